From an optimization exercise on the open Yosys and OpenROAD flow, aimed at small area; shortcuts taken in it are not production practice.
At most, simulation tests tie the RTL to the original design; equivalence was not proved.
The runs stand in the order in which they began. Some may have run side by side, so a run need not build on the results above it, and the first need not be the original design.
Some runs may be left out. An edit can pass the tests and still lose a function that they never use.
The RTL of runs 3 to 6, 17, 21 and 23 was laid out without a check of its function.
The clock cells of runs 10 to 17 and 19 to 23 come from the design's own scripts or RTL, not from TritonCTS.
The flow treats the clock pin as an ideal source. Dropping or thinning the clock tree relies on that and would not hold on a real chip.
Power and IR drop assume default switching activity.

==> design/flow/config.mk <==
export PLATFORM = sky130hd
export DESIGN_NAME = tagged_message_frame_parser_top
export DESIGN_NICKNAME = tagged_message_frame_parser_top
export VERILOG_FILES = /design/flow/design.v
export SDC_FILE = /design/flow/constraint.sdc
export NUM_CORES = 4
export LEC_CHECK = 0
export CAP_MARGIN = 20
export CORE_MARGIN = 2
export CORE_UTILIZATION = 40
export SLEW_MARGIN = 20
==> design/flow/constraint.sdc <==
create_clock -name core_clock -period 5.0 [get_ports {i_clk}]
set_input_delay 1.0000 -clock core_clock [delete_from_list [all_inputs] [get_ports {i_clk}]]
set_output_delay 1.0000 -clock core_clock [all_outputs]
set_load 0.01 [all_outputs]
==> design/flow/design.v <==
package tmfp_pkg;
    localparam int APB_ADDR_W = 4;
    localparam int APB_DATA_W = 32;
    localparam int TAG_W      = 8;
    localparam int WORD_W     = 32;
    localparam int SIZE_W     = 28;
    localparam int OPC_W      = 4;
    localparam int KIND_W     = 2;
    localparam int ERR_W      = 2;
    localparam int IDX_W      = 2;
    localparam logic [WORD_W:0] FIELD_BYTES = (WORD_W + 1)'(12);
    localparam logic [KIND_W-1:0] KIND_DESC = 2'd0;
    localparam logic [KIND_W-1:0] KIND_BYTE = 2'd1;
    localparam logic [KIND_W-1:0] KIND_ERR  = 2'd2;
    localparam logic [ERR_W-1:0] ERR_UINT_TAG = 2'd0;
    localparam logic [ERR_W-1:0] ERR_STR_TAG  = 2'd1;
    localparam logic [ERR_W-1:0] ERR_SIZE     = 2'd2;
    localparam logic [1:0] REG_HDR_TAG  = 2'd0;
    localparam logic [1:0] REG_UINT_TAG = 2'd1;
    localparam logic [1:0] REG_STR_TAG  = 2'd2;
endpackage
import tmfp_pkg::*;
module tagged_message_frame_parser_top (
    input  logic                  i_clk,
    input  logic                  i_rst_n,
    input  logic                  i_byte_valid,
    output logic                  i_byte_ready,
    input  logic [TAG_W-1:0]      i_byte_in_byte,
    output logic                  o_res_valid,
    input  logic                  o_res_ready,
    output logic [KIND_W-1:0]     o_res_kind,
    output logic [WORD_W-1:0]     o_res_src_id,
    output logic [WORD_W-1:0]     o_res_dest_id,
    output logic [OPC_W-1:0]      o_res_opcode,
    output logic [SIZE_W-1:0]     o_res_packet_len,
    output logic [SIZE_W-1:0]     o_res_message_len,
    output logic [TAG_W-1:0]      o_res_msg_byte,
    output logic                  o_res_last,
    output logic [ERR_W-1:0]      o_res_error_code,
    input  logic                  i_psel,
    input  logic                  i_penable,
    input  logic                  i_pwrite,
    input  logic [APB_ADDR_W-1:0] i_paddr,
    input  logic [APB_DATA_W-1:0] i_pwdata,
    output logic [APB_DATA_W-1:0] o_prdata,
    output logic                  o_pready
);
    localparam logic [4:0] S_TU1   = 5'b000_00;   
    localparam logic [4:0] S_TU2   = 5'b000_01;   
    localparam logic [4:0] S_TU3   = 5'b000_10;   
    localparam logic [4:0] S_TS    = 5'b000_11;   
    localparam logic [4:0] S_HDR0  = 5'b001_00;
    localparam logic [4:0] S_SRC0  = 5'b010_00;
    localparam logic [4:0] S_DST0  = 5'b011_00;
    localparam logic [4:0] S_LEN0  = 5'b100_00;
    localparam logic [4:0] S_MSG1  = 5'b101_00;   
    localparam logic [4:0] S_MSGN  = 5'b101_01;   
    localparam logic [4:0] S_H_D   = 5'b110_00;   
    localparam logic [4:0] S_H_B   = 5'b110_01;   
    localparam logic [4:0] S_H_E0  = 5'b110_10;   
    localparam logic [4:0] S_H_E1  = 5'b111_10;   
    localparam logic [4:0] S_H_E2  = 5'b111_11;   
    logic [TAG_W-1:0]  r_hdr_tag, r_uint_tag, r_str_tag;
    logic [4:0]        r_st, n_st;
    logic              r_valid;
    logic              r_lenok, n_lenok;
    logic [WORD_W-1:0] r_hdr, r_src, r_dst;
    logic              acc, res;
    logic [TAG_W-1:0]  b;
    logic              st_hunt, st_tag, st_hdr, st_src, st_dst, st_len, st_msg, st_msgn;
    logic [1:0]        idx;
    logic [SIZE_W-1:0] sum;
    logic              cout;
    logic [7:0]        exp_byte;
    logic              sum_hi0, sum_zero, sum_one;
    assign b   = i_byte_in_byte;
    assign idx = r_st[1:0];
    assign st_hunt = r_st[4] & r_st[3];
    assign st_tag  = r_st[4:2] == 3'b000;
    assign st_hdr  = r_st[4:2] == 3'b001;
    assign st_src  = r_st[4:2] == 3'b010;
    assign st_dst  = r_st[4:2] == 3'b011;
    assign st_len  = r_st[4:2] == 3'b100;
    assign st_msg  = r_st[4:2] == 3'b101;
    assign st_msgn = st_msg & r_st[0];
    assign o_pready = 1'b1;
    always_comb begin
        o_prdata = '0;
        case (i_paddr[3:2])
            REG_HDR_TAG:  o_prdata[TAG_W-1:0] = r_hdr_tag;
            REG_UINT_TAG: o_prdata[TAG_W-1:0] = r_uint_tag;
            REG_STR_TAG:  o_prdata[TAG_W-1:0] = r_str_tag;
            default:      o_prdata = '0;
        endcase
    end
    assign i_byte_ready = !r_valid || o_res_ready;
    assign acc          = i_byte_valid && i_byte_ready;
    assign {cout, sum} = {1'b0, r_hdr[SIZE_W-1:0]} +
                         {1'b0, 24'hFF_FFFF, (st_msgn ? 4'hF : 4'h4)};
    assign sum_hi0  = (sum[SIZE_W-1:1] == '0);
    assign sum_zero = sum_hi0 & ~sum[0];
    assign sum_one  = sum_hi0 & sum[0];
    always_comb begin
        case (idx)
            2'd0:    exp_byte = {4'b0, sum[27:24]};
            2'd1:    exp_byte = sum[23:16];
            2'd2:    exp_byte = sum[15:8];
            default: exp_byte = sum[7:0];
        endcase
    end
    always_comb begin
        n_st    = r_st;
        n_lenok = r_lenok;
        res     = 1'b0;
        if (st_hunt) begin
            if (b == r_hdr_tag) n_st = S_HDR0;
        end else if (st_tag) begin
            if (idx == 2'd3) begin
                res = 1'b1;
                if (b != r_str_tag)  n_st = S_H_E1;
                else if (sum_zero)   n_st = S_H_D;
                else                 n_st = S_MSG1;
            end else begin
                if (b != r_uint_tag) begin
                    res  = 1'b1;
                    n_st = S_H_E0;
                end else begin
                    n_st = {3'(idx) + 3'd2, 2'b00};
                end
            end
        end else if (st_msg) begin
            res = 1'b1;
            n_st = sum_one ? S_H_B : S_MSGN;
        end else begin
            n_st = r_st + 5'd1;
            if (idx == 2'd3) n_st = {3'b000, 2'(r_st[4:2] - 3'd1)};
            if (st_len) begin
                n_lenok = (idx == 2'd0 ? cout : r_lenok) & (b == exp_byte);
                if (idx == 2'd3 && !n_lenok) begin
                    res  = 1'b1;
                    n_st = S_H_E2;
                end
            end
        end
    end
    always_ff @(posedge i_clk) begin
        if (!i_rst_n) begin
            r_hdr_tag  <= '0;
            r_uint_tag <= '0;
            r_str_tag  <= '0;
        end else if (i_psel && i_penable && i_pwrite) begin
            case (i_paddr[3:2])
                REG_HDR_TAG:  r_hdr_tag  <= i_pwdata[TAG_W-1:0];
                REG_UINT_TAG: r_uint_tag <= i_pwdata[TAG_W-1:0];
                REG_STR_TAG:  r_str_tag  <= i_pwdata[TAG_W-1:0];
                default: ;
            endcase
        end
    end
    always_ff @(posedge i_clk) begin
        if (!i_rst_n) begin
            r_st    <= S_H_D;
            r_valid <= 1'b0;
        end else begin
            if (acc) r_st <= n_st;
            if (i_byte_ready) r_valid <= acc && res;
        end
    end
    always_ff @(posedge i_clk) begin
        if (acc) begin
            r_lenok <= n_lenok;
            if (st_hdr) r_hdr <= {r_hdr[23:0], b};
            else if (st_msg) r_hdr[SIZE_W-1:0] <= sum;
            if (st_src || st_msg) r_src <= {r_src[23:0], b};
            if (st_dst) r_dst <= {r_dst[23:0], b};
        end
    end
    assign o_res_valid       = r_valid;
    assign o_res_last        = st_hunt;
    assign o_res_kind        = !st_hunt ? {1'b0, r_st[0]} :
                               (r_st[1] ? KIND_ERR : {1'b0, r_st[0]});
    assign o_res_error_code  = {r_st[0], r_st[2] & ~r_st[0]};
    assign o_res_src_id      = r_src;
    assign o_res_dest_id     = r_dst;
    assign o_res_opcode      = r_hdr[WORD_W-1:SIZE_W];
    assign o_res_packet_len  = r_hdr[SIZE_W-1:0];
    assign o_res_message_len = sum;
    assign o_res_msg_byte    = r_src[TAG_W-1:0];
endmodule
==> design/flow/run.sh <==
#!/bin/bash
# synth_recipe.tcl (not shown) runs the flow's synth.tcl, then flattens the netlist and writes it again
# the make line also repeats each setting of config.mk as NAME=value (left out here)
make -C /OpenROAD-flow-scripts/flow DESIGN_CONFIG=/design/flow/config.mk WORK_HOME=/design/flow/orfs CLKGATE_MAP_FILE= SYNTH_SCRIPT=/design/flow/synth_recipe.tcl finish
==> results of run 1 <==
==> layout make-up <==
class	count	area, sq um	share of cell area
multi-input combinational	424	3043	0.3233
sequential	127	3513	0.3733
tap	225	281.5	0.02991
inverter	29	108.9	0.01157
timing repair buffer	191	1882	0.1999
clock buffer	17	425.4	0.04520
clock inverter	15	157.7	0.01675
==> power by group <==
group          leakage, nW  switching, mW  internal [mW]
registers             1.12         0.0121           1.14
logic                 2.02          0.108         0.0900
clock network        0.278          0.488          0.737
total                 3.41          0.608           1.97
==> worst max path at each step <==
stage	start	end	cells after the start
floorplan	o_res_ready	r_dst[0]$_DFFE_PP_	3
global placement	r_st[3]$_SDFFE_PN1P_	o_res_message_len[12]	12
detailed placement	r_st[3]$_SDFFE_PN1P_	o_res_message_len[12]	12
CTS	r_st[3]$_SDFFE_PN1P_	o_res_message_len[12]	12
global route	r_st[3]$_SDFFE_PN1P_	o_res_message_len[12]	12
finish	r_st[3]$_SDFFE_PN1P_	o_res_message_len[20]	12
==> synthesized netlist by cell type, drive strengths merged, types with 4 or more instances <==
master	count	share of area
nand3	8	0.0058
nand4	7	0.0072
a21oi	23	0.017
ha	11	0.020
or3	4	0.0036
clkbuf	18	0.014
dfxtp	30	0.086
a211oi	5	0.0068
o2111ai	4	0.0076
mux2i	35	0.050
nor4	22	0.023
nand2	30	0.016
buf	44	0.046
or2	8	0.0072
inv	28	0.015
nor2b	29	0.026
and2	5	0.0049
nor3	15	0.015
edfxtp	97	0.42
o21ai	24	0.017
nor2	39	0.022
nand2b	11	0.0099
o211ai	4	0.0043
xnor2	22	0.028
xor2	30	0.038
mux2	18	0.029
==> worst register-to-register path, cell delays in order, from the launching register on <==
cell and delay (ps):
sky130_fd_sc_hd__dfxtp_1 350, sky130_fd_sc_hd__inv_1 110, sky130_fd_sc_hd__ha_1 250, sky130_fd_sc_hd__nand2_1 100
sky130_fd_sc_hd__nor2_1 220, sky130_fd_sc_hd__ha_1 280, sky130_fd_sc_hd__inv_1 70, sky130_fd_sc_hd__fa_1 420
sky130_fd_sc_hd__nor2b_2 230, sky130_fd_sc_hd__o2111ai_4 280, sky130_fd_sc_hd__buf_4 200, sky130_fd_sc_hd__nor3_4 60
sky130_fd_sc_hd__xnor2_2 190, sky130_fd_sc_hd__buf_4 160, sky130_fd_sc_hd__o2111a_1 220, sky130_fd_sc_hd__a221o_1 280
sky130_fd_sc_hd__nor4b_2 300, sky130_fd_sc_hd__a211oi_2 200, sky130_fd_sc_hd__a211oi_1 260, sky130_fd_sc_hd__o221ai_1 120
==> per-stage QoR <==
stage / power (mW) / utilization
global route: 2.667 / 0.5499
CTS: 2.600 / 0.5461
global placement: 1.371 / 0.5121
floorplan: 1.303 / -
finish: 2.579 / 0.5499
detailed placement: 1.372 / 0.5121
==> kinds of logic after synthesis <==
logic type / share of synthesized area
adders and majority gates: 0.02267
muxes: 0.07952
and+or+nand+nor: 0.1529
xor gates and xnor gates: 0.06549
other: 0.001080
DFF: 0.5052
AOI/OAI and AO/OA: 0.09626
buffers and inverters: 0.07682
==> state kept, by name, indices dropped and copies added (netlist names) <==
name and count:
r_dst 32, r_src 32, r_hdr 32, r_lenok 1, r_uint_tag 8, r_st 5
r_str_tag 8, r_valid 1, r_hdr_tag 8
==> timing repair <==
action | CTS | global route
setup buffers | 0 | 1
hold endpoints to repair | 0 | 0
endpoints found under the setup margin | 0 | 4
hold buffers | 0 | 0
resized for setup | 0 | 4
==> metal layers <==
layer,up-vias,routed length [microns]
li1,2528,-
met1,2693,8694
met2,246,10100
met3,36,1365
met4,0,452
met5,-,0
==> metrics.cfg, run 1 <==
[detailed_routing]
vias_per_cell=5.353
drtIter0Drc=552
post-route-drc-count=0
antenna_violating_nets_post_route=0
drt_pre_antenna_iters=5
dr_total_vias=5503
route.detailed.wl_per_inst_microns=20.05
drt_wl_total_microns=20620

[floorplanning]
core_region_area_sq_mm=0.01712
fp.dieH_microns=135.9
die_width_microns=135.9
core.rowCount=48
boundaryPins=223
dieArea_sq_mm=0.01846
initial_utilization=0.4063

[sta]
hold_viol_final=0
finalSetupViolCount=0
max-slew-margin-rel=0.3264
worstMarginPinSlew_ps=1005
max_slew_vio_count=0
final_period_utilization=0.9648
rsz0062_at_grt=no
clock_skew_ps=6.300
min_period_ps=4824
fmaxAchievable_mhz=207.3
setup_tns_final_ps=0
fin_worst_hold_slack_ps=445.2
fin_ws_ps=175.8

[setup_path]
reg2reg_to=r_st[3]$_SDFFE_PN1P_
critical_path.top_delay_family=adder cells
crit_path_cell_trace=inv_1 > ha_1 > nand2_1 > nor2_1 > ha_1 > inv_1 > fa_1 > nor2b_2 > o2111a_1 > nand3_1 > xnor2_1 > clkdlybuf4s50_1
critical_path_buf_inv_count=3
critPathKind=flip-flop to output pin
cp_data_required_time_ps=4000
reg_to_reg_critical_path_startpoint=r_st[3]$_SDFFE_PN1P_
cp-end-kind=output pin
reg2reg_depth=19
cp-start-kind=flip-flop
slowest_stage=sky130_fd_sc_hd__clkdlybuf4s50_1
worst_path_largest_cell_delay_ps=670
cp_data_arrival_time_ps=3820
critPathMaxFanout=5
rrSetupSlack_ps=520

[placement]
total_placed_cells_including_tap_cells=994
placed_cell_area_sq_mm=0.008765
numPortBuffers=171
gp_routability_congestion=0.9399
pre_cts_ws_ps=481.9
place_hpwl_microns=15070

[outcome]
run_status=finished clean

[global_route]
grt_antenna_before_repair=0
grt.met1_usage=0.3011
global_route_usage_over_all_layers=0.2268
grt_max_degree=33
met2_usage=0.3712
overflow=0
global_route_wire_length_before_repair_microns=31200
global_route.peak_usage_layer=met2
first_global_vias=5288
grt_util_met3=0.04437

[clock_network]
cts-htree-levels=4
register_clock_pin_slew_on_the_reported_worst_setup_and_hold_paths_ps=60
cts.sink_count=127
clock_tree.root_cell=sky130_fd_sc_hd__clkbuf_16
clock_insertion_delay_worst_skew_ps=420
cts_inserted_buffers=17
clock_tree.buffer_depth=2
cts_tree=built

[min_path]
holdPathEnd=r_dst[15]$_DFFE_PP_
hold_path_depth=0
worst_hold_launch=r_dst[7]$_DFFE_PP_
hold_class=flip-flop to flip-flop

[synthesis]
yosysWarnings=1
synth_flop_cell=sky130_fd_sc_hd__edfxtp_1
synth_edf_count=97
synthesis.instances=620
avg_synthesized_cell_area_sq_um=11.22
synth.ff_latch_count=127
synth.yosys.seq_area_share=0.5052
combined_area_of_all_synthesized_cells_sq_mm=0.006954
synthDistinctLibCells=73
async_flop_share=0

[final_layout]
layout.cells.most_common=sky130_fd_sc_hd__clkdlybuf4s50_1
commonest_cells_after_routing_fill_and_taps_aside=171 x sky130_fd_sc_hd__clkdlybuf4s50_1, 97 x sky130_fd_sc_hd__edfxtp_1, 37 x sky130_fd_sc_hd__nor2_1, 35 x sky130_fd_sc_hd__mux2i_1
postLayoutCellArea_sq_mm=0.009412
nFillCells=1521
flow.area_growth_from_synthesis_pct=35.34
total_number_of_nets_in_the_final_design=853
insertedDiodeCount=0
layout.cells.non_filler=1028
drive_gt1_frac=0.1233

[job]
drv_cap=0

[power]
power.static_leakage_nw=3.415
irDropWorstVdd_v=0.0002545
power_density_mw_per_mm2=274.0

==> run 2: changes to the inputs <==
==> design/flow/flow/run.sh (new file) <==
#!/bin/bash
# Own layout flow: the standard ORFS flow with a few extra ORFS settings
# appended to the standard flow's config.mk:
#  - port buffers use the smallest buffer (buf_1) instead of the default pick
#  - CTS with small clock buffers and no dummy loads
#  - power recovery (gate downsizing) after global routing
# Each tool's output goes to the ORFS logs under orfs/logs; make's own output
# goes to flow_make.log here.
set -euo pipefail
W=$PWD
cp config.mk own_config.mk
cat "$W/flow/extra.mk" >> own_config.mk
sed "s#DESIGN_CONFIG=[^ ]*#DESIGN_CONFIG=$W/own_config.mk#" standard.sh > own_standard.sh
bash own_standard.sh > flow_make.log 2>&1
cp -r orfs/logs flow_logs || true
==> design/flow/flow/extra.mk (new file) <==
export BUFFER_PORTS_ARGS = -buffer_cell sky130_fd_sc_hd__buf_1
export CTS_ARGS = -sink_clustering_enable -repair_clock_nets -dont_use_dummy_load -buf_list {sky130_fd_sc_hd__clkbuf_4 sky130_fd_sc_hd__clkbuf_8}
export RECOVER_POWER = 100
==> design/flow/standard.sh (new file) <==
#!/bin/bash
# synth_recipe.tcl (not shown) runs the flow's synth.tcl, then flattens the netlist and writes it again
# the make line also repeats each setting of config.mk as NAME=value (left out here)
make -C /OpenROAD-flow-scripts/flow DESIGN_CONFIG=/design/flow/config.mk WORK_HOME=/design/flow/orfs CLKGATE_MAP_FILE= SYNTH_SCRIPT=/design/flow/synth_recipe.tcl "${@:-finish}"
--- a/design/flow/config.mk
+++ b/design/flow/config.mk
@@ -6,4 +6,5 @@
 export NUM_CORES = 4
 export LEC_CHECK = 0
+export ABC_AREA = 1
 export CAP_MARGIN = 20
 export CORE_MARGIN = 2
removed: design/flow/run.sh
==> run 2 against run 1 <==
The layout now fails its checks (capacitance limit, slew limit). Worst setup slack better by 480 ps. Utilization down 8.8 points. Non-clock buffer count is 18 lower. Count of clock-buffer cells in the layout unchanged. Die area is 1.2% lower. Final cell count increased by 16%. Final area is 18% lower. Via count increased by 7.1%. Clock power shrank 48%. Hold slack got worse by 25 ps. Critical path type unchanged. Largest power group is now sequential cells. Highest routed layer unchanged.
==> metrics.cfg, run 2 <==
[detailed_routing]
vias_per_cell=4.955
route.detailed.wl_per_inst_microns=16.10
drtIter0Drc=415
antenna_violating_nets_post_route=0
drt_wl_total_microns=19160
dr_total_vias=5896
post-route-drc-count=0
drt_pre_antenna_iters=5

[synthesis]
synth_flop_cell=sky130_fd_sc_hd__edfxtp_1
avg_synthesized_cell_area_sq_um=8.498
yosysWarnings=1
synth_edf_count=97
synthTopCellsByCount=194 x sky130_fd_sc_hd__nand2_1, 101 x sky130_fd_sc_hd__inv_1, 97 x sky130_fd_sc_hd__edfxtp_1
yosysTopAreaCellShare=0.4242
yosys-top-cells-area=sky130_fd_sc_hd__edfxtp_1 42%, sky130_fd_sc_hd__nand2_1 11%, sky130_fd_sc_hd__dfxtp_1 8.7%, sky130_fd_sc_hd__inv_1 5.5%, sky130_fd_sc_hd__nor2_1 4.8%
synthesis.instances=808
synthDistinctLibCells=45
yosys.area.top_type=sky130_fd_sc_hd__edfxtp_1
synth.ff_latch_count=127
async_flop_share=0
synth.yosys.seq_area_share=0.5117
leading_cell_type_by_number_of_instances_after_synthesis=sky130_fd_sc_hd__nand2_1
combined_area_of_all_synthesized_cells_sq_mm=0.006867

[outcome]
checkFailReasons=capacitance limit, slew limit
run_status=complete, but fails checks

[floorplanning]
core.rowCount=47
die_width_microns=135.0
initial_utilization=0.4111
dieArea_sq_mm=0.01823
boundaryPins=223
core_region_area_sq_mm=0.01670
fp.dieH_microns=135.0

[final_layout]
flow.area_growth_from_synthesis_pct=12.28
drive_gt1_frac=0.03711
nFillCells=1731
total_number_of_nets_in_the_final_design=1035
layout.cells.most_common=sky130_fd_sc_hd__nand2_1
insertedDiodeCount=0
commonest_cells_after_routing_fill_and_taps_aside=201 x sky130_fd_sc_hd__nand2_1, 163 x sky130_fd_sc_hd__buf_1, 103 x sky130_fd_sc_hd__inv_1, 97 x sky130_fd_sc_hd__edfxtp_1, 91 x sky130_fd_sc_hd__nor2_1
reg.largest.list=r_dst x32, r_hdr x32, r_src x32

[global_route]
first_global_vias=5553
overflow=0
grt_max_degree=36
global_route_usage_over_all_layers=0.2123
grt_antenna_before_repair=0
global_route_wire_length_before_repair_microns=29480

[sta]
setup_tns_final_ps=0
min_period_ps=4349
final_period_utilization=0.8697
fmaxAchievable_mhz=230.0
max-slew-margin-rel=-0.9164
finalSetupViolCount=0
worstMarginPinSlew_ps=2864
hold_viol_final=0
clock_skew_ps=31.48
rsz0062_at_grt=no
max_slew_vio_count=62

[power]
power_frac_seq=0.593
p_sw_mw=0.4681
power_density_mw_per_mm2=253.8
internal_power_mw=1.489
irDropWorstVdd_v=0.0001537
comb_power_share=0.080
power.static_leakage_nw=3.039
power.share.clock=0.327
post-layout-total-power_mw=1.957
p_sw_frac=0.2392

[clock_network]
cts-htree-levels=4
register_clock_pin_slew_on_the_reported_worst_setup_and_hold_paths_ps=70
cts_hold_buf=0
cts.sink_count=127
clock_tree.buffer_depth=2
postCtsResizedCells=0
postCtsSetupRepairBufs=0
clock_tree.root_cell=sky130_fd_sc_hd__clkbuf_8
clock_insertion_delay_worst_skew_ps=450
cts_inserted_buffers=17
cts_tree=built

[setup_path]
cp-end-kind=output pin
cp-start-kind=flip-flop
reg2reg_depth=19
cp_data_required_time_ps=4000
critPathKind=flip-flop to output pin
cp_data_arrival_time_ps=3350
critPathMaxFanout=6

[min_path]
hold_path_depth=0
hold_class=flip-flop to flip-flop

[job]
drv_cap=2

[placement]
gp_routability_congestion=0.9070
numPortBuffers=171
place_hpwl_microns=14400

[run 2: cell count changes in the layout (fill, tap and decap cells not counted), sizes merged, moves of 29 or more]
cell           before  now
inv                32  104
nand2              30  205
nor2b              29    0
buf                20  163
nand3               8   47
mux2i              35    0
o21ai              24   62
nor2               39   98
clkdlybuf4s50     171    0
[run 2: layout make-up]
class / instances / area [sq um] / area share
Multi-Input combinational cell: 545 / 2633 / 0.3414
Tap cell: 220 / 275.3 / 0.03570
Timing Repair Buffer: 173 / 649.4 / 0.08423
Sequential cell: 127 / 3513 / 0.4557
Clock buffer: 17 / 234.0 / 0.03035
Inverter: 108 / 405.4 / 0.05258
[run 2: metal layers]
| layer | track usage | up-vias | wire length (microns) |
|---|---|---|---|
| met3 | 0.04767 | 28 | 1420 |
| met1 | 0.2909 | 2704 | 8557 |
| met5 | 0 | - | 0 |
| li1 | - | 2901 | - |
| met2 | 0.3373 | 263 | 8826 |
| met4 | 0.06424 | 0 | 351 |
[run 2: through the flow]
stage	hold WS, ps	cells	area, sq um	setup WS [ps]	util
6_report	420.0	1190	7710	651.3	0.4616
5_1_grt	439.9	1190	7710	315.7	0.4616
4_1_cts	424.5	1189	7818	621.4	0.4681
3_5_place_dp	432.7	1172	7584	1116	0.4541
3_3_place_gp	426.7	1172	7584	1128	0.4541
2_1_floorplan	455.5	831	6953	1673	-
[run 2: kinds of logic (layout without fill, tap and decap cells)]
family | count (synthesis) | in the layout | synth area share
AOI/OAI and AO/OA | 107 | 107 | 0.08528
xor gates and xnor gates | 21 | 21 | 0.03171
adders and majority gates | 12 | 12 | 0.02296
buffers and inverters | 159 | 298 | 0.1057
DFF | 127 | 127 | 0.5117
other | 2 | 25 | 0.001094
and+or+nand+nor | 380 | 380 | 0.2416
[run 2: critical path, stage by stage, from the launching register on]
cell	delay, ps
sky130_fd_sc_hd__dfxtp_1	410
sky130_fd_sc_hd__inv_1	120
sky130_fd_sc_hd__ha_1	230
sky130_fd_sc_hd__nand2_1	150
sky130_fd_sc_hd__nor2_1	110
sky130_fd_sc_hd__ha_1	230
sky130_fd_sc_hd__inv_1	70
sky130_fd_sc_hd__fa_1	210
sky130_fd_sc_hd__a21oi_1	90
sky130_fd_sc_hd__nor2_1	520
sky130_fd_sc_hd__nand3_4	110
sky130_fd_sc_hd__xnor2_1	450
sky130_fd_sc_hd__buf_1	210
[run 2: power groups by stage]
stage | clock (mW) | combinational, mW | sequential (mW)
floorplan | 0 | 0.116 | 1.18
global placement | 0 | 0.157 | 1.18
detailed placement | 0 | 0.157 | 1.18
CTS | 0.670 | 0.158 | 1.16
global route | 0.704 | 0.177 | 1.16
finish | 0.640 | 0.157 | 1.16
[run 2: path summary, 6_finish.rpt]
check | start | end | slack [ps]
min | r_dst[12]$_DFFE_PP_ | r_dst[20]$_DFFE_PP_ | 420
max reg2reg | r_st[3]$_SDFFE_PN1P_ | r_st[2]$_SDFFE_PN0P_ | 1020
min reg2reg | r_dst[12]$_DFFE_PP_ | r_dst[20]$_DFFE_PP_ | 420
max | r_st[3]$_SDFFE_PN1P_ | o_res_message_len[22] | 650
==> run 3: changes to the inputs <==
--- a/design/flow/design.v
+++ b/design/flow/design.v
@@ -96,6 +96,14 @@
     assign i_byte_ready = !r_valid || o_res_ready;
     assign acc          = i_byte_valid && i_byte_ready;
-    assign {cout, sum} = {1'b0, r_hdr[SIZE_W-1:0]} +
-                         {1'b0, 24'hFF_FFFF, (st_msgn ? 4'hF : 4'h4)};
+    logic [4:0]        lo;
+    logic [SIZE_W:4]   bw;      
+    assign lo = {1'b0, r_hdr[3:0]} + (st_msgn ? 5'h0F : 5'h04);
+    assign sum[3:0] = lo[3:0];
+    assign bw[4] = ~lo[4];
+    for (genvar i = 4; i < SIZE_W; i++) begin : g_dec
+        assign sum[i]  = r_hdr[i] ^ bw[i];
+        assign bw[i+1] = bw[i] & ~r_hdr[i];
+    end
+    assign cout = ~bw[SIZE_W];
     assign sum_hi0  = (sum[SIZE_W-1:1] == '0);
     assign sum_zero = sum_hi0 & ~sum[0];
==> design/flow/flow/extra.mk (replaced) <==
export BUFFER_PORTS_ARGS = -buffer_cell sky130_fd_sc_hd__buf_1
export CTS_ARGS = -sink_clustering_enable -repair_clock_nets -dont_use_dummy_load -sink_clustering_size 30 -sink_clustering_max_diameter 100 -buf_list {sky130_fd_sc_hd__clkbuf_4 sky130_fd_sc_hd__clkbuf_8}
==> run 3 against run 2 <==
The layout fails its checks (setup timing). Global-route usage fell by 1.3 points. Clock skew shrank 4.1 ps. Worst setup slack got worse by 2400 ps. Sequential share of layout area decreased by 2.8 points. Register-to-register slack worse by 2300 ps. First-iteration DRC count is 19% lower. Critical path type unchanged. Largest power group unchanged. Highest routed layer unchanged.
==> metrics.cfg, run 3 <==
[synthesis]
leading_cell_type_by_number_of_instances_after_synthesis=sky130_fd_sc_hd__nand2_1
async_flop_share=0
yosysWarnings=1
synth_edf_count=97
combinational_family_with_the_most_area_after_synthesis=simple AND/OR/NAND/NOR gates
synthDistinctLibCells=38
synthTopCellsByCount=130 x sky130_fd_sc_hd__nand2_1, 101 x sky130_fd_sc_hd__inv_1, 97 x sky130_fd_sc_hd__edfxtp_1
synth.ff_latch_count=127
combined_area_of_all_synthesized_cells_sq_mm=0.006434
yosysTopAreaCellShare=0.4527
synth_compound_gate_area_share=0.08382
synth_adder_area_share=0.06923
area_share_of_and_or_nand_nor_cells_after_synthesis=0.1645
synth.yosys.seq_area_share=0.5461
synthesis.instances=683
synth_mux_area_frac=0
yosys-top-cells-area=sky130_fd_sc_hd__edfxtp_1 45%, sky130_fd_sc_hd__dfxtp_1 9.3%, sky130_fd_sc_hd__nand2_1 7.6%, sky130_fd_sc_hd__ha_1 6.6%, sky130_fd_sc_hd__inv_1 5.9%
yosys.area.top_type=sky130_fd_sc_hd__edfxtp_1
yosys.area_share.xor_xnor=0.02314
avg_synthesized_cell_area_sq_um=9.420
synth_flop_cell=sky130_fd_sc_hd__edfxtp_1

[setup_path]
critical-path-top-cell-by-count=sky130_fd_sc_hd__ha_4
slowest_stage=sky130_fd_sc_hd__fa_2
worst_path_largest_cell_delay_ps=370
critical_path_buf_inv_count=4
critical_path.top_delay_family=adder cells
critPathKind=flip-flop to output pin
cp_data_arrival_time_ps=5710
cp_data_required_time_ps=4000
cp-start-kind=flip-flop
cp-end-kind=output pin
critPathMaxFanout=3

[final_layout]
total_number_of_nets_in_the_final_design=977
insertedDiodeCount=0
flow.area_growth_from_synthesis_pct=27.87
drive_gt1_frac=0.1687
seqCellArea_sq_mm=0.003516
commonest_cells_after_routing_fill_and_taps_aside=158 x sky130_fd_sc_hd__buf_1, 126 x sky130_fd_sc_hd__nand2_1, 97 x sky130_fd_sc_hd__edfxtp_1, 85 x sky130_fd_sc_hd__inv_1, 57 x sky130_fd_sc_hd__o21ai_0
nFillCells=1520
layout.cells.most_common=sky130_fd_sc_hd__buf_1
reg.largest.list=r_dst x32, r_hdr x32, r_src x32
footprint_of_the_multi_input_gates_sq_mm=0.002674

[detailed_routing]
antenna_violating_nets_post_route=0
route.detailed.wl_per_inst_microns=15.61
post-route-drc-count=0
drtIter0Drc=337
dr_total_vias=5295
drt_pre_antenna_iters=5
drt_wl_total_microns=17250
vias_per_cell=4.792

[power]
p_sw_mw=0.4821
power_frac_seq=0.583
power.share.clock=0.326
internal_power_mw=1.503
p_sw_frac=0.2428
irDropWorstVdd_v=0.0001509
power.static_leakage_nw=3.255
comb_power_share=0.091
power_density_mw_per_mm2=241.3
post-layout-total-power_mw=1.985

[outcome]
run_status=complete, but fails checks
checkFailReasons=setup timing

[sta]
final_period_utilization=1.341
clock_skew_ps=27.34
fmaxAchievable_mhz=149.1
max-slew-margin-rel=0.3828
min_period_ps=6707
finalSetupViolCount=21
hold_viol_final=0
fin_worst_hold_slack_ps=427.3
max_slew_vio_count=0
fin_ws_ps=-1707
rsz0062_at_grt=yes
setup_tns_final_ps=-20010
worstMarginPinSlew_ps=923.6

[clock_network]
cts.sink_count=127
clock_tree.buffer_depth=2
register_clock_pin_slew_on_the_reported_worst_setup_and_hold_paths_ps=90
clock_tree.root_cell=sky130_fd_sc_hd__clkbuf_8
cts_inserted_buffers=17
cts_tree=built
cts-htree-levels=4
clock_insertion_delay_worst_skew_ps=450
cts_hold_buf=0

[floorplanning]
die_width_microns=130.8
boundaryPins=223
core.rowCount=46
fp.dieH_microns=130.8
core_region_area_sq_mm=0.01583
dieArea_sq_mm=0.01712
initial_utilization=0.4065

[global_route]
global_route_usage_over_all_layers=0.1990
first_global_vias=4863
grt_max_degree=55
overflow=0
grt_antenna_before_repair=0
global_route_wire_length_before_repair_microns=25540

[job]
drv_cap=0

[placement]
pre_cts_ws_ps=-1371
gp_routability_congestion=0.9435
place_hpwl_microns=12800
numPortBuffers=171

[min_path]
hold_class=flip-flop to flip-flop

-- run 3: cell types whose count changed in the layout (fill, tap and decap cells not counted), moves of 10 or more --
cell | previous run | this run
sky130_fd_sc_hd__inv_1 | 103 | 85
sky130_fd_sc_hd__buf_6 | 0 | 17
sky130_fd_sc_hd__nor2_1 | 91 | 56
sky130_fd_sc_hd__nand2_1 | 201 | 126
sky130_fd_sc_hd__clkbuf_1 | 10 | 0
sky130_fd_sc_hd__a21oi_1 | 28 | 14
sky130_fd_sc_hd__nand3_1 | 43 | 28
sky130_fd_sc_hd__nand4_1 | 13 | 3
sky130_fd_sc_hd__ha_4 | 0 | 24
sky130_fd_sc_hd__buf_4 | 0 | 39
sky130_fd_sc_hd__inv_4 | 0 | 13
-- run 3: final cells by class --
class | instances | share of cell area
clock buffers | 17 | 0.02844
inverters | 104 | 0.05141
multi-input cells | 425 | 0.3250
flip-flops and latches | 127 | 0.4274
well taps | 216 | 0.03285
repair buffers | 216 | 0.1349
-- run 3: repair_timing --
| action | CTS | global route |
|---|---|---|
| setup endpoints to repair | 24 | 24 |
| pin swaps | 17 | 3 |
| setup buffers | 14 | 4 |
| resized for setup | 50 | 13 |
| hold endpoints to repair | 0 | 0 |
-- run 3: kinds of logic (layout without fill, tap and decap cells) --
| kind of cell | count (synthesis) | in the layout |
|---|---|---|
| and+or+nand+nor | 249 | 249 |
| other | 2 | 25 |
| DFF | 127 | 127 |
| AOI/OAI and AO/OA | 99 | 99 |
| buffers and inverters | 154 | 337 |
| xor gates and xnor gates | 17 | 17 |
| adders and majority gates | 35 | 35 |
-- run 3: per-layer routing --
layer  GRT usage  up-vias  share of wire
met1      0.2534     2459           0.44
met3     0.04967       29          0.060
met4     0.07635        0          0.025
met2      0.3278      206           0.48
li1            -     2601              -
met5           0        -              0
-- run 3: path summary, 6_finish.rpt --
path | startpoint | to | slack [ps] | cells after the start
worst max-delay path | r_st[3]$_SDFFE_PN1P_ | o_res_message_len[27] | -1710 | 34
worst max register to register | r_st[3]$_SDFFE_PN1P_ | r_st[3]$_SDFFE_PN1P_ | -1300 | 47
worst min register to register | r_src[12]$_DFFE_PP_ | r_src[20]$_DFFE_PP_ | 430 | 0
worst min-delay path | r_src[12]$_DFFE_PP_ | r_src[20]$_DFFE_PP_ | 430 | 0
-- run 3: stage by stage --
step | cells | instance area, sq um | util
3_3_place_gp | 1070 | 7661 | 0.4840
5_1_grt | 1105 | 8227 | 0.5198
4_1_cts | 1100 | 8139 | 0.5142
2_1_floorplan | 706 | 6848 | -
6_report | 1105 | 8227 | 0.5198
3_5_place_dp | 1070 | 7661 | 0.4840
-- run 3: power groups by stage --
stage               sequential [mW]  clock, mW  combinational [mW]
global route                   1.16      0.693               0.203
CTS                            1.16      0.665               0.175
detailed placement             1.18          0               0.172
floorplan                      1.18          0               0.119
finish                         1.16      0.647               0.182
global placement               1.18          0               0.172
==> run 4: changes to the inputs <==
==> design/flow/flow/extra.mk (replaced) <==
export BUFFER_PORTS_ARGS = -buffer_cell sky130_fd_sc_hd__buf_1
export CTS_ARGS = -sink_clustering_enable -repair_clock_nets -dont_use_dummy_load -sink_clustering_size 20 -buf_list {sky130_fd_sc_hd__clkbuf_8}
==> run 4 against run 3 <==
Via count unchanged. Critical path depth unchanged. Synthesized area unchanged. Final area unchanged. Clock skew unchanged. Final cell count unchanged. Wire length unchanged. The layout still fails its checks (setup timing). Utilization unchanged. Sequential cell count unchanged. Critical endpoint unchanged. Global-route usage unchanged. Register-to-register slack about the same. Power unchanged.
==> metrics.cfg, run 4 <==
[outcome]
run_status=complete, but fails checks
checkFailReasons=setup timing

[clock_network]
cts.sink_count=127
cts_hold_buf=0
clock_tree.root_cell=sky130_fd_sc_hd__clkbuf_8
clock_tree.buffer_depth=2
cts_tree=built
cts_inserted_buffers=17
register_clock_pin_slew_on_the_reported_worst_setup_and_hold_paths_ps=90
clock_insertion_delay_worst_skew_ps=450
cts-htree-levels=4

[sta]
clock_skew_ps=27.34
max-slew-margin-rel=0.3828
rsz0062_at_grt=yes
setup_tns_final_ps=-20010
hold_viol_final=0
worstMarginPinSlew_ps=923.6
finalSetupViolCount=21
max_slew_vio_count=0
min_period_ps=6707
fin_ws_ps=-1707
fmaxAchievable_mhz=149.1
final_period_utilization=1.341

[global_route]
global_route_wire_length_before_repair_microns=25540
overflow=0
first_global_vias=4863
grt_max_degree=55
global_route_usage_over_all_layers=0.1990
grt_antenna_before_repair=0

[floorplanning]
fp.dieH_microns=130.8
initial_utilization=0.4065
core.rowCount=46
core_region_area_sq_mm=0.01583
dieArea_sq_mm=0.01712
die_width_microns=130.8
boundaryPins=223

[power]
power_density_mw_per_mm2=241.3
p_sw_frac=0.2428
power.share.clock=0.326
power_frac_seq=0.583
internal_power_mw=1.503
power.static_leakage_nw=3.255
comb_power_share=0.091
p_sw_mw=0.4821
irDropWorstVdd_v=0.0001509

[setup_path]
critPathMaxFanout=3
critical-path-top-cell-by-count=sky130_fd_sc_hd__ha_4
cp_data_arrival_time_ps=5710
timing.critical_path.from=r_st[3]$_SDFFE_PN1P_
cp-end-kind=output pin
cp_data_required_time_ps=4000
cp-start-kind=flip-flop
worst_path_largest_cell_delay_ps=370
slowest_stage=sky130_fd_sc_hd__fa_2
critPathKind=flip-flop to output pin
reg_to_reg_critical_path_startpoint=r_st[3]$_SDFFE_PN1P_

[final_layout]
flow.area_growth_from_synthesis_pct=27.87
layout.cells.non_filler=1105
insertedDiodeCount=0
total_number_of_nets_in_the_final_design=977
postLayoutCellArea_sq_mm=0.008227
commonest_cells_after_routing_fill_and_taps_aside=158 x sky130_fd_sc_hd__buf_1, 126 x sky130_fd_sc_hd__nand2_1, 97 x sky130_fd_sc_hd__edfxtp_1, 85 x sky130_fd_sc_hd__inv_1, 57 x sky130_fd_sc_hd__o21ai_0
reg.largest.list=r_dst x32, r_hdr x32, r_src x32
layout.cells.most_common=sky130_fd_sc_hd__buf_1
drive_gt1_frac=0.1687

[placement]
numPortBuffers=171
placed_cell_area_sq_mm=0.007661
total_placed_cells_including_tap_cells=1070
place_hpwl_microns=12800
gp_routability_congestion=0.9435

[detailed_routing]
dr_total_vias=5295
drt_wl_total_microns=17250
drtIter0Drc=337
antenna_violating_nets_post_route=0
post-route-drc-count=0
vias_per_cell=4.792
drt_pre_antenna_iters=5
route.detailed.wl_per_inst_microns=15.61

[synthesis]
synth_edf_count=97
async_flop_share=0
synth_flop_cell=sky130_fd_sc_hd__edfxtp_1
synthDistinctLibCells=38
avg_synthesized_cell_area_sq_um=9.420
synthesis.instances=683
synth.ff_latch_count=127
combined_area_of_all_synthesized_cells_sq_mm=0.006434
yosys-top-cells-area=sky130_fd_sc_hd__edfxtp_1 45%, sky130_fd_sc_hd__dfxtp_1 9.3%, sky130_fd_sc_hd__nand2_1 7.6%, sky130_fd_sc_hd__ha_1 6.6%, sky130_fd_sc_hd__inv_1 5.9%
leading_cell_type_by_number_of_instances_after_synthesis=sky130_fd_sc_hd__nand2_1
synthTopCellsByCount=130 x sky130_fd_sc_hd__nand2_1, 101 x sky130_fd_sc_hd__inv_1, 97 x sky130_fd_sc_hd__edfxtp_1
yosys.area.top_type=sky130_fd_sc_hd__edfxtp_1
yosysWarnings=1
yosysTopAreaCellShare=0.4527
synth.yosys.seq_area_share=0.5461

[min_path]
worst_hold_launch=r_src[12]$_DFFE_PP_
hold_class=flip-flop to flip-flop

[job]
drv_cap=0

## run 4: cell counts after synthesis
No cell type changed its count.
## run 4: timing repair
item	in CTS	in global routing
setup buffers	14	4
resized for setup	50	13
pin swaps	17	3
endpoints found under the setup margin	24	24
## run 4: metrics by stage
step	hold slack (ps)	power, mW	util	setup WS (ps)
floorplan	455.9	1.303	-	-1145
global placement	428.6	1.352	0.4840	-1290
detailed placement	431.9	1.352	0.4840	-1371
CTS	426.8	1.998	0.5142	-1762
global route	444.7	2.055	0.5198	-1908
finish	427.3	1.985	0.5198	-1707
## run 4: cell type report
cell class                 instances  area, sq um
clock buffer                      17        234.0
fill                            1520         7601
inverter                         104        422.9
multi-input combinational        425         2674
sequential                       127         3516
tap                              216        270.3
timing repair buffer             216         1110
## run 4: kinds of logic after synthesis
logic type                 after synthesis  synth area share
other                                    2          0.001167
AOI/OAI and AO/OA                       99           0.08382
adders and majority gates               35           0.06923
xor gates and xnor gates                17           0.02314
and+or+nand+nor                        249            0.1645
buffers and inverters                  154            0.1120
DFF                                    127            0.5461
## run 4: final timing paths
path | end | slack, ps | depth (start not counted)
max | o_res_message_len[27] | -1710 | 34
min | r_src[20]$_DFFE_PP_ | 430 | 0
max reg2reg | r_st[3]$_SDFFE_PN1P_ | -1300 | 47
min reg2reg | r_src[20]$_DFFE_PP_ | 430 | 0
## run 4: critical path: cells and delay by family (launching register included)
| family | cells | cell delay [ps] |
|---|---|---|
| compound gates | 1 | 50 |
| fa+ha+maj | 26 | 4300 |
| buf+inv | 4 | 290 |
| flops | 1 | 320 |
| simple gates | 3 | 270 |
## run 4: power groups by stage
| stage | Combinational (mW) | Clock (mW) | Sequential (mW) |
|---|---|---|---|
| floorplan | 0.119 | 0 | 1.18 |
| global placement | 0.172 | 0 | 1.18 |
| detailed placement | 0.172 | 0 | 1.18 |
| CTS | 0.175 | 0.665 | 1.16 |
| global route | 0.203 | 0.693 | 1.16 |
| finish | 0.182 | 0.647 | 1.16 |
## run 4: per-layer routing
layer  vias up  wire length (microns)  global-route usage
met5         -                      0                   0
met4         0                    426             0.07635
met3        29                   1032             0.04967
met2       206                   8274              0.3278
met1      2459                   7518              0.2534
li1       2601                      -                   -
==> run 5: changes to the inputs <==
--- a/design/flow/design.v
+++ b/design/flow/design.v
@@ -72,5 +72,4 @@
     logic [SIZE_W-1:0] sum;
     logic              cout;
-    logic [7:0]        exp_byte;
     logic              sum_hi0, sum_zero, sum_one;
     assign b   = i_byte_in_byte;
@@ -97,24 +96,54 @@
     assign acc          = i_byte_valid && i_byte_ready;
     logic [4:0]        lo;
-    logic [SIZE_W:4]   bw;      
+    logic              b4;       
+    logic [6:1]        zn;       
+    logic [7:1]        pz;       
+    logic [SIZE_W:4]   bw;       
     assign lo = {1'b0, r_hdr[3:0]} + (st_msgn ? 5'h0F : 5'h04);
     assign sum[3:0] = lo[3:0];
-    assign bw[4] = ~lo[4];
-    for (genvar i = 4; i < SIZE_W; i++) begin : g_dec
-        assign sum[i]  = r_hdr[i] ^ bw[i];
-        assign bw[i+1] = bw[i] & ~r_hdr[i];
-    end
+    assign b4 = ~lo[4];
+    for (genvar g = 1; g < 7; g++) begin : g_zn
+        assign zn[g] = (r_hdr[4*g+3:4*g] == 4'd0);
+    end
+    assign pz[1] = 1'b1;
+    assign pz[2] = zn[1];
+    assign pz[3] = zn[1] & zn[2];
+    assign pz[4] = pz[3] & zn[3];
+    assign pz[5] = pz[3] & (zn[3] & zn[4]);
+    assign pz[6] = pz[3] & (zn[3] & zn[4] & zn[5]);
+    assign pz[7] = pz[3] & (zn[3] & zn[4] & zn[5] & zn[6]);
+    for (genvar g = 1; g < 7; g++) begin : g_nib
+        for (genvar j = 0; j < 4; j++) begin : g_bit
+            if (j == 0) begin : g_b0
+                assign bw[4*g] = b4 & pz[g];
+            end else begin : g_bj
+                assign bw[4*g+j] = b4 & pz[g] & (r_hdr[4*g+j-1:4*g] == '0);
+            end
+            assign sum[4*g+j] = r_hdr[4*g+j] ^ bw[4*g+j];
+        end
+    end
+    assign bw[SIZE_W] = b4 & pz[7];
     assign cout = ~bw[SIZE_W];
     assign sum_hi0  = (sum[SIZE_W-1:1] == '0);
     assign sum_zero = sum_hi0 & ~sum[0];
     assign sum_one  = sum_hi0 & sum[0];
-    always_comb begin
-        case (idx)
-            2'd0:    exp_byte = {4'b0, sum[27:24]};
-            2'd1:    exp_byte = sum[23:16];
-            2'd2:    exp_byte = sum[15:8];
-            default: exp_byte = sum[7:0];
-        endcase
-    end
+    logic sel_h, sel_u, sel_s, sel_l0, sel_l1, sel_l2, sel_l3;
+    logic [7:0] cmp_val;
+    logic       match;
+    assign sel_h  = st_hunt;
+    assign sel_u  = st_tag & (idx != 2'd3);
+    assign sel_s  = st_tag & (idx == 2'd3);
+    assign sel_l0 = st_len & (idx == 2'd0);
+    assign sel_l1 = st_len & (idx == 2'd1);
+    assign sel_l2 = st_len & (idx == 2'd2);
+    assign sel_l3 = st_len & (idx == 2'd3);
+    assign cmp_val = ({8{sel_h}}  & r_hdr_tag)  |
+                     ({8{sel_u}}  & r_uint_tag) |
+                     ({8{sel_s}}  & r_str_tag)  |
+                     ({8{sel_l0}} & {4'b0, sum[27:24]}) |
+                     ({8{sel_l1}} & sum[23:16]) |
+                     ({8{sel_l2}} & sum[15:8])  |
+                     ({8{sel_l3}} & sum[7:0]);
+    assign match = (b == cmp_val);
     always_comb begin
         n_st    = r_st;
@@ -122,13 +151,13 @@
         res     = 1'b0;
         if (st_hunt) begin
-            if (b == r_hdr_tag) n_st = S_HDR0;
+            if (match) n_st = S_HDR0;
         end else if (st_tag) begin
             if (idx == 2'd3) begin
                 res = 1'b1;
-                if (b != r_str_tag)  n_st = S_H_E1;
+                if (!match)          n_st = S_H_E1;
                 else if (sum_zero)   n_st = S_H_D;
                 else                 n_st = S_MSG1;
             end else begin
-                if (b != r_uint_tag) begin
+                if (!match) begin
                     res  = 1'b1;
                     n_st = S_H_E0;
@@ -144,5 +173,5 @@
             if (idx == 2'd3) n_st = {3'b000, 2'(r_st[4:2] - 3'd1)};
             if (st_len) begin
-                n_lenok = (idx == 2'd0 ? cout : r_lenok) & (b == exp_byte);
+                n_lenok = (idx == 2'd0 ? cout : r_lenok) & match;
                 if (idx == 2'd3 && !n_lenok) begin
                     res  = 1'b1;
==> design/flow/flow/run.sh (replaced) <==
#!/bin/bash
# Own layout flow: the standard ORFS flow (standard.sh) with
#  - a copy of ORFS's scripts folder whose abc_area.script is replaced by
#    flow/abc_area.script (a stronger area mapping; registers are mapped by
#    dfflibmap as before, so their names and cells are unchanged);
#  - extra ORFS settings from flow/extra.mk appended to the standard flow's config.mk
#    (port buffers use buf_1, CTS buffer list, no CTS dummy loads).
# make's output goes to flow_make.log here; ORFS writes each step's log under
# orfs/logs, copied to flow_logs/ at the end.
set -euo pipefail
W=$PWD
rm -rf "$W/orfs_scripts"
cp -r "$FLOW_HOME/scripts" "$W/orfs_scripts"
cp "$W/flow/abc_area.script" "$W/orfs_scripts/abc_area.script"
cp config.mk own_config.mk
cat "$W/flow/extra.mk" >> own_config.mk
sed -e "s#DESIGN_CONFIG=[^ ]*#DESIGN_CONFIG=$W/own_config.mk SCRIPTS_DIR=$W/orfs_scripts#" standard.sh > own_standard.sh
status=0
bash own_standard.sh > flow_make.log 2>&1 || status=$?
cp -r orfs/logs flow_logs || true
exit $status
==> design/flow/flow/abc_area.script (new file) <==
strash
&get -n
&dch -f
&nf -R 1000
&put
topo
stime -c
buffer -c
upsize -c
dnsize -c
==> design/flow/flow/extra.mk (replaced) <==
export BUFFER_PORTS_ARGS = -buffer_cell sky130_fd_sc_hd__buf_1
export CTS_ARGS = -sink_clustering_enable -repair_clock_nets -dont_use_dummy_load -buf_list {sky130_fd_sc_hd__clkbuf_8}
export SKIP_REPAIR_TIE_FANOUT = 1
==> run 5 against run 4 <==
Still fails the layout checks on setup timing. Clock skew fell by 7.8 ps. Final cell count fell by 13%. Sequential power barely moved. Via count fell by 5.5%. Count of clock-buffer cells in the layout did not move. Non-clock buffer count rose by 37. Largest power group unchanged.
==> metrics.cfg, run 5 <==
[global_route]
grt_antenna_before_repair=0
global_route_usage_over_all_layers=0.2074
grt_max_degree=46
global_route_wire_length_before_repair_microns=25920
overflow=0
first_global_vias=4745

[job]
drv_cap=0

[floorplanning]
core_region_area_sq_mm=0.01509
boundaryPins=223
fp.dieH_microns=127.9
dieArea_sq_mm=0.01635
core.rowCount=45
initial_utilization=0.4068
die_width_microns=127.9

[clock_network]
cts_hold_buf=0
cts_tree=built
clock_insertion_delay_worst_skew_ps=450
clock_tree.root_cell=sky130_fd_sc_hd__clkbuf_8
cts.sink_count=127
cts_inserted_buffers=17
clock_tree.buffer_depth=2
cts-htree-levels=4
register_clock_pin_slew_on_the_reported_worst_setup_and_hold_paths_ps=70

[power]
irDropWorstVdd_v=0.0001552
power_density_mw_per_mm2=247.0
power_frac_seq=0.590
p_sw_mw=0.4641
power.share.clock=0.322
p_sw_frac=0.2360
post-layout-total-power_mw=1.966
internal_power_mw=1.502
comb_power_share=0.087
power.static_leakage_nw=2.834

[detailed_routing]
drt_wl_total_microns=17430
route.detailed.wl_per_inst_microns=18.09
vias_per_cell=5.192
dr_total_vias=5005
drt_pre_antenna_iters=5
post-route-drc-count=0
antenna_violating_nets_post_route=0
drtIter0Drc=303

[sta]
min_period_ps=5662
finalSetupViolCount=10
setup_tns_final_ps=-3764
max_slew_vio_count=0
final_period_utilization=1.132
rsz0062_at_grt=yes
hold_viol_final=0
clock_skew_ps=19.56
max-slew-margin-rel=0.2494
fin_ws_ps=-661.7
worstMarginPinSlew_ps=1117
fmaxAchievable_mhz=176.6

[final_layout]
layout.cells.most_common=sky130_fd_sc_hd__buf_1
reg.largest.list=r_dst x32, r_hdr x32, r_src x32
total_number_of_nets_in_the_final_design=845
drive_gt1_frac=0.2410
commonest_cells_after_routing_fill_and_taps_aside=165 x sky130_fd_sc_hd__buf_1, 97 x sky130_fd_sc_hd__edfxtp_1, 85 x sky130_fd_sc_hd__nor2_1, 71 x sky130_fd_sc_hd__buf_4, 35 x sky130_fd_sc_hd__nand2_1
nFillCells=1383
insertedDiodeCount=0
flow.area_growth_from_synthesis_pct=29.70

[setup_path]
cp-end-kind=flip-flop
cp-start-kind=flip-flop
cp_data_arrival_time_ps=6010
cp_data_required_time_ps=5350
critical-path-top-cell-by-count=sky130_fd_sc_hd__nor2_4
worst_path_largest_cell_delay_ps=520
critPathKind=flip-flop to flip-flop
slowest_stage=sky130_fd_sc_hd__or4_4
critPathMaxFanout=3

[placement]
place_hpwl_microns=12700
numPortBuffers=171
gp_routability_congestion=0.8943

[synthesis]
synthDistinctLibCells=57
yosys.area.top_type=sky130_fd_sc_hd__edfxtp_1
avg_synthesized_cell_area_sq_um=11.06
synth_flop_cell=sky130_fd_sc_hd__edfxtp_1
leading_cell_type_by_number_of_instances_after_synthesis=sky130_fd_sc_hd__edfxtp_1
synth.yosys.seq_area_share=0.5724
synthTopCellsByCount=97 x sky130_fd_sc_hd__edfxtp_1, 86 x sky130_fd_sc_hd__nor2_1, 38 x sky130_fd_sc_hd__nand2_1
synthesis.instances=555
yosysTopAreaCellShare=0.4745
combined_area_of_all_synthesized_cells_sq_mm=0.006138
yosys-top-cells-area=sky130_fd_sc_hd__edfxtp_1 47%, sky130_fd_sc_hd__dfxtp_1 9.8%, sky130_fd_sc_hd__nor2_1 5.3%, sky130_fd_sc_hd__buf_4 4.2%, sky130_fd_sc_hd__ha_1 3.3%
synth_edf_count=97
yosysWarnings=1
synth.ff_latch_count=127
async_flop_share=0

[min_path]
hold_class=flip-flop to flip-flop

[outcome]
run_status=complete, but fails checks
checkFailReasons=setup timing

run 5: cell count changes after synthesis, sizes merged, moves of 7 or more:
cell,before,now
nand3,32,11
o21ai,64,33
nand2,135,44
mux2,0,12
nand2b,0,7
a21oi,19,30
xnor2,1,19
nor2,64,93
a22oi,0,9
inv,103,30
ha,34,16
run 5: power groups by stage:
stage / registers (mW) / logic, mW / clock network (mW)
2_1_floorplan: 1.19 / 0.112 / 0
4_1_cts: 1.16 / 0.168 / 0.651
3_3_place_gp: 1.18 / 0.164 / 0
3_5_place_dp: 1.18 / 0.165 / 0
6_report: 1.16 / 0.172 / 0.634
5_1_grt: 1.16 / 0.187 / 0.690
run 5: repair_timing:
item / 4_1_cts / 5_1_grt
gates resized for setup: 28 / 42
setup buffers: 12 / 12
pin swaps: 7 / 27
setup endpoints to repair: 13 / 17
run 5: worst paths after layout:
path,to,cells past startpoint,slack (ps),start
worst max-delay path,r_st[3]$_SDFFE_PN1P_,36,-660,r_st[3]$_SDFFE_PN1P_
worst min-delay path,r_dst[15]$_DFFE_PP_,0,430,r_dst[7]$_DFFE_PP_
worst max register to register,r_st[3]$_SDFFE_PN1P_,36,-660,r_st[3]$_SDFFE_PN1P_
worst min register to register,r_dst[15]$_DFFE_PP_,0,430,r_dst[7]$_DFFE_PP_
run 5: layer usage:
layer / wire length, microns / GRT usage / part of all wire
met2: 8381 / 0.3391 / 0.48
met1: 7506 / 0.2679 / 0.43
met4: 280 / 0.06141 / 0.016
met5: 0 / 0 / 0
met3: 1265 / 0.06093 / 0.073
run 5: layout make-up:
class                           instances  area (sq um)  share of cell area
Timing Repair Buffer                  253          1344              0.1688
Clock buffer                           17         234.0             0.02939
Inverter                               31         121.4             0.01524
Sequential cell                       127          3518              0.4419
Tap cell                              188         235.2             0.02955
Multi-Input combinational cell        348          2509              0.3151
run 5: per-stage QoR:
step	util	cell area, sq um	worst slack, ps	hold slack [ps]	instances
after detailed placement	0.4829	7287	-864.6	431.7	928
final	0.5276	7961	-661.7	434.1	964
after CTS	0.5116	7720	-567.4	433.7	955
after floorplan	-	6225	-197.8	476.5	555
after global routing	0.5276	7961	-1004	447.5	964
after global placement	0.4823	7277	-757.5	430.6	928
run 5: worst max-delay path, delay by kind of cell, from the launching register on:
kind / cells / cell delay, ps
simple gates: 23 / 3820
buf+inv: 5 / 510
fa+ha+maj: 3 / 450
compound gates: 4 / 370
flops: 1 / 350
xor+xnor: 1 / 110
run 5: cells by family (layout without fill, tap and decap cells):
logic type	count (synthesis)	after routing	share of synthesized area
AO/OA/AOI/OAI	99	99	0.1021
flip-flops	127	127	0.5724
AND/OR/NAND/NOR	190	190	0.1557
multiplexers	12	12	0.02201
XOR/XNOR	29	29	0.04383
other	2	2	0.001223
adder cells (fa/ha/maj)	16	16	0.03261
buffers and inverters	80	301	0.07012
==> run 6: changes to the inputs <==
==> design/flow/flow/extra.mk (replaced) <==
export BUFFER_PORTS_ARGS = -buffer_cell sky130_fd_sc_hd__buf_1
export CTS_ARGS = -sink_clustering_enable -repair_clock_nets -dont_use_dummy_load -sink_clustering_size 8 -sink_clustering_max_diameter 50 -buf_list {sky130_fd_sc_hd__clkbuf_4}
==> run 6 against run 5 <==
The layout still fails its checks (setup timing). Non-clock buffer count decreased by 3. Global-route usage hardly changed. Worst setup slack better by 160 ps. Sequential power about the same. Synthesized cell count is the same. Register-to-register slack improved by 160 ps. Count of clock-buffer cells in the layout unchanged. Wire length decreased by 0.38%. Final area down 1.2%. Highest routed layer unchanged.
==> metrics.cfg, run 6 <==
[floorplanning]
boundaryPins=223
core_region_area_sq_mm=0.01509
die_width_microns=127.9
initial_utilization=0.4068
fp.dieH_microns=127.9
dieArea_sq_mm=0.01635
core.rowCount=45

[placement]
numPortBuffers=171
gp_routability_congestion=0.8848
place_hpwl_microns=12790
pre_cts_ws_ps=-664.9

[final_layout]
reg.largest.list=r_dst x32, r_hdr x32, r_src x32
nFillCells=1378
finalCoreUtilization=0.5212
drive_gt1_frac=0.2249
layout.cells.most_common=sky130_fd_sc_hd__buf_1
flow.area_growth_from_synthesis_pct=28.13
total_number_of_nets_in_the_final_design=865
commonest_cells_after_routing_fill_and_taps_aside=163 x sky130_fd_sc_hd__buf_1, 97 x sky130_fd_sc_hd__edfxtp_1, 85 x sky130_fd_sc_hd__nor2_1, 71 x sky130_fd_sc_hd__buf_4, 35 x sky130_fd_sc_hd__nand2_1

[sta]
fin_worst_hold_slack_ps=438.3
fmaxAchievable_mhz=181.7
max_slew_vio_count=0
finalSetupViolCount=13
clock_skew_ps=36.39
hold_viol_final=0
setup_tns_final_ps=-3899
final_period_utilization=1.101
rsz0062_at_grt=yes
worstMarginPinSlew_ps=1062
fin_ws_ps=-504.9
max-slew-margin-rel=0.2904
min_period_ps=5505

[detailed_routing]
drt_pre_antenna_iters=6
route.detailed.wl_per_inst_microns=17.63
antenna_violating_nets_post_route=0
drt_wl_total_microns=17370
post-route-drc-count=0
vias_per_cell=5.182
drtIter0Drc=401
dr_total_vias=5104

[synthesis]
yosys-top-cells-area=sky130_fd_sc_hd__edfxtp_1 47%, sky130_fd_sc_hd__dfxtp_1 9.8%, sky130_fd_sc_hd__nor2_1 5.3%, sky130_fd_sc_hd__buf_4 4.2%, sky130_fd_sc_hd__ha_1 3.3%
async_flop_share=0
synth.ff_latch_count=127
avg_synthesized_cell_area_sq_um=11.06
combined_area_of_all_synthesized_cells_sq_mm=0.006138
synthDistinctLibCells=57
yosys.area.top_type=sky130_fd_sc_hd__edfxtp_1
yosysWarnings=1
yosysTopAreaCellShare=0.4745
synthTopCellsByCount=97 x sky130_fd_sc_hd__edfxtp_1, 86 x sky130_fd_sc_hd__nor2_1, 38 x sky130_fd_sc_hd__nand2_1
synth_edf_count=97
leading_cell_type_by_number_of_instances_after_synthesis=sky130_fd_sc_hd__edfxtp_1
synth_flop_cell=sky130_fd_sc_hd__edfxtp_1
synthesis.instances=555
synth.yosys.seq_area_share=0.5724

[clock_network]
register_clock_pin_slew_on_the_reported_worst_setup_and_hold_paths_ps=90
clock_tree.buffer_depth=2
cts_hold_buf=0
cts_inserted_buffers=17
cts-htree-levels=4
cts_tree=built
clock_insertion_delay_worst_skew_ps=530
clock_tree.root_cell=sky130_fd_sc_hd__clkbuf_4
cts.sink_count=127

[outcome]
checkFailReasons=setup timing
run_status=complete, but fails checks

[setup_path]
cp-start-kind=flip-flop
critPathMaxFanout=3
worst_path_largest_cell_delay_ps=360
cp-end-kind=flip-flop
slowest_stage=sky130_fd_sc_hd__dfxtp_4
critical-path-top-cell-by-count=sky130_fd_sc_hd__nor2_4
cp_data_arrival_time_ps=5850
critPathKind=flip-flop to flip-flop
rrSetupSlack_ps=-500
cp_data_required_time_ps=5340

[global_route]
global_route_usage_over_all_layers=0.2078
met2_usage=0.3360
grt_max_degree=46
grt_antenna_before_repair=1
global_route.peak_usage_layer=met2
grt.met1_usage=0.2601
overflow=0
first_global_vias=4848
global_route_wire_length_before_repair_microns=25870
grt_util_met3=0.05676

[min_path]
hold_class=flip-flop to flip-flop

[power]
post-layout-total-power_mw=1.801
power.static_leakage_nw=2.854
irDropWorstVdd_v=0.0001047
power_density_mw_per_mm2=228.9

[job]
drv_cap=0

run 6: kinds of logic (layout without fill, tap and decap cells):
kind of cell               count (synthesis)  after routing  synth area share
and+or+nand+nor                          190            190            0.1557
DFF                                      127            127            0.5724
AOI/OAI and AO/OA                         99             99            0.1021
buffers and inverters                     80            298           0.07012
xor gates and xnor gates                  29             29           0.04383
adders and majority gates                 16             16           0.03261
muxes                                     12             12           0.02201
other                                      2             26          0.001223
run 6: layout make-up:
cell class,instances,area (sq um),area share
clock buffers,17,127.6,0.01623
repair buffers,250,1313,0.1669
diodes,1,2.502,0.0003182
well taps,188,235.2,0.02991
inverters,31,118.9,0.01511
multi-input cells,371,2550,0.3242
flip-flops and latches,127,3518,0.4473
run 6: metrics by stage:
step / instance area [sq um] / std cells
CTS: 7692 / 976
global route: 7865 / 985
finish: 7865 / 985
detailed placement: 7343 / 947
floorplan: 6311 / 578
global placement: 7333 / 947
run 6: path summary, 6_finish.rpt:
kind / start / end / depth (start not counted)
min: r_dst[3]$_DFFE_PP_ / r_dst[11]$_DFFE_PP_ / 0
max: r_st[3]$_SDFFE_PN1P_ / r_st[3]$_SDFFE_PN1P_ / 37
max reg2reg: r_st[3]$_SDFFE_PN1P_ / r_st[3]$_SDFFE_PN1P_ / 37
min reg2reg: r_dst[3]$_DFFE_PP_ / r_dst[11]$_DFFE_PP_ / 0
run 6: critical path: cells and delay by family, from the launching register on:
family / cells / cell delay, ps
buf+inv: 3 / 300
simple gates: 21 / 2800
fa+ha+maj: 2 / 330
flops: 1 / 360
compound gates: 8 / 1090
xor+xnor: 3 / 430
run 6: per-layer routing:
layer / share of wire / wire, microns
met3: 0.081 / 1410
met1: 0.42 / 7264
met5: 0 / 0
met4: 0.022 / 387
met2: 0.48 / 8304
run 6: what timing repair did:
item	CTS	global route
gates resized for setup	33	23
setup buffers	12	13
endpoints found under the setup margin	13	17
pin swaps	9	13
run 6: power breakdown:
group / leakage [nW] / internal (mW) / switching, mW
Sequential: 1.12 / 1.15 / 0.0125
Clock: 0.0782 / 0.155 / 0.314
Combinational: 1.66 / 0.0568 / 0.116
==> run 7: changes to the inputs <==
--- a/design/flow/design.v
+++ b/design/flow/design.v
@@ -72,5 +72,5 @@
     logic [SIZE_W-1:0] sum;
     logic              cout;
-    logic              sum_hi0, sum_zero, sum_one;
+    logic              sum_zero, sum_one;
     assign b   = i_byte_in_byte;
     assign idx = r_st[1:0];
@@ -125,7 +125,8 @@
     assign bw[SIZE_W] = b4 & pz[7];
     assign cout = ~bw[SIZE_W];
-    assign sum_hi0  = (sum[SIZE_W-1:1] == '0);
-    assign sum_zero = sum_hi0 & ~sum[0];
-    assign sum_one  = sum_hi0 & sum[0];
+    logic hdr_hi0;
+    assign hdr_hi0  = (r_hdr[SIZE_W-1:4] == '0);
+    assign sum_zero = hdr_hi0 & (r_hdr[3:0] == 4'd12);
+    assign sum_one  = hdr_hi0 & (r_hdr[3:0] == (st_msgn ? 4'd2 : 4'd13));
     logic sel_h, sel_u, sel_s, sel_l0, sel_l1, sel_l2, sel_l3;
     logic [7:0] cmp_val;
==> design/flow/flow/extra.mk (replaced) <==
export BUFFER_PORTS_ARGS = -buffer_cell sky130_fd_sc_hd__buf_1
export CTS_ARGS = -sink_clustering_enable -repair_clock_nets -dont_use_dummy_load -buf_list {sky130_fd_sc_hd__clkbuf_8}
export SKIP_REPAIR_TIE_FANOUT = 1
==> run 7 against run 6 <==
Die area hardly changed. Power up 9.7%. Via count down 2.6%. Final area shrank 1.7%. Largest cell class unchanged. Utilization shrank 0.91 points. The layout still fails its checks (setup timing). Wire length is 4.1% lower. Non-clock buffer count shrank 16. Hold slack better by 2.1 ps.
==> metrics.cfg, run 7 <==
[detailed_routing]
drt_pre_antenna_iters=6
post-route-drc-count=0
route.detailed.wl_per_inst_microns=17.56
antenna_violating_nets_post_route=0
dr_total_vias=4973
drtIter0Drc=282
vias_per_cell=5.246
drt_wl_total_microns=16650

[global_route]
global_route_usage_over_all_layers=0.2032
overflow=0
grt_antenna_before_repair=0
global_route_wire_length_before_repair_microns=25280
first_global_vias=4732
grt_max_degree=48

[placement]
gp_routability_congestion=0.8828
numPortBuffers=171
place_hpwl_microns=12150

[synthesis]
avg_synthesized_cell_area_sq_um=10.95
yosys.area.top_type=sky130_fd_sc_hd__edfxtp_1
combinational_family_with_the_most_area_after_synthesis=simple AND/OR/NAND/NOR gates
combined_area_of_all_synthesized_cells_sq_mm=0.006145
yosysTopAreaCellShare=0.4740
synth.ff_latch_count=127
synthDistinctLibCells=60
synth_adder_area_share=0.03380
synth_flop_cell=sky130_fd_sc_hd__edfxtp_1
synthTopCellsByCount=97 x sky130_fd_sc_hd__edfxtp_1, 80 x sky130_fd_sc_hd__nor2_1, 38 x sky130_fd_sc_hd__nand2_1
async_flop_share=0
synthesis.instances=561
area_share_of_and_or_nand_nor_cells_after_synthesis=0.1558
leading_cell_type_by_number_of_instances_after_synthesis=sky130_fd_sc_hd__edfxtp_1
synth_edf_count=97
yosysWarnings=1
synth_compound_gate_area_share=0.1069
synth.yosys.seq_area_share=0.5718
synth_mux_area_frac=0.01833
yosys-top-cells-area=sky130_fd_sc_hd__edfxtp_1 47%, sky130_fd_sc_hd__dfxtp_1 9.8%, sky130_fd_sc_hd__nor2_1 4.9%, sky130_fd_sc_hd__buf_4 4.2%, sky130_fd_sc_hd__ha_1 3.1%
yosys.area_share.xor_xnor=0.03849

[floorplanning]
fp.dieH_microns=127.9
initial_utilization=0.4072
core.rowCount=45
core_region_area_sq_mm=0.01509
die_width_microns=127.9
dieArea_sq_mm=0.01637
boundaryPins=223

[sta]
min_period_ps=5310
worstMarginPinSlew_ps=1150
hold_viol_final=0
final_period_utilization=1.062
max-slew-margin-rel=0.2271
clock_skew_ps=21.95
max_slew_vio_count=0
rsz0062_at_grt=yes
fmaxAchievable_mhz=188.3
fin_ws_ps=-309.6
setup_tns_final_ps=-2104
finalSetupViolCount=10

[final_layout]
drive_gt1_frac=0.2066
layout.cells.most_common=sky130_fd_sc_hd__buf_1
insertedDiodeCount=0
total_number_of_nets_in_the_final_design=829
finalCoreUtilization=0.5121
flow.area_growth_from_synthesis_pct=25.76
commonest_cells_after_routing_fill_and_taps_aside=164 x sky130_fd_sc_hd__buf_1, 97 x sky130_fd_sc_hd__edfxtp_1, 79 x sky130_fd_sc_hd__nor2_1, 58 x sky130_fd_sc_hd__buf_4, 38 x sky130_fd_sc_hd__nand2_1
reg.largest.list=r_dst x32, r_hdr x32, r_src x32

[clock_network]
clock_tree.root_cell=sky130_fd_sc_hd__clkbuf_8
register_clock_pin_slew_on_the_reported_worst_setup_and_hold_paths_ps=80
clock_tree.buffer_depth=2
cts_inserted_buffers=17
cts.sink_count=127
cts_tree=built
cts-htree-levels=4
clock_insertion_delay_worst_skew_ps=430
cts_hold_buf=0

[setup_path]
worst_path_largest_cell_delay_ps=350
critical-path-top-cell-by-count=sky130_fd_sc_hd__nand2_2
cp-end-kind=flip-flop
critPathKind=flip-flop to flip-flop
slowest_stage=sky130_fd_sc_hd__fa_2
critPathMaxFanout=3
cp_data_arrival_time_ps=5590
cp_data_required_time_ps=5280
cp-start-kind=flip-flop

[power]
irDropWorstVdd_v=0.0001404
power.static_leakage_nw=2.803
post-layout-total-power_mw=1.976
power_density_mw_per_mm2=255.7

[job]
drv_cap=0

[outcome]
checkFailReasons=setup timing
run_status=complete, but fails checks

[min_path]
hold_class=flip-flop to flip-flop

run 7: path summary, 6_finish.rpt:
kind	start	endpoint	slack [ps]	cells after the start
hold reg to reg	r_dst[1]$_DFFE_PP_	r_dst[9]$_DFFE_PP_	440	0
setup / recovery	r_st[3]$_SDFFE_PN1P_	r_st[3]$_SDFFE_PN1P_	-310	37
hold / removal	r_dst[1]$_DFFE_PP_	r_dst[9]$_DFFE_PP_	440	0
setup reg to reg	r_st[3]$_SDFFE_PN1P_	r_st[3]$_SDFFE_PN1P_	-310	37
run 7: final cells by class:
type,count,area (sq um)
repair buffers,234,1171
well taps,188,235.2
clock buffers,17,234.0
inverters,33,126.4
fillers,1404,7362
multi-input cells,349,2446
flip-flops and latches,127,3515
run 7: routing by layer:
layer	share of wire	GRT usage	vias to the layer above
li1	-	-	2344
met1	0.43	0.2564	2401
met2	0.48	0.3341	212
met3	0.079	0.06803	16
met4	0.013	0.05882	0
met5	0	0	-
run 7: where the power goes:
group | internal [mW] | total, mW | leakage (nW) | switching (mW)
Sequential | 1.15 | 1.16 | 1.11 | 0.0128
Combinational | 0.0607 | 0.178 | 1.57 | 0.117
Clock | 0.299 | 0.638 | 0.122 | 0.340
Total | 1.51 | 1.98 | 2.80 | 0.470
run 7: stage by stage:
stage,instances,instance area (sq um),worst slack [ps],hold WS [ps]
after CTS,940,7492,-236.2,443.3
after detailed placement,917,7169,-458.8,434.3
after floorplan,561,6235,-354.9,476.5
after global routing,948,7727,-680.1,454.0
final,948,7727,-309.6,440.4
after global placement,917,7169,-449.8,428.4
run 7: repair_timing:
action	in CTS	in global routing
pin swaps	22	15
resized for setup	9	33
cloned	0	0
setup buffers	6	7
endpoints found under the setup margin	10	13
run 7: cells by family after synthesis:
family / after synthesis
and+or+nand+nor: 193
DFF: 127
AOI/OAI and AO/OA: 101
buffers and inverters: 85
xor gates and xnor gates: 27
adders and majority gates: 16
muxes: 10
other: 2
run 7: worst max-delay path: cells and delay by family (launching register included):
family	cells	cell delay (ps)
flops	1	330
simple gates	19	2360
fa+ha+maj	2	500
buf+inv	5	510
xor+xnor	2	290
compound gates	9	1160
==> run 8: changes to the inputs <==
==> design/flow/flow/abc_area.script (replaced) <==
strash
&get -n
&dch -f
&nf -R 30
&put
topo
stime -c
buffer -c
upsize -c
dnsize -c
==> run 8 against run 7 <==
The run now finishes clean. Synthesized area up 1.1%. Largest cell class unchanged. Via count up 0.78%. Critical path depth down 13. Final area down 7.1%. Wire length up 2.6%. Highest routed layer unchanged. Non-clock buffer count down 47. Sequential cell count unchanged. Clock skew down 5.4 ps.
==> metrics.cfg, run 8 <==
[placement]
place_hpwl_microns=12620
total_placed_cells_including_tap_cells=898
gp_routability_congestion=0.8954
numPortBuffers=171
pre_cts_ws_ps=171.5

[setup_path]
crit_path_cell_trace=inv_1 > ha_2 > and4_1 > fa_1 > nor2_1 > a21oi_2 > buf_4 > buf_4 > or3_1 > inv_1 > ha_1 > xor2_2 > a22oi_2 > nand3_1 > xor2_1 > nor4_1 > o2111ai_1 > nor3_4 > o221a_4 > nor2_2 > a21oi_4 > o211ai_1 > a32oi_1 > nor2_1
worst_path_largest_cell_delay_ps=400
cp_data_required_time_ps=5310
cp-start-kind=flip-flop
critPathKind=flip-flop to flip-flop
critPathMaxFanout=11
slowest_stage=sky130_fd_sc_hd__fa_1
critical_path_buf_inv_count=4
critical_path.top_delay_family=simple AND/OR/NAND/NOR gates
cp_data_arrival_time_ps=5080
cp-end-kind=flip-flop

[floorplanning]
boundaryPins=223
dieArea_sq_mm=0.01655
core.rowCount=45
initial_utilization=0.4087
core_region_area_sq_mm=0.01520
die_width_microns=128.6
fp.dieH_microns=128.6

[power]
p_sw_mw=0.4574
internal_power_mw=1.496
post-layout-total-power_mw=1.953
power_density_mw_per_mm2=272.1
power.static_leakage_nw=2.540
irDropWorstVdd_v=0.0001778
power_frac_seq=0.595
p_sw_frac=0.2342
power.share.clock=0.322
comb_power_share=0.083

[min_path]
hold_class=flip-flop to flip-flop

[sta]
hold_viol_final=0
final_period_utilization=0.9525
setup_tns_final_ps=0
worstMarginPinSlew_ps=1164
min_period_ps=4763
fin_ws_ps=237.5
max-slew-margin-rel=0.2220
max_slew_vio_count=0
finalSetupViolCount=0
clock_skew_ps=16.58
fmaxAchievable_mhz=210.0

[final_layout]
commonest_cells_after_routing_fill_and_taps_aside=171 x sky130_fd_sc_hd__buf_1, 97 x sky130_fd_sc_hd__edfxtp_1, 83 x sky130_fd_sc_hd__nor2_1, 44 x sky130_fd_sc_hd__nand2_1, 31 x sky130_fd_sc_hd__inv_1
insertedDiodeCount=0
total_number_of_nets_in_the_final_design=798
layout.cells.non_filler=917
drive_gt1_frac=0.09328
flow.area_growth_from_synthesis_pct=15.53
reg.largest.list=r_dst x32, r_hdr x32, r_src x32
layout.cells.most_common=sky130_fd_sc_hd__buf_1

[job]
drv_cap=0

[synthesis]
yosysTopAreaCellShare=0.4688
yosys-top-cells-area=sky130_fd_sc_hd__edfxtp_1 47%, sky130_fd_sc_hd__dfxtp_1 9.7%, sky130_fd_sc_hd__nor2_1 5.0%, sky130_fd_sc_hd__buf_4 4.1%, sky130_fd_sc_hd__ha_1 3.0%
synth.ff_latch_count=127
combined_area_of_all_synthesized_cells_sq_mm=0.006213
yosysWarnings=1
synth_edf_count=97
synthDistinctLibCells=59
synth.yosys.seq_area_share=0.5654
synth_flop_cell=sky130_fd_sc_hd__edfxtp_1
leading_cell_type_by_number_of_instances_after_synthesis=sky130_fd_sc_hd__edfxtp_1
yosys.area.top_type=sky130_fd_sc_hd__edfxtp_1
async_flop_share=0
avg_synthesized_cell_area_sq_um=10.73
synthTopCellsByCount=97 x sky130_fd_sc_hd__edfxtp_1, 83 x sky130_fd_sc_hd__nor2_1, 44 x sky130_fd_sc_hd__nand2_1
synthesis.instances=579

[global_route]
global_route_wire_length_before_repair_microns=25480
overflow=0
first_global_vias=4642
grt_antenna_before_repair=0
grt_max_degree=49
global_route_usage_over_all_layers=0.2036

[clock_network]
clock_tree.buffer_depth=2
cts_tree=built
cts-htree-levels=4
cts_hold_buf=0
register_clock_pin_slew_on_the_reported_worst_setup_and_hold_paths_ps=60
clock_tree.root_cell=sky130_fd_sc_hd__clkbuf_8
clock_insertion_delay_worst_skew_ps=430
cts_inserted_buffers=17
cts.sink_count=127

[detailed_routing]
vias_per_cell=5.466
antenna_violating_nets_post_route=0
drt_wl_total_microns=17080
post-route-drc-count=0
drtIter0Drc=383
route.detailed.wl_per_inst_microns=18.62
drt_pre_antenna_iters=8
dr_total_vias=5012

[outcome]
run_status=finished clean

-- run 8: cell types whose count changed after synthesis, sizes merged, moves of 3 or more --
| cell | previous run | this run |
|---|---|---|
| a22oi | 11 | 14 |
| o22ai | 0 | 3 |
| nor3 | 10 | 7 |
| xnor2 | 16 | 11 |
| o221ai | 4 | 1 |
| a31oi | 2 | 7 |
| and2 | 6 | 3 |
| nand3 | 10 | 15 |
| o41ai | 0 | 3 |
| a222oi | 6 | 3 |
| or3 | 1 | 7 |
| or2 | 2 | 6 |
| nand2b | 8 | 5 |
-- run 8: stage by stage --
stage	hold WS (ps)	cell area, sq um	utilization
detailed placement	433.4	6879	0.4525
global placement	432.3	6879	0.4525
floorplan	476.5	6213	-
CTS	440.5	7113	0.4679
finish	441.4	7178	0.4722
global route	436.6	7178	0.4722
-- run 8: per-layer routing --
metal / wire [microns] / track usage / vias up / part of all wire
met5: 0 / 0 / - / 0
met4: 208 / 0.05179 / 0 / 0.012
met3: 1163 / 0.04366 / 12 / 0.068
met2: 8179 / 0.3370 / 254 / 0.48
met1: 7525 / 0.2744 / 2399 / 0.44
li1: - / - / 2347 / -
-- run 8: final cells by class --
class,count,area [sq um]
Clock buffer,17,234.0
Tap cell,188,235.2
Multi-Input combinational cell,366,2313
Fill cell,1475,8024
Sequential cell,127,3513
Timing Repair Buffer,187,762.0
Inverter,32,120.1
-- run 8: cell families after synthesis --
logic type,Yosys count,share of synthesized area
other,2,0.001209
flip-flops,127,0.5654
AO/OA/AOI/OAI,113,0.1220
XOR/XNOR,24,0.03383
multiplexers,9,0.01631
buffers and inverters,86,0.07289
adder cells (fa/ha/maj),16,0.03343
AND/OR/NAND/NOR,202,0.1549
-- run 8: power by group through the flow --
stage	Clock, mW	Sequential [mW]	Combinational [mW]
floorplan	0	1.19	0.115
global placement	0	1.18	0.158
detailed placement	0	1.18	0.161
CTS	0.650	1.16	0.161
global route	0.692	1.16	0.179
finish	0.630	1.16	0.162
-- run 8: what timing repair did --
action	CTS	global route
setup buffers	0	2
gates resized for setup	0	9
setup endpoints to repair	0	6
-- run 8: worst paths after layout --
check                             from                    to  cells past startpoint  slack, ps
hold reg to reg     r_src[8]$_DFFE_PP_   r_src[16]$_DFFE_PP_                      0        440
setup / recovery  r_st[3]$_SDFFE_PN1P_  r_st[0]$_SDFFE_PN0P_                     24        240
hold / removal      r_src[8]$_DFFE_PP_   r_src[16]$_DFFE_PP_                      0        440
setup reg to reg  r_st[3]$_SDFFE_PN1P_  r_st[0]$_SDFFE_PN0P_                     24        240
==> run 9: changes to the inputs <==
--- a/design/flow/design.v
+++ b/design/flow/design.v
@@ -61,5 +61,9 @@
     localparam logic [4:0] S_H_E1  = 5'b111_10;   
     localparam logic [4:0] S_H_E2  = 5'b111_11;   
+    logic [TAG_W-1:0]  r_hdr_tag_n, r_uint_tag_n, r_str_tag_n;
     logic [TAG_W-1:0]  r_hdr_tag, r_uint_tag, r_str_tag;
+    assign r_hdr_tag  = ~r_hdr_tag_n;
+    assign r_uint_tag = ~r_uint_tag_n;
+    assign r_str_tag  = ~r_str_tag_n;
     logic [4:0]        r_st, n_st;
     logic              r_valid;
@@ -184,12 +188,12 @@
     always_ff @(posedge i_clk) begin
         if (!i_rst_n) begin
-            r_hdr_tag  <= '0;
-            r_uint_tag <= '0;
-            r_str_tag  <= '0;
+            r_hdr_tag_n  <= '1;
+            r_uint_tag_n <= '1;
+            r_str_tag_n  <= '1;
         end else if (i_psel && i_penable && i_pwrite) begin
             case (i_paddr[3:2])
-                REG_HDR_TAG:  r_hdr_tag  <= i_pwdata[TAG_W-1:0];
-                REG_UINT_TAG: r_uint_tag <= i_pwdata[TAG_W-1:0];
-                REG_STR_TAG:  r_str_tag  <= i_pwdata[TAG_W-1:0];
+                REG_HDR_TAG:  r_hdr_tag_n  <= ~i_pwdata[TAG_W-1:0];
+                REG_UINT_TAG: r_uint_tag_n <= ~i_pwdata[TAG_W-1:0];
+                REG_STR_TAG:  r_str_tag_n  <= ~i_pwdata[TAG_W-1:0];
                 default: ;
             endcase
==> design/flow/flow/abc_area.script (replaced) <==
strash
&get -n
&deepsyn -T 60
&dch -f
&nf -R 30
&put
topo
stime -c
buffer -c
upsize -c
dnsize -c
==> run 9 against run 8 <==
Power fell by 1.1%. Largest cell class unchanged. Utilization is 0.81 points higher. Die area shrank 3.9%. Critical path type unchanged. Combinational power down 9%. Still clean. Largest power group unchanged. Sequential power hardly changed.
==> metrics.cfg, run 9 <==
[outcome]
run_status=finished clean

[synthesis]
async_flop_share=0
yosysWarnings=1
combinational_family_with_the_most_area_after_synthesis=simple AND/OR/NAND/NOR gates
area_share_of_and_or_nand_nor_cells_after_synthesis=0.1289
synth.ff_latch_count=127
leading_cell_type_by_number_of_instances_after_synthesis=sky130_fd_sc_hd__edfxtp_1
synth.yosys.seq_area_share=0.5893
synth_edf_count=97
synth_adder_area_share=0.03484
combined_area_of_all_synthesized_cells_sq_mm=0.005962
synthTopCellsByCount=97 x sky130_fd_sc_hd__edfxtp_1, 65 x sky130_fd_sc_hd__nor2_1, 44 x sky130_fd_sc_hd__a21oi_1
yosys-top-cells-area=sky130_fd_sc_hd__edfxtp_1 49%, sky130_fd_sc_hd__dfxtp_1 10%, sky130_fd_sc_hd__buf_4 4.3%, sky130_fd_sc_hd__nor2_1 4.1%, sky130_fd_sc_hd__a21oi_1 3.7%
synth_compound_gate_area_share=0.1129
synthesis.instances=520
yosysTopAreaCellShare=0.4886
synthDistinctLibCells=53
synth_mux_area_frac=0.01868
avg_synthesized_cell_area_sq_um=11.47
synth_flop_cell=sky130_fd_sc_hd__edfxtp_1
yosys.area_share.xor_xnor=0.04113
yosys.area.top_type=sky130_fd_sc_hd__edfxtp_1

[final_layout]
drive_gt1_frac=0.1041
commonest_cells_after_routing_fill_and_taps_aside=171 x sky130_fd_sc_hd__buf_1, 97 x sky130_fd_sc_hd__edfxtp_1, 65 x sky130_fd_sc_hd__nor2_1, 43 x sky130_fd_sc_hd__a21oi_1, 31 x sky130_fd_sc_hd__inv_1
total_number_of_nets_in_the_final_design=751
layout.cells.most_common=sky130_fd_sc_hd__buf_1
insertedDiodeCount=0
flow.area_growth_from_synthesis_pct=17.08
finalCoreUtilization=0.4803
reg.largest.list=r_dst x32, r_hdr x32, r_src x32

[sta]
max_slew_vio_count=0
finalSetupViolCount=0
clock_skew_ps=18.20
worstMarginPinSlew_ps=1080
fmaxAchievable_mhz=216.4
min_period_ps=4621
final_period_utilization=0.9242
setup_tns_final_ps=0
hold_viol_final=0
rsz0062_at_grt=no
max-slew-margin-rel=0.2746

[min_path]
hold_path_depth=0
hold_class=flip-flop to flip-flop

[setup_path]
slowest_stage=sky130_fd_sc_hd__fa_2
crit_path_cell_trace=ha_1 > nand3_1 > inv_1 > and2_1 > fa_2 > nor3_2 > o311a_1 > buf_4 > nand2_1 > nor3_2 > ha_1 > xnor2_1 > o22ai_1 > nor3_1 > xnor2_1 > nor3_1 > nand3_1 > nor4_4 > buf_4 > nand2_1 > nor2_1 > a211oi_1 > a221oi_2
cp-end-kind=flip-flop
cp.depth=23
critical_path_buf_inv_count=3
cp_data_arrival_time_ps=4970
critPathMaxFanout=5
reg2reg_depth=23
cp-start-kind=flip-flop
critical_path.top_delay_family=simple AND/OR/NAND/NOR gates
critPathKind=flip-flop to flip-flop
worst_path_largest_cell_delay_ps=400
cp_data_required_time_ps=5350

[detailed_routing]
vias_per_cell=5.454
dr_total_vias=4723
route.detailed.wl_per_inst_microns=19.15
post-route-drc-count=0
drtIter0Drc=367
drt_pre_antenna_iters=7
drt_wl_total_microns=16590
antenna_violating_nets_post_route=0

[power]
power_density_mw_per_mm2=276.8
p_sw_mw=0.4457
comb_power_share=0.077
power.static_leakage_nw=2.411
irDropWorstVdd_v=0.0001825
power_frac_seq=0.599
p_sw_frac=0.2306
power.share.clock=0.325
internal_power_mw=1.487

[floorplanning]
boundaryPins=223
core.rowCount=44
core_region_area_sq_mm=0.01453
dieArea_sq_mm=0.01590
initial_utilization=0.4102
fp.dieH_microns=126.1
die_width_microns=126.1

[clock_network]
register_clock_pin_slew_on_the_reported_worst_setup_and_hold_paths_ps=80
cts_tree=built
clock_insertion_delay_worst_skew_ps=450
cts-htree-levels=4
postCtsSetupRepairBufs=0
clock_tree.root_cell=sky130_fd_sc_hd__clkbuf_8
cts_inserted_buffers=17
clock_tree.buffer_depth=2
cts.sink_count=127

[global_route]
overflow=0
global_route_usage_over_all_layers=0.2073
global_route_wire_length_before_repair_microns=25250
first_global_vias=4512
grt_antenna_before_repair=0
grt_max_degree=49

[placement]
gp_routability_congestion=0.9228
numPortBuffers=171
place_hpwl_microns=12390

[job]
drv_cap=0

run 9: timing repair:
item | 4_1_cts | 5_1_grt
setup endpoints to repair | 0 | 6
gates resized for setup | 0 | 8
hold buffers | 0 | 0
run 9: cell families after synthesis:
family,after synthesis
simple gates,152
flops,127
compound gates,103
buf+inv,82
xor+xnor,28
fa+ha+maj,16
mux,10
other cells,2
run 9: power by group through the flow:
stage | combinational [mW] | sequential, mW | clock (mW)
5_1_grt | 0.164 | 1.16 | 0.687
4_1_cts | 0.146 | 1.16 | 0.644
6_report | 0.148 | 1.16 | 0.628
3_3_place_gp | 0.143 | 1.18 | 0
2_1_floorplan | 0.0989 | 1.19 | 0
3_5_place_dp | 0.146 | 1.18 | 0
run 9: worst paths after layout:
check                            start                   end  slack, ps
setup / recovery  r_st[2]$_SDFFE_PN0P_  r_st[2]$_SDFFE_PN0P_        380
setup reg to reg  r_st[2]$_SDFFE_PN0P_  r_st[2]$_SDFFE_PN0P_        380
hold / removal     r_src[19]$_DFFE_PP_   r_src[27]$_DFFE_PP_        440
hold reg to reg    r_src[19]$_DFFE_PP_   r_src[27]$_DFFE_PP_        440
run 9: layout make-up:
cell class              instances  area [sq um]
multi-input cells             311          2057
clock buffers                  17         234.0
repair buffers                196         829.5
flip-flops and latches        127          3513
fillers                      1379          7553
well taps                     184         230.2
inverters                      31         116.4
run 9: worst reg2reg max path, stage by stage, from the launching register on:
cell,delay [ps]
sky130_fd_sc_hd__dfxtp_1,360
sky130_fd_sc_hd__ha_1,230
sky130_fd_sc_hd__nand3_1,130
sky130_fd_sc_hd__inv_1,100
sky130_fd_sc_hd__and2_1,200
sky130_fd_sc_hd__fa_2,400
sky130_fd_sc_hd__nor3_2,230
sky130_fd_sc_hd__o311a_1,230
sky130_fd_sc_hd__buf_4,140
sky130_fd_sc_hd__nand2_1,90
sky130_fd_sc_hd__nor3_2,170
sky130_fd_sc_hd__ha_1,190
sky130_fd_sc_hd__xnor2_1,200
sky130_fd_sc_hd__o22ai_1,160
sky130_fd_sc_hd__nor3_1,280
sky130_fd_sc_hd__xnor2_1,90
sky130_fd_sc_hd__nor3_1,180
sky130_fd_sc_hd__nand3_1,170
sky130_fd_sc_hd__nor4_4,200
sky130_fd_sc_hd__buf_4,190
sky130_fd_sc_hd__nand2_1,90
sky130_fd_sc_hd__nor2_1,150
sky130_fd_sc_hd__a211oi_1,120
sky130_fd_sc_hd__a221oi_2,240
run 9: per-stage QoR:
stage	hold WS (ps)	std cells	total power, mW	setup slack, ps	cell area (sq um)
4_1_cts	446.1	866	1.947	134.3	6953
3_5_place_dp	433.9	849	1.325	184.3	6719
5_1_grt	461.6	866	2.009	73.96	6980
6_report	444.1	866	1.932	379.1	6980
2_1_floorplan	470.9	520	1.284	328.4	5962
3_3_place_gp	426.9	849	1.321	306.8	6719
run 9: per-layer routing:
metal / vias up / wire length [microns] / track usage
li1: 2172 / - / -
met1: 2263 / 6964 / 0.2726
met2: 262 / 7748 / 0.3286
met3: 26 / 1509 / 0.05650
met4: 0 / 366 / 0.07951
met5: - / 0 / 0
==> run 10: changes to the inputs <==
--- a/design/flow/flow/run.sh
+++ b/design/flow/flow/run.sh
@@ -4,4 +4,7 @@
 #    flow/abc_area.script (a stronger area mapping; registers are mapped by
 #    dfflibmap as before, so their names and cells are unchanged);
+#  - cts.tcl in that copy builds the clock tree with flow/manual_cts.tcl
+#    (a root buffer driving 8 leaf buffers, each at the centre of a balanced
+#    cluster of flip-flops) instead of clock_tree_synthesis;
 #  - extra ORFS settings from flow/extra.mk appended to the standard flow's config.mk
 #    (port buffers use buf_1, CTS buffer list, no CTS dummy loads).
@@ -13,4 +16,7 @@
 cp -r "$FLOW_HOME/scripts" "$W/orfs_scripts"
 cp "$W/flow/abc_area.script" "$W/orfs_scripts/abc_area.script"
+grep -q '^log_cmd clock_tree_synthesis {\*}\$cts_args$' "$W/orfs_scripts/cts.tcl"
+sed -i "s#^log_cmd clock_tree_synthesis {\*}\\\$cts_args\$#source $W/flow/manual_cts.tcl; manual_cts sky130_fd_sc_hd__clkbuf_8 8 sky130_fd_sc_hd__clkbuf_8#" "$W/orfs_scripts/cts.tcl"
+grep -q 'manual_cts sky130' "$W/orfs_scripts/cts.tcl"
 cp config.mk own_config.mk
 cat "$W/flow/extra.mk" >> own_config.mk
==> design/flow/flow/abc_area.script (replaced) <==
strash
&get -n
&deepsyn -T 60
&dch -f
&nf -R 30
&put
topo
stime -c
==> design/flow/flow/extra.mk (replaced) <==
export BUFFER_PORTS_ARGS = -buffer_cell sky130_fd_sc_hd__buf_1
export SKIP_REPAIR_TIE_FANOUT = 1
==> design/flow/flow/manual_cts.tcl (new file) <==
# Manual clock tree: the clock port drives NG leaf buffers directly, each
# placed at the centroid of a balanced cluster of flip-flop clock pins.
proc manual_cts {buf_master ng {root_master ""}} {
  set block [ord::get_db_block]
  set db [ord::get_db]
  set clknet [$block findNet i_clk]
  set master [$db findMaster $buf_master]
  set sinks {}
  foreach it [$clknet getITerms] {
    set inst [$it getInst]
    set bb [$inst getBBox]
    set x [expr {([$bb xMin] + [$bb xMax]) / 2}]
    set y [expr {([$bb yMin] + [$bb yMax]) / 2}]
    lappend sinks [list $it $x $y]
  }
  # recursive bisection into ng groups (ng a power of two), alternating axis
  set groups [list $sinks]
  set axis 1
  while {[llength $groups] < $ng} {
    set new {}
    foreach g $groups {
      set s [lsort -integer -index $axis $g]
      set h [expr {[llength $s] / 2}]
      lappend new [lrange $s 0 [expr {$h - 1}]] [lrange $s $h end]
    }
    set groups $new
    set axis [expr {3 - $axis}]
  }
  set src $clknet
  if {$root_master ne ""} {
    set rinst [odb::dbInst_create $block [$db findMaster $root_master] "clkbuf_root"]
    set sx 0; set sy 0
    foreach s $sinks { set sx [expr {$sx + [lindex $s 1]}]; set sy [expr {$sy + [lindex $s 2]}] }
    $rinst setLocation [expr {$sx / [llength $sinks]}] [expr {$sy / [llength $sinks]}]
    $rinst setPlacementStatus PLACED
    set src [odb::dbNet_create $block "clknet_root"]
    $src setSigType CLOCK
    [$rinst findITerm A] connect $clknet
    [$rinst findITerm X] connect $src
  }
  set k 0
  foreach g $groups {
    set sx 0; set sy 0
    foreach s $g { set sx [expr {$sx + [lindex $s 1]}]; set sy [expr {$sy + [lindex $s 2]}] }
    set n [llength $g]
    set cx [expr {$sx / $n}]; set cy [expr {$sy / $n}]
    set inst [odb::dbInst_create $block $master "clkbuf_leaf_$k"]
    $inst setLocation $cx $cy
    $inst setPlacementStatus PLACED
    set net [odb::dbNet_create $block "clknet_leaf_$k"]
    $net setSigType CLOCK
    [$inst findITerm A] connect $src
    [$inst findITerm X] connect $net
    foreach s $g { set it [lindex $s 0]; $it disconnect; $it connect $net }
    incr k
  }
}
==> run 10 against run 9 <==
Highest routed layer unchanged. Register-to-register slack got worse by 40 ps. Largest power group unchanged. Largest cell class unchanged. Via count fell by 1.3%. Final cell count fell by 0.58%. Combinational power fell by 3%.
==> metrics.cfg, run 10 <==
[setup_path]
critPathKind=flip-flop to flip-flop
slowest_stage=sky130_fd_sc_hd__fa_2
worst_path_largest_cell_delay_ps=410
critical_path.top_delay_family=compound AO/OA/AOI/OAI gates
crit_path_cell_trace=clkinv_1 > ha_1 > nand3_1 > clkinv_1 > and2_0 > fa_2 > nor3_4 > o311a_1 > buf_4 > nand2b_1 > buf_4 > xor2_1 > o221ai_1 > a221oi_1 > xnor2_1 > nor4_2 > buf_4 > o211a_1 > o211ai_1 > nor2_1 > o311ai_0
cp-start-kind=flip-flop
critical-path-top-cell-by-count=sky130_fd_sc_hd__buf_4
cp_data_arrival_time_ps=4960
cp_data_required_time_ps=5300
critical_path_buf_inv_count=5
cp-end-kind=flip-flop
critPathMaxFanout=5

[floorplanning]
core.rowCount=44
die_width_microns=124.6
initial_utilization=0.4047
boundaryPins=223
fp.dieH_microns=124.6
core_region_area_sq_mm=0.01437
dieArea_sq_mm=0.01552

[synthesis]
yosys.area.top_type=sky130_fd_sc_hd__edfxtp_1
leading_cell_type_by_number_of_instances_after_synthesis=sky130_fd_sc_hd__edfxtp_1
async_flop_share=0
yosysTopAreaCellShare=0.5009
synth.ff_latch_count=127
yosys-top-cells-area=sky130_fd_sc_hd__edfxtp_1 50%, sky130_fd_sc_hd__dfxtp_1 10%, sky130_fd_sc_hd__buf_4 4.4%, sky130_fd_sc_hd__nor2_1 4.2%, sky130_fd_sc_hd__a21oi_1 3.8%
avg_synthesized_cell_area_sq_um=11.56
synthDistinctLibCells=42
synth.yosys.seq_area_share=0.6041
synth_flop_cell=sky130_fd_sc_hd__edfxtp_1
synthTopCellsByCount=97 x sky130_fd_sc_hd__edfxtp_1, 65 x sky130_fd_sc_hd__nor2_1, 44 x sky130_fd_sc_hd__a21oi_1
synth_edf_count=97
synthesis.instances=503
yosysWarnings=1
combined_area_of_all_synthesized_cells_sq_mm=0.005816

[final_layout]
total_number_of_nets_in_the_final_design=746
nFillCells=1363
drive_gt1_frac=0.06795
commonest_cells_after_routing_fill_and_taps_aside=171 x sky130_fd_sc_hd__buf_1, 97 x sky130_fd_sc_hd__edfxtp_1, 65 x sky130_fd_sc_hd__nor2_1, 43 x sky130_fd_sc_hd__a21oi_1, 31 x sky130_fd_sc_hd__clkinv_1
layout.cells.most_common=sky130_fd_sc_hd__buf_1
insertedDiodeCount=0
postLayoutCellArea_sq_mm=0.006824
flow.area_growth_from_synthesis_pct=17.34
layout.cells.non_filler=861
reg.largest.list=r_dst x32, r_hdr x32, r_src x32

[sta]
rsz0062_at_grt=no
hold_viol_final=0
final_period_utilization=0.9313
max_slew_vio_count=0
min_period_ps=4657
clock_skew_ps=15.30
finalSetupViolCount=0
fmaxAchievable_mhz=214.8
worstMarginPinSlew_ps=1216
setup_tns_final_ps=0
max-slew-margin-rel=0.1810
fin_ws_ps=343.4

[power]
irDropWorstVdd_v=0.0001536
power.static_leakage_nw=2.242
post-layout-total-power_mw=1.775
power_density_mw_per_mm2=260.0

[global_route]
global_route_wire_length_before_repair_microns=24840
grt_antenna_before_repair=0
global_route_usage_over_all_layers=0.1982
first_global_vias=4452
overflow=0
grt_max_degree=49

[placement]
pre_cts_ws_ps=142.0
placed_cell_area_sq_mm=0.006651
total_placed_cells_including_tap_cells=851
numPortBuffers=171
place_hpwl_microns=12290
gp_routability_congestion=0.8939

[min_path]
hold_class=flip-flop to flip-flop

[detailed_routing]
drt_pre_antenna_iters=5
dr_total_vias=4662
drt_wl_total_microns=16360
antenna_violating_nets_post_route=0
drtIter0Drc=325
post-route-drc-count=0
vias_per_cell=5.415
route.detailed.wl_per_inst_microns=19.00

[clock_network]
register_clock_pin_slew_on_the_reported_worst_setup_and_hold_paths_ps=110
clock_insertion_delay_worst_skew_ps=400

[outcome]
run_status=finished clean

[job]
drv_cap=0

run 10: logic make-up after synthesis:
group,Yosys count,share of synthesized area
other,2,0.001291
adders and majority gates,16,0.03571
AOI/OAI and AO/OA,103,0.1108
xor gates and xnor gates,28,0.04217
and+or+nand+nor,152,0.1228
muxes,10,0.01915
buffers and inverters,65,0.06390
DFF,127,0.6041
run 10: routing by layer:
layer  global-route usage  share of wire
met5                    0              0
met1               0.2667           0.43
met2               0.3427           0.48
met3              0.03479          0.080
met4              0.03106          0.014
run 10: cell type report:
| class | count | area [sq um] | share of cell area |
|---|---|---|---|
| sequential | 127 | 3513 | 0.5149 |
| multi-input combinational | 311 | 1988 | 0.2913 |
| timing repair buffer | 199 | 852.1 | 0.1249 |
| tap | 184 | 230.2 | 0.03374 |
| buffer | 9 | 123.9 | 0.01815 |
| inverter | 31 | 116.4 | 0.01705 |
run 10: report_power, final:
part           internal (mW)  switching, mW  leakage (nW)
logic                 0.0416          0.102          1.06
clock network          0.163          0.313        0.0647
registers               1.14         0.0109          1.12
total                   1.35          0.425          2.24
run 10: timing repair:
item                                    CTS  global route
endpoints found under the setup margin    0             6
setup buffers                             0             1
gates resized for setup                   0             9
hold buffers                              0             0
run 10: worst paths after layout:
| check | from | endpoint | slack, ps | depth (start not counted) |
|---|---|---|---|---|
| worst max register to register | r_st[3]$_SDFFE_PN1P_ | r_st[3]$_SDFFE_PN1P_ | 340 | 21 |
| worst min register to register | r_src[9]$_DFFE_PP_ | r_src[17]$_DFFE_PP_ | 450 | 0 |
| worst max-delay path | r_st[3]$_SDFFE_PN1P_ | r_st[3]$_SDFFE_PN1P_ | 340 | 21 |
| worst min-delay path | r_src[9]$_DFFE_PP_ | r_src[17]$_DFFE_PP_ | 450 | 0 |
run 10: metrics by stage:
step | hold slack (ps) | utilization
after floorplan | 470.9 | -
after CTS | 433.3 | 0.4715
after detailed placement | 433.3 | 0.4629
after global routing | 472.1 | 0.4749
after global placement | 426.8 | 0.4629
final | 454.7 | 0.4749
==> run 11: changes to the inputs <==
==> design/flow/flow/abc_area.script (replaced) <==
strash
&get -n
&deepsyn -T 60
&dch -f
&nf -R 30
&put
topo
stime -c
buffer -c
upsize -c
dnsize -c
==> run 11 against run 10 <==
Critical path depth fell by 2. Critical path type unchanged. Final cell count fell by 0.35%. Hold slack gained 1.8 ps. First-iteration DRC count rose by 9.5%. Register-to-register slack improved by 20 ps. Final area increased by 0.68%. Largest cell class unchanged.
==> metrics.cfg, run 11 <==
[outcome]
run_status=finished clean

[setup_path]
cp_data_arrival_time_ps=4950
slowest_stage=sky130_fd_sc_hd__fa_2
critPathKind=flip-flop to flip-flop
critPathMaxFanout=5
cp-end-kind=flip-flop
timing.critical_path.from=r_st[2]$_SDFFE_PN0P_
rrSetupSlack_ps=360
reg2reg_depth=19
cp-start-kind=flip-flop
cp-endpoint=r_st[2]$_SDFFE_PN0P_
crit_path_cell_trace=ha_1 > nand3_1 > inv_1 > and2_1 > fa_2 > nor3_2 > o311a_1 > or2b_2 > buf_4 > xor2_1 > o221ai_1 > a221oi_1 > xnor2_1 > nor4_4 > buf_4 > nand2_1 > nor2_1 > a211oi_1 > a221oi_2
reg2reg_to=r_st[2]$_SDFFE_PN0P_
critical-path-top-cell-by-count=sky130_fd_sc_hd__buf_4
cp_data_required_time_ps=5310
reg_to_reg_critical_path_startpoint=r_st[2]$_SDFFE_PN0P_
worst_path_largest_cell_delay_ps=400

[sta]
rsz0062_at_grt=no
max-slew-margin-rel=0.2095
clock_skew_ps=12.08
hold_viol_final=0
worstMarginPinSlew_ps=1177
fin_ws_ps=360.0
setup_tns_final_ps=0
max_slew_vio_count=0
fmaxAchievable_mhz=215.5
final_period_utilization=0.9280
finalSetupViolCount=0
min_period_ps=4640

[clock_network]
register_clock_pin_slew_on_the_reported_worst_setup_and_hold_paths_ps=100
postCtsSetupRepairBufs=0
clock_insertion_delay_worst_skew_ps=390

[synthesis]
synthTopCellsByCount=97 x sky130_fd_sc_hd__edfxtp_1, 65 x sky130_fd_sc_hd__nor2_1, 44 x sky130_fd_sc_hd__a21oi_1
synthesis.instances=520
synth.ff_latch_count=127
synth.yosys.seq_area_share=0.5893
yosys.area.top_type=sky130_fd_sc_hd__edfxtp_1
synth_edf_count=97
combined_area_of_all_synthesized_cells_sq_mm=0.005962
yosysWarnings=1
synth_flop_cell=sky130_fd_sc_hd__edfxtp_1
avg_synthesized_cell_area_sq_um=11.47
leading_cell_type_by_number_of_instances_after_synthesis=sky130_fd_sc_hd__edfxtp_1
yosysTopAreaCellShare=0.4886
yosys-top-cells-area=sky130_fd_sc_hd__edfxtp_1 49%, sky130_fd_sc_hd__dfxtp_1 10%, sky130_fd_sc_hd__buf_4 4.3%, sky130_fd_sc_hd__nor2_1 4.1%, sky130_fd_sc_hd__a21oi_1 3.7%
synthDistinctLibCells=53
async_flop_share=0

[floorplanning]
core.rowCount=44
fp.dieH_microns=126.1
die_width_microns=126.1
dieArea_sq_mm=0.01590
initial_utilization=0.4102
core_region_area_sq_mm=0.01453
boundaryPins=223

[job]
drv_cap=0

[power]
post-layout-total-power_mw=1.772
power.static_leakage_nw=2.354
power_density_mw_per_mm2=257.9
irDropWorstVdd_v=0.0001918

[detailed_routing]
drt_wl_total_microns=16580
route.detailed.wl_per_inst_microns=19.32
post-route-drc-count=0
dr_total_vias=4711
antenna_violating_nets_post_route=0
vias_per_cell=5.491
drtIter0Drc=356
drt_pre_antenna_iters=5

[placement]
gp_routability_congestion=0.9228
pre_cts_ws_ps=184.3
place_hpwl_microns=12390
numPortBuffers=171

[final_layout]
flow.area_growth_from_synthesis_pct=15.24
layout.cells.most_common=sky130_fd_sc_hd__buf_1
footprint_of_the_multi_input_gates_sq_mm=0.002057
commonest_cells_after_routing_fill_and_taps_aside=171 x sky130_fd_sc_hd__buf_1, 97 x sky130_fd_sc_hd__edfxtp_1, 65 x sky130_fd_sc_hd__nor2_1, 43 x sky130_fd_sc_hd__a21oi_1, 31 x sky130_fd_sc_hd__inv_1
total_number_of_nets_in_the_final_design=743
drive_gt1_frac=0.09347
nFillCells=1401
insertedDiodeCount=0
reg.largest.list=r_dst x32, r_hdr x32, r_src x32
seqCellArea_sq_mm=0.003513

[min_path]
hold_class=flip-flop to flip-flop

[global_route]
first_global_vias=4486
global_route_usage_over_all_layers=0.1957
global_route_wire_length_before_repair_microns=25190
grt_antenna_before_repair=0
grt_max_degree=49
overflow=0

==> run 11: cell count changes after synthesis, moves of 2 or more <==
cell / before / now
sky130_fd_sc_hd__inv_1: 0 / 31
sky130_fd_sc_hd__nor4_4: 0 / 2
sky130_fd_sc_hd__o211ai_2: 0 / 2
sky130_fd_sc_hd__o21ai_1: 0 / 2
sky130_fd_sc_hd__nor4_1: 6 / 2
sky130_fd_sc_hd__clkinv_1: 31 / 0
sky130_fd_sc_hd__o211ai_1: 4 / 2
sky130_fd_sc_hd__nor4_2: 0 / 2
sky130_fd_sc_hd__o21ai_0: 13 / 11
sky130_fd_sc_hd__clkbuf_1: 0 / 16
sky130_fd_sc_hd__mux2_2: 0 / 9
sky130_fd_sc_hd__mux2_1: 9 / 0
==> run 11: layout make-up <==
cell class              count  area share
flip-flops and latches    127      0.5114
multi-input cells         311      0.2994
repair buffers            196      0.1207
well taps                 184     0.03351
plain buffers               9     0.01803
inverters                  31     0.01694
==> run 11: logic make-up (layout without fill, tap and decap cells) <==
family          after synthesis  in the layout  synth area share
mux                          10             10           0.01868
xor+xnor                     28             28           0.04113
compound gates              103            103            0.1129
fa+ha+maj                    16             16           0.03484
simple gates                152            152            0.1289
flops                       127            127            0.5893
buf+inv                      82            236           0.07303
other cells                   2              2          0.001260
==> run 11: stage by stage <==
step / hold slack (ps) / std cells / util / instance area, sq um
floorplan: 470.9 / 520 / - / 5962
global placement: 426.9 / 849 / 0.4623 / 6719
detailed placement: 433.9 / 849 / 0.4623 / 6719
CTS: 433.9 / 858 / 0.4708 / 6843
global route: 469.6 / 858 / 0.4727 / 6870
finish: 456.5 / 858 / 0.4727 / 6870
==> run 11: worst max-delay path, delay by kind of cell, from the launching register on <==
| kind | cells | cell delay, ps |
|---|---|---|
| and+or+nand+nor | 7 | 1440 |
| AOI/OAI and AO/OA | 5 | 1170 |
| adders and majority gates | 2 | 630 |
| xor gates and xnor gates | 2 | 520 |
| buffers and inverters | 3 | 440 |
| DFF | 1 | 370 |
==> run 11: layer usage <==
metal | GRT usage | vias to the layer above | routed length, microns
met5 | 0 | - | 0
met4 | 0.04072 | 0 | 370
met3 | 0.03314 | 30 | 1503
met2 | 0.3261 | 246 | 7777
met1 | 0.2712 | 2280 | 6924
li1 | - | 2155 | -
==> run 11: power by group <==
part / internal, mW / total, mW / leakage [nW] / switching, mW
Combinational: 0.0429 / 0.147 / 1.17 / 0.104
Clock: 0.163 / 0.470 / 0.0647 / 0.306
Sequential: 1.14 / 1.15 / 1.12 / 0.0109
Total: 1.35 / 1.77 / 2.35 / 0.421
==> run 11: worst min-delay path by stage <==
stage	start	to	slack, ps	cells past startpoint
after floorplan	r_hdr_tag_n[5]$_SDFFE_PN1P_	r_hdr_tag_n[5]$_SDFFE_PN1P_	470	2
after global placement	r_src[8]$_DFFE_PP_	r_src[16]$_DFFE_PP_	430	0
after detailed placement	r_dst[8]$_DFFE_PP_	r_dst[16]$_DFFE_PP_	430	0
after CTS	r_dst[8]$_DFFE_PP_	r_dst[16]$_DFFE_PP_	430	0
after global routing	r_src[20]$_DFFE_PP_	r_src[28]$_DFFE_PP_	470	0
final	r_src[9]$_DFFE_PP_	r_src[17]$_DFFE_PP_	460	0
==> run 11: repair_timing <==
item                                    4_1_cts  5_1_grt
gates resized for setup                       0        8
endpoints found under the setup margin        0        6
hold buffers                                  0        0
==> run 12: changes to the inputs <==
==> design/flow/flow/abc_area.script (replaced) <==
strash
&get -n
&deepsyn -T 60
&dch -f
&nf -R 30
&put
topo
stime -c
==> design/flow/flow/extra.mk (replaced) <==
export BUFFER_PORTS_ARGS = -buffer_cell sky130_fd_sc_hd__buf_1
export SKIP_REPAIR_TIE_FANOUT = 1
export REMOVE_ABC_BUFFERS = 1
--- a/design/flow/config.mk
+++ b/design/flow/config.mk
@@ -10,3 +10,4 @@
 export CORE_MARGIN = 2
 export CORE_UTILIZATION = 40
+export GPL_TIMING_DRIVEN = 0
 export SLEW_MARGIN = 20
==> run 12 against run 11 <==
Largest cell class unchanged. Clock skew is 6.2 ps higher. Power is 0.26% higher. Global-route usage is 0.14 points higher. Sequential share of layout area is 0.36 points higher. Still clean on timing, DRC and antenna. Die area is 2.4% lower. Final area is 0.56% lower.
==> metrics.cfg, run 12 <==
[outcome]
run_status=finished clean

[setup_path]
cp-end-kind=flip-flop
critical_path_buf_inv_count=3
cp-start-kind=flip-flop
critical_path.top_delay_family=simple AND/OR/NAND/NOR gates
cp_data_required_time_ps=5290
crit_path_cell_trace=clkinv_2 > ha_2 > nand3_2 > clkinv_2 > and2_1 > fa_2 > nor3_2 > o311a_1 > nand2b_1 > nor2_2 > ha_2 > xor2_2 > a221o_1 > nor3_2 > xnor2_1 > nor3_1 > nand3_1 > nor4_4 > buf_4 > nand2_1 > nor2_1 > a211oi_1 > a221oi_1
critPathMaxFanout=5
cp_data_arrival_time_ps=5070
worst_path_largest_cell_delay_ps=400
critPathKind=flip-flop to flip-flop
slowest_stage=sky130_fd_sc_hd__fa_2

[global_route]
global_route_usage_over_all_layers=0.1971
grt_util_met3=0.02964
overflow=0
global_route_wire_length_before_repair_microns=24610
grt_max_degree=41
first_global_vias=4353
met2_usage=0.3375
grt_antenna_before_repair=0
global_route.peak_usage_layer=met2
grt.met1_usage=0.2670

[synthesis]
synth_flop_cell=sky130_fd_sc_hd__edfxtp_1
synthTopCellsByCount=97 x sky130_fd_sc_hd__edfxtp_1, 65 x sky130_fd_sc_hd__nor2_1, 44 x sky130_fd_sc_hd__a21oi_1
yosys.area.top_type=sky130_fd_sc_hd__edfxtp_1
leading_cell_type_by_number_of_instances_after_synthesis=sky130_fd_sc_hd__edfxtp_1
yosysTopAreaCellShare=0.5009
synth_edf_count=97
synthesis.instances=503
avg_synthesized_cell_area_sq_um=11.56
combined_area_of_all_synthesized_cells_sq_mm=0.005816
synthDistinctLibCells=42
synth.yosys.seq_area_share=0.6041
async_flop_share=0
yosys-top-cells-area=sky130_fd_sc_hd__edfxtp_1 50%, sky130_fd_sc_hd__dfxtp_1 10%, sky130_fd_sc_hd__buf_4 4.4%, sky130_fd_sc_hd__nor2_1 4.2%, sky130_fd_sc_hd__a21oi_1 3.8%
yosysWarnings=1
synth.ff_latch_count=127

[sta]
clock_skew_ps=18.29
finalSetupViolCount=0
worstMarginPinSlew_ps=1181
max_slew_vio_count=0
fmaxAchievable_mhz=209.5
max-slew-margin-rel=0.2042
min_period_ps=4774
setup_tns_final_ps=0
fin_ws_ps=226.2
hold_viol_final=0
final_period_utilization=0.9548

[job]
drv_cap=0

[detailed_routing]
drt_wl_total_microns=16420
route.detailed.wl_per_inst_microns=19.41
dr_total_vias=4676
antenna_violating_nets_post_route=0
vias_per_cell=5.527
drtIter0Drc=289
post-route-drc-count=0
drt_pre_antenna_iters=5

[floorplanning]
boundaryPins=223
fp.dieH_microns=124.6
initial_utilization=0.4047
core_region_area_sq_mm=0.01437
die_width_microns=124.6
dieArea_sq_mm=0.01552
core.rowCount=44

[placement]
pre_cts_ws_ps=-1218
place_hpwl_microns=12110
gp_routability_congestion=0.8704
numPortBuffers=171

[clock_network]
cts_hold_buf=0
register_clock_pin_slew_on_the_reported_worst_setup_and_hold_paths_ps=110
clock_insertion_delay_worst_skew_ps=400

[final_layout]
flow.area_growth_from_synthesis_pct=17.47
reg.largest.list=r_dst x32, r_hdr x32, r_src x32
insertedDiodeCount=0
total_number_of_nets_in_the_final_design=731
commonest_cells_after_routing_fill_and_taps_aside=171 x sky130_fd_sc_hd__buf_1, 97 x sky130_fd_sc_hd__edfxtp_1, 64 x sky130_fd_sc_hd__nor2_1, 43 x sky130_fd_sc_hd__a21oi_1, 29 x sky130_fd_sc_hd__clkinv_1
layout.cells.most_common=sky130_fd_sc_hd__buf_1
drive_gt1_frac=0.07553

[min_path]
hold_class=flip-flop to flip-flop

[power]
power_density_mw_per_mm2=260.0
irDropWorstVdd_v=0.0001558
power.static_leakage_nw=2.197

## run 12: layout make-up
cell class,instances,area (sq um)
timing repair buffer,184,775.7
inverter,31,118.9
multi-input combinational,311,2064
sequential,127,3518
fill,1391,7537
tap,184,230.2
buffer,9,123.9
## run 12: cell families after synthesis
kind of cell	count (synthesis)	share of synthesized area
other	2	0.001291
buffers and inverters	65	0.06390
adder cells (fa/ha/maj)	16	0.03571
XOR/XNOR	28	0.04217
flip-flops	127	0.6041
AO/OA/AOI/OAI	103	0.1108
multiplexers	10	0.01915
AND/OR/NAND/NOR	152	0.1228
## run 12: timing repair
action                                  4_1_cts  5_1_grt
endpoints found under the setup margin        7        7
setup buffers                                 2        6
pin swaps                                     3       11
resized for setup                            10       19
## run 12: final timing paths
kind	slack, ps	depth (start not counted)	from	end
max	230	23	r_st[3]$_SDFFE_PN1P_	r_st[2]$_SDFFE_PN0P_
min	460	0	r_src[8]$_DFFE_PP_	r_src[16]$_DFFE_PP_
max reg2reg	230	23	r_st[3]$_SDFFE_PN1P_	r_st[2]$_SDFFE_PN0P_
min reg2reg	460	0	r_src[8]$_DFFE_PP_	r_src[16]$_DFFE_PP_
## run 12: layer usage
| metal | share of wire | vias to the layer above |
|---|---|---|
| met4 | 0.027 | 0 |
| li1 | - | 2134 |
| met3 | 0.080 | 35 |
| met2 | 0.48 | 235 |
| met1 | 0.41 | 2272 |
| met5 | 0 | - |
## run 12: stage by stage
step | utilization | std cells | instance area [sq um] | hold WS, ps | power (mW)
4_1_cts | 0.4673 | 840 | 6715 | 436.2 | 1.658
3_5_place_dp | 0.4542 | 829 | 6526 | 436.2 | 1.318
5_1_grt | 0.4754 | 846 | 6832 | 475.3 | 1.846
2_1_floorplan | - | 469 | 5560 | 470.9 | 1.257
6_report | 0.4754 | 846 | 6832 | 457.2 | 1.776
3_3_place_gp | 0.4477 | 824 | 6432 | 427.9 | 1.310
## run 12: power by group
group	switching (mW)	internal [mW]	leakage [nW]	total (mW)
registers	0.0175	1.14	1.12	1.16
clock network	0.311	0.163	0.0647	0.475
logic	0.0976	0.0424	1.01	0.140
total	0.426	1.35	2.20	1.78
==> run 13: changes to the inputs <==
==> design/flow/flow/extra.mk (replaced) <==
export BUFFER_PORTS_ARGS = -buffer_cell sky130_fd_sc_hd__buf_1
export SKIP_REPAIR_TIE_FANOUT = 1
--- a/design/flow/config.mk
+++ b/design/flow/config.mk
@@ -9,5 +9,4 @@
 export CAP_MARGIN = 20
 export CORE_MARGIN = 2
-export CORE_UTILIZATION = 40
-export GPL_TIMING_DRIVEN = 0
+export CORE_UTILIZATION = 65
 export SLEW_MARGIN = 20
==> run 13 against run 12 <==
Final cell count is 7.8% lower. Highest routed layer unchanged. Combinational power is 3% higher. Sequential cell count stayed put. Wire length is 7.2% lower. Register-to-register slack better by 200 ps. Critical endpoint is now r_st[4]$_SDFFE_PN1P_. Synthesized cell count stayed put. Utilization is 30 points higher. Synthesized area stayed put. Largest cell class unchanged. Largest power group unchanged.
==> metrics.cfg, run 13 <==
[global_route]
grt_antenna_before_repair=0
grt_util_met3=0.05319
grt_max_degree=49
global_route.peak_usage_layer=met2
overflow=0
met2_usage=0.5259
grt.met1_usage=0.3910
global_route_wire_length_before_repair_microns=23570
global_route_usage_over_all_layers=0.3003
first_global_vias=4421

[detailed_routing]
drt_wl_total_microns=15240
drtIter0Drc=394
antenna_violating_nets_post_route=0
drt_pre_antenna_iters=5
dr_total_vias=4713
post-route-drc-count=0
vias_per_cell=6.042
route.detailed.wl_per_inst_microns=19.53

[placement]
place_hpwl_microns=11480
gp_routability_congestion=0.9509
pre_cts_ws_ps=100.3
numPortBuffers=171

[synthesis]
leading_cell_type_by_number_of_instances_after_synthesis=sky130_fd_sc_hd__edfxtp_1
async_flop_share=0
avg_synthesized_cell_area_sq_um=11.56
synthesis.instances=503
yosys.area.top_type=sky130_fd_sc_hd__edfxtp_1
combined_area_of_all_synthesized_cells_sq_mm=0.005816
yosys-top-cells-area=sky130_fd_sc_hd__edfxtp_1 50%, sky130_fd_sc_hd__dfxtp_1 10%, sky130_fd_sc_hd__buf_4 4.4%, sky130_fd_sc_hd__nor2_1 4.2%, sky130_fd_sc_hd__a21oi_1 3.8%
synthTopCellsByCount=97 x sky130_fd_sc_hd__edfxtp_1, 65 x sky130_fd_sc_hd__nor2_1, 44 x sky130_fd_sc_hd__a21oi_1
synth_edf_count=97
synth.yosys.seq_area_share=0.6041
yosysTopAreaCellShare=0.5009
synth.ff_latch_count=127
yosysWarnings=1
synthDistinctLibCells=42
synth_flop_cell=sky130_fd_sc_hd__edfxtp_1

[sta]
fmaxAchievable_mhz=218.5
final_period_utilization=0.9152
fin_worst_hold_slack_ps=455.6
max_slew_vio_count=0
clock_skew_ps=18.95
finalSetupViolCount=0
fin_ws_ps=423.8
min_period_ps=4576
rsz0062_at_grt=no
max-slew-margin-rel=0.3199
worstMarginPinSlew_ps=1009
hold_viol_final=0
setup_tns_final_ps=0

[job]
drv_cap=0

[setup_path]
timing.critical_path.from=r_st[3]$_SDFFE_PN1P_
cp-start-kind=flip-flop
critical_path_buf_inv_count=3
worst_path_largest_cell_delay_ps=390
slowest_stage=sky130_fd_sc_hd__fa_2
cp.depth=23
reg2reg_to=r_st[4]$_SDFFE_PN1P_
rrSetupSlack_ps=420
reg2reg_depth=23
crit_path_cell_trace=clkinv_1 > ha_1 > nand3_1 > clkinv_1 > and2_0 > fa_2 > nor3_2 > o311a_1 > nand2_1 > nor3_2 > ha_1 > xnor2_1 > o22ai_1 > nor3_2 > xnor2_1 > nor3_1 > nand3_1 > nor4_2 > buf_4 > o211a_4 > o211ai_1 > nand3b_1 > nand4_1
critical_path.top_delay_family=simple AND/OR/NAND/NOR gates
critical-path-top-cell-by-count=sky130_fd_sc_hd__nor3_2
cp-end-kind=flip-flop
critPathKind=flip-flop to flip-flop
cp_data_arrival_time_ps=4820
cp_data_required_time_ps=5250
reg_to_reg_critical_path_startpoint=r_st[3]$_SDFFE_PN1P_
critPathMaxFanout=5
cp-endpoint=r_st[4]$_SDFFE_PN1P_

[power]
irDropWorstVdd_v=0.0001731
post-layout-total-power_mw=1.760
power.static_leakage_nw=2.216
power_density_mw_per_mm2=261.8

[final_layout]
flow.area_growth_from_synthesis_pct=15.62
total_number_of_nets_in_the_final_design=741
commonest_cells_after_routing_fill_and_taps_aside=171 x sky130_fd_sc_hd__buf_1, 97 x sky130_fd_sc_hd__edfxtp_1, 64 x sky130_fd_sc_hd__nor2_1, 43 x sky130_fd_sc_hd__a21oi_1, 31 x sky130_fd_sc_hd__clkinv_1
layout.cells.most_common=sky130_fd_sc_hd__buf_1
reg.largest.list=r_dst x32, r_hdr x32, r_src x32
nFillCells=587
finalCoreUtilization=0.7748
insertedDiodeCount=0
drive_gt1_frac=0.07143

[clock_network]
clock_insertion_delay_worst_skew_ps=390
register_clock_pin_slew_on_the_reported_worst_setup_and_hold_paths_ps=110
cts_hold_buf=0

[floorplanning]
dieArea_sq_mm=0.009720
initial_utilization=0.6701
die_width_microns=98.59
core_region_area_sq_mm=0.008678
boundaryPins=223
core.rowCount=34
fp.dieH_microns=98.59

[min_path]
hold_class=flip-flop to flip-flop

[outcome]
run_status=finished clean

## run 13: power breakdown
part           total, mW  switching [mW]  internal, mW
Combinational      0.144           0.101        0.0428
Clock              0.461           0.298         0.163
Sequential          1.16          0.0111          1.14
## run 13: logic make-up (layout without fill, tap and decap cells)
family                     Yosys count  after routing  synth area share
AOI/OAI and AO/OA                  103            103            0.1108
xor gates and xnor gates            28             28           0.04217
adders and majority gates           16             16           0.03571
buffers and inverters               65            234           0.06390
DFF                                127            127            0.6041
muxes                               10             10           0.01915
other                                2              2          0.001291
and+or+nand+nor                    152            152            0.1228
## run 13: worst register-to-register path: cells and delay by family, from the launching register on
family	cells	cell delay, ps
adders and majority gates	3	800
and+or+nand+nor	11	1890
buffers and inverters	3	380
AOI/OAI and AO/OA	4	690
xor gates and xnor gates	2	320
DFF	1	360
## run 13: area by class of cell
class,count,area (sq um),area share
sequential,127,3513,0.5225
multi-input combinational,311,2021,0.3005
timing repair buffer,194,814.5,0.1211
tap,108,135.1,0.02010
buffer,9,123.9,0.01842
inverter,31,116.4,0.01731
## run 13: how the worst min path moves through the flow
stage | from | to | depth (start not counted)
after floorplan | r_hdr_tag_n[5]$_SDFFE_PN1P_ | r_hdr_tag_n[5]$_SDFFE_PN1P_ | 2
after global placement | r_dst[19]$_DFFE_PP_ | r_dst[27]$_DFFE_PP_ | 0
after detailed placement | r_dst[16]$_DFFE_PP_ | r_dst[24]$_DFFE_PP_ | 0
after CTS | r_dst[16]$_DFFE_PP_ | r_dst[24]$_DFFE_PP_ | 0
after global routing | r_dst[23]$_DFFE_PP_ | r_dst[31]$_DFFE_PP_ | 0
final | r_dst[16]$_DFFE_PP_ | r_dst[24]$_DFFE_PP_ | 0
## run 13: routing by layer
metal,part of all wire,wire length (microns)
met1,0.37,5574
met2,0.51,7766
met3,0.097,1481
met4,0.027,413
met5,0,0
## run 13: through the flow
stage | cell area [sq um] | instances
CTS | 6635 | 778
finish | 6724 | 780
global route | 6724 | 780
floorplan | 5816 | 503
detailed placement | 6511 | 769
global placement | 6511 | 769
## run 13: repair_timing
| action | in CTS | in global routing |
|---|---|---|
| gates resized for setup | 0 | 15 |
| setup buffers | 0 | 2 |
| hold endpoints to repair | 0 | 0 |
| endpoints found under the setup margin | 0 | 9 |
==> run 14: changes to the inputs <==
==> design/flow/flow/abc_area.script (replaced) <==
strash
&get -n
&deepsyn -T 60
&dch -f
&nf -R 10
&put
topo
stime -c
==> run 14 against run 13 <==
Final cell count increased by 1.0%. Clock skew decreased by 3.6 ps. Utilization increased by 0.55 points. Synthesized area increased by 0.90%. Combinational power increased by 5%. Critical path depth decreased by 1.
==> metrics.cfg, run 14 <==
[synthesis]
synthDistinctLibCells=48
synthTopCellsByCount=97 x sky130_fd_sc_hd__edfxtp_1, 59 x sky130_fd_sc_hd__nor2_1, 48 x sky130_fd_sc_hd__a21oi_1
synth.yosys.seq_area_share=0.5987
synth_flop_cell=sky130_fd_sc_hd__edfxtp_1
leading_cell_type_by_number_of_instances_after_synthesis=sky130_fd_sc_hd__edfxtp_1
async_flop_share=0
yosysWarnings=1
yosys-top-cells-area=sky130_fd_sc_hd__edfxtp_1 50%, sky130_fd_sc_hd__dfxtp_1 10%, sky130_fd_sc_hd__buf_4 4.3%, sky130_fd_sc_hd__a21oi_1 4.1%, sky130_fd_sc_hd__nor2_1 3.8%
yosys.area.top_type=sky130_fd_sc_hd__edfxtp_1
synth.ff_latch_count=127
synthesis.instances=504
combined_area_of_all_synthesized_cells_sq_mm=0.005868
avg_synthesized_cell_area_sq_um=11.64
synth_edf_count=97
yosysTopAreaCellShare=0.4964

[power]
power.static_leakage_nw=2.285
power_density_mw_per_mm2=260.3
irDropWorstVdd_v=0.0001830

[final_layout]
finalCoreUtilization=0.7803
layout.cells.most_common=sky130_fd_sc_hd__buf_1
flow.area_growth_from_synthesis_pct=15.97
commonest_cells_after_routing_fill_and_taps_aside=171 x sky130_fd_sc_hd__buf_1, 97 x sky130_fd_sc_hd__edfxtp_1, 59 x sky130_fd_sc_hd__nor2_1, 47 x sky130_fd_sc_hd__a21oi_1, 33 x sky130_fd_sc_hd__clkinv_1
nFillCells=570
postLayoutCellArea_sq_mm=0.006805
drive_gt1_frac=0.07353
total_number_of_nets_in_the_final_design=749
insertedDiodeCount=0
reg.largest.list=r_dst x32, r_hdr x32, r_src x32
layout.cells.non_filler=788

[setup_path]
cp-end-kind=flip-flop
crit_path_cell_trace=clkinv_1 > ha_1 > nand3_1 > clkinv_1 > and2_0 > fa_2 > nor3_2 > o311a_1 > nand2_2 > nor4_2 > ha_1 > xnor2_1 > o22ai_1 > nor3_1 > xnor2_1 > nor3_1 > nand3_1 > nor4_2 > buf_4 > nor2b_1 > a21oi_1 > a221o_1
cp_data_arrival_time_ps=4970
critPathKind=flip-flop to flip-flop
cp-start-kind=flip-flop
cp.depth=22
critical_path_buf_inv_count=3
rrSetupSlack_ps=320
critical_path.top_delay_family=simple AND/OR/NAND/NOR gates
cp_data_required_time_ps=5290
worst_path_largest_cell_delay_ps=380
critPathMaxFanout=6
reg2reg_depth=22
slowest_stage=sky130_fd_sc_hd__fa_2

[floorplanning]
die_width_microns=99.02
dieArea_sq_mm=0.009804
fp.dieH_microns=99.02
core_region_area_sq_mm=0.008721
core.rowCount=34
initial_utilization=0.6729
boundaryPins=223

[sta]
fmaxAchievable_mhz=213.5
setup_tns_final_ps=0
finalSetupViolCount=0
fin_ws_ps=317.1
worstMarginPinSlew_ps=1062
final_period_utilization=0.9366
max_slew_vio_count=0
min_period_ps=4683
hold_viol_final=0
max-slew-margin-rel=0.2906
clock_skew_ps=15.37

[detailed_routing]
post-route-drc-count=0
vias_per_cell=6.090
route.detailed.wl_per_inst_microns=20.18
dr_total_vias=4799
antenna_violating_nets_post_route=0
drtIter0Drc=495
drt_wl_total_microns=15900
drt_pre_antenna_iters=5

[placement]
placed_cell_area_sq_mm=0.006629
numPortBuffers=171
total_placed_cells_including_tap_cells=777
place_hpwl_microns=11620
gp_routability_congestion=0.8853
pre_cts_ws_ps=31.49

[clock_network]
register_clock_pin_slew_on_the_reported_worst_setup_and_hold_paths_ps=110
cts_hold_buf=0
clock_insertion_delay_worst_skew_ps=390

[min_path]
hold_path_depth=0
hold_class=flip-flop to flip-flop

[global_route]
global_route_wire_length_before_repair_microns=24210
grt_antenna_before_repair=0
overflow=0
first_global_vias=4533
global_route_usage_over_all_layers=0.3103
grt_max_degree=48

[outcome]
run_status=finished clean

[job]
drv_cap=0

==> run 14: worst paths after layout <==
check | startpoint | end
worst max-delay path | r_st[3]$_SDFFE_PN1P_ | r_st[3]$_SDFFE_PN1P_
worst max register to register | r_st[3]$_SDFFE_PN1P_ | r_st[3]$_SDFFE_PN1P_
worst min register to register | r_dst[21]$_DFFE_PP_ | r_dst[29]$_DFFE_PP_
worst min-delay path | r_dst[21]$_DFFE_PP_ | r_dst[29]$_DFFE_PP_
==> run 14: cells by family (layout without fill, tap and decap cells) <==
| kind of cell | after synthesis | after routing | share of synthesized area |
|---|---|---|---|
| buf+inv | 67 | 243 | 0.06460 |
| xor+xnor | 28 | 28 | 0.04179 |
| mux | 11 | 11 | 0.02090 |
| compound gates | 110 | 110 | 0.1200 |
| simple gates | 143 | 143 | 0.1173 |
| fa+ha+maj | 16 | 16 | 0.03539 |
| flops | 127 | 127 | 0.5987 |
| other cells | 2 | 2 | 0.001280 |
==> run 14: what timing repair did <==
| item | 4_1_cts | 5_1_grt |
|---|---|---|
| endpoints found under the setup margin | 3 | 6 |
| resized for setup | 1 | 9 |
| cloned | 0 | 0 |
| endpoints found under the hold margin | 0 | 0 |
| pin swaps | 0 | 5 |
| setup buffers | 0 | 1 |
==> run 14: power by group <==
| part | switching [mW] | internal (mW) | total, mW |
|---|---|---|---|
| Clock | 0.303 | 0.163 | 0.467 |
| Sequential | 0.00992 | 1.14 | 1.15 |
| Combinational | 0.104 | 0.0461 | 0.151 |
==> run 14: worst reg2reg max path: stages, from the launching register on <==
cell                       delay (ps)
sky130_fd_sc_hd__dfxtp_1          350
sky130_fd_sc_hd__clkinv_1          80
sky130_fd_sc_hd__ha_1             200
sky130_fd_sc_hd__nand3_1          130
sky130_fd_sc_hd__clkinv_1         150
sky130_fd_sc_hd__and2_0           200
sky130_fd_sc_hd__fa_2             380
sky130_fd_sc_hd__nor3_2           210
sky130_fd_sc_hd__o311a_1          240
sky130_fd_sc_hd__nand2_2          140
sky130_fd_sc_hd__nor4_2           200
sky130_fd_sc_hd__ha_1             200
sky130_fd_sc_hd__xnor2_1          190
sky130_fd_sc_hd__o22ai_1          140
sky130_fd_sc_hd__nor3_1           250
sky130_fd_sc_hd__xnor2_1          100
sky130_fd_sc_hd__nor3_1           210
sky130_fd_sc_hd__nand3_1          190
sky130_fd_sc_hd__nor4_2           230
sky130_fd_sc_hd__buf_4            200
sky130_fd_sc_hd__nor2b_1          170
sky130_fd_sc_hd__a21oi_1          100
sky130_fd_sc_hd__a221o_1          330
==> run 14: area by class of cell <==
| type | count | area, sq um | area share |
|---|---|---|---|
| Buffer | 9 | 123.9 | 0.01820 |
| Inverter | 33 | 123.9 | 0.01820 |
| Multi-Input combinational cell | 310 | 2044 | 0.3004 |
| Sequential cell | 127 | 3513 | 0.5163 |
| Tap cell | 108 | 135.1 | 0.01986 |
| Timing Repair Buffer | 201 | 864.6 | 0.1270 |
==> run 14: per-stage QoR <==
step           hold slack, ps  power (mW)
2_1_floorplan           474.0       1.279
3_3_place_gp            426.9       1.322
3_5_place_dp            430.2       1.326
4_1_cts                 430.2       1.664
5_1_grt                 460.9       1.825
6_report                455.0       1.771
==> run 14: routing by layer <==
layer | track usage | part of all wire
met3 | 0.04681 | 0.10
met2 | 0.5301 | 0.49
met1 | 0.4300 | 0.38
met4 | 0.05901 | 0.022
met5 | 0 | 0
==> run 15: changes to the inputs <==
==> design/flow/flow/abc_area.script (replaced) <==
strash
&get -n
&deepsyn -T 60
&dch -f
&nf -R 1000
&put
topo
stime -c
==> run 15 against run 14 <==
Die area decreased by 1.2%. Sequential power is essentially flat. Hold slack better by 2.6 ps. Critical path depth shrank 6. Combinational power down 4%. Sequential share of layout area increased by 0.71 points. Synthesized cell count is 0.79% lower. Maximum frequency is 2.0% higher.
==> metrics.cfg, run 15 <==
[final_layout]
insertedDiodeCount=0
postLayoutCellArea_sq_mm=0.006713
layout.cells.most_common=sky130_fd_sc_hd__buf_1
flow.area_growth_from_synthesis_pct=15.82
drive_gt1_frac=0.07429
layout.cells.non_filler=781
reg.largest.list=r_dst x32, r_hdr x32, r_src x32
commonest_cells_after_routing_fill_and_taps_aside=171 x sky130_fd_sc_hd__buf_1, 97 x sky130_fd_sc_hd__edfxtp_1, 56 x sky130_fd_sc_hd__nor2_1, 49 x sky130_fd_sc_hd__a21oi_1, 31 x sky130_fd_sc_hd__clkinv_1
total_number_of_nets_in_the_final_design=742
nFillCells=601

[global_route]
global_route_wire_length_before_repair_microns=23560
overflow=0
grt_antenna_before_repair=0
global_route_usage_over_all_layers=0.3044
first_global_vias=4475
grt_max_degree=46

[synthesis]
synthTopCellsByCount=97 x sky130_fd_sc_hd__edfxtp_1, 58 x sky130_fd_sc_hd__nor2_1, 50 x sky130_fd_sc_hd__a21oi_1
synth.ff_latch_count=127
synthDistinctLibCells=40
yosysWarnings=1
synth_adder_area_share=0.03584
yosys.area.top_type=sky130_fd_sc_hd__edfxtp_1
leading_cell_type_by_number_of_instances_after_synthesis=sky130_fd_sc_hd__edfxtp_1
yosys.area_share.xor_xnor=0.04231
synth_compound_gate_area_share=0.1116
synth_flop_cell=sky130_fd_sc_hd__edfxtp_1
yosys-top-cells-area=sky130_fd_sc_hd__edfxtp_1 50%, sky130_fd_sc_hd__dfxtp_1 10%, sky130_fd_sc_hd__buf_4 4.4%, sky130_fd_sc_hd__a21oi_1 4.3%, sky130_fd_sc_hd__nor2_1 3.8%
synth_mux_area_frac=0.02504
yosysTopAreaCellShare=0.5026
combinational_family_with_the_most_area_after_synthesis=simple AND/OR/NAND/NOR gates
async_flop_share=0
area_share_of_and_or_nand_nor_cells_after_synthesis=0.1136
synth_edf_count=97
synth.yosys.seq_area_share=0.6062
avg_synthesized_cell_area_sq_um=11.59
synthesis.instances=500
combined_area_of_all_synthesized_cells_sq_mm=0.005796

[detailed_routing]
drt_pre_antenna_iters=5
post-route-drc-count=0
antenna_violating_nets_post_route=0
drtIter0Drc=394
vias_per_cell=6.069
route.detailed.wl_per_inst_microns=19.76
drt_wl_total_microns=15430
dr_total_vias=4740

[setup_path]
cp_data_arrival_time_ps=3590
reg2reg_to=r_st[2]$_SDFFE_PN0P_
crit_path_cell_trace=clkinv_1 > ha_1 > nand3_2 > clkinv_1 > fa_2 > nor3_2 > a21oi_2 > nor4_2 > nand2_1 > buf_4 > nor2_1 > nand2_1 > nor2_1 > xnor2_1 > clkinv_1 > buf_1
critPathMaxFanout=6
cp_data_required_time_ps=4000
reg_to_reg_critical_path_startpoint=r_st[3]$_SDFFE_PN1P_
critical_path_buf_inv_count=5
cp-end-kind=output pin
slowest_stage=sky130_fd_sc_hd__fa_2
reg2reg_depth=25
critical_path.top_delay_family=simple AND/OR/NAND/NOR gates
critPathKind=flip-flop to output pin
rrSetupSlack_ps=410
worst_path_largest_cell_delay_ps=390
cp-start-kind=flip-flop
critical-path-top-cell-by-count=sky130_fd_sc_hd__clkinv_1

[sta]
min_period_ps=4590
max-slew-margin-rel=0.2209
fmaxAchievable_mhz=217.9
finalSetupViolCount=0
final_period_utilization=0.9180
fin_worst_hold_slack_ps=457.7
hold_viol_final=0
worstMarginPinSlew_ps=1160
clock_skew_ps=14.41
fin_ws_ps=410.2
max_slew_vio_count=0

[floorplanning]
die_width_microns=98.43
boundaryPins=223
dieArea_sq_mm=0.009687
core.rowCount=34
fp.dieH_microns=98.43
initial_utilization=0.6678
core_region_area_sq_mm=0.008678

[power]
power_density_mw_per_mm2=262.4
power.static_leakage_nw=2.254
post-layout-total-power_mw=1.762
irDropWorstVdd_v=0.0002016

[min_path]
holdPathEnd=r_src[20]$_DFFE_PP_
hold_path_depth=0
hold_class=flip-flop to flip-flop
worst_hold_launch=r_src[12]$_DFFE_PP_

[placement]
pre_cts_ws_ps=-63.35
total_placed_cells_including_tap_cells=772
place_hpwl_microns=11480
numPortBuffers=171
placed_cell_area_sq_mm=0.006533
gp_routability_congestion=0.8960

[clock_network]
clock_insertion_delay_worst_skew_ps=380
register_clock_pin_slew_on_the_reported_worst_setup_and_hold_paths_ps=100
postCtsSetupRepairBufs=0

[job]
drv_cap=0

[outcome]
run_status=finished clean

-- run 15: area by class of cell --
class / count / area [sq um] / share of cell area
sequential: 127 / 3513 / 0.5234
inverter: 31 / 116.4 / 0.01733
multi-input combinational: 308 / 1979 / 0.2949
timing repair buffer: 198 / 844.6 / 0.1258
tap: 108 / 135.1 / 0.02013
buffer: 9 / 123.9 / 0.01845
-- run 15: report_power, final --
group / switching [mW] / internal [mW]
sequential: 0.0107 / 1.15
clock: 0.298 / 0.163
combinational: 0.102 / 0.0427
-- run 15: worst max-delay path by stage --
stage,end,startpoint,cells past startpoint,slack (ps)
after floorplan,r_st[0]$_SDFFE_PN0P_,r_st[3]$_SDFFE_PN1P_,25,30
after global placement,r_st[3]$_SDFFE_PN1P_,r_st[3]$_SDFFE_PN1P_,25,70
after detailed placement,r_st[3]$_SDFFE_PN1P_,r_st[3]$_SDFFE_PN1P_,25,-60
after CTS,r_st[2]$_SDFFE_PN0P_,r_st[3]$_SDFFE_PN1P_,27,100
after global routing,r_st[2]$_SDFFE_PN0P_,r_st[3]$_SDFFE_PN1P_,27,-20
final,o_res_message_len[27],r_st[3]$_SDFFE_PN1P_,16,410
-- run 15: cell families after synthesis --
family                     Yosys count
buffers and inverters               65
other                                2
DFF                                127
AOI/OAI and AO/OA                  109
and+or+nand+nor                    140
muxes                               13
xor gates and xnor gates            28
adders and majority gates           16
-- run 15: metal layers --
metal	GRT usage	up-vias	wire length, microns
met2	0.5358	299	7868
met3	0.05390	43	1401
met5	0	-	0
met4	0.07482	0	374
li1	-	2151	-
met1	0.3960	2247	5787
-- run 15: stage by stage --
stage	TNS, ps	util
6_report	0	0.7735
3_5_place_dp	-187.5	0.7527
4_1_cts	0	0.7700
3_3_place_gp	0	0.7527
2_1_floorplan	0	-
5_1_grt	-20.05	0.7735
-- run 15: what timing repair did --
action                                  in CTS  in global routing
resized for setup                            5                  9
endpoints found under the setup margin       4                  7
pin swaps                                    2                  6
hold buffers                                 0                  0
==> run 16: changes to the inputs <==
==> design/flow/flow/abc_area.script (replaced) <==
strash
&get -n
&deepsyn -T 60
&dch -f
&nf -R 30
&put
topo
stime -c
==> design/flow/flow/extra.mk (replaced) <==
export BUFFER_PORTS_ARGS = -buffer_cell sky130_fd_sc_hd__buf_1
export SKIP_REPAIR_TIE_FANOUT = 1
export GPL_KEEP_OVERFLOW = 0
==> run 16 against run 15 <==
Worst setup slack worse by 190 ps. Final cell count down 1.8%. Clock skew down 0.79 ps.
==> metrics.cfg, run 16 <==
[power]
power.static_leakage_nw=2.189
power_density_mw_per_mm2=262.3
irDropWorstVdd_v=0.0002182
post-layout-total-power_mw=1.766

[synthesis]
combined_area_of_all_synthesized_cells_sq_mm=0.005816
yosysTopAreaCellShare=0.5009
synth_edf_count=97
avg_synthesized_cell_area_sq_um=11.56
yosys.area.top_type=sky130_fd_sc_hd__edfxtp_1
async_flop_share=0
synth.ff_latch_count=127
synthDistinctLibCells=42
yosys-top-cells-area=sky130_fd_sc_hd__edfxtp_1 50%, sky130_fd_sc_hd__dfxtp_1 10%, sky130_fd_sc_hd__buf_4 4.4%, sky130_fd_sc_hd__nor2_1 4.2%, sky130_fd_sc_hd__a21oi_1 3.8%
leading_cell_type_by_number_of_instances_after_synthesis=sky130_fd_sc_hd__edfxtp_1
yosysWarnings=1
synth_flop_cell=sky130_fd_sc_hd__edfxtp_1
synth.yosys.seq_area_share=0.6041
synthesis.instances=503
synthTopCellsByCount=97 x sky130_fd_sc_hd__edfxtp_1, 65 x sky130_fd_sc_hd__nor2_1, 44 x sky130_fd_sc_hd__a21oi_1

[final_layout]
total_number_of_nets_in_the_final_design=728
flow.area_growth_from_synthesis_pct=15.75
commonest_cells_after_routing_fill_and_taps_aside=171 x sky130_fd_sc_hd__buf_1, 97 x sky130_fd_sc_hd__edfxtp_1, 63 x sky130_fd_sc_hd__nor2_1, 42 x sky130_fd_sc_hd__a21oi_1, 30 x sky130_fd_sc_hd__clkinv_1
layout.cells.non_filler=767
drive_gt1_frac=0.06980
finalCoreUtilization=0.7757
postLayoutCellArea_sq_mm=0.006731
layout.cells.most_common=sky130_fd_sc_hd__buf_1
insertedDiodeCount=0
reg.largest.list=r_dst x32, r_hdr x32, r_src x32
nFillCells=581

[sta]
fin_ws_ps=223.7
fmaxAchievable_mhz=209.4
clock_skew_ps=13.62
finalSetupViolCount=0
hold_viol_final=0
max_slew_vio_count=0
worstMarginPinSlew_ps=1153
fin_worst_hold_slack_ps=457.4
final_period_utilization=0.9553
max-slew-margin-rel=0.2231
min_period_ps=4776
setup_tns_final_ps=0

[floorplanning]
core_region_area_sq_mm=0.008678
core.rowCount=34
boundaryPins=223
die_width_microns=98.59
dieArea_sq_mm=0.009720
initial_utilization=0.6701
fp.dieH_microns=98.59

[setup_path]
cp-end-kind=flip-flop
worst_path_largest_cell_delay_ps=430
slowest_stage=sky130_fd_sc_hd__fa_2
critical_path.top_delay_family=simple AND/OR/NAND/NOR gates
critPathMaxFanout=6
crit_path_cell_trace=clkinv_1 > ha_2 > nand3_4 > clkinv_2 > and2_1 > fa_2 > o21ai_2 > a21oi_2 > nor4_4 > nand2_2 > nor2_2 > ha_2 > xnor2_2 > o22ai_2 > nor3_2 > xnor2_1 > nor3_1 > nand3_1 > nor4_4 > buf_4 > nand2_1 > nor2_2 > a211oi_1 > a221oi_1
cp_data_arrival_time_ps=5080
cp_data_required_time_ps=5310
critical_path_buf_inv_count=3
critPathKind=flip-flop to flip-flop
cp-start-kind=flip-flop

[detailed_routing]
drt_wl_total_microns=15400
antenna_violating_nets_post_route=0
dr_total_vias=4735
vias_per_cell=6.173
drtIter0Drc=377
post-route-drc-count=0
drt_pre_antenna_iters=5
route.detailed.wl_per_inst_microns=20.07

[job]
drv_cap=0

[min_path]
hold_class=flip-flop to flip-flop

[clock_network]
clock_insertion_delay_worst_skew_ps=390
register_clock_pin_slew_on_the_reported_worst_setup_and_hold_paths_ps=100

[global_route]
grt_antenna_before_repair=0
global_route_usage_over_all_layers=0.2953
overflow=0
first_global_vias=4369
grt_max_degree=34
global_route_wire_length_before_repair_microns=23010

[placement]
pre_cts_ws_ps=-1104
total_placed_cells_including_tap_cells=753
place_hpwl_microns=11090
placed_cell_area_sq_mm=0.006435
numPortBuffers=171
gp_routability_congestion=0.9258

[outcome]
run_status=finished clean

-- run 16: logic make-up after synthesis --
logic type                 after synthesis  share of synthesized area
AOI/OAI and AO/OA                      103                     0.1108
xor gates and xnor gates                28                    0.04217
adders and majority gates               16                    0.03571
buffers and inverters                   65                    0.06390
DFF                                    127                     0.6041
muxes                                   10                    0.01915
other                                    2                   0.001291
and+or+nand+nor                        152                     0.1228
-- run 16: worst paths after layout --
path	startpoint	endpoint	slack (ps)	cells after the start
worst min-delay path	r_src[23]$_DFFE_PP_	r_src[31]$_DFFE_PP_	460	0
worst max register to register	r_st[3]$_SDFFE_PN1P_	r_st[2]$_SDFFE_PN0P_	220	24
worst min register to register	r_src[23]$_DFFE_PP_	r_src[31]$_DFFE_PP_	460	0
worst max-delay path	r_st[3]$_SDFFE_PN1P_	r_st[2]$_SDFFE_PN0P_	220	24
-- run 16: area by class of cell --
cell class / instances / area, sq um / area share
sequential: 127 / 3517 / 0.5225
multi-input combinational: 311 / 2081 / 0.3091
timing repair buffer: 181 / 757.0 / 0.1125
tap: 108 / 135.1 / 0.02007
buffer: 9 / 123.9 / 0.01840
inverter: 31 / 117.6 / 0.01747
-- run 16: per-layer routing --
| layer | up-vias | share of wire | GRT usage |
|---|---|---|---|
| met5 | - | 0 | 0 |
| met2 | 300 | 0.49 | 0.5065 |
| li1 | 2128 | - | - |
| met4 | 0 | 0.031 | 0.08325 |
| met3 | 44 | 0.096 | 0.05603 |
| met1 | 2263 | 0.38 | 0.3892 |
-- run 16: repair_timing --
| action | in CTS | in global routing |
|---|---|---|
| gates resized for setup | 9 | 21 |
| setup buffers | 2 | 3 |
| hold buffers | 0 | 0 |
| pin swaps | 3 | 9 |
| endpoints found under the setup margin | 7 | 11 |
-- run 16: power by group --
part	switching [mW]	total (mW)	leakage, nW	internal (mW)
logic	0.0950	0.135	1.01	0.0402
registers	0.0183	1.16	1.12	1.14
clock network	0.305	0.468	0.0647	0.163
-- run 16: worst register-to-register path, stage by stage, from the launching register on --
cell and delay [ps]:
sky130_fd_sc_hd__dfxtp_4 390, sky130_fd_sc_hd__clkinv_1 120, sky130_fd_sc_hd__ha_2 230, sky130_fd_sc_hd__nand3_4 130, sky130_fd_sc_hd__clkinv_2 110, sky130_fd_sc_hd__and2_1 200
sky130_fd_sc_hd__fa_2 430, sky130_fd_sc_hd__o21ai_2 190, sky130_fd_sc_hd__a21oi_2 130, sky130_fd_sc_hd__nor4_4 350, sky130_fd_sc_hd__nand2_2 110, sky130_fd_sc_hd__nor2_2 110
sky130_fd_sc_hd__ha_2 210, sky130_fd_sc_hd__xnor2_2 170, sky130_fd_sc_hd__o22ai_2 120, sky130_fd_sc_hd__nor3_2 240, sky130_fd_sc_hd__xnor2_1 80, sky130_fd_sc_hd__nor3_1 200
sky130_fd_sc_hd__nand3_1 170, sky130_fd_sc_hd__nor4_4 210, sky130_fd_sc_hd__buf_4 190, sky130_fd_sc_hd__nand2_1 110, sky130_fd_sc_hd__nor2_2 120, sky130_fd_sc_hd__a211oi_1 90
sky130_fd_sc_hd__a221oi_1 270
==> run 17: changes to the inputs <==
--- a/design/flow/design.v
+++ b/design/flow/design.v
@@ -133,22 +133,17 @@
     assign sum_zero = hdr_hi0 & (r_hdr[3:0] == 4'd12);
     assign sum_one  = hdr_hi0 & (r_hdr[3:0] == (st_msgn ? 4'd2 : 4'd13));
-    logic sel_h, sel_u, sel_s, sel_l0, sel_l1, sel_l2, sel_l3;
-    logic [7:0] cmp_val;
-    logic       match;
-    assign sel_h  = st_hunt;
-    assign sel_u  = st_tag & (idx != 2'd3);
-    assign sel_s  = st_tag & (idx == 2'd3);
-    assign sel_l0 = st_len & (idx == 2'd0);
-    assign sel_l1 = st_len & (idx == 2'd1);
-    assign sel_l2 = st_len & (idx == 2'd2);
-    assign sel_l3 = st_len & (idx == 2'd3);
-    assign cmp_val = ({8{sel_h}}  & r_hdr_tag)  |
-                     ({8{sel_u}}  & r_uint_tag) |
-                     ({8{sel_s}}  & r_str_tag)  |
-                     ({8{sel_l0}} & {4'b0, sum[27:24]}) |
-                     ({8{sel_l1}} & sum[23:16]) |
-                     ({8{sel_l2}} & sum[15:8])  |
-                     ({8{sel_l3}} & sum[7:0]);
-    assign match = (b == cmp_val);
+    logic [7:0] tag_val, len_val;
+    logic       match, match_len, match_l3;
+    assign tag_val = st_hunt ? r_hdr_tag : ((idx == 2'd3) ? r_str_tag : r_uint_tag);
+    assign match   = (b == tag_val);
+    always_comb begin
+        case (idx)
+            2'd0:    len_val = {4'b0, sum[27:24]};
+            2'd1:    len_val = sum[23:16];
+            default: len_val = sum[15:8];
+        endcase
+    end
+    assign match_len = (b == len_val);
+    assign match_l3  = (b == sum[7:0]);
     always_comb begin
         n_st    = r_st;
@@ -178,6 +173,6 @@
             if (idx == 2'd3) n_st = {3'b000, 2'(r_st[4:2] - 3'd1)};
             if (st_len) begin
-                n_lenok = (idx == 2'd0 ? cout : r_lenok) & match;
-                if (idx == 2'd3 && !n_lenok) begin
+                n_lenok = (idx == 2'd0 ? cout : r_lenok) & match_len;
+                if (idx == 2'd3 && !(r_lenok && match_l3)) begin
                     res  = 1'b1;
                     n_st = S_H_E2;
==> design/flow/flow/abc_area.script (replaced) <==
strash
&get -n
&deepsyn -T 60
&dch -f
&nf -R 1000
&put
topo
stime -c
==> design/flow/flow/extra.mk (replaced) <==
export BUFFER_PORTS_ARGS = -buffer_cell sky130_fd_sc_hd__buf_1
export SKIP_REPAIR_TIE_FANOUT = 1
==> run 17 against run 16 <==
Global-route usage shrank 1.6 points. Sequential power about the same. Via count down 0.53%. Combinational power rose by 130%. Final cell count grew 2.1%. Critical path type is now flip-flop to output pin. Clock power is 1% lower. Hold slack worse by 0.88 ps. Still clean. Worst setup slack improved by 140 ps. Sequential share of layout area increased by 0.090 points.
==> metrics.cfg, run 17 <==
[final_layout]
drive_gt1_frac=0.04444
insertedDiodeCount=0
commonest_cells_after_routing_fill_and_taps_aside=171 x sky130_fd_sc_hd__buf_1, 97 x sky130_fd_sc_hd__edfxtp_1, 58 x sky130_fd_sc_hd__nor2_1, 56 x sky130_fd_sc_hd__a21oi_1
layout.cells.most_common=sky130_fd_sc_hd__buf_1
flow.area_growth_from_synthesis_pct=13.38
seqCellArea_sq_mm=0.003513
total_number_of_nets_in_the_final_design=743
postLayoutCellArea_sq_mm=0.006713
footprint_of_the_multi_input_gates_sq_mm=0.002081
reg.largest.list=r_dst x32, r_hdr x32, r_src x32
nFillCells=622

[synthesis]
synthTopCellsByCount=97 x sky130_fd_sc_hd__edfxtp_1, 58 x sky130_fd_sc_hd__nor2_1, 57 x sky130_fd_sc_hd__a21oi_1
async_flop_share=0
avg_synthesized_cell_area_sq_um=11.50
synth_flop_cell=sky130_fd_sc_hd__edfxtp_1
synth.ff_latch_count=127
yosys-top-cells-area=sky130_fd_sc_hd__edfxtp_1 49%, sky130_fd_sc_hd__dfxtp_1 10%, sky130_fd_sc_hd__a21oi_1 4.8%, sky130_fd_sc_hd__buf_4 4.3%, sky130_fd_sc_hd__nor2_1 3.7%
synthDistinctLibCells=39
synth_edf_count=97
combined_area_of_all_synthesized_cells_sq_mm=0.005921
yosys.area.top_type=sky130_fd_sc_hd__edfxtp_1
synth.yosys.seq_area_share=0.5934
synthesis.instances=515
leading_cell_type_by_number_of_instances_after_synthesis=sky130_fd_sc_hd__edfxtp_1
yosysTopAreaCellShare=0.4920
yosysWarnings=1

[sta]
max-slew-margin-rel=0.1984
min_period_ps=4637
fin_ws_ps=363.4
setup_tns_final_ps=0
max_slew_vio_count=0
final_period_utilization=0.9273
worstMarginPinSlew_ps=1190
rsz0062_at_grt=no
finalSetupViolCount=0
hold_viol_final=0
fmaxAchievable_mhz=215.7
clock_skew_ps=10.82

[clock_network]
postCtsSetupRepairBufs=0
clock_insertion_delay_worst_skew_ps=400
register_clock_pin_slew_on_the_reported_worst_setup_and_hold_paths_ps=90

[placement]
placed_cell_area_sq_mm=0.006564
numPortBuffers=171
pre_cts_ws_ps=309.8
place_hpwl_microns=10530
gp_routability_congestion=0.9783

[setup_path]
critical_path.top_delay_family=simple AND/OR/NAND/NOR gates
crit_path_cell_trace=clkinv_1 > ha_2 > nand2_1 > nor2_1 > nand2_1 > fa_1 > nand3b_1 > o21ai_0 > nand2_1 > clkinv_1 > nand2_1 > nor3_1 > buf_4 > nand3_1 > nor3_2 > nor3b_2 > buf_4 > xor2_1 > buf_1
cp_data_required_time_ps=4000
critical_path_buf_inv_count=5
slowest_stage=sky130_fd_sc_hd__dfxtp_1
cp_data_arrival_time_ps=3640
cp-start-kind=flip-flop
cp-end-kind=output pin
critical-path-top-cell-by-count=sky130_fd_sc_hd__nand2_1
critPathMaxFanout=6
worst_path_largest_cell_delay_ps=350
critPathKind=flip-flop to output pin

[global_route]
first_global_vias=4256
global_route_wire_length_before_repair_microns=22210
overflow=0
global_route_usage_over_all_layers=0.2790
grt_max_degree=43
grt_antenna_before_repair=0

[detailed_routing]
drtIter0Drc=396
drt_wl_total_microns=14450
drt_pre_antenna_iters=5
post-route-drc-count=0
dr_total_vias=4710
vias_per_cell=6.015
antenna_violating_nets_post_route=0
route.detailed.wl_per_inst_microns=18.45

[power]
irDropWorstVdd_v=0.0001708
power.static_leakage_nw=2.220
power_density_mw_per_mm2=289.5

[min_path]
hold_class=flip-flop to flip-flop

[floorplanning]
initial_utilization=0.6756
fp.dieH_microns=99.44
boundaryPins=223
core.rowCount=34
core_region_area_sq_mm=0.008763
dieArea_sq_mm=0.009888
die_width_microns=99.44

[outcome]
run_status=finished clean

[job]
drv_cap=0

==> run 17: cell types whose count changed after synthesis, sizes merged, moves of 3 or more <==
cell	before	now
a211oi	3	0
a22o	0	9
nand3	12	9
nand2b	11	8
a21oi	44	57
xor2	10	17
o22ai	13	3
mux2	9	15
o21ai	13	16
nor2	65	58
a22oi	0	5
and3	4	1
nand2	20	26
==> run 17: worst reg2reg max path: cells and delay by family, from the launching register on <==
family                     cells  cell delay (ps)
AOI/OAI and AO/OA              6             1260
adders and majority gates      3              970
buffers and inverters          5              590
DFF                            1              320
and+or+nand+nor                9             1270
==> run 17: cell type report <==
| cell class | count | area share |
|---|---|---|
| timing repair buffer | 185 | 0.1113 |
| inverter | 30 | 0.01678 |
| multi-input combinational | 324 | 0.3100 |
| sequential | 127 | 0.5234 |
| tap | 108 | 0.02013 |
| buffer | 9 | 0.01845 |
==> run 17: kinds of logic (layout without fill, tap and decap cells) <==
group	after synthesis	after routing	synth area share
compound gates	115	115	0.1194
xor+xnor	34	34	0.05029
mux	15	15	0.02853
fa+ha+maj	15	15	0.03297
simple gates	143	143	0.1120
buf+inv	64	224	0.06213
other cells	2	2	0.001268
flops	127	127	0.5934
==> run 17: report_power, final <==
| part | switching (mW) | leakage, nW | internal (mW) | total [mW] |
|---|---|---|---|---|
| combinational | 0.200 | 1.04 | 0.112 | 0.312 |
| sequential | 0.0136 | 1.12 | 1.16 | 1.17 |
| clock | 0.298 | 0.0647 | 0.163 | 0.461 |
| total | 0.512 | 2.22 | 1.43 | 1.94 |
==> run 17: layer usage <==
metal  up-vias  global-route usage  routed length, microns
met1      2212              0.3968                    5723
met2       295              0.4667                    6853
met5         -                   0                       0
met3        29             0.04638                    1583
li1       2174                   -                       -
met4         0             0.04531                     285
==> run 17: per-stage QoR <==
step	hold WS (ps)	instances	utilization	total power, mW
3_5_place_dp	432.6	774	0.7490	1.497
5_1_grt	471.0	783	0.7660	2.015
3_3_place_gp	427.8	774	0.7490	1.491
4_1_cts	432.6	783	0.7631	1.836
2_1_floorplan	474.0	515	-	1.416
6_report	456.6	783	0.7660	1.943
==> run 17: worst paths after layout <==
path                        start               endpoint  slack (ps)  cells after the start
max          r_st[3]$_SDFFE_PN1P_  o_res_message_len[22]         360                     19
min           r_src[10]$_DFFE_PP_    r_src[18]$_DFFE_PP_         460                      0
max reg2reg  r_st[3]$_SDFFE_PN1P_      r_lenok$_DFFE_PP_         410                     23
min reg2reg   r_src[10]$_DFFE_PP_    r_src[18]$_DFFE_PP_         460                      0
==> run 17: timing repair <==
action	in CTS	in global routing
hold buffers	0	0
endpoints found under the setup margin	0	3
resized for setup	0	7
==> run 18: changes to the inputs <==
--- a/design/flow/design.v
+++ b/design/flow/design.v
@@ -60,5 +60,5 @@
     localparam logic [4:0] S_H_E0  = 5'b110_10;   
     localparam logic [4:0] S_H_E1  = 5'b111_10;   
-    localparam logic [4:0] S_H_E2  = 5'b111_11;   
+    localparam logic [4:0] S_H_E2  = 5'b111_00;   
     logic [TAG_W-1:0]  r_hdr_tag_n, r_uint_tag_n, r_str_tag_n;
     logic [TAG_W-1:0]  r_hdr_tag, r_uint_tag, r_str_tag;
@@ -215,7 +215,6 @@
     assign o_res_valid       = r_valid;
     assign o_res_last        = st_hunt;
-    assign o_res_kind        = !st_hunt ? {1'b0, r_st[0]} :
-                               (r_st[1] ? KIND_ERR : {1'b0, r_st[0]});
-    assign o_res_error_code  = {r_st[0], r_st[2] & ~r_st[0]};
+    assign o_res_kind        = {st_hunt & (r_st[2] | r_st[1]), r_st[0]};
+    assign o_res_error_code  = {~r_st[1], r_st[2] & r_st[1]};
     assign o_res_src_id      = r_src;
     assign o_res_dest_id     = r_dst;
--- a/design/flow/flow/run.sh
+++ b/design/flow/flow/run.sh
@@ -8,5 +8,5 @@
 #    cluster of flip-flops) instead of clock_tree_synthesis;
 #  - extra ORFS settings from flow/extra.mk appended to the standard flow's config.mk
-#    (port buffers use buf_1, CTS buffer list, no CTS dummy loads).
+#    (port buffers use buf_1, one tie cell per constant instead of one per load).
 # make's output goes to flow_make.log here; ORFS writes each step's log under
 # orfs/logs, copied to flow_logs/ at the end.
@@ -17,5 +17,5 @@
 cp "$W/flow/abc_area.script" "$W/orfs_scripts/abc_area.script"
 grep -q '^log_cmd clock_tree_synthesis {\*}\$cts_args$' "$W/orfs_scripts/cts.tcl"
-sed -i "s#^log_cmd clock_tree_synthesis {\*}\\\$cts_args\$#source $W/flow/manual_cts.tcl; manual_cts sky130_fd_sc_hd__clkbuf_8 8 sky130_fd_sc_hd__clkbuf_8#" "$W/orfs_scripts/cts.tcl"
+sed -i "s#^log_cmd clock_tree_synthesis {\*}\\\$cts_args\$#source $W/flow/manual_cts.tcl; manual_cts sky130_fd_sc_hd__clkbuf_8 8 sky130_fd_sc_hd__clkbuf_4#" "$W/orfs_scripts/cts.tcl"
 grep -q 'manual_cts sky130' "$W/orfs_scripts/cts.tcl"
 cp config.mk own_config.mk
==> design/flow/flow/extra.mk (replaced) <==
export BUFFER_PORTS_ARGS = -buffer_cell sky130_fd_sc_hd__buf_1
export SKIP_REPAIR_TIE_FANOUT = 1
export DONT_USE_CELLS = sky130_fd_sc_hd__buf_4 sky130_fd_sc_hd__buf_6 sky130_fd_sc_hd__buf_8 sky130_fd_sc_hd__buf_12 sky130_fd_sc_hd__buf_16
export MIN_BUF_CELL_AND_PORTS = sky130_fd_sc_hd__buf_1 A X
--- a/design/flow/flow/manual_cts.tcl
+++ b/design/flow/flow/manual_cts.tcl
@@ -1,4 +1,23 @@
-# Manual clock tree: the clock port drives NG leaf buffers directly, each
-# placed at the centroid of a balanced cluster of flip-flop clock pins.
+# Splits a list of {iterm x y} into n groups of near-equal size, cutting
+# each group across the longer side of its bounding box.
+proc split_sinks {g n} {
+  if {$n <= 1} { return [list $g] }
+  set xs [lmap s $g {lindex $s 1}]
+  set ys [lmap s $g {lindex $s 2}]
+  set dx [expr {[tcl::mathfunc::max {*}$xs] - [tcl::mathfunc::min {*}$xs]}]
+  set dy [expr {[tcl::mathfunc::max {*}$ys] - [tcl::mathfunc::min {*}$ys]}]
+  set axis [expr {$dx >= $dy ? 1 : 2}]
+  set s [lsort -integer -index $axis $g]
+  set n1 [expr {$n / 2}]
+  set n2 [expr {$n - $n1}]
+  set cut [expr {int(round(double([llength $s]) * $n1 / $n))}]
+  return [concat [split_sinks [lrange $s 0 [expr {$cut - 1}]] $n1] [split_sinks [lrange $s $cut end] $n2]]
+}
+
+# Manual clock tree, used by cts.tcl in place of clock_tree_synthesis: the
+# flip-flop clock pins are split into NG balanced clusters; each cluster is
+# driven by one leaf buffer at its centroid. The leaf buffers are driven by
+# the clock port, or, with root_master, by one root buffer that the clock
+# port drives (the port then feeds a single cell pin).
 proc manual_cts {buf_master ng {root_master ""}} {
   set block [ord::get_db_block]
@@ -14,17 +33,7 @@
     lappend sinks [list $it $x $y]
   }
-  # recursive bisection into ng groups (ng a power of two), alternating axis
-  set groups [list $sinks]
-  set axis 1
-  while {[llength $groups] < $ng} {
-    set new {}
-    foreach g $groups {
-      set s [lsort -integer -index $axis $g]
-      set h [expr {[llength $s] / 2}]
-      lappend new [lrange $s 0 [expr {$h - 1}]] [lrange $s $h end]
-    }
-    set groups $new
-    set axis [expr {3 - $axis}]
-  }
+  # recursive split into ng groups of near-equal size, cutting each group
+  # across the longer side of its bounding box
+  set groups [split_sinks $sinks $ng]
   set src $clknet
   if {$root_master ne ""} {
@@ -37,5 +46,5 @@
     $src setSigType CLOCK
     [$rinst findITerm A] connect $clknet
-    [$rinst findITerm X] connect $src
+    [expr {[$rinst findITerm X] ne "NULL" ? [$rinst findITerm X] : [$rinst findITerm Y]}] connect $src
   }
   set k 0
@@ -51,5 +60,5 @@
     $net setSigType CLOCK
     [$inst findITerm A] connect $src
-    [$inst findITerm X] connect $net
+    [expr {[$inst findITerm X] ne "NULL" ? [$inst findITerm X] : [$inst findITerm Y]}] connect $net
     foreach s $g { set it [lindex $s 0]; $it disconnect; $it connect $net }
     incr k
==> run 18 against run 17 <==
The run now fails in 1_2_yosys.
==> metrics.cfg, run 18 <==
[outcome]
tool.error=ERROR: TCL interpreter returned an error: The step that buffers pass-through wires placed cells that are on DONT_USE_CELLS: 34 sky130_fd_sc_hd__buf_4 (a module's cells...
outcome.stop_stage=1_2_yosys
run_status=aborted with a tool error

[synthesis]
yosysWarnings=1

==> run 19: changes to the inputs <==
==> design/flow/flow/extra.mk (replaced) <==
export BUFFER_PORTS_ARGS = -buffer_cell sky130_fd_sc_hd__buf_1
export SKIP_REPAIR_TIE_FANOUT = 1
export DONT_USE_CELLS = sky130_fd_sc_hd__buf_4 sky130_fd_sc_hd__buf_6 sky130_fd_sc_hd__buf_8 sky130_fd_sc_hd__buf_12 sky130_fd_sc_hd__buf_16
export SYNTH_MAPS_MAY_USE = sky130_fd_sc_hd__buf_4
==> run 19 against run 18 <==
Now clean on timing, DRC and antenna.
==> metrics.cfg, run 19 <==
[outcome]
run_status=finished clean

[min_path]
hold_path_depth=0
hold_class=flip-flop to flip-flop
worst_hold_launch=r_dst[22]$_DFFE_PP_
holdPathEnd=r_dst[30]$_DFFE_PP_

[setup_path]
reg2reg_to=r_lenok$_DFFE_PP_
slowest_stage=sky130_fd_sc_hd__fa_1
critical_path.top_delay_family=simple AND/OR/NAND/NOR gates
worst_path_largest_cell_delay_ps=480
cp_data_required_time_ps=4000
crit_path_cell_trace=ha_2 > nand2_2 > nor2_2 > clkinv_1 > fa_1 > nand3b_1 > o21ai_2 > nand4_1 > or2_1 > nor3_1 > ha_1 > xor2_1 > buf_1
cp-end-kind=output pin
critPathKind=flip-flop to output pin
rrSetupSlack_ps=750
reg2reg_depth=17
critical_path_buf_inv_count=2
cp-start-kind=flip-flop
cp_data_arrival_time_ps=3730
cp.depth=13
reg_to_reg_critical_path_startpoint=r_st[2]$_SDFFE_PN0P_
critPathMaxFanout=6

[floorplanning]
die_width_microns=99.46
core.rowCount=34
boundaryPins=223
core_region_area_sq_mm=0.008763
initial_utilization=0.6759
dieArea_sq_mm=0.009892
fp.dieH_microns=99.46

[sta]
max_slew_vio_count=0
clock_skew_ps=10.29
rsz0062_at_grt=no
min_period_ps=4729
worstMarginPinSlew_ps=1071
max-slew-margin-rel=0.2785
final_period_utilization=0.9458
setup_tns_final_ps=0
hold_viol_final=0
fmaxAchievable_mhz=211.5
finalSetupViolCount=0

[global_route]
first_global_vias=4328
global_route_wire_length_before_repair_microns=21760
overflow=0
grt_antenna_before_repair=1
global_route_usage_over_all_layers=0.2742
grt_max_degree=36

[synthesis]
synth_edf_count=97
synth.ff_latch_count=127
yosysTopAreaCellShare=0.4918
synthesis.instances=516
combined_area_of_all_synthesized_cells_sq_mm=0.005923
leading_cell_type_by_number_of_instances_after_synthesis=sky130_fd_sc_hd__edfxtp_1
async_flop_share=0
avg_synthesized_cell_area_sq_um=11.48
synth.yosys.seq_area_share=0.5932
synthDistinctLibCells=40
synth_flop_cell=sky130_fd_sc_hd__edfxtp_1
synthTopCellsByCount=97 x sky130_fd_sc_hd__edfxtp_1, 63 x sky130_fd_sc_hd__nor2_1, 62 x sky130_fd_sc_hd__a21oi_1
yosysWarnings=1
yosys.area.top_type=sky130_fd_sc_hd__edfxtp_1
yosys-top-cells-area=sky130_fd_sc_hd__edfxtp_1 49%, sky130_fd_sc_hd__dfxtp_1 10%, sky130_fd_sc_hd__a21oi_1 5.2%, sky130_fd_sc_hd__buf_4 4.3%, sky130_fd_sc_hd__nor2_1 4.0%

[placement]
place_hpwl_microns=10380
placed_cell_area_sq_mm=0.006492
numPortBuffers=171
gp_routability_congestion=0.8688

[final_layout]
postLayoutCellArea_sq_mm=0.006655
insertedDiodeCount=0
reg.largest.list=r_dst x32, r_hdr x32, r_src x32
layout.cells.most_common=sky130_fd_sc_hd__buf_1
commonest_cells_after_routing_fill_and_taps_aside=171 x sky130_fd_sc_hd__buf_1, 97 x sky130_fd_sc_hd__edfxtp_1, 62 x sky130_fd_sc_hd__nor2_1, 61 x sky130_fd_sc_hd__a21oi_1
flow.area_growth_from_synthesis_pct=12.36
total_number_of_nets_in_the_final_design=734
drive_gt1_frac=0.03153

[power]
power.static_leakage_nw=2.125
power.share.clock=0.255
power_density_mw_per_mm2=262.5
power_frac_seq=0.661
p_sw_mw=0.4108
comb_power_share=0.084
internal_power_mw=1.336
irDropWorstVdd_v=0.0002262
p_sw_frac=0.2351

[detailed_routing]
antenna_violating_nets_post_route=0
drt_wl_total_microns=14250
post-route-drc-count=0
top_signal_layer_used=met5
vias_per_cell=6.019
met1_length_microns=5744
drt_pre_antenna_iters=5
met2RoutedLength_microns=6775
route.detailed.wl_per_inst_microns=18.41
dr_total_vias=4659
met3_wirelength_microns=1291
drtIter0Drc=354

[clock_network]
register_clock_pin_slew_on_the_reported_worst_setup_and_hold_paths_ps=100
clock_insertion_delay_worst_skew_ps=490
cts_hold_buf=0

[job]
drv_cap=0

## run 19: metal layers
metal	up-vias	track usage
met1	2209	0.3887
met5	-	0
met3	37	0.03092
met2	259	0.4543
met4	2	0.07903
li1	2152	-
## run 19: worst register-to-register path, delay by kind of cell, from the launching register on
| family | cells | cell delay [ps] |
|---|---|---|
| flops | 1 | 460 |
| simple gates | 7 | 1150 |
| fa+ha+maj | 3 | 1080 |
| compound gates | 5 | 1020 |
| buf+inv | 2 | 340 |
## run 19: kinds of logic (layout without fill, tap and decap cells)
| logic type | Yosys count | count (layout) | share of synthesized area |
|---|---|---|---|
| XOR/XNOR | 35 | 35 | 0.05175 |
| buffers and inverters | 64 | 214 | 0.06210 |
| flip-flops | 127 | 127 | 0.5932 |
| AND/OR/NAND/NOR | 141 | 141 | 0.1105 |
| multiplexers | 21 | 21 | 0.03823 |
| adder cells (fa/ha/maj) | 15 | 15 | 0.03295 |
| AO/OA/AOI/OAI | 111 | 111 | 0.1101 |
| other | 2 | 2 | 0.001268 |
## run 19: power by group through the flow
stage | sequential (mW) | clock (mW) | combinational (mW)
6_report | 1.16 | 0.445 | 0.146
3_3_place_gp | 1.18 | 0 | 0.139
4_1_cts | 1.18 | 0.329 | 0.142
2_1_floorplan | 1.18 | 0 | 0.102
3_5_place_dp | 1.18 | 0 | 0.142
5_1_grt | 1.16 | 0.486 | 0.160
## run 19: how the worst max path moves through the flow
stage	startpoint	endpoint	slack (ps)
5_1_grt	r_st[3]$_SDFFE_PN1P_	o_res_message_len[27]	9
6_report	r_st[2]$_SDFFE_PN0P_	o_res_message_len[21]	270
4_1_cts	r_st[3]$_SDFFE_PN1P_	o_res_message_len[27]	170
3_3_place_gp	r_st[3]$_SDFFE_PN1P_	o_res_message_len[27]	380
3_5_place_dp	r_st[3]$_SDFFE_PN1P_	o_res_message_len[27]	180
2_1_floorplan	o_res_ready	r_dst[0]$_DFFE_PP_	780
## run 19: stage by stage
stage / setup WS (ps) / instances / total power [mW] / hold WS [ps] / util
finish: 271.0 / 774 / 1.747 / 454.2 / 0.7594
global route: 9.009 / 774 / 1.804 / 463.7 / 0.7594
CTS: 167.0 / 773 / 1.651 / 432.5 / 0.7543
detailed placement: 178.1 / 764 / 1.321 / 432.5 / 0.7409
global placement: 376.4 / 764 / 1.317 / 427.1 / 0.7406
floorplan: 779.9 / 516 / 1.283 / 474.3 / -
## run 19: final cells by class
type / count / area, sq um
Sequential cell: 127 / 3513
Fill cell: 601 / 2108
Multi-Input combinational cell: 325 / 2097
Timing Repair Buffer: 175 / 679.4
Tap cell: 108 / 135.1
Buffer: 9 / 117.6
Inverter: 30 / 112.6
## run 19: what timing repair did
action	in CTS	in global routing
resized for setup	0	8
setup buffers	0	1
endpoints found under the hold margin	0	0
setup endpoints to repair	0	20
==> run 20: changes to the inputs <==
==> design/flow/flow/extra.mk (replaced) <==
export BUFFER_PORTS_ARGS = -buffer_cell sky130_fd_sc_hd__buf_1
export SKIP_REPAIR_TIE_FANOUT = 1
==> run 20 against run 19 <==
Sequential power about the same. Hold slack worse by 3.7 ps. Clock power increased by 2%. Die area is the same. Register-to-register slack improved by 30 ps. Critical path depth is 2 higher. Critical path type unchanged. Worst setup slack lost 16 ps. Final cell count up 0.13%. Final area shrank 0.21%. Sequential cell count unchanged.
==> metrics.cfg, run 20 <==
[synthesis]
synth_edf_count=97
synthDistinctLibCells=40
yosysTopAreaCellShare=0.4918
synthesis.instances=516
synthTopCellsByCount=97 x sky130_fd_sc_hd__edfxtp_1, 63 x sky130_fd_sc_hd__nor2_1, 62 x sky130_fd_sc_hd__a21oi_1
avg_synthesized_cell_area_sq_um=11.48
leading_cell_type_by_number_of_instances_after_synthesis=sky130_fd_sc_hd__edfxtp_1
yosys.area.top_type=sky130_fd_sc_hd__edfxtp_1
yosys-top-cells-area=sky130_fd_sc_hd__edfxtp_1 49%, sky130_fd_sc_hd__dfxtp_1 10%, sky130_fd_sc_hd__a21oi_1 5.2%, sky130_fd_sc_hd__buf_4 4.3%, sky130_fd_sc_hd__nor2_1 4.0%
synth.ff_latch_count=127
synth.yosys.seq_area_share=0.5932
async_flop_share=0
yosysWarnings=1
combined_area_of_all_synthesized_cells_sq_mm=0.005923
synth_flop_cell=sky130_fd_sc_hd__edfxtp_1

[setup_path]
cp_data_arrival_time_ps=3750
cp-end-kind=output pin
slowest_stage=sky130_fd_sc_hd__dfxtp_1
reg2reg_to=r_lenok$_DFFE_PP_
cp_data_required_time_ps=4000
critPathKind=flip-flop to output pin
worst_path_largest_cell_delay_ps=400
cp-start-kind=flip-flop
reg2reg_depth=17
critical-path-top-cell-by-count=sky130_fd_sc_hd__clkinv_1
crit_path_cell_trace=clkinv_1 > ha_2 > nand2_2 > nor2_4 > clkinv_1 > fa_1 > nand3b_1 > o21ai_0 > nand4_1 > or2_4 > nor4_4 > nand2_1 > nor2_1 > xor2_1 > buf_1
rrSetupSlack_ps=780
reg_to_reg_critical_path_startpoint=r_st[2]$_SDFFE_PN0P_
critPathMaxFanout=6

[detailed_routing]
drt_wl_total_microns=14110
dr_total_vias=4564
vias_per_cell=5.889
drtIter0Drc=383
post-route-drc-count=0
drt_pre_antenna_iters=5
route.detailed.wl_per_inst_microns=18.21
antenna_violating_nets_post_route=0

[power]
power_density_mw_per_mm2=264.0
power_frac_seq=0.659
irDropWorstVdd_v=0.0001747
internal_power_mw=1.336
p_sw_frac=0.2379
p_sw_mw=0.4171
power.static_leakage_nw=2.128
power.share.clock=0.258
comb_power_share=0.083

[sta]
fin_worst_hold_slack_ps=450.5
clock_skew_ps=22.81
max_slew_vio_count=0
worstMarginPinSlew_ps=1177
finalSetupViolCount=0
max-slew-margin-rel=0.2096
final_period_utilization=0.9491
fin_ws_ps=254.5
fmaxAchievable_mhz=210.7
hold_viol_final=0
min_period_ps=4745

[clock_network]
cts_hold_buf=0
clock_insertion_delay_worst_skew_ps=510
register_clock_pin_slew_on_the_reported_worst_setup_and_hold_paths_ps=100

[global_route]
grt_max_degree=33
overflow=0
grt_antenna_before_repair=1
first_global_vias=4231
global_route_wire_length_before_repair_microns=21470
global_route_usage_over_all_layers=0.2706

[final_layout]
commonest_cells_after_routing_fill_and_taps_aside=171 x sky130_fd_sc_hd__buf_1, 97 x sky130_fd_sc_hd__edfxtp_1, 62 x sky130_fd_sc_hd__nor2_1, 61 x sky130_fd_sc_hd__a21oi_1
layout.cells.most_common=sky130_fd_sc_hd__buf_1
drive_gt1_frac=0.03003
flow.area_growth_from_synthesis_pct=12.13
postLayoutCellArea_sq_mm=0.006641
reg.largest.list=r_dst x32, r_hdr x32, r_src x32
finalCoreUtilization=0.7579
layout.cells.non_filler=775
total_number_of_nets_in_the_final_design=734

[outcome]
run_status=finished clean

[floorplanning]
dieArea_sq_mm=0.009892
boundaryPins=223
die_width_microns=99.46
core.rowCount=34
fp.dieH_microns=99.46
core_region_area_sq_mm=0.008763
initial_utilization=0.6759

[min_path]
holdPathEnd=r_src[29]$_DFFE_PP_
worst_hold_launch=r_src[21]$_DFFE_PP_
hold_class=flip-flop to flip-flop
hold_path_depth=0

[placement]
placed_cell_area_sq_mm=0.006484
gp_routability_congestion=0.9192
total_placed_cells_including_tap_cells=764
pre_cts_ws_ps=261.5
place_hpwl_microns=10280
numPortBuffers=171

[job]
drv_cap=0

[run 20: cell count changes in the layout (fill, tap and decap cells not counted), moves of 2 or more]
cell                              previous run  this run
sky130_fd_sc_hd__nor3_2                      2         0
sky130_fd_sc_hd__buf_4                       0         4
sky130_fd_sc_hd__nor3_1                      8        10
sky130_fd_sc_hd__dlygate4sd1_1               2         0
sky130_fd_sc_hd__clkdlybuf4s18_2             2         0
[run 20: layout make-up]
cell class	instances	area, sq um
sequential	127	3513
timing repair buffer	175	671.9
tap	108	135.1
fill	617	2122
multi-input combinational	325	2088
antenna	1	2.502
inverter	30	112.6
buffer	9	117.6
[run 20: kinds of logic (layout without fill, tap and decap cells)]
| kind of cell | Yosys count | count (layout) | synth area share |
|---|---|---|---|
| compound gates | 111 | 111 | 0.1101 |
| buf+inv | 64 | 214 | 0.06210 |
| mux | 21 | 21 | 0.03823 |
| xor+xnor | 35 | 35 | 0.05175 |
| flops | 127 | 127 | 0.5932 |
| fa+ha+maj | 15 | 15 | 0.03295 |
| other cells | 2 | 3 | 0.001268 |
| simple gates | 141 | 141 | 0.1105 |
[run 20: metrics by stage]
| step | power, mW | setup TNS (ps) |
|---|---|---|
| finish | 1.753 | 0 |
| global route | 1.808 | -7.100 |
| CTS | 1.650 | 0 |
| detailed placement | 1.321 | 0 |
| global placement | 1.317 | 0 |
| floorplan | 1.283 | 0 |
[run 20: power by group through the flow]
stage          clock [mW]  combinational, mW  sequential, mW
5_1_grt             0.491              0.159            1.16
3_5_place_dp            0              0.142            1.18
4_1_cts             0.329              0.142            1.18
2_1_floorplan           0              0.102            1.18
3_3_place_gp            0              0.139            1.18
6_report            0.452              0.146            1.16
[run 20: how the worst max path moves through the flow]
stage,from,endpoint,slack [ps]
4_1_cts,r_st[3]$_SDFFE_PN1P_,o_res_message_len[27],260
5_1_grt,r_st[3]$_SDFFE_PN1P_,o_res_message_len[27],-7
2_1_floorplan,o_res_ready,r_dst[0]$_DFFE_PP_,780
3_3_place_gp,r_st[3]$_SDFFE_PN1P_,o_res_message_len[27],340
3_5_place_dp,r_st[3]$_SDFFE_PN1P_,o_res_message_len[27],260
6_report,r_st[3]$_SDFFE_PN1P_,o_res_message_len[27],250
[run 20: repair_timing]
action                     4_1_cts  5_1_grt
setup buffers                    0        1
setup endpoints to repair        0       18
gates resized for setup          0        8
[run 20: per-layer routing]
layer	global-route usage	up-vias	share of wire
met5	0	-	0
met4	0.05690	0	0.016
met3	0.02952	23	0.084
met2	0.4636	249	0.49
met1	0.3792	2150	0.41
li1	-	2142	-
[run 20: critical path, delay by kind of cell (launching register included)]
family                     cells  cell delay, ps
and+or+nand+nor                8            1400
adders and majority gates      2             490
buffers and inverters          3             480
DFF                            1             400
xor gates and xnor gates       1             260
AOI/OAI and AO/OA              1             220
==> run 21: changes to the inputs <==
--- a/design/flow/design.v
+++ b/design/flow/design.v
@@ -133,8 +133,13 @@
     assign sum_zero = hdr_hi0 & (r_hdr[3:0] == 4'd12);
     assign sum_one  = hdr_hi0 & (r_hdr[3:0] == (st_msgn ? 4'd2 : 4'd13));
-    logic [7:0] tag_val, len_val;
-    logic       match, match_len, match_l3;
-    assign tag_val = st_hunt ? r_hdr_tag : ((idx == 2'd3) ? r_str_tag : r_uint_tag);
-    assign match   = (b == tag_val);
+    logic [7:0] cmp_val, len_val;
+    logic       match, match_len;
+    always_comb begin
+        if (st_hunt)                  cmp_val = r_hdr_tag;
+        else if (st_len)              cmp_val = sum[7:0];
+        else if (idx == 2'd3)         cmp_val = r_str_tag;
+        else                          cmp_val = r_uint_tag;
+    end
+    assign match = (b == cmp_val);
     always_comb begin
         case (idx)
@@ -145,5 +150,4 @@
     end
     assign match_len = (b == len_val);
-    assign match_l3  = (b == sum[7:0]);
     always_comb begin
         n_st    = r_st;
@@ -174,5 +178,5 @@
             if (st_len) begin
                 n_lenok = (idx == 2'd0 ? cout : r_lenok) & match_len;
-                if (idx == 2'd3 && !(r_lenok && match_l3)) begin
+                if (idx == 2'd3 && !(r_lenok && match)) begin
                     res  = 1'b1;
                     n_st = S_H_E2;
==> run 21 against run 20 <==
Now fails the layout checks on setup timing. Via count rose by 5.5%. Synthesized area fell by 0.44%. Combinational power rose by 42%. Sequential share of layout area fell by 1.6 points. Hold slack improved by 0.65 ps. Wire length rose by 6.4%. Critical path depth rose by 4. Maximum frequency fell by 6.5%. Register-to-register slack got worse by 540 ps. Global-route usage rose by 1.2 points.
==> metrics.cfg, run 21 <==
[floorplanning]
die_width_microns=99.25
core_region_area_sq_mm=0.008763
initial_utilization=0.6729
boundaryPins=223
core.rowCount=34
fp.dieH_microns=99.25
dieArea_sq_mm=0.009850

[setup_path]
reg2reg_depth=23
rrSetupSlack_ps=240
reg2reg_to=r_lenok$_DFFE_PP_
cp_data_required_time_ps=4000
critPathKind=flip-flop to output pin
cp-start-kind=flip-flop
critPathMaxFanout=3
cp_data_arrival_time_ps=4080
cp-end-kind=output pin
reg_to_reg_critical_path_startpoint=r_st[3]$_SDFFE_PN1P_

[synthesis]
yosysTopAreaCellShare=0.4940
synthDistinctLibCells=44
synthesis.instances=508
synthTopCellsByCount=97 x sky130_fd_sc_hd__edfxtp_1, 49 x sky130_fd_sc_hd__nor2_1, 42 x sky130_fd_sc_hd__a21oi_1
synth_edf_count=97
combined_area_of_all_synthesized_cells_sq_mm=0.005897
avg_synthesized_cell_area_sq_um=11.61
yosysWarnings=1
leading_cell_type_by_number_of_instances_after_synthesis=sky130_fd_sc_hd__edfxtp_1
yosys-top-cells-area=sky130_fd_sc_hd__edfxtp_1 49%, sky130_fd_sc_hd__dfxtp_1 10%, sky130_fd_sc_hd__buf_4 4.3%, sky130_fd_sc_hd__a21oi_1 3.6%, sky130_fd_sc_hd__mux2_1 3.2%
synth_flop_cell=sky130_fd_sc_hd__edfxtp_1
yosys.area.top_type=sky130_fd_sc_hd__edfxtp_1
synth.yosys.seq_area_share=0.5958
async_flop_share=0
synth.ff_latch_count=127

[placement]
place_hpwl_microns=10890
total_placed_cells_including_tap_cells=769
pre_cts_ws_ps=-90.64
gp_routability_congestion=0.9226
numPortBuffers=171

[sta]
hold_viol_final=0
fmaxAchievable_mhz=196.9
max-slew-margin-rel=0.2552
worstMarginPinSlew_ps=1105
rsz0062_at_grt=yes
max_slew_vio_count=0
finalSetupViolCount=2
min_period_ps=5078
final_period_utilization=1.016
fin_worst_hold_slack_ps=451.1
clock_skew_ps=16.89
fin_ws_ps=-77.83

[clock_network]
register_clock_pin_slew_on_the_reported_worst_setup_and_hold_paths_ps=100
cts_hold_buf=0
clock_insertion_delay_worst_skew_ps=490

[power]
comb_power_share=0.114
power.static_leakage_nw=2.263
p_sw_mw=0.4485
power_density_mw_per_mm2=264.6
internal_power_mw=1.364
irDropWorstVdd_v=0.0002050
power.share.clock=0.247
p_sw_frac=0.2475
power_frac_seq=0.639

[min_path]
worst_hold_launch=r_dst[21]$_DFFE_PP_
hold_path_depth=0
hold_class=flip-flop to flip-flop
holdPathEnd=r_dst[29]$_DFFE_PP_

[global_route]
grt_max_degree=41
overflow=0
grt_antenna_before_repair=0
global_route_wire_length_before_repair_microns=22470
first_global_vias=4344
global_route_usage_over_all_layers=0.2823

[final_layout]
layout.cells.non_filler=783
commonest_cells_after_routing_fill_and_taps_aside=167 x sky130_fd_sc_hd__buf_1, 97 x sky130_fd_sc_hd__edfxtp_1, 46 x sky130_fd_sc_hd__nor2_1, 41 x sky130_fd_sc_hd__a21oi_1, 29 x sky130_fd_sc_hd__nand2_1
insertedDiodeCount=0
reg.largest.list=r_dst x32, r_hdr x32, r_src x32
layout.cells.most_common=sky130_fd_sc_hd__buf_1
total_number_of_nets_in_the_final_design=743
drive_gt1_frac=0.09185
flow.area_growth_from_synthesis_pct=16.17
nFillCells=597

[detailed_routing]
drt_wl_total_microns=15010
antenna_violating_nets_post_route=0
vias_per_cell=6.151
drt_pre_antenna_iters=5
dr_total_vias=4816
route.detailed.wl_per_inst_microns=19.17
post-route-drc-count=0
drtIter0Drc=419

[outcome]
run_status=complete, but fails checks
checkFailReasons=setup timing

[job]
drv_cap=0

run 21: repair_timing:
| action | CTS | global route |
|---|---|---|
| pin swaps | 0 | 14 |
| setup endpoints to repair | 3 | 17 |
| setup buffers | 0 | 5 |
| gates resized for setup | 2 | 41 |
| endpoints found under the hold margin | 0 | 0 |
run 21: per-layer routing:
| metal | share of wire | wire, microns | global-route usage |
|---|---|---|---|
| met3 | 0.11 | 1622 | 0.03303 |
| met2 | 0.47 | 7069 | 0.4647 |
| met5 | 0 | 0 | 0 |
| met1 | 0.40 | 6029 | 0.4135 |
| met4 | 0.019 | 289 | 0.05585 |
run 21: per-stage QoR:
stage	TNS (ps)	total power [mW]	area, sq um	utilization
floorplan	0	1.321	5897	-
global placement	0	1.374	6555	0.7480
detailed placement	-176.0	1.379	6555	0.7480
CTS	0	1.708	6684	0.7627
global route	-662.2	1.867	6850	0.7817
finish	-126.9	1.812	6850	0.7817
run 21: power groups by stage:
stage,clock network (mW),logic (mW),registers (mW)
final,0.447,0.207,1.16
after global routing,0.483,0.224,1.16
after CTS,0.329,0.199,1.18
after detailed placement,0,0.198,1.18
after global placement,0,0.195,1.18
after floorplan,0,0.131,1.19
run 21: area by class of cell:
type | count | area, sq um | share of cell area
tap | 108 | 135.1 | 0.01973
buffer | 9 | 117.6 | 0.01717
inverter | 26 | 97.59 | 0.01425
multi-input combinational | 321 | 2173 | 0.3173
timing repair buffer | 192 | 810.8 | 0.1184
sequential | 127 | 3516 | 0.5132
run 21: worst max path at each step:
stage	from	end	slack (ps)
3_3_place_gp	r_st[3]$_SDFFE_PN1P_	o_res_message_len[21]	80
6_report	r_st[3]$_SDFFE_PN1P_	o_res_message_len[27]	-80
2_1_floorplan	r_st[3]$_SDFFE_PN1P_	o_res_message_len[27]	20
3_5_place_dp	r_st[3]$_SDFFE_PN1P_	o_res_message_len[21]	-90
5_1_grt	r_st[3]$_SDFFE_PN1P_	o_res_message_len[27]	-190
4_1_cts	r_st[3]$_SDFFE_PN1P_	r_lenok$_DFFE_PP_	50
run 21: kinds of logic after synthesis:
logic type / share of synthesized area
AO/OA/AOI/OAI: 0.1159
XOR/XNOR: 0.04753
adder cells (fa/ha/maj): 0.03480
buffers and inverters: 0.05983
flip-flops: 0.5958
multiplexers: 0.03246
other: 0.001274
AND/OR/NAND/NOR: 0.1125
run 21: critical path: stages, from the launching register on:
cell and delay, ps:
sky130_fd_sc_hd__dfxtp_2 350, sky130_fd_sc_hd__inv_2 50, sky130_fd_sc_hd__ha_4 160, sky130_fd_sc_hd__nand2_4 70
sky130_fd_sc_hd__nor2_4 40, sky130_fd_sc_hd__nand2_2 60, sky130_fd_sc_hd__fa_2 210, sky130_fd_sc_hd__nand2b_1 70
sky130_fd_sc_hd__maj3_2 320, sky130_fd_sc_hd__or3_4 390, sky130_fd_sc_hd__or2_4 270, sky130_fd_sc_hd__nor4_4 210
sky130_fd_sc_hd__nand2_2 130, sky130_fd_sc_hd__nor3_4 250, sky130_fd_sc_hd__nand3_2 170, sky130_fd_sc_hd__nor2_4 170
sky130_fd_sc_hd__nand2_2 90, sky130_fd_sc_hd__nor2_2 150, sky130_fd_sc_hd__xor2_1 240, sky130_fd_sc_hd__buf_2 180
==> run 22: changes to the inputs <==
--- a/design/flow/design.v
+++ b/design/flow/design.v
@@ -133,13 +133,8 @@
     assign sum_zero = hdr_hi0 & (r_hdr[3:0] == 4'd12);
     assign sum_one  = hdr_hi0 & (r_hdr[3:0] == (st_msgn ? 4'd2 : 4'd13));
-    logic [7:0] cmp_val, len_val;
-    logic       match, match_len;
-    always_comb begin
-        if (st_hunt)                  cmp_val = r_hdr_tag;
-        else if (st_len)              cmp_val = sum[7:0];
-        else if (idx == 2'd3)         cmp_val = r_str_tag;
-        else                          cmp_val = r_uint_tag;
-    end
-    assign match = (b == cmp_val);
+    logic [7:0] tag_val, len_val;
+    logic       match, match_len, match_l3;
+    assign tag_val = st_hunt ? r_hdr_tag : ((idx == 2'd3) ? r_str_tag : r_uint_tag);
+    assign match   = (b == tag_val);
     always_comb begin
         case (idx)
@@ -150,4 +145,5 @@
     end
     assign match_len = (b == len_val);
+    assign match_l3  = (b == sum[7:0]);
     always_comb begin
         n_st    = r_st;
@@ -178,5 +174,5 @@
             if (st_len) begin
                 n_lenok = (idx == 2'd0 ? cout : r_lenok) & match_len;
-                if (idx == 2'd3 && !(r_lenok && match)) begin
+                if (idx == 2'd3 && !(r_lenok && match_l3)) begin
                     res  = 1'b1;
                     n_st = S_H_E2;
--- a/design/flow/config.mk
+++ b/design/flow/config.mk
@@ -9,4 +9,4 @@
 export CAP_MARGIN = 20
 export CORE_MARGIN = 2
-export CORE_UTILIZATION = 65
+export CORE_UTILIZATION = 80
 export SLEW_MARGIN = 20
==> run 22 against run 21 <==
The run now finishes clean. Sequential cell count did not move. Synthesized area up 0.45%. Hold slack better by 14 ps. Wire length increased by 15%. Sequential share of layout area grew 1.5 points. Via count up 10%. Largest cell class unchanged.
==> metrics.cfg, run 22 <==
[setup_path]
critical_path_buf_inv_count=4
critPathMaxFanout=6
critPathKind=flip-flop to output pin
cp_data_required_time_ps=4000
cp-end-kind=output pin
critical_path.top_delay_family=simple AND/OR/NAND/NOR gates
worst_path_largest_cell_delay_ps=470
crit_path_cell_trace=clkinv_1 > ha_2 > nand2_2 > nor2_4 > clkinvlp_4 > fa_1 > nand3b_1 > o21ai_2 > nand4_1 > or2_0 > buf_4 > nor3_2 > ha_1 > xor2_1 > buf_1
slowest_stage=sky130_fd_sc_hd__fa_1
cp-start-kind=flip-flop
cp_data_arrival_time_ps=3860

[synthesis]
synthTopCellsByCount=97 x sky130_fd_sc_hd__edfxtp_1, 63 x sky130_fd_sc_hd__nor2_1, 62 x sky130_fd_sc_hd__a21oi_1
leading_cell_type_by_number_of_instances_after_synthesis=sky130_fd_sc_hd__edfxtp_1
combined_area_of_all_synthesized_cells_sq_mm=0.005923
avg_synthesized_cell_area_sq_um=11.48
synth.yosys.seq_area_share=0.5932
synthDistinctLibCells=40
yosys-top-cells-area=sky130_fd_sc_hd__edfxtp_1 49%, sky130_fd_sc_hd__dfxtp_1 10%, sky130_fd_sc_hd__a21oi_1 5.2%, sky130_fd_sc_hd__buf_4 4.3%, sky130_fd_sc_hd__nor2_1 4.0%
synth_flop_cell=sky130_fd_sc_hd__edfxtp_1
async_flop_share=0
yosys.area.top_type=sky130_fd_sc_hd__edfxtp_1
synthesis.instances=516
yosysWarnings=1
yosysTopAreaCellShare=0.4918
synth_edf_count=97
synth.ff_latch_count=127

[final_layout]
layout.cells.most_common=sky130_fd_sc_hd__buf_1
total_number_of_nets_in_the_final_design=735
seqCellArea_sq_mm=0.003515
nFillCells=262
footprint_of_the_multi_input_gates_sq_mm=0.002100
layout.cells.non_filler=767
reg.largest.list=r_dst x32, r_hdr x32, r_src x32
flow.area_growth_from_synthesis_pct=12.34
commonest_cells_after_routing_fill_and_taps_aside=171 x sky130_fd_sc_hd__buf_1, 97 x sky130_fd_sc_hd__edfxtp_1, 62 x sky130_fd_sc_hd__nor2_1, 61 x sky130_fd_sc_hd__a21oi_1
drive_gt1_frac=0.03748
finalCoreUtilization=0.9223
postLayoutCellArea_sq_mm=0.006654

[sta]
min_period_ps=4859
finalSetupViolCount=0
final_period_utilization=0.9717
max-slew-margin-rel=0.2429
worstMarginPinSlew_ps=1127
setup_tns_final_ps=0
hold_viol_final=0
fin_ws_ps=141.4
max_slew_vio_count=0
fmaxAchievable_mhz=205.8
clock_skew_ps=18.76

[detailed_routing]
top_signal_layer_used=met4
drtIter0Drc=990
antenna_violating_nets_post_route=0
met1_length_microns=5547
met2RoutedLength_microns=7878
route.detailed.wl_per_inst_microns=22.41
dr_total_vias=5296
drt_pre_antenna_iters=6
met3_wirelength_microns=2343
vias_per_cell=6.905
post-route-drc-count=0
drt_wl_total_microns=17190

[power]
power.static_leakage_nw=2.134
power_density_mw_per_mm2=265.9
irDropWorstVdd_v=0.0002091

[floorplanning]
core.rowCount=31
boundaryPins=223
dieArea_sq_mm=0.008108
die_width_microns=90.05
core_region_area_sq_mm=0.007214
fp.dieH_microns=90.05
initial_utilization=0.8210

[placement]
numPortBuffers=171
pre_cts_ws_ps=257.3
gp_routability_congestion=0.8846
place_hpwl_microns=11230
placed_cell_area_sq_mm=0.006480
total_placed_cells_including_tap_cells=756

[global_route]
global_route_wire_length_before_repair_microns=25670
global_route_usage_over_all_layers=0.3950
overflow=0
first_global_vias=4748
grt_max_degree=45
grt_antenna_before_repair=1

[clock_network]
clock_insertion_delay_worst_skew_ps=500
register_clock_pin_slew_on_the_reported_worst_setup_and_hold_paths_ps=100

[min_path]
hold_class=flip-flop to flip-flop

[outcome]
run_status=finished clean

[job]
drv_cap=0

## run 22: worst paths after layout
check	slack [ps]	cells after the start	from	endpoint
setup / recovery	140	15	r_st[3]$_SDFFE_PN1P_	o_res_message_len[21]
hold / removal	470	0	r_dst[23]$_DFFE_PP_	r_dst[31]$_DFFE_PP_
setup reg to reg	580	19	r_st[3]$_SDFFE_PN1P_	r_lenok$_DFFE_PP_
hold reg to reg	470	0	r_dst[23]$_DFFE_PP_	r_dst[31]$_DFFE_PP_
## run 22: power breakdown
group	internal, mW	switching, mW
combinational	0.0427	0.113
clock	0.152	0.304
sequential	1.14	0.0155
total	1.34	0.432
## run 22: per-layer routing
| layer | GRT usage | vias to the layer above |
|---|---|---|
| met5 | 0 | - |
| met2 | 0.6717 | 618 |
| met3 | 0.05532 | 187 |
| met4 | 0.1654 | 0 |
| met1 | 0.5160 | 2337 |
| li1 | - | 2154 |
## run 22: per-stage QoR
step / power, mW / hold WS, ps
after global routing: 1.804 / 478.1
after CTS: 1.654 / 442.3
final: 1.769 / 465.2
after detailed placement: 1.322 / 440.7
after floorplan: 1.283 / 474.3
after global placement: 1.314 / 428.1
## run 22: cells by family (layout without fill, tap and decap cells)
family / after synthesis / in the layout / share of synthesized area
AOI/OAI and AO/OA: 111 / 111 / 0.1101
xor gates and xnor gates: 35 / 35 / 0.05175
adders and majority gates: 15 / 15 / 0.03295
buffers and inverters: 64 / 215 / 0.06210
DFF: 127 / 127 / 0.5932
muxes: 21 / 21 / 0.03823
other: 2 / 3 / 0.001268
and+or+nand+nor: 141 / 141 / 0.1105
## run 22: final cells by class
| class | count | share of cell area |
|---|---|---|
| Inverter | 30 | 0.01749 |
| Multi-Input combinational cell | 325 | 0.3155 |
| Sequential cell | 127 | 0.5282 |
| Timing Repair Buffer | 176 | 0.1021 |
| Buffer | 9 | 0.01768 |
| Antenna cell | 1 | 0.0003761 |
| Tap cell | 99 | 0.01862 |
## run 22: timing repair
| action | in CTS | in global routing |
|---|---|---|
| hold buffers | 0 | 0 |
| endpoints found under the setup margin | 0 | 23 |
| endpoints found under the hold margin | 0 | 0 |
| setup buffers | 0 | 1 |
| resized for setup | 0 | 11 |
==> run 23: changes to the inputs <==
--- a/design/flow/design.v
+++ b/design/flow/design.v
@@ -72,5 +72,5 @@
     logic              acc, res;
     logic [TAG_W-1:0]  b;
-    logic              st_hunt, st_tag, st_hdr, st_src, st_dst, st_len, st_msg, st_msgn;
+    logic              st_hunt, st_tag, st_hdr, st_src, st_dst, st_len, st_msg;
     logic [1:0]        idx;
     logic [SIZE_W-1:0] sum;
@@ -86,5 +86,4 @@
     assign st_len  = r_st[4:2] == 3'b100;
     assign st_msg  = r_st[4:2] == 3'b101;
-    assign st_msgn = st_msg & r_st[0];
     assign o_pready = 1'b1;
     always_comb begin
@@ -100,9 +99,11 @@
     assign acc          = i_byte_valid && i_byte_ready;
     logic [4:0]        lo;
+    logic              k_m1;     
     logic              b4;       
     logic [6:1]        zn;       
     logic [7:1]        pz;       
     logic [SIZE_W:4]   bw;       
-    assign lo = {1'b0, r_hdr[3:0]} + (st_msgn ? 5'h0F : 5'h04);
+    assign k_m1 = r_st[2] & r_st[0];
+    assign lo = {1'b0, r_hdr[3:0]} + (k_m1 ? 5'h0F : 5'h04);
     assign sum[3:0] = lo[3:0];
     assign b4 = ~lo[4];
@@ -132,5 +133,5 @@
     assign hdr_hi0  = (r_hdr[SIZE_W-1:4] == '0);
     assign sum_zero = hdr_hi0 & (r_hdr[3:0] == 4'd12);
-    assign sum_one  = hdr_hi0 & (r_hdr[3:0] == (st_msgn ? 4'd2 : 4'd13));
+    assign sum_one  = hdr_hi0 & (r_hdr[3:0] == (r_st[0] ? 4'd2 : 4'd13));   
     logic [7:0] tag_val, len_val;
     logic       match, match_len, match_l3;
--- a/design/flow/config.mk
+++ b/design/flow/config.mk
@@ -9,4 +9,4 @@
 export CAP_MARGIN = 20
 export CORE_MARGIN = 2
-export CORE_UTILIZATION = 80
+export CORE_UTILIZATION = 65
 export SLEW_MARGIN = 20
==> run 23 against run 22 <==
Now fails the layout checks on setup timing. Wire length is 10% lower. Worst setup slack lost 460 ps. Maximum frequency fell by 8.6%. Register-to-register slack lost 580 ps. Clock power fell by 3%. Largest power group unchanged.
==> metrics.cfg, run 23 <==
[outcome]
run_status=complete, but fails checks
checkFailReasons=setup timing

[final_layout]
commonest_cells_after_routing_fill_and_taps_aside=165 x sky130_fd_sc_hd__buf_1, 97 x sky130_fd_sc_hd__edfxtp_1, 52 x sky130_fd_sc_hd__nor2_1, 48 x sky130_fd_sc_hd__a21oi_1, 30 x sky130_fd_sc_hd__buf_4
layout.cells.most_common=sky130_fd_sc_hd__buf_1
drive_gt1_frac=0.1100
seqCellArea_sq_mm=0.003516
insertedDiodeCount=0
reg.largest.list=r_dst x32, r_hdr x32, r_src x32
footprint_of_the_multi_input_gates_sq_mm=0.002256
layout.cells.non_filler=799
nFillCells=580
flow.area_growth_from_synthesis_pct=18.22
total_number_of_nets_in_the_final_design=760

[floorplanning]
core.rowCount=34
dieArea_sq_mm=0.009940
boundaryPins=223
die_width_microns=99.70
core_region_area_sq_mm=0.008806
initial_utilization=0.6760
fp.dieH_microns=99.70

[synthesis]
synth_edf_count=97
synthTopCellsByCount=97 x sky130_fd_sc_hd__edfxtp_1, 54 x sky130_fd_sc_hd__nor2_1, 49 x sky130_fd_sc_hd__a21oi_1
combined_area_of_all_synthesized_cells_sq_mm=0.005953
yosysWarnings=1
avg_synthesized_cell_area_sq_um=11.60
yosysTopAreaCellShare=0.4893
async_flop_share=0
leading_cell_type_by_number_of_instances_after_synthesis=sky130_fd_sc_hd__edfxtp_1
synthDistinctLibCells=36
synth.yosys.seq_area_share=0.5902
synth_flop_cell=sky130_fd_sc_hd__edfxtp_1
synth.ff_latch_count=127
yosys.area.top_type=sky130_fd_sc_hd__edfxtp_1
synthesis.instances=513
yosys-top-cells-area=sky130_fd_sc_hd__edfxtp_1 49%, sky130_fd_sc_hd__dfxtp_1 10%, sky130_fd_sc_hd__buf_4 4.3%, sky130_fd_sc_hd__a21oi_1 4.1%, sky130_fd_sc_hd__mux2_1 3.6%

[power]
p_sw_frac=0.2394
power_frac_seq=0.651
irDropWorstVdd_v=0.0002079
comb_power_share=0.100
power_density_mw_per_mm2=252.6
power.share.clock=0.249
internal_power_mw=1.352
p_sw_mw=0.4256
power.static_leakage_nw=2.363

[sta]
fmaxAchievable_mhz=188.1
final_period_utilization=1.063
fin_ws_ps=-317.0
rsz0062_at_grt=yes
finalSetupViolCount=6
hold_viol_final=0
max_slew_vio_count=0
max-slew-margin-rel=0.3561
worstMarginPinSlew_ps=963.7
setup_tns_final_ps=-1123
min_period_ps=5317
clock_skew_ps=23.05

[placement]
place_hpwl_microns=10690
gp_routability_congestion=0.9450
total_placed_cells_including_tap_cells=778
numPortBuffers=171

[min_path]
holdPathEnd=r_src[21]$_DFFE_PP_
hold_path_depth=0
hold_class=flip-flop to flip-flop
worst_hold_launch=r_src[13]$_DFFE_PP_

[detailed_routing]
antenna_violating_nets_post_route=0
vias_per_cell=5.986
drt_wl_total_microns=15420
route.detailed.wl_per_inst_microns=19.30
drt_pre_antenna_iters=5
dr_total_vias=4783
drtIter0Drc=479
post-route-drc-count=0

[setup_path]
reg2reg_depth=27
reg2reg_to=r_lenok$_DFFE_PP_
crit_path_cell_trace=nand2_2 > inv_2 > ha_4 > inv_2 > fa_2 > nor2b_4 > o21ai_2 > or3_4 > nor2_4 > nand2_2 > nor3_2 > nand2_1 > nor3_2 > nand2_1 > nor3_2 > nand2_1 > or2_4 > buf_6 > nor2b_4 > nand2b_1 > xnor2_2 > buf_2
slowest_stage=sky130_fd_sc_hd__or3_4
rrSetupSlack_ps=0
critPathMaxFanout=3
cp-end-kind=output pin
critPathKind=flip-flop to output pin
critical_path.top_delay_family=simple AND/OR/NAND/NOR gates
worst_path_largest_cell_delay_ps=420
cp_data_required_time_ps=4000
cp-start-kind=flip-flop
cp_data_arrival_time_ps=4320
critical_path_buf_inv_count=4
reg_to_reg_critical_path_startpoint=r_st[0]$_SDFFE_PN0P_

[job]
drv_cap=0

[global_route]
global_route_wire_length_before_repair_microns=22200
grt_antenna_before_repair=1
first_global_vias=4341
grt_max_degree=41
overflow=0
global_route_usage_over_all_layers=0.2791

[clock_network]
clock_insertion_delay_worst_skew_ps=470
cts_hold_buf=0
register_clock_pin_slew_on_the_reported_worst_setup_and_hold_paths_ps=100

[run 23: cell types whose count changed after synthesis, sizes merged, moves of 6 or more]
| cell | previous run | this run |
|---|---|---|
| nor2 | 63 | 54 |
| mux2 | 13 | 19 |
| a21oi | 62 | 49 |
| mux2i | 8 | 2 |
[run 23: repair_timing]
item / in CTS / in global routing
pin swaps: 0 / 16
setup endpoints to repair: 1 / 12
resized for setup: 1 / 52
setup buffers: 0 / 12
[run 23: worst max-delay path by stage]
| stage | end | from | depth (start not counted) |
|---|---|---|---|
| 2_1_floorplan | r_lenok$_DFFE_PP_ | r_st[0]$_SDFFE_PN0P_ | 28 |
| 3_3_place_gp | r_lenok$_DFFE_PP_ | r_st[0]$_SDFFE_PN0P_ | 28 |
| 3_5_place_dp | r_lenok$_DFFE_PP_ | r_st[0]$_SDFFE_PN0P_ | 28 |
| 4_1_cts | r_lenok$_DFFE_PP_ | r_st[0]$_SDFFE_PN0P_ | 27 |
| 5_1_grt | o_res_message_len[27] | r_st[0]$_SDFFE_PN0P_ | 22 |
| 6_report | o_res_message_len[27] | r_st[0]$_SDFFE_PN0P_ | 22 |
[run 23: logic make-up (layout without fill, tap and decap cells)]
kind of cell / count (synthesis) / count (layout) / share of synthesized area
muxes: 21 / 21 / 0.03930
other: 2 / 2 / 0.001262
buffers and inverters: 60 / 238 / 0.05927
AOI/OAI and AO/OA: 103 / 103 / 0.1036
xor gates and xnor gates: 40 / 40 / 0.05885
and+or+nand+nor: 144 / 144 / 0.1127
adders and majority gates: 16 / 16 / 0.03489
DFF: 127 / 127 / 0.5902
[run 23: area by class of cell]
cell class                 count  area share
inverter                      26     0.01387
timing repair buffer         203      0.1301
tap                          108     0.01920
buffer                         9     0.01671
multi-input combinational    326      0.3205
sequential                   127      0.4996
[run 23: per-stage QoR]
step                      worst slack, ps  cell area (sq um)  hold slack [ps]  utilization  total power [mW]
after floorplan                     28.92               5958            473.9            -             1.301
after CTS                           33.56               6770            432.6       0.7688             1.680
after global placement              209.5               6646            427.0       0.7548             1.346
final                              -317.0               7038            453.5       0.7992             1.778
after global routing               -520.8               7038            456.9       0.7992             1.831
after detailed placement            10.87               6646            432.6       0.7548             1.350
[run 23: routing by layer]
layer,GRT usage,share of wire,vias to the layer above
li1,-,-,2189
met1,0.4036,0.40,2264
met2,0.4579,0.48,297
met3,0.03373,0.095,31
met4,0.06533,0.021,2
met5,0,0.00078,-
[run 23: power by group through the flow]
stage                     registers, mW  clock network (mW)  logic (mW)
after floorplan                    1.19                   0       0.115
after global placement             1.18                   0       0.166
after detailed placement           1.18                   0       0.169
after CTS                          1.18               0.329       0.170
after global routing               1.16               0.479       0.192
final                              1.16               0.442       0.178

separate check: timing with driven ports:
No port has a modelled driver above. Below, the same layouts with a new extraction and two added sets of constraints. Step 1 (the two cells are an assumption about what drives the block):
set clk [get_ports {i_clk}]
set_driving_cell -lib_cell sky130_fd_sc_hd__clkbuf_16 $clk
set_driving_cell -lib_cell sky130_fd_sc_hd__buf_2 [delete_from_list [all_inputs] $clk]
Step 2 also shifts input and output timing later by t, the mid clock arrival at the registers, as if the neighbouring blocks saw the same clock. Slacks: ideal / step 1 / step 2; pairs: ideal / step 1.
| run | t (ns) | setup slack, ns | hold slack, ns | worst slew at a driven data input, ns | pins driven straight from the clock port |
|---|---|---|---|---|---|
| run 1 | 0.464 | 0.176 / 0.131 / 0.525 | 0.445 / 0.445 / 0.445 | 0.06 | 1 |
| run 2 | 0.469 | 0.651 / 0.612 / 0.985 | 0.420 / 0.420 / 0.420 | 0.05 | 1 |
| run 3 | 0.467 | -1.707 / -1.744 / -1.299 | 0.427 / 0.427 / 0.427 | 0.04 | 1 |
| run 4 | 0.467 | -1.707 / -1.744 / -1.299 | 0.427 / 0.427 / 0.427 | 0.04 | 1 |
| run 5 | 0.470 | -0.662 / -0.662 / -0.662 | 0.434 / 0.434 / 0.434 | 0.05 | 1 |
| run 6 | 0.553 | -0.505 / -0.505 / -0.505 | 0.438 / 0.438 / 0.438 | 0.05 | 1 |
| run 7 | 0.460 | -0.310 / -0.310 / -0.310 | 0.440 / 0.440 / 0.440 | 0.05 | 1 |
| run 8 | 0.452 | 0.237 / 0.237 / 0.237 | 0.441 / 0.441 / 0.441 | 0.07 | 1 |
| run 9 | 0.471 | 0.379 / 0.379 / 0.379 | 0.444 / 0.444 / 0.444 | 0.05 | 1 |
| run 10 | 0.430 | 0.343 / 0.343 / 0.343 | 0.455 / 0.455 / 0.455 | 0.05 | 1 |
| run 11 | 0.429 | 0.360 / 0.360 / 0.360 | 0.456 / 0.456 / 0.456 | 0.05 | 1 |
| run 12 | 0.431 | 0.226 / 0.226 / 0.226 | 0.457 / 0.457 / 0.457 | 0.05 | 1 |
| run 13 | 0.418 | 0.424 / 0.424 / 0.424 | 0.456 / 0.456 / 0.456 | 0.04 | 1 |
| run 14 | 0.422 | 0.317 / 0.317 / 0.317 | 0.455 / 0.455 / 0.455 | 0.04 | 1 |
| run 15 | 0.414 | 0.410 / 0.374 / 0.412 | 0.458 / 0.458 / 0.458 | 0.04 | 1 |
| run 16 | 0.421 | 0.224 / 0.224 / 0.224 | 0.457 / 0.457 / 0.457 | 0.04 | 1 |
| run 17 | 0.427 | 0.363 / 0.328 / 0.405 | 0.457 / 0.457 / 0.457 | 0.04 | 1 |
| run 19 | 0.516 | 0.271 / 0.235 / 0.751 | 0.454 / 0.454 / 0.454 | 0.06 | 1 |
| run 20 | 0.533 | 0.255 / 0.218 / 0.751 | 0.450 / 0.450 / 0.450 | 0.05 | 1 |
| run 21 | 0.520 | -0.078 / -0.115 / 0.237 | 0.451 / 0.451 / 0.451 | 0.04 | 1 |
| run 22 | 0.524 | 0.141 / 0.102 / 0.577 | 0.465 / 0.465 / 0.465 | 0.06 | 1 |
| run 23 | 0.496 | -0.317 / -0.354 / 0.000 | 0.454 / 0.454 / 0.454 | 0.03 | 1 |
